Background: an optimization exercise with open tools, aiming at small area. Do not read the settings as production practice.
The RTL was checked by simulation tests, not by an equivalence proof against the original design.
The runs stand in the order in which they began. Some may have run side by side, so a run need not build on the results above it, and the first need not be the original design.
Not every run is shown, and edits may drop behaviour that the tests do not exercise.
Power and IR drop assume default switching activity.

$ cat flow/config.mk
export PLATFORM = sky130hd
export DESIGN_NAME = fpu_top
export DESIGN_NICKNAME = fpu_top
export VERILOG_FILES = /design/flow/design.v
export SDC_FILE = /design/flow/constraint.sdc
export NUM_CORES = 4
export LEC_CHECK = 0
export CAP_MARGIN = 20
export CORE_MARGIN = 2
export CORE_UTILIZATION = 40
export SLEW_MARGIN = 20
$ cat flow/constraint.sdc
create_clock -name core_clock -period 10.0 [get_ports {clk}]
set_input_delay 2.0000 -clock core_clock [delete_from_list [all_inputs] [get_ports {clk}]]
set_output_delay 2.0000 -clock core_clock [all_outputs]
set_load 0.01 [all_outputs]
$ cat flow/design.v
`timescale 1ns/1ps
package fpu_pkg;
    localparam int EXP_W      = 8;
    localparam int FRAC_W     = 23;
    localparam int MANT_W     = 24;
    localparam int WORK_EXP_W = 10;
    localparam int GRS_W      = 3;
    localparam int PROD_W     = 48;
    localparam logic signed [WORK_EXP_W-1:0] EXP_BIAS     = 127;
    localparam logic signed [WORK_EXP_W-1:0] EXP_ALL_ONES = 255;
    localparam logic [31:0] QNAN       = 32'h7fc0_0000;
    localparam logic [31:0] MAX_FINITE = 32'h7f7f_ffff;
    typedef enum logic [3:0] {
        op_add    = 4'd0,
        op_sub    = 4'd1,
        op_mul    = 4'd2,
        op_add_rz = 4'd4,
        op_sub_rz = 4'd5,
        op_mul_rz = 4'd6
    } fp_op_t;
    typedef enum logic [1:0] {
        kind_add,
        kind_sub,
        kind_mul
    } calc_kind_t;
    typedef enum logic {
        round_nearest_even,
        round_to_zero
    } round_mode_t;
    typedef enum logic [1:0] {
        special_none,
        special_zero,
        special_inf,
        special_nan
    } special_t;
endpackage
`timescale 1ns/1ps
module operand_aligner (
    input  logic                  clk,
    input  logic                  reset,
    input  logic [3:0]            op,
    input  logic                  start,
    input  logic [31:0]           operand_a,
    input  logic [31:0]           operand_b,
    output logic                                      stage_valid,
    output fpu_pkg::calc_kind_t                       stage_kind,
    output fpu_pkg::round_mode_t                      stage_round_mode,
    output logic                                      stage_result_sign,
    output logic signed [fpu_pkg::WORK_EXP_W-1:0]     stage_exponent,
    output logic [fpu_pkg::MANT_W-1:0]                stage_fraction_a,
    output logic [fpu_pkg::MANT_W+fpu_pkg::GRS_W-1:0] stage_fraction_b,
    output fpu_pkg::special_t                         stage_special
);
    logic                                       sign_a;
    logic                                       sign_b;
    logic [fpu_pkg::EXP_W-1:0]                  exp_a;
    logic [fpu_pkg::EXP_W-1:0]                  exp_b;
    logic [fpu_pkg::MANT_W-1:0]                 frac_a;
    logic [fpu_pkg::MANT_W-1:0]                 frac_b;
    logic                                       zero_a;
    logic                                       zero_b;
    logic                                       inf_a;
    logic                                       inf_b;
    logic                                       nan_a;
    logic                                       nan_b;
    logic                                       is_sub;
    logic                                       is_mul;
    logic                                       op_defined;
    fpu_pkg::round_mode_t                       round_mode;
    logic                                       a_larger;
    logic [fpu_pkg::EXP_W-1:0]                  exp_big;
    logic [fpu_pkg::EXP_W-1:0]                  exp_small;
    logic [fpu_pkg::MANT_W-1:0]                 frac_big;
    logic [fpu_pkg::MANT_W-1:0]                 frac_small;
    logic [fpu_pkg::EXP_W-1:0]                  shift;
    logic [4:0]                                 shift_clamped;
    logic [fpu_pkg::MANT_W+fpu_pkg::GRS_W-1:0]  shifted;
    logic [fpu_pkg::MANT_W+fpu_pkg::GRS_W-1:0]  shifted_out;
    logic [fpu_pkg::MANT_W+fpu_pkg::GRS_W-1:0]  aligned_b;
    fpu_pkg::calc_kind_t                        kind;
    fpu_pkg::special_t                          special;
    logic                                       result_sign;
    logic signed [fpu_pkg::WORK_EXP_W-1:0]      exponent;
    always_comb begin
        exp_a  = operand_a[fpu_pkg::FRAC_W +: fpu_pkg::EXP_W];
        exp_b  = operand_b[fpu_pkg::FRAC_W +: fpu_pkg::EXP_W];
        zero_a = (exp_a == '0);
        zero_b = (exp_b == '0);
        inf_a  = (&exp_a) && (operand_a[fpu_pkg::FRAC_W-1:0] == '0);
        inf_b  = (&exp_b) && (operand_b[fpu_pkg::FRAC_W-1:0] == '0);
        nan_a  = (&exp_a) && (operand_a[fpu_pkg::FRAC_W-1:0] != '0);
        nan_b  = (&exp_b) && (operand_b[fpu_pkg::FRAC_W-1:0] != '0);
        frac_a = zero_a ? '0 : {1'b1, operand_a[fpu_pkg::FRAC_W-1:0]};
        frac_b = zero_b ? '0 : {1'b1, operand_b[fpu_pkg::FRAC_W-1:0]};
        is_sub     = 1'b0;
        is_mul     = 1'b0;
        op_defined = 1'b1;
        round_mode = fpu_pkg::round_nearest_even;
        case (op)
            fpu_pkg::op_add:    op_defined = 1'b1;
            fpu_pkg::op_sub:    is_sub = 1'b1;
            fpu_pkg::op_mul:    is_mul = 1'b1;
            fpu_pkg::op_add_rz: round_mode = fpu_pkg::round_to_zero;
            fpu_pkg::op_sub_rz: begin
                is_sub     = 1'b1;
                round_mode = fpu_pkg::round_to_zero;
            end
            fpu_pkg::op_mul_rz: begin
                is_mul     = 1'b1;
                round_mode = fpu_pkg::round_to_zero;
            end
            default:            op_defined = 1'b0;
        endcase
        sign_a = operand_a[31];
        sign_b = operand_b[31] ^ is_sub;
    end
    always_comb begin
        a_larger   = {exp_a, frac_a[fpu_pkg::FRAC_W-1:0]} >= {exp_b, frac_b[fpu_pkg::FRAC_W-1:0]};
        exp_big    = a_larger ? exp_a : exp_b;
        exp_small  = a_larger ? exp_b : exp_a;
        frac_big   = a_larger ? frac_a : frac_b;
        frac_small = a_larger ? frac_b : frac_a;
        shift = exp_big - exp_small;
        if (shift > 8'(fpu_pkg::MANT_W + fpu_pkg::GRS_W))
            shift_clamped = 5'(fpu_pkg::MANT_W + fpu_pkg::GRS_W);
        else
            shift_clamped = shift[4:0];
        {shifted, shifted_out} = {frac_small, {fpu_pkg::GRS_W{1'b0}},
                                  {(fpu_pkg::MANT_W + fpu_pkg::GRS_W){1'b0}}} >> shift_clamped;
        aligned_b = {shifted[fpu_pkg::MANT_W+fpu_pkg::GRS_W-1:1],
                     shifted[0] | (|shifted_out)};
    end
    always_comb begin
        special = fpu_pkg::special_none;
        if (is_mul) begin
            kind        = fpu_pkg::kind_mul;
            result_sign = sign_a ^ sign_b;
            exponent    = $signed({2'b00, exp_a}) + $signed({2'b00, exp_b}) - fpu_pkg::EXP_BIAS;
            if (nan_a || nan_b || (inf_a && zero_b) || (zero_a && inf_b))
                special = fpu_pkg::special_nan;
            else if (inf_a || inf_b)
                special = fpu_pkg::special_inf;
            else if (zero_a || zero_b)
                special = fpu_pkg::special_zero;
        end else begin
            kind        = (sign_a == sign_b) ? fpu_pkg::kind_add : fpu_pkg::kind_sub;
            result_sign = a_larger ? sign_a : sign_b;
            exponent    = {2'b00, exp_big};
            if (nan_a || nan_b || (inf_a && inf_b && (sign_a != sign_b))) begin
                special = fpu_pkg::special_nan;
            end else if (inf_a) begin
                special     = fpu_pkg::special_inf;
                result_sign = sign_a;
            end else if (inf_b) begin
                special     = fpu_pkg::special_inf;
                result_sign = sign_b;
            end else if (zero_a && zero_b) begin
                special     = fpu_pkg::special_zero;
                result_sign = sign_a & sign_b;
            end
        end
        if (!op_defined)
            special = fpu_pkg::special_nan;
    end
    always_ff @(posedge clk) begin
        if (reset)
            stage_valid <= 1'b0;
        else
            stage_valid <= start;
    end
    always_ff @(posedge clk) begin
        stage_kind        <= kind;
        stage_round_mode  <= round_mode;
        stage_result_sign <= result_sign;
        stage_exponent    <= exponent;
        stage_special     <= special;
        stage_fraction_a  <= is_mul ? frac_a : frac_big;
        stage_fraction_b  <= is_mul ? {frac_b, {fpu_pkg::GRS_W{1'b0}}} : aligned_b;
    end
endmodule
`timescale 1ns/1ps
module calculation_unit (
    input  logic        clk,
    input  logic        reset,
    input  logic                                      aligned_valid,
    input  fpu_pkg::calc_kind_t                       aligned_kind,
    input  fpu_pkg::round_mode_t                      aligned_round_mode,
    input  logic                                      aligned_result_sign,
    input  logic signed [fpu_pkg::WORK_EXP_W-1:0]     aligned_exponent,
    input  logic [fpu_pkg::MANT_W-1:0]                aligned_fraction_a,
    input  logic [fpu_pkg::MANT_W+fpu_pkg::GRS_W-1:0] aligned_fraction_b,
    input  fpu_pkg::special_t                         aligned_special,
    output logic                                      calc_valid,
    output fpu_pkg::round_mode_t                      calc_round_mode,
    output logic                                      calc_result_sign,
    output logic signed [fpu_pkg::WORK_EXP_W-1:0]     calc_exponent,
    output logic [fpu_pkg::PROD_W-1:0]                calc_fraction,
    output fpu_pkg::special_t                         calc_special
);
    logic [fpu_pkg::MANT_W+fpu_pkg::GRS_W:0]   addend_a;
    logic [fpu_pkg::MANT_W+fpu_pkg::GRS_W:0]   addend_b;
    logic [fpu_pkg::MANT_W+fpu_pkg::GRS_W:0]   sum;
    logic [fpu_pkg::MANT_W-1:0]                multiplier_b;
    logic [fpu_pkg::PROD_W-1:0]                fraction;
    always_comb begin
        addend_a     = {1'b0, aligned_fraction_a, {fpu_pkg::GRS_W{1'b0}}};
        addend_b     = {1'b0, aligned_fraction_b};
        multiplier_b = aligned_fraction_b[fpu_pkg::MANT_W+fpu_pkg::GRS_W-1:fpu_pkg::GRS_W];
        if (aligned_kind == fpu_pkg::kind_sub)
            sum = addend_a - addend_b;
        else
            sum = addend_a + addend_b;
        if (aligned_kind == fpu_pkg::kind_mul)
            fraction = aligned_fraction_a * multiplier_b;
        else
            fraction = {sum, {(fpu_pkg::PROD_W - fpu_pkg::MANT_W - fpu_pkg::GRS_W - 1){1'b0}}};
    end
    always_ff @(posedge clk) begin
        if (reset)
            calc_valid <= 1'b0;
        else
            calc_valid <= aligned_valid;
    end
    always_ff @(posedge clk) begin
        calc_round_mode  <= aligned_round_mode;
        calc_result_sign <= aligned_result_sign;
        calc_exponent    <= aligned_exponent;
        calc_fraction    <= fraction;
        calc_special     <= aligned_special;
    end
endmodule
`timescale 1ns/1ps
module result_stage (
    input  logic                                      calc_valid,
    input  fpu_pkg::round_mode_t                      calc_round_mode,
    input  logic                                      calc_result_sign,
    input  logic signed [fpu_pkg::WORK_EXP_W-1:0]     calc_exponent,
    input  logic [fpu_pkg::PROD_W-1:0]                calc_fraction,
    input  fpu_pkg::special_t                         calc_special,
    output logic [31:0]  result,
    output logic         valid
);
    logic [5:0]                              lead_zeros;
    logic signed [fpu_pkg::WORK_EXP_W-1:0]   lead_zeros_ext;
    logic [fpu_pkg::PROD_W-1:0]              normalized;
    logic signed [fpu_pkg::WORK_EXP_W-1:0]   norm_exp;
    logic signed [fpu_pkg::WORK_EXP_W-1:0]   final_exp;
    logic                                    guard;
    logic                                    round_bit;
    logic                                    sticky;
    logic                                    round_up;
    logic [fpu_pkg::MANT_W:0]                rounded;
    logic [fpu_pkg::FRAC_W-1:0]              mantissa;
    logic [31:0]                             computed;
    always_comb begin
        lead_zeros = '0;
        for (int i = 0; i < fpu_pkg::PROD_W; i++) begin
            if (calc_fraction[i])
                lead_zeros = 6'(fpu_pkg::PROD_W - 1 - i);
        end
        lead_zeros_ext = {{(fpu_pkg::WORK_EXP_W - 6){1'b0}}, lead_zeros};
        normalized = calc_fraction << lead_zeros;
        norm_exp   = calc_exponent - lead_zeros_ext + 10'sd1;
        guard     = normalized[fpu_pkg::PROD_W-fpu_pkg::MANT_W-1];
        round_bit = normalized[fpu_pkg::PROD_W-fpu_pkg::MANT_W-2];
        sticky    = |normalized[fpu_pkg::PROD_W-fpu_pkg::MANT_W-3:0];
        round_up  = (calc_round_mode == fpu_pkg::round_nearest_even) && guard &&
                    (round_bit || sticky || normalized[fpu_pkg::PROD_W-fpu_pkg::MANT_W]);
        rounded = {1'b0, normalized[fpu_pkg::PROD_W-1 -: fpu_pkg::MANT_W]} +
                  {{fpu_pkg::MANT_W{1'b0}}, round_up};
        if (rounded[fpu_pkg::MANT_W]) begin
            mantissa  = rounded[fpu_pkg::FRAC_W:1];
            final_exp = norm_exp + 10'sd1;
        end else begin
            mantissa  = rounded[fpu_pkg::FRAC_W-1:0];
            final_exp = norm_exp;
        end
    end
    always_comb begin
        if (calc_fraction == '0) begin
            computed = '0;
        end else if (final_exp >= fpu_pkg::EXP_ALL_ONES) begin
            if (calc_round_mode == fpu_pkg::round_to_zero)
                computed = {calc_result_sign, fpu_pkg::MAX_FINITE[30:0]};
            else
                computed = {calc_result_sign, fpu_pkg::EXP_ALL_ONES[fpu_pkg::EXP_W-1:0],
                            {fpu_pkg::FRAC_W{1'b0}}};
        end else if (final_exp[fpu_pkg::WORK_EXP_W-1] || final_exp == '0) begin
            computed = {calc_result_sign, 31'b0};
        end else begin
            computed = {calc_result_sign, final_exp[fpu_pkg::EXP_W-1:0], mantissa};
        end
        case (calc_special)
            fpu_pkg::special_zero: result = {calc_result_sign, 31'b0};
            fpu_pkg::special_inf:  result = {calc_result_sign,
                                             fpu_pkg::EXP_ALL_ONES[fpu_pkg::EXP_W-1:0],
                                             {fpu_pkg::FRAC_W{1'b0}}};
            fpu_pkg::special_nan:  result = fpu_pkg::QNAN;
            default:               result = computed;
        endcase
        valid = calc_valid;
    end
endmodule
`timescale 1ns/1ps
module fpu_top (
    input  logic             clk,
    input  logic             reset,
    input  logic [3:0]       op,
    input  logic             start,
    input  logic [31:0]      operand_a,
    input  logic [31:0]      operand_b,
    output logic             valid,
    output logic [31:0]      result
);
    logic                                      stage_valid;
    fpu_pkg::calc_kind_t                       stage_kind;
    fpu_pkg::round_mode_t                      stage_round_mode;
    logic                                      stage_result_sign;
    logic signed [fpu_pkg::WORK_EXP_W-1:0]     stage_exponent;
    logic [fpu_pkg::MANT_W-1:0]                stage_fraction_a;
    logic [fpu_pkg::MANT_W+fpu_pkg::GRS_W-1:0] stage_fraction_b;
    fpu_pkg::special_t                         stage_special;
    logic                                      calc_valid;
    fpu_pkg::round_mode_t                      calc_round_mode;
    logic                                      calc_result_sign;
    logic signed [fpu_pkg::WORK_EXP_W-1:0]     calc_exponent;
    logic [fpu_pkg::PROD_W-1:0]                calc_fraction;
    fpu_pkg::special_t                         calc_special;
    operand_aligner operand_aligner (
        .clk       (clk),
        .reset     (reset),
        .op        (op),
        .start     (start),
        .operand_a (operand_a),
        .operand_b (operand_b),
        .stage_valid (stage_valid),
        .stage_kind (stage_kind),
        .stage_round_mode (stage_round_mode),
        .stage_result_sign (stage_result_sign),
        .stage_exponent (stage_exponent),
        .stage_fraction_a (stage_fraction_a),
        .stage_fraction_b (stage_fraction_b),
        .stage_special (stage_special)
    );
    calculation_unit calculation_unit (
        .clk     (clk),
        .reset   (reset),
        .aligned_valid (stage_valid),
        .aligned_kind (stage_kind),
        .aligned_round_mode (stage_round_mode),
        .aligned_result_sign (stage_result_sign),
        .aligned_exponent (stage_exponent),
        .aligned_fraction_a (stage_fraction_a),
        .aligned_fraction_b (stage_fraction_b),
        .aligned_special (stage_special),
        .calc_valid (calc_valid),
        .calc_round_mode (calc_round_mode),
        .calc_result_sign (calc_result_sign),
        .calc_exponent (calc_exponent),
        .calc_fraction (calc_fraction),
        .calc_special (calc_special)
    );
    result_stage result_stage (
        .calc_valid (calc_valid),
        .calc_round_mode (calc_round_mode),
        .calc_result_sign (calc_result_sign),
        .calc_exponent (calc_exponent),
        .calc_fraction (calc_fraction),
        .calc_special (calc_special),
        .result (result),
        .valid  (valid)
    );
endmodule
$ cat flow/run.sh
#!/bin/bash
# synth_recipe.tcl (not shown) runs the flow's synth.tcl, then flattens the netlist and writes it again
# the make line also repeats each setting of config.mk as NAME=value (left out here)
make -C /OpenROAD-flow-scripts/flow DESIGN_CONFIG=/design/flow/config.mk WORK_HOME=/design/flow/orfs CLKGATE_MAP_FILE= SYNTH_SCRIPT=/design/flow/synth_recipe.tcl finish
==> impl_metrics.json, run 1 <==
{
  "grt_most_used_layer": "met2",
  "ys_seq_elements": 131,
  "path_cells": "nor4_1, o311ai_0, a21o_1, nand2_2, buf_4, a21oi_1, mux2_2, a21oi_1, a22oi_1, nor3_1, ha_1, inv_1, nor3b_2, nand4_4, nor2_2, buf_4, nand2_1, a221oi_4, buf_4, nand3_1, o311ai_0, clkdlybuf4s50_1",
  "grt_pass1_wl_mm": 185,
  "drv_cap": 0,
  "slowest_delay_ns": 0.65,
  "outcome": "no timing/DRC/antenna violations",
  "hold_start": "operand_aligner.stage_round_mode",
  "yosysSeqAreaShare": 0.0770,
  "avgSynthCellArea_um2": 7.81,
  "route.detailed.drc": 0,
  "clk_latency_ns": 0.45,
  "io_pins": 104,
  "start_util": 0.402,
  "yosys_warnings": 3,
  "final_common_cell": "inv_1",
  "die_area_um2": 87500,
  "dp_hpwl_mm": 96.2,
  "vias": 31300,
  "stdcell_count": 5507,
  "root_buffer": "clkbuf_16",
  "post-route-util": 0.437,
  "cts_max_path_buffers": 2,
  "antenna_found_initial": 1,
  "irDropWorstVdd_uv": 125,
  "finalHoldViolCount": 0,
  "coreArea_um2": 84700,
  "mostFrequentLayoutCells": "626 x inv_1, 603 x nand2_1, 485 x fa_1",
  "worst-path-buf-inv": 5,
  "grt_overflow": 0,
  "cp_max_fo": 66,
  "rows": 107,
  "final.setup.tns_ns": 0,
  "gp_congestion": 0.990,
  "grtUsageMet3": 0.0322,
  "cts_tree": "done",
  "ant_nets": 0,
  "cpMostUsedCell": "buf_4",
  "synth_top_area_share": 0.285,
  "use_met2": 0.443,
  "min_period_over_period": 0.954,
  "drive_gt1_frac": 0.0530,
  "drt_pass1_iterations": 6,
  "setup_violations": 0,
  "rsz0062_at_grt": "no",
  "finalNetCount": 5191,
  "hold_class": "register to register",
  "wl_mm": 120,
  "worstPathArrival_ns": 7.54,
  "synth_area_um2": 34100,
  "ys.flop_type": "dfxtp_1",
  "synth_top_area_cell": "fa_1",
  "area_growth_pct": 8.79,
  "synth.area.top_cells": "fa_1 28%, ha_1 11%, dfxtp_1 7.7%",
  "track_usage": 0.275,
  "cts_buffers": 17,
  "power_leakage_nw": 16.4,
  "grt_pass1_vias": 30900,
  "timing.fmax_ghz": 0.105,
  "vias_per_cell": 5.69,
  "critPathTopFamily": "simple AND/OR/NAND/NOR gates",
  "required_ns": 8.00,
  "timing.rr.start": "operand_aligner.stage_fraction_b[6]",
  "die_x_um": 296,
  "post-place-cells": 5473,
  "tightestPinTransition_ns": 1.08,
  "numClockSinks": 131,
  "dieHeight_um": 296,
  "htreeDepth": 4,
  "period_needed_ns": 9.54,
  "cts.clk_slew.worst_paths_ns": 0.08,
  "fin_skew_ns": 0.0232,
  "io_buffer_count": 103,
  "powerDensity_nw_per_um2": 169,
  "critical_path.endpoint_type": "output pin",
  "synth_edf_count": 0,
  "finalMaxSlewViolations": 0,
  "cp-startpoint": "calculation_unit.calc_fraction[45]",
  "slowest_stage": "nor4_1",
  "path_class": "register to output pin",
  "relSlewSlack": 0.278,
  "netlist_instances": 4363,
  "cp-start-kind": "register",
  "grt_max_degree": 67,
  "cts_setup_buffers": 0,
  "synth.distinct_cells": 97,
  "n_fill_cell": 8626,
  "routedWlPerCell_um": 21.8,
  "drt_iter0_drc": 2851,
  "async_reset_ff_frac": 0,
  "grt_util_met1": 0.388
}
## timing repair
action                                 CTS  global route
gates resized for setup                  0             6
endpoints found under the hold margin    0             0
hold buffers                             0             0
setup endpoints to repair                0            12
## worst register-to-register path, stage by stage, from the launching register on
cell	delay, ns
dfxtp_1	0.96
buf_4	0.42
nand2_1	0.12
fa_1	0.57
inv_1	0.05
fa_1	0.47
fa_1	0.54
inv_1	0.05
fa_1	0.48
fa_1	0.46
fa_1	0.44
fa_1	0.54
inv_1	0.05
ha_1	0.31
o21ai_0	0.49
nor3_1	0.15
a211oi_1	0.46
o31ai_1	0.24
o21a_1	0.28
a311oi_1	0.42
nor2_1	0.11
o21ai_0	0.22
o21ai_0	0.18
a21oi_1	0.21
xnor2_1	0.13
nor2_1	0.06
a31oi_1	0.21
## cell type report
class	instances	area, um2	area share
clock buffers	18	429	0.0116
repair buffers	214	1890	0.0510
multi-input cells	3351	28100	0.759
flip-flops and latches	131	2620	0.0708
clock inverters	14	188	0.00506
diodes	2	5.00	0.000135
inverters	633	2380	0.0641
well taps	1144	1430	0.0386
## final timing paths
check | end | slack [ns] | depth (start not counted)
worst max-delay path | result[22] | 0.46 | 22
worst min-delay path | calculation_unit.calc_round_mode | 0.31 | 0
worst max register to register | calculation_unit.calc_fraction[46] | 1.26 | 26
worst min register to register | calculation_unit.calc_round_mode | 0.31 | 0
## state kept, by name (all words and copies together), names as in the netlist
| signal | flops |
|---|---|
| calculation_unit.calc_round_mode | 1 |
| calculation_unit.calc_exponent | 10 |
| calculation_unit.calc_valid | 1 |
| calculation_unit.calc_fraction | 48 |
| operand_aligner.stage_fraction_a | 24 |
| operand_aligner.stage_round_mode | 1 |
| operand_aligner.stage_result_sign | 1 |
| operand_aligner.stage_special | 2 |
| operand_aligner.stage_exponent | 10 |
| operand_aligner.stage_kind | 2 |
| calculation_unit.calc_result_sign | 1 |
| operand_aligner.stage_valid | 1 |
| operand_aligner.stage_fraction_b | 27 |
| calculation_unit.calc_special | 2 |
## stage by stage
| stage | instance area [um2] | worst slack (ns) | power (W) | hold WS (ns) |
|---|---|---|---|---|
| after CTS | 37000 | 0.325 | 0.00622 | 0.311 |
| after detailed placement | 36400 | 0.569 | 0.00551 | 0.312 |
| after global routing | 37100 | 0.00538 | 0.00683 | 0.321 |
| final | 37100 | 0.461 | 0.00628 | 0.314 |
| after global placement | 36400 | 0.611 | 0.00551 | 0.310 |
| after floorplan | 34100 | 1.72 | 0.00403 | 0.310 |
## where the power goes
part	switching [W]	internal [W]	leakage, nW
clock	0.000281	0.000401	0.305
combinational	0.00297	0.00178	15.1
sequential	0.000231	0.000615	1.09
## cell families after synthesis
group	Yosys count	synth area share
xor gates and xnor gates	110	0.0283
muxes	90	0.0285
buffers and inverters	881	0.0993
and+or+nand+nor	1496	0.208
adders and majority gates	773	0.391
DFF	131	0.0770
AOI/OAI and AO/OA	882	0.169
## synth_stat cells, drive strengths merged, types with 83 or more instances
master	count
ha	287
nor3	89
and2	251
fa	485
clkbuf	195
nand2	604
nand3	83
dfxtp	131
a21oi	204
nor2	273
inv	629
o21ai	223
## routing by layer
| metal | share of wire | vias up | wire length (um) |
|---|---|---|---|
| li1 | - | 14400 | - |
| met1 | 0.45 | 15400 | 53500 |
| met2 | 0.46 | 1294 | 55000 |
| met3 | 0.065 | 196 | 7810 |
| met4 | 0.030 | 0 | 3620 |
| met5 | 0 | - | 0 |
--- run 2: outline of the changes from run 1 ---
flow/design.v: 373 -> 3724 lines; modules unchanged: 0
  operand_aligner: edited, 143 -> 145 lines
  fpu_fa: new, 10 lines
  fpu_mul: new, 3353 lines, shown in part
  calculation_unit: edited, 50 -> 54 lines
  result_stage: edited, 71 -> 72 lines
  fpu_top: edited, 69 -> 78 lines
  code outside the modules changed too, not shown
==> module operand_aligner as of run 2 <==
module operand_aligner (
    input  logic        clk,
    input  logic        reset,
    input  logic [3:0]  op,
    input  logic        start,
    input  logic [31:0] operand_a,
    input  logic [31:0] operand_b,
    output logic        stage_valid,
    output logic        stage_mul,
    output logic        stage_sub,
    output logic        stage_rz,
    output logic [1:0]  stage_special,
    output logic        stage_sign,
    output logic [9:0]  stage_exponent,
    output logic [22:0] stage_fraction_a,
    output logic [26:0] stage_fraction_b,
    output logic        stage_sticky
);
    logic        sign_a;
    logic        sign_b;
    logic [7:0]  exp_a;
    logic [7:0]  exp_b;
    logic [22:0] frac_a;
    logic [22:0] frac_b;
    logic        zero_a;
    logic        zero_b;
    logic        inf_a;
    logic        inf_b;
    logic        nan_a;
    logic        nan_b;
    logic        is_mul;
    logic        undefined;
    logic        a_larger;
    logic [7:0]  exp_big;
    logic [7:0]  exp_small;
    logic [22:0] frac_big;
    logic [23:0] mant_small;
    logic [7:0]  shift;
    logic [26:0] shifted;
    logic        sticky;
    logic        mul_sticky;
    logic [1:0]  special;
    logic        sign;
    always_comb begin
        exp_a  = operand_a[30:23];
        exp_b  = operand_b[30:23];
        frac_a = operand_a[22:0];
        frac_b = operand_b[22:0];
        zero_a = (exp_a == 8'd0);
        zero_b = (exp_b == 8'd0);
        inf_a  = (&exp_a) && (frac_a == 23'd0);
        inf_b  = (&exp_b) && (frac_b == 23'd0);
        nan_a  = (&exp_a) && (frac_a != 23'd0);
        nan_b  = (&exp_b) && (frac_b != 23'd0);
        undefined = op[3] | (op[1] & op[0]);
        is_mul    = op[1];
        sign_a    = operand_a[31];
        sign_b    = operand_b[31] ^ (op[0] & ~op[1]);
    end
    always_comb begin
        a_larger   = {exp_a, frac_a} >= {exp_b, frac_b};
        exp_big    = a_larger ? exp_a : exp_b;
        exp_small  = a_larger ? exp_b : exp_a;
        frac_big   = a_larger ? frac_a : frac_b;
        mant_small = a_larger ? {1'b1, frac_b} & {24{~zero_b}} : {1'b1, frac_a} & {24{~zero_a}};
        shift      = exp_big - exp_small;
        shifted = {mant_small, 3'b000};
        sticky  = 1'b0;
        if (shift[7:5] != 3'd0) begin
            sticky  = |mant_small;
            shifted = 27'd0;
        end
        if (shift[0]) begin
            sticky  = sticky | shifted[0];
            shifted = shifted >> 1;
        end
        if (shift[1]) begin
            sticky  = sticky | (|shifted[1:0]);
            shifted = shifted >> 2;
        end
        if (shift[2]) begin
            sticky  = sticky | (|shifted[3:0]);
            shifted = shifted >> 4;
        end
        if (shift[3]) begin
            sticky  = sticky | (|shifted[7:0]);
            shifted = shifted >> 8;
        end
        if (shift[4]) begin
            sticky  = sticky | (|shifted[15:0]);
            shifted = shifted >> 16;
        end
    end
    always_comb begin
        mul_sticky = 1'b0;
        for (int i = 0; i < 20; i++)
            mul_sticky = mul_sticky | (frac_a[i] & (|(frac_b & ((23'd1 << (20 - i)) - 23'd1))));
    end
    always_comb begin
        special = fpu_pkg::SPECIAL_NONE;
        if (is_mul) begin
            sign = sign_a ^ sign_b;
            if (nan_a || nan_b || (inf_a && zero_b) || (zero_a && inf_b))
                special = fpu_pkg::SPECIAL_NAN;
            else if (inf_a || inf_b)
                special = fpu_pkg::SPECIAL_INF;
            else if (zero_a || zero_b)
                special = fpu_pkg::SPECIAL_ZERO;
        end else begin
            sign = a_larger ? sign_a : sign_b;
            if (nan_a || nan_b || (inf_a && inf_b && (sign_a != sign_b))) begin
                special = fpu_pkg::SPECIAL_NAN;
            end else if (inf_a) begin
                special = fpu_pkg::SPECIAL_INF;
                sign    = sign_a;
            end else if (inf_b) begin
                special = fpu_pkg::SPECIAL_INF;
                sign    = sign_b;
            end else if (zero_a && zero_b) begin
                special = fpu_pkg::SPECIAL_ZERO;
                sign    = sign_a & sign_b;
            end
        end
        if (undefined)
            special = fpu_pkg::SPECIAL_NAN;
    end
    always_ff @(posedge clk) begin
        if (reset)
            stage_valid <= 1'b0;
        else
            stage_valid <= start;
    end
    always_ff @(posedge clk) begin
        stage_mul        <= is_mul;
        stage_sub        <= ~is_mul & (sign_a ^ sign_b);
        stage_rz         <= op[2];
        stage_special    <= special;
        stage_sign       <= sign;
        stage_exponent   <= is_mul ? {2'b00, exp_a} + {2'b00, exp_b} - 10'd126
                                   : {2'b00, exp_big} + 10'd1;
        stage_fraction_a <= is_mul ? frac_a : frac_big;
        stage_fraction_b <= is_mul ? {4'd0, frac_b} : {shifted[26:1], shifted[0] | sticky};
        stage_sticky     <= is_mul & mul_sticky;
    end
endmodule
==> module fpu_fa as of run 2 <==
module fpu_fa (
    input  logic a,
    input  logic b,
    input  logic c,
    output logic s,
    output logic co
);
    assign s  = a ^ b ^ c;
    assign co = (a & b) | (a & c) | (b & c);
endmodule
==> module fpu_mul as of run 2, first 70 of 3353 lines <==
module fpu_mul (
    input  logic [22:0] ma,
    input  logic [22:0] mb,
    input  logic        hb,
    input  logic [27:0] ix,
    input  logic [27:0] iy,
    input  logic        cin,
    output logic [27:0] f
);
    logic [47:0] tx;
    logic [47:0] ty;
    logic [47:0] x;
    logic [47:0] y;
    logic pp1;
    assign pp1 = ~(ma[0] & mb[0]);
    logic pp2;
    assign pp2 = ~(ma[1] & mb[0]);
    logic pp3;
    assign pp3 = ~(ma[2] & mb[0]);
    logic pp4;
    assign pp4 = ~(ma[3] & mb[0]);
    logic pp5;
    assign pp5 = ~(ma[4] & mb[0]);
    logic pp6;
    assign pp6 = ~(ma[5] & mb[0]);
    logic pp7;
    assign pp7 = ~(ma[6] & mb[0]);
    logic pp8;
    assign pp8 = ~(ma[7] & mb[0]);
    logic pp9;
    assign pp9 = ~(ma[8] & mb[0]);
    logic pp10;
    assign pp10 = ~(ma[9] & mb[0]);
    logic pp11;
    assign pp11 = ~(ma[10] & mb[0]);
    logic pp12;
    assign pp12 = ~(ma[11] & mb[0]);
    logic pp13;
    assign pp13 = ~(ma[12] & mb[0]);
    logic pp14;
    assign pp14 = ~(ma[13] & mb[0]);
    logic pp15;
    assign pp15 = ~(ma[14] & mb[0]);
    logic pp16;
    assign pp16 = ~(ma[15] & mb[0]);
    logic pp17;
    assign pp17 = ~(ma[16] & mb[0]);
    logic pp18;
    assign pp18 = ~(ma[17] & mb[0]);
    logic pp19;
    assign pp19 = ~(ma[18] & mb[0]);
    logic pp20;
    assign pp20 = ~(ma[19] & mb[0]);
    logic pp21;
    assign pp21 = ~(ma[20] & mb[0]);
    logic pp22;
    assign pp22 = ~(ma[21] & mb[0]);
    logic pp23;
    assign pp23 = ~(ma[22] & mb[0]);
    logic pp24;
    assign pp24 = ~(ma[0] & mb[1]);
    logic pp25;
    assign pp25 = ~(ma[1] & mb[1]);
    logic pp26;
    assign pp26 = ~(ma[2] & mb[1]);
    logic pp27;
    assign pp27 = ~(ma[3] & mb[1]);
    logic pp28;
    assign pp28 = ~(ma[4] & mb[1]);
    logic pp29;
==> module calculation_unit as of run 2 <==
module calculation_unit (
    input  logic        clk,
    input  logic        reset,
    input  logic        aligned_valid,
    input  logic        aligned_mul,
    input  logic        aligned_sub,
    input  logic        aligned_rz,
    input  logic [1:0]  aligned_special,
    input  logic        aligned_sign,
    input  logic [9:0]  aligned_exponent,
    input  logic [22:0] aligned_fraction_a,
    input  logic [26:0] aligned_fraction_b,
    input  logic        aligned_sticky,
    output logic        calc_valid,
    output logic        calc_rz,
    output logic [1:0]  calc_special,
    output logic        calc_sign,
    output logic [9:0]  calc_exponent,
    output logic [27:0] calc_fraction,
    output logic        calc_sticky
);
    logic        add;
    logic [27:0] addend_a;
    logic [27:0] addend_b;
    logic [27:0] fraction;
    always_comb begin
        add = ~aligned_mul;
        addend_a = {1'b0, 1'b1, aligned_fraction_a, 3'b000} & {28{add}};
        addend_b = ({1'b0, aligned_fraction_b} ^ {28{aligned_sub}}) & {28{add}};
    end
    fpu_mul fpu_mul (
        .ma  (aligned_fraction_a),
        .mb  (aligned_fraction_b[22:0] & {23{aligned_mul}}),
        .hb  (aligned_mul),
        .ix  (addend_a),
        .iy  (addend_b),
        .cin (add & aligned_sub),
        .f   (fraction)
    );
    always_ff @(posedge clk) begin
        if (reset)
            calc_valid <= 1'b0;
        else
            calc_valid <= aligned_valid;
    end
    always_ff @(posedge clk) begin
        calc_rz       <= aligned_rz;
        calc_special  <= aligned_special;
        calc_sign     <= aligned_sign;
        calc_exponent <= aligned_exponent;
        calc_fraction <= fraction;
        calc_sticky   <= aligned_sticky;
    end
endmodule
==> module result_stage as of run 2 <==
module result_stage (
    input  logic        calc_valid,
    input  logic        calc_rz,
    input  logic [1:0]  calc_special,
    input  logic        calc_sign,
    input  logic [9:0]  calc_exponent,
    input  logic [27:0] calc_fraction,
    input  logic        calc_sticky,
    output logic [31:0] result,
    output logic        valid
);
    logic [27:0] normalized;
    logic [4:0]  lead_zeros;
    logic        guard;
    logic        sticky;
    logic        round_up;
    logic [24:0] rounded;
    logic [9:0]  norm_exp;
    logic [9:0]  final_exp;
    logic [31:0] computed;
    always_comb begin
        normalized = calc_fraction;
        lead_zeros = 5'd0;
        if (normalized[27:12] == 16'd0) begin
            normalized    = normalized << 16;
            lead_zeros[4] = 1'b1;
        end
        if (normalized[27:20] == 8'd0) begin
            normalized    = normalized << 8;
            lead_zeros[3] = 1'b1;
        end
        if (normalized[27:24] == 4'd0) begin
            normalized    = normalized << 4;
            lead_zeros[2] = 1'b1;
        end
        if (normalized[27:26] == 2'd0) begin
            normalized    = normalized << 2;
            lead_zeros[1] = 1'b1;
        end
        if (!normalized[27]) begin
            normalized    = normalized << 1;
            lead_zeros[0] = 1'b1;
        end
        guard    = normalized[3];
        sticky   = (|normalized[2:0]) | calc_sticky;
        round_up = !calc_rz && guard && (sticky || normalized[4]);
        rounded  = {1'b0, normalized[27:4]} + {24'd0, round_up};
        norm_exp  = calc_exponent - {5'd0, lead_zeros};
        final_exp = norm_exp + {9'd0, rounded[24]};
    end
    always_comb begin
        if (!normalized[27]) begin
            computed = 32'd0;
        end else if ($signed(final_exp) >= $signed(10'd255)) begin
            if (calc_rz)
                computed = {calc_sign, 31'h7f7f_ffff};
            else
                computed = {calc_sign, 8'hff, 23'd0};
        end else if (final_exp[9] || final_exp == 10'd0) begin
            computed = {calc_sign, 31'd0};
        end else begin
            computed = {calc_sign, final_exp[7:0], rounded[22:0]};
        end
        case (calc_special)
            fpu_pkg::SPECIAL_ZERO: result = {calc_sign, 31'd0};
            fpu_pkg::SPECIAL_INF:  result = {calc_sign, 8'hff, 23'd0};
            fpu_pkg::SPECIAL_NAN:  result = fpu_pkg::QNAN;
            default:               result = computed;
        endcase
        valid = calc_valid;
    end
endmodule
==> module fpu_top as of run 2 <==
module fpu_top (
    input  logic             clk,
    input  logic             reset,
    input  logic [3:0]       op,
    input  logic             start,
    input  logic [31:0]      operand_a,
    input  logic [31:0]      operand_b,
    output logic             valid,
    output logic [31:0]      result
);
    logic        stage_valid;
    logic        stage_mul;
    logic        stage_sub;
    logic        stage_rz;
    logic [1:0]  stage_special;
    logic        stage_sign;
    logic [9:0]  stage_exponent;
    logic [22:0] stage_fraction_a;
    logic [26:0] stage_fraction_b;
    logic        stage_sticky;
    logic        calc_valid;
    logic        calc_rz;
    logic [1:0]  calc_special;
    logic        calc_sign;
    logic [9:0]  calc_exponent;
    logic [27:0] calc_fraction;
    logic        calc_sticky;
    operand_aligner operand_aligner (
        .clk              (clk),
        .reset            (reset),
        .op               (op),
        .start            (start),
        .operand_a        (operand_a),
        .operand_b        (operand_b),
        .stage_valid      (stage_valid),
        .stage_mul        (stage_mul),
        .stage_sub        (stage_sub),
        .stage_rz         (stage_rz),
        .stage_special    (stage_special),
        .stage_sign       (stage_sign),
        .stage_exponent   (stage_exponent),
        .stage_fraction_a (stage_fraction_a),
        .stage_fraction_b (stage_fraction_b),
        .stage_sticky     (stage_sticky)
    );
    calculation_unit calculation_unit (
        .clk                (clk),
        .reset              (reset),
        .aligned_valid      (stage_valid),
        .aligned_mul        (stage_mul),
        .aligned_sub        (stage_sub),
        .aligned_rz         (stage_rz),
        .aligned_special    (stage_special),
        .aligned_sign       (stage_sign),
        .aligned_exponent   (stage_exponent),
        .aligned_fraction_a (stage_fraction_a),
        .aligned_fraction_b (stage_fraction_b),
        .aligned_sticky     (stage_sticky),
        .calc_valid         (calc_valid),
        .calc_rz            (calc_rz),
        .calc_special       (calc_special),
        .calc_sign          (calc_sign),
        .calc_exponent      (calc_exponent),
        .calc_fraction      (calc_fraction),
        .calc_sticky        (calc_sticky)
    );
    result_stage result_stage (
        .calc_valid    (calc_valid),
        .calc_rz       (calc_rz),
        .calc_special  (calc_special),
        .calc_sign     (calc_sign),
        .calc_exponent (calc_exponent),
        .calc_fraction (calc_fraction),
        .calc_sticky   (calc_sticky),
        .result        (result),
        .valid         (valid)
    );
endmodule
--- a/flow/config.mk
+++ b/flow/config.mk
@@ -5,7 +5,9 @@
 export SDC_FILE = /design/flow/constraint.sdc
 export NUM_CORES = 4
 export LEC_CHECK = 0
+export ABC_AREA = 1
 export CAP_MARGIN = 20
 export CORE_MARGIN = 2
 export CORE_UTILIZATION = 40
 export SLEW_MARGIN = 20
+export SYNTH_HIERARCHICAL = 1
==> impl_metrics.json, run 2 <==
{
  "tightestPinTransition_ns": 1.04,
  "power_leakage_nw": 11.5,
  "required_ns": 8.00,
  "finalMaxSlewViolations": 0,
  "cts_buffers": 9,
  "crit_end": "result[22]",
  "ant_nets": 0,
  "htreeDepth": 3,
  "hold_class": "register to register",
  "setup_violations": 0,
  "power.total_w": 0.00730,
  "yosys_warnings": 9,
  "slowest_delay_ns": 0.47,
  "routedWlPerCell_um": 19.3,
  "fin_skew_ns": 0.0118,
  "cp-start-kind": "register",
  "reg2reg_depth": 32,
  "ys.flop_type": "dfxtp_1",
  "io_buffer_count": 103,
  "ys_top_cells_by_count": "1261 x nand2_1, 500 x fa_1, 465 x inv_1",
  "route.detailed.drc": 0,
  "start_util": 0.402,
  "drv_cap": 0,
  "root_buffer": "clkbuf_16",
  "vias": 23500,
  "coreArea_um2": 65400,
  "synth_most_common_cell": "nand2_1",
  "grt_max_degree": 56,
  "r2r_slack_ns": 2.17,
  "dieHeight_um": 260,
  "timing.fmax_ghz": 0.107,
  "fin_ws_ns": 0.621,
  "largestRegisters": "calculation_unit.calc_fraction: 28 flops, operand_aligner.stage_fraction_b: 27 flops, operand_aligner.stage_fraction_a: 23 flops",
  "drive_gt1_frac": 0.0680,
  "rows": 94,
  "async_reset_ff_frac": 0,
  "synth_top_area_share": 0.380,
  "dp_worst_setup_slack_ns": 0.217,
  "outcome": "no timing/DRC/antenna violations",
  "antenna_found_initial": 0,
  "drt_pass1_iterations": 6,
  "min_period_over_period": 0.938,
  "cp_max_fo": 24,
  "die_x_um": 260,
  "clk_latency_ns": 0.36,
  "wl_mm": 85.8,
  "yosysSeqAreaShare": 0.0852,
  "numClockSinks": 112,
  "mostFrequentLayoutCells": "1258 x nand2_1, 499 x fa_1, 464 x inv_1",
  "whs_ns": 0.328,
  "post-place-cells": 4407,
  "finalNetCount": 4252,
  "period_needed_ns": 9.38,
  "vias_per_cell": 5.29,
  "stdcell_count": 4439,
  "netlist_instances": 3573,
  "grt_pass1_vias": 23600,
  "regMostFlops": "calculation_unit.calc_fraction",
  "cts_hold_buffers": 0,
  "synth.area.top_cells": "fa_1 38%, nand2_1 18%, dfxtp_1 8.5%",
  "area_growth_pct": 8.16,
  "cp-startpoint": "calculation_unit.calc_fraction[12]",
  "timing.rr.end": "calculation_unit.calc_fraction[23]",
  "ys_seq_elements": 112,
  "track_usage": 0.257,
  "slowest_stage": "clkdlybuf4s50_1",
  "cts_tree": "done",
  "gp_congestion": 0.952,
  "relSlewSlack": 0.309,
  "antenna-diode-count": 0,
  "path_class": "register to output pin",
  "grt_overflow": 0,
  "powerDensity_nw_per_um2": 257,
  "drt_iter0_drc": 1880,
  "post-route-util": 0.435,
  "irDropWorstVdd_uv": 242,
  "synth_edf_count": 0,
  "finalHoldViolCount": 0,
  "io_pins": 104,
  "cpMostUsedCell": "nand2_1",
  "timing.rr.start": "operand_aligner.stage_mul",
  "synth_area_um2": 26300,
  "cts_max_path_buffers": 2,
  "critical_path.endpoint_type": "output pin",
  "synth.distinct_cells": 65,
  "largest_register_ffs": 28,
  "synth_top_area_cell": "fa_1",
  "worstPathArrival_ns": 7.38,
  "grt_pass1_wl_mm": 134,
  "final_common_cell": "nand2_1",
  "cts.clk_slew.worst_paths_ns": 0.09,
  "avgSynthCellArea_um2": 7.36,
  "dp_hpwl_mm": 65.6,
  "die_area_um2": 67800
}
==> run 2: cell families (layout without fill, tap and decap cells) <==
family / after synthesis / in the layout / share of synthesized area
fa+ha+maj: 611 / 611 / 0.433
flops: 112 / 112 / 0.0852
simple gates: 1844 / 1845 / 0.295
compound gates: 290 / 290 / 0.0652
buf+inv: 685 / 683 / 0.110
other cells: 1 / 4 / 0.000143
xor+xnor: 30 / 30 / 0.0103
==> run 2: worst max-delay path: cells and delay by family (launching register included) <==
family	cells	cell delay, ns
adders and majority gates	4	1.08
and+or+nand+nor	30	3.53
xor gates and xnor gates	1	0.09
AOI/OAI and AO/OA	7	0.90
DFF	1	0.35
buffers and inverters	7	1.04
==> run 2: layer usage <==
metal  part of all wire  wire length, um  up-vias  GRT usage
met4              0.029             2470        0     0.0729
met3              0.080             6870      166     0.0389
li1                   -                -    10900          -
met1               0.41            35400    11500      0.346
met2               0.48            41100      968      0.429
met5                  0                0        -          0
==> run 2: through the flow <==
stage / cell area, um2 / TNS (ns)
after floorplan: 26300 / 0
after global placement: 27800 / 0
after detailed placement: 27800 / 0
after CTS: 28200 / 0
after global routing: 28500 / -0.0103
final: 28500 / 0
==> run 2: cell type report <==
class                   instances  area (um2)
clock inverters                 7        88.8
fillers                      6809       36900
repair inverters                4        31.3
clock buffers                   9         225
multi-input cells            2780       21300
flip-flops and latches        112        2250
repair buffers                178        1650
well taps                     864        1080
inverters                     485        1840
==> run 2: per-module statistics from Yosys (local to each module, per instance), excerpt <==
| module | flip-flops and latches | area (um2) | cells inside | times used |
|---|---|---|---|---|
| fpu_fa | 0 | 20.0 | 1 | 483 |
| result_stage | 0 | 3310 | 681 | 1 |
| calculation_unit | 44 | 1770 | 263 | 1 |
| operand_aligner | 68 | 6390 | 1019 | 1 |
| fpu_mul | 0 | 5170 | 1127 | 1 |
==> run 2: timing repair <==
| item | CTS | global route |
|---|---|---|
| endpoints found under the setup margin | 22 | 30 |
| gates resized for setup | 12 | 50 |
| gates cloned | 3 | 2 |
| pin swaps | 1 | 11 |
| setup buffers | 0 | 11 |
==> run 2: worst min-delay path by stage <==
| stage | start | end | slack [ns] | depth (start not counted) |
|---|---|---|---|---|
| 2_1_floorplan | operand_aligner.stage_exponent[0] | calculation_unit.calc_exponent[0] | 0.31 | 0 |
| 3_3_place_gp | operand_aligner.stage_special[0] | calculation_unit.calc_special[0] | 0.31 | 0 |
| 3_5_place_dp | operand_aligner.stage_special[0] | calculation_unit.calc_special[0] | 0.31 | 0 |
| 4_1_cts | operand_aligner.stage_special[0] | calculation_unit.calc_special[0] | 0.32 | 0 |
| 5_1_grt | operand_aligner.stage_exponent[4] | calculation_unit.calc_exponent[4] | 0.34 | 0 |
| 6_report | operand_aligner.stage_special[0] | calculation_unit.calc_special[0] | 0.33 | 0 |
==> run 2: report_power, final <==
group          switching [W]  internal (W)  leakage, nW
clock               0.000191      0.000181        0.152
combinational        0.00389       0.00234         10.4
sequential         0.0000800      0.000619        0.941
total                0.00416       0.00314         11.5
--- run 3: outline of the changes from run 2 ---
flow/design.v: 3724 -> 2691 lines; modules unchanged: 3
  operand_aligner: edited, 145 -> 147 lines
  fpu_ha: new, 9 lines
  fpu_mul: edited, 3353 -> 2309 lines, shown in part
  calculation_unit: edited, 54 -> 54 lines
==> module operand_aligner, changes in run 3 <==
@@ -31,6 +31,7 @@
     logic        is_mul;
     logic        undefined;
     logic        a_larger;
+    logic        a_first;
     logic [7:0]  exp_big;
     logic [7:0]  exp_small;
     logic [22:0] frac_big;
@@ -59,11 +60,12 @@
     end
     always_comb begin
         a_larger   = {exp_a, frac_a} >= {exp_b, frac_b};
-        exp_big    = a_larger ? exp_a : exp_b;
-        exp_small  = a_larger ? exp_b : exp_a;
-        frac_big   = a_larger ? frac_a : frac_b;
-        mant_small = a_larger ? {1'b1, frac_b} & {24{~zero_b}} : {1'b1, frac_a} & {24{~zero_a}};
-        shift      = exp_big - exp_small;
+        a_first    = a_larger | is_mul;
+        exp_big    = a_first ? exp_a : exp_b;
+        exp_small  = a_first ? exp_b : exp_a;
+        frac_big   = a_first ? frac_a : frac_b;
+        mant_small = a_first ? {1'b1, frac_b} & {24{~zero_b}} : {1'b1, frac_a} & {24{~zero_a}};
+        shift      = (exp_big - exp_small) & {8{~is_mul}};
         shifted = {mant_small, 3'b000};
         sticky  = 1'b0;
         if (shift[7:5] != 3'd0) begin
@@ -138,8 +140,8 @@
         stage_sign       <= sign;
         stage_exponent   <= is_mul ? {2'b00, exp_a} + {2'b00, exp_b} - 10'd126
                                    : {2'b00, exp_big} + 10'd1;
-        stage_fraction_a <= is_mul ? frac_a : frac_big;
-        stage_fraction_b <= is_mul ? {4'd0, frac_b} : {shifted[26:1], shifted[0] | sticky};
+        stage_fraction_a <= frac_big;
+        stage_fraction_b <= {shifted[26:1], shifted[0] | sticky};
         stage_sticky     <= is_mul & mul_sticky;
     end
 endmodule
==> module fpu_ha as of run 3 <==
module fpu_ha (
    input  logic a,
    input  logic b,
    output logic s,
    output logic co
);
    assign s  = a ^ b;
    assign co = a & b;
endmodule
==> module fpu_mul as of run 3, first 54 of 2309 lines <==
module fpu_mul (
    input  logic [22:0] ma,
    input  logic [22:0] mb,
    input  logic        hb,
    input  logic [27:0] ix,
    input  logic [27:0] iy,
    input  logic        cin,
    output logic [27:0] f
);
    logic [47:0] tx;
    logic [47:0] ty;
    logic [47:0] x;
    logic [47:0] y;
    logic one1;
    logic two2;
    logic neg3;
    assign one1 = 1'b0 ^ mb[0];
    assign two2 = (mb[1] & ~mb[0] & ~1'b0) | (~mb[1] & mb[0] & 1'b0);
    assign neg3 = mb[1];
    logic bp4;
    assign bp4 = ((ma[0] & one1)) ^ neg3;
    logic bp5;
    assign bp5 = ((ma[1] & one1) | (ma[0] & two2)) ^ neg3;
    logic bp6;
    assign bp6 = ((ma[2] & one1) | (ma[1] & two2)) ^ neg3;
    logic bp7;
    assign bp7 = ((ma[3] & one1) | (ma[2] & two2)) ^ neg3;
    logic bp8;
    assign bp8 = ((ma[4] & one1) | (ma[3] & two2)) ^ neg3;
    logic bp9;
    assign bp9 = ((ma[5] & one1) | (ma[4] & two2)) ^ neg3;
    logic bp10;
    assign bp10 = ((ma[6] & one1) | (ma[5] & two2)) ^ neg3;
    logic bp11;
    assign bp11 = ((ma[7] & one1) | (ma[6] & two2)) ^ neg3;
    logic bp12;
    assign bp12 = ((ma[8] & one1) | (ma[7] & two2)) ^ neg3;
    logic bp13;
    assign bp13 = ((ma[9] & one1) | (ma[8] & two2)) ^ neg3;
    logic bp14;
    assign bp14 = ((ma[10] & one1) | (ma[9] & two2)) ^ neg3;
    logic bp15;
    assign bp15 = ((ma[11] & one1) | (ma[10] & two2)) ^ neg3;
    logic bp16;
    assign bp16 = ((ma[12] & one1) | (ma[11] & two2)) ^ neg3;
    logic bp17;
    assign bp17 = ((ma[13] & one1) | (ma[12] & two2)) ^ neg3;
    logic bp18;
    assign bp18 = ((ma[14] & one1) | (ma[13] & two2)) ^ neg3;
    logic bp19;
    assign bp19 = ((ma[15] & one1) | (ma[14] & two2)) ^ neg3;
    logic bp20;
    assign bp20 = ((ma[16] & one1) | (ma[15] & two2)) ^ neg3;
    logic bp21;
==> module calculation_unit, changes in run 3 <==
@@ -30,7 +30,7 @@
     end
     fpu_mul fpu_mul (
         .ma  (aligned_fraction_a),
-        .mb  (aligned_fraction_b[22:0] & {23{aligned_mul}}),
+        .mb  (aligned_fraction_b[25:3] & {23{aligned_mul}}),
         .hb  (aligned_mul),
         .ix  (addend_a),
         .iy  (addend_b),
--- a/flow/config.mk
+++ b/flow/config.mk
@@ -8,6 +8,7 @@
 export ABC_AREA = 1
 export CAP_MARGIN = 20
 export CORE_MARGIN = 2
-export CORE_UTILIZATION = 40
+export CORE_UTILIZATION = 60
+export PLACE_DENSITY = 0.72
 export SLEW_MARGIN = 20
 export SYNTH_HIERARCHICAL = 1
==> impl_metrics.json, run 3 <==
{
  "io_pins": 104,
  "coreArea_um2": 40900,
  "netlist_instances": 3457,
  "finalHoldViolCount": 0,
  "reg2reg_depth": 35,
  "grt_max_degree": 64,
  "final.setup.tns_ns": 0,
  "required_ns": 8.00,
  "timing.rr.end": "calculation_unit.calc_fraction[27]",
  "die_x_um": 208,
  "tightestPinTransition_ns": 1.08,
  "hold_class": "register to register",
  "worstPathArrival_ns": 7.45,
  "synth_top_area_cell": "fa_1",
  "cp-start-kind": "register",
  "vias": 24400,
  "yosys_warnings": 9,
  "r2r_slack_ns": 1.85,
  "async_reset_ff_frac": 0,
  "cpMostUsedCell": "nand2_1",
  "critPathTopFamily": "simple AND/OR/NAND/NOR gates",
  "antenna_found_initial": 2,
  "largestRegisters": "calculation_unit.calc_fraction: 28 flops, operand_aligner.stage_fraction_b: 27 flops, operand_aligner.stage_fraction_a: 23 flops",
  "slowest_delay_ns": 0.56,
  "synth_edf_count": 0,
  "cp-startpoint": "calculation_unit.calc_fraction[18]",
  "ys.flop_type": "dfxtp_1",
  "cts_buffers": 9,
  "mostFrequentLayoutCells": "739 x nand2_1, 352 x inv_1, 303 x xor2_1",
  "path_class": "register to output pin",
  "cp_max_fo": 26,
  "whs_path_depth": 0,
  "crit_end": "result[9]",
  "start_util": 0.609,
  "area_growth_pct": 5.75,
  "ys_seq_elements": 112,
  "dieHeight_um": 208,
  "htreeDepth": 3,
  "synth.area.top_cells": "fa_1 23%, nand2_1 11%, xor2_1 11%",
  "ant_nets": 0,
  "period_needed_ns": 9.45,
  "final_common_cell": "nand2_1",
  "timing.fmax_ghz": 0.106,
  "drt_iter0_drc": 2721,
  "cts.clk_slew.worst_paths_ns": 0.08,
  "route.detailed.drc": 0,
  "grt_pass1_vias": 24500,
  "relSlewSlack": 0.279,
  "grt_overflow": 0,
  "fin_ws_ns": 0.550,
  "io_buffer_count": 103,
  "dp_worst_setup_slack_ns": 0.260,
  "numClockSinks": 112,
  "slowest_stage": "clkdlybuf4s50_1",
  "critical_path.endpoint_type": "output pin",
  "regMostFlops": "calculation_unit.calc_fraction",
  "finalNetCount": 3894,
  "grt_pass1_wl_mm": 131,
  "drive_gt1_frac": 0.0952,
  "die_area_um2": 43200,
  "drt_pass1_iterations": 6,
  "wl_mm": 84.3,
  "path_depth": 43,
  "avgSynthCellArea_um2": 7.21,
  "stdcell_count": 3957,
  "root_buffer": "clkbuf_16",
  "yosysSeqAreaShare": 0.0900,
  "outcome": "no timing/DRC/antenna violations",
  "synth_most_common_cell": "nand2_1",
  "clk_latency_ns": 0.37,
  "synth.distinct_cells": 60,
  "post-place-cells": 3932,
  "min_period_over_period": 0.945,
  "track_usage": 0.383,
  "rows": 74,
  "cts_max_path_buffers": 2,
  "routedWlPerCell_um": 21.3,
  "fin_skew_ns": 0.0127,
  "gp_congestion": 0.988,
  "finalMaxSlewViolations": 0,
  "setup_violations": 0,
  "cts_tree": "done",
  "largest_register_ffs": 28,
  "synth_top_area_share": 0.227,
  "dp_hpwl_mm": 64.4,
  "post-route-util": 0.644,
  "drv_cap": 0,
  "vias_per_cell": 6.18,
  "worst-path-buf-inv": 6,
  "cts_hold_buffers": 0,
  "ys_top_cells_by_count": "740 x nand2_1, 354 x inv_1, 303 x xor2_1",
  "synth_area_um2": 24900,
  "timing.rr.start": "operand_aligner.stage_mul"
}
-- run 3: cell count changes in the layout (fill, tap and decap cells not counted), sizes merged, moves of 41 or more --
cell and delta:
inv -100, xor2 +281, nand2 -531, fa -218
o22ai +264, nor2 +41, or2 +53
-- run 3: cells by family after synthesis --
logic type | count (synthesis) | synth area share
adders and majority gates | 404 | 0.288
DFF | 112 | 0.0900
buffers and inverters | 620 | 0.112
xor gates and xnor gates | 312 | 0.110
AOI/OAI and AO/OA | 556 | 0.146
other | 2 | 0.000301
and+or+nand+nor | 1450 | 0.254
muxes | 1 | 0.000452
-- run 3: modules after synthesis (local to each module, per instance), a selection --
module            area (um2)  flip-flops and latches  cells inside  copies in the design
fpu_mul                 7870                       0          1169                     1
operand_aligner         6060                      68           993                     1
fpu_ha                  12.5                       0             1                    34
calculation_unit        1800                      44           263                     1
result_stage            3460                       0           733                     1
fpu_fa                  20.0                       0             1                   265
-- run 3: worst min-delay path by stage --
stage / start / to
floorplan: operand_aligner.stage_exponent[0] / calculation_unit.calc_exponent[0]
global placement: operand_aligner.stage_exponent[0] / calculation_unit.calc_exponent[0]
detailed placement: operand_aligner.stage_special[0] / calculation_unit.calc_special[0]
CTS: operand_aligner.stage_exponent[0] / calculation_unit.calc_exponent[0]
global route: operand_aligner.stage_exponent[7] / calculation_unit.calc_exponent[7]
finish: operand_aligner.stage_exponent[7] / calculation_unit.calc_exponent[7]
-- run 3: area by class of cell --
class | instances | area, um2
antenna | 1 | 2.50
clock buffer | 9 | 225
clock inverter | 7 | 75.1
fill | 3706 | 14600
inverter | 381 | 1440
multi-input combinational | 2729 | 20000
sequential | 112 | 2250
tap | 532 | 666
timing repair buffer | 185 | 1670
timing repair inverter | 1 | 7.51
-- run 3: per-stage QoR --
| stage | hold WS, ns | cell area (um2) |
|---|---|---|
| finish | 0.329 | 26300 |
| global route | 0.337 | 26300 |
| CTS | 0.331 | 26200 |
| detailed placement | 0.312 | 25800 |
| global placement | 0.311 | 25800 |
| floorplan | 0.310 | 24900 |
-- run 3: routing by layer --
metal | GRT usage | vias to the layer above | routed length, um
met2 | 0.615 | 1489 | 38500
met1 | 0.480 | 11500 | 32000
met3 | 0.0829 | 376 | 8450
met5 | 0.00334 | - | 0
li1 | - | 11100 | -
met4 | 0.208 | 0 | 5260
-- run 3: timing repair --
item,CTS,global route
pin swaps,0,7
gates cloned,0,2
setup buffers,0,6
gates resized for setup,3,36
setup endpoints to repair,22,31
Power of run 3 is not shown: default switching activity piles up to over one toggle a cycle in this logic, so the estimate is an artifact.
==> inputs of run 4 (changes only) <==
--- a/flow/design.v
+++ b/flow/design.v
@@ -20,7 +20,7 @@
     output logic        stage_rz,
     output logic [1:0]  stage_special,
     output logic        stage_sign,
-    output logic [9:0]  stage_exponent,
+    output logic [8:0]  stage_exponent,
     output logic [22:0] stage_fraction_a,
     output logic [26:0] stage_fraction_b,
     output logic        stage_sticky
@@ -39,13 +39,16 @@
     logic        nan_b;
     logic        is_mul;
     logic        undefined;
+    logic [8:0]  exp_diff_ab;
+    logic [7:0]  exp_diff_ba;
     logic        a_larger;
     logic        a_first;
     logic [7:0]  exp_big;
-    logic [7:0]  exp_small;
     logic [22:0] frac_big;
     logic [23:0] mant_small;
+    logic        zero_small;
     logic [7:0]  shift;
+    logic [4:0]  shift_sat;
     logic [26:0] shifted;
     logic        sticky;
     logic        mul_sticky;
@@ -68,39 +71,39 @@
         sign_b    = operand_b[31] ^ (op[0] & ~op[1]);
     end
     always_comb begin
-        a_larger   = {exp_a, frac_a} >= {exp_b, frac_b};
-        a_first    = a_larger | is_mul;
-        exp_big    = a_first ? exp_a : exp_b;
-        exp_small  = a_first ? exp_b : exp_a;
-        frac_big   = a_first ? frac_a : frac_b;
-        mant_small = a_first ? {1'b1, frac_b} & {24{~zero_b}} : {1'b1, frac_a} & {24{~zero_a}};
-        shift      = (exp_big - exp_small) & {8{~is_mul}};
+        exp_diff_ab = {1'b0, exp_a} - {1'b0, exp_b};
+        exp_diff_ba = exp_b - exp_a;
+        a_larger    = !exp_diff_ab[8] && (exp_diff_ab[7:0] != 8'd0 || frac_a >= frac_b);
+        a_first     = a_larger | is_mul;
+        exp_big     = a_first ? exp_a : exp_b;
+        frac_big    = a_first ? frac_a : frac_b;
+        mant_small  = {1'b1, a_first ? frac_b : frac_a};
+        zero_small  = a_first ? zero_b : zero_a;
+        shift       = a_larger ? exp_diff_ab[7:0] : exp_diff_ba;
+        shift_sat   = (shift[4:0] | {5{(|shift[7:5]) | zero_small}}) & {5{~is_mul}};
         shifted = {mant_small, 3'b000};
         sticky  = 1'b0;
-        if (shift[7:5] != 3'd0) begin
-            sticky  = |mant_small;
-            shifted = 27'd0;
-        end
-        if (shift[0]) begin
+        if (shift_sat[0]) begin
             sticky  = sticky | shifted[0];
             shifted = shifted >> 1;
         end
-        if (shift[1]) begin
+        if (shift_sat[1]) begin
             sticky  = sticky | (|shifted[1:0]);
             shifted = shifted >> 2;
         end
-        if (shift[2]) begin
+        if (shift_sat[2]) begin
             sticky  = sticky | (|shifted[3:0]);
             shifted = shifted >> 4;
         end
-        if (shift[3]) begin
+        if (shift_sat[3]) begin
             sticky  = sticky | (|shifted[7:0]);
             shifted = shifted >> 8;
         end
-        if (shift[4]) begin
+        if (shift_sat[4]) begin
             sticky  = sticky | (|shifted[15:0]);
             shifted = shifted >> 16;
         end
+        sticky = sticky & ~zero_small;
     end
     always_comb begin
         mul_sticky = 1'b0;
@@ -147,8 +150,7 @@
         stage_rz         <= op[2];
         stage_special    <= special;
         stage_sign       <= sign;
-        stage_exponent   <= is_mul ? {2'b00, exp_a} + {2'b00, exp_b} - 10'd126
-                                   : {2'b00, exp_big} + 10'd1;
+        stage_exponent   <= {1'b0, exp_big} + {1'b0, exp_b & {8{is_mul}}};
         stage_fraction_a <= frac_big;
         stage_fraction_b <= {shifted[26:1], shifted[0] | sticky};
         stage_sticky     <= is_mul & mul_sticky;
@@ -2492,7 +2494,7 @@
     input  logic        aligned_rz,
     input  logic [1:0]  aligned_special,
     input  logic        aligned_sign,
-    input  logic [9:0]  aligned_exponent,
+    input  logic [8:0]  aligned_exponent,
     input  logic [22:0] aligned_fraction_a,
     input  logic [26:0] aligned_fraction_b,
     input  logic        aligned_sticky,
@@ -2532,7 +2534,7 @@
         calc_rz       <= aligned_rz;
         calc_special  <= aligned_special;
         calc_sign     <= aligned_sign;
-        calc_exponent <= aligned_exponent;
+        calc_exponent <= {1'b0, aligned_exponent} + (aligned_mul ? 10'h382 : 10'h001);
         calc_fraction <= fraction;
         calc_sticky   <= aligned_sticky;
     end
@@ -2627,7 +2629,7 @@
     logic        stage_rz;
     logic [1:0]  stage_special;
     logic        stage_sign;
-    logic [9:0]  stage_exponent;
+    logic [8:0]  stage_exponent;
     logic [22:0] stage_fraction_a;
     logic [26:0] stage_fraction_b;
     logic        stage_sticky;
--- a/flow/config.mk
+++ b/flow/config.mk
@@ -9,6 +9,7 @@
 export CAP_MARGIN = 20
 export CORE_MARGIN = 2
 export CORE_UTILIZATION = 60
+export GPL_TIMING_DRIVEN = 0
 export PLACE_DENSITY = 0.72
 export SLEW_MARGIN = 20
 export SYNTH_HIERARCHICAL = 1
==> impl_metrics.json, run 4 <==
{
  "outcome": "no timing/DRC/antenna violations",
  "ys_seq_elements": 111,
  "ant_nets": 0,
  "fin_skew_ns": 0.0108,
  "stdcell_area_um2": 27100,
  "synth_fa_ha_area_frac": 0.293,
  "grt_overflow": 0,
  "route.detailed.drc": 0,
  "worst-path-buf-inv": 8,
  "antenna_found_initial": 1,
  "grt_pass1_wl_mm": 137,
  "regMostFlops": "calculation_unit.calc_fraction",
  "dp_hpwl_mm": 73.8,
  "post-route-util": 0.663,
  "synth_compound_area_frac": 0.157,
  "final_common_cell": "nand2_1",
  "io_pins": 104,
  "routedWlPerCell_um": 21.9,
  "critical_path.endpoint_type": "output pin",
  "netlist_instances": 3405,
  "finalNetCount": 4014,
  "cpMostUsedCell": "nand2_1",
  "synth_area_um2": 24800,
  "cts_max_path_buffers": 2,
  "cts_hold_buffers": 0,
  "antenna-diode-count": 0,
  "cts_tree": "done",
  "async_reset_ff_frac": 0,
  "drt_iter0_drc": 3238,
  "period_needed_ns": 9.56,
  "ys_top_cells_by_count": "713 x nand2_1, 338 x inv_1, 314 x xor2_1",
  "slowest_delay_ns": 0.47,
  "rows": 74,
  "tightestPinTransition_ns": 1.02,
  "cp-startpoint": "calculation_unit.calc_fraction[13]",
  "cp_max_fo": 10,
  "vias_per_cell": 6.21,
  "hold_start": "operand_aligner.stage_sticky",
  "finalMaxSlewViolations": 0,
  "synth_edf_count": 0,
  "yosys_warnings": 9,
  "critPathTopFamily": "simple AND/OR/NAND/NOR gates",
  "mostFrequentLayoutCells": "710 x nand2_1, 337 x inv_1, 313 x xor2_1",
  "largest_register_ffs": 28,
  "n_fill_cell": 3531,
  "area_growth_pct": 9.16,
  "root_buffer": "clkbuf_16",
  "coreArea_um2": 40800,
  "track_usage": 0.407,
  "ys.flop_type": "dfxtp_1",
  "required_ns": 8.00,
  "synth_top_area_cell": "fa_1",
  "synthMuxAreaShare": 0,
  "hold_class": "register to register",
  "htreeDepth": 3,
  "yosysSeqAreaShare": 0.0897,
  "finalHoldViolCount": 0,
  "io_buffer_count": 103,
  "wl_mm": 89.3,
  "drt_pass1_iterations": 8,
  "worstPathArrival_ns": 7.56,
  "synth_most_common_cell": "nand2_1",
  "cts_buffers": 9,
  "vias": 25300,
  "numClockSinks": 111,
  "drive_gt1_frac": 0.113,
  "drv_cap": 0,
  "synth_simple_gate_area_frac": 0.236,
  "synth.distinct_cells": 58,
  "path_class": "register to output pin",
  "synth-xor-area-share": 0.115,
  "avgSynthCellArea_um2": 7.28,
  "setup_violations": 0,
  "timing.fmax_ghz": 0.105,
  "cts.clk_slew.worst_paths_ns": 0.08,
  "synth_top_area_share": 0.230,
  "synth_comb_area_leader": "adder cells",
  "cp-start-kind": "register",
  "dieHeight_um": 207,
  "slowest_stage": "fa_1",
  "grt_max_degree": 21,
  "synth.area.top_cells": "fa_1 23%, xor2_1 11%, nand2_1 11%",
  "gp_congestion": 1.03,
  "grt_pass1_vias": 24800,
  "largestRegisters": "calculation_unit.calc_fraction: 28 flops, operand_aligner.stage_fraction_b: 27 flops, operand_aligner.stage_fraction_a: 23 flops",
  "timing.rr.start": "operand_aligner.stage_mul",
  "relSlewSlack": 0.320,
  "dpl_cell_area_um2": 26500,
  "clk_latency_ns": 0.37,
  "start_util": 0.607,
  "die_x_um": 207,
  "min_period_over_period": 0.956,
  "die_area_um2": 42900
}
## run 4: cell count changes in the layout (fill, tap and decap cells not counted), moves of 14 or more
cell	change
nand2_1	-29
o21ai_0	+38
buf_1	+48
clkbuf_1	+25
nand4_1	-18
buf_6	+15
a21oi_1	+26
buf_2	+92
inv_1	-15
nor2_1	-61
o22ai_1	-14
## run 4: per-layer routing
layer,track usage,up-vias,routed length [um]
li1,-,11300,-
met1,0.542,12000,35100
met2,0.639,1592,39700
met3,0.0915,328,9980
met4,0.176,0,4530
met5,0,-,0
## run 4: logic make-up (layout without fill, tap and decap cells)
group / count (synthesis) / in the layout
AND/OR/NAND/NOR: 1343 / 1344
AO/OA/AOI/OAI: 613 / 613
buffers and inverters: 601 / 730
adder cells (fa/ha/maj): 409 / 409
XOR/XNOR: 326 / 326
flip-flops: 111 / 111
other: 2 / 6
## run 4: repair_timing
item / CTS / global route
gates resized for setup: 11 / 37
endpoints found under the setup margin: 31 / 31
cloned: 0 / 1
setup buffers: 2 / 8
pin swaps: 2 / 10
## run 4: area by class of cell
type                    instances  area (um2)  share of cell area
plain buffers                 241        1370              0.0506
clock buffers                  10         229             0.00846
clock inverters                 6        88.8             0.00328
inverters                     359        1350              0.0500
multi-input cells            2698       20000               0.738
flip-flops and latches        111        2220              0.0822
well taps                     532         666              0.0246
repair buffers                114        1150              0.0426
## run 4: per-module statistics from Yosys, one instance, submodules excluded, excerpt
module            flops+latches  copies in the design
fpu_ha                        0                    34
operand_aligner              67                     1
fpu_mul                       0                     1
calculation_unit             44                     1
result_stage                  0                     1
fpu_fa                        0                   265
## run 4: final timing paths
check	end	slack [ns]	cells past startpoint
setup reg to reg	calculation_unit.calc_fraction[27]	1.47	38
hold / removal	calculation_unit.calc_sticky	0.33	0
setup / recovery	result[12]	0.44	48
hold reg to reg	calculation_unit.calc_sticky	0.33	0
## run 4: per-stage QoR
step / TNS [ns] / setup slack, ns / std cells / hold WS [ns]
final: 0 / 0.436 / 4071 / 0.327
after global routing: -0.268 / -0.0351 / 4071 / 0.338
after CTS: 0 / 0.0220 / 4062 / 0.330
after detailed placement: -9.11 / -0.402 / 4045 / 0.314
after global placement: -2.66 / -0.156 / 4044 / 0.315
after floorplan: 0 / 1.57 / 3409 / 0.310
Power of run 4 is left out for the same reason.
==> inputs of run 5 (changes only) <==
--- a/flow/design.v
+++ b/flow/design.v
@@ -42,6 +42,10 @@
     logic [8:0]  exp_diff_ab;
     logic [7:0]  exp_diff_ba;
     logic        a_larger;
+    logic        frac_ge;
+    logic [26:0] shifted_out;
+    logic        borrow_ab;
+    logic        borrow_ba;
     logic        a_first;
     logic [7:0]  exp_big;
     logic [22:0] frac_big;
@@ -71,9 +75,19 @@
         sign_b    = operand_b[31] ^ (op[0] & ~op[1]);
     end
     always_comb begin
-        exp_diff_ab = {1'b0, exp_a} - {1'b0, exp_b};
-        exp_diff_ba = exp_b - exp_a;
-        a_larger    = !exp_diff_ab[8] && (exp_diff_ab[7:0] != 8'd0 || frac_a >= frac_b);
+        borrow_ab = 1'b0;
+        borrow_ba = 1'b0;
+        for (int i = 0; i < 8; i++) begin
+            exp_diff_ab[i] = exp_a[i] ^ exp_b[i] ^ borrow_ab;
+            exp_diff_ba[i] = exp_a[i] ^ exp_b[i] ^ borrow_ba;
+            borrow_ab = (~exp_a[i] & exp_b[i]) | (~(exp_a[i] ^ exp_b[i]) & borrow_ab);
+            borrow_ba = (~exp_b[i] & exp_a[i]) | (~(exp_a[i] ^ exp_b[i]) & borrow_ba);
+        end
+        exp_diff_ab[8] = borrow_ab;
+        frac_ge = 1'b1;
+        for (int i = 0; i < 23; i++)
+            frac_ge = (frac_a[i] & ~frac_b[i]) | ((frac_a[i] | ~frac_b[i]) & frac_ge);
+        a_larger    = !exp_diff_ab[8] && (exp_diff_ab[7:0] != 8'd0 || frac_ge);
         a_first     = a_larger | is_mul;
         exp_big     = a_first ? exp_a : exp_b;
         frac_big    = a_first ? frac_a : frac_b;
@@ -81,28 +95,8 @@
         zero_small  = a_first ? zero_b : zero_a;
         shift       = a_larger ? exp_diff_ab[7:0] : exp_diff_ba;
         shift_sat   = (shift[4:0] | {5{(|shift[7:5]) | zero_small}}) & {5{~is_mul}};
-        shifted = {mant_small, 3'b000};
-        sticky  = 1'b0;
-        if (shift_sat[0]) begin
-            sticky  = sticky | shifted[0];
-            shifted = shifted >> 1;
-        end
-        if (shift_sat[1]) begin
-            sticky  = sticky | (|shifted[1:0]);
-            shifted = shifted >> 2;
-        end
-        if (shift_sat[2]) begin
-            sticky  = sticky | (|shifted[3:0]);
-            shifted = shifted >> 4;
-        end
-        if (shift_sat[3]) begin
-            sticky  = sticky | (|shifted[7:0]);
-            shifted = shifted >> 8;
-        end
-        if (shift_sat[4]) begin
-            sticky  = sticky | (|shifted[15:0]);
-            shifted = shifted >> 16;
-        end
+        {shifted, shifted_out} = {mant_small, 3'b000, 27'd0} >> shift_sat;
+        sticky = |shifted_out;
         sticky = sticky & ~zero_small;
     end
     always_comb begin
@@ -2557,8 +2551,14 @@
     logic        sticky;
     logic        round_up;
     logic [24:0] rounded;
+    logic [3:0]  block_ones;
+    logic [24:0] carry;
     logic [9:0]  norm_exp;
     logic [9:0]  final_exp;
+    logic        overflow;
+    logic [10:0] exp_borrow;
+    logic [7:0]  exp_carry;
+    logic        underflow;
     logic [31:0] computed;
     always_comb begin
         normalized = calc_fraction;
@@ -2586,19 +2586,37 @@
         guard    = normalized[3];
         sticky   = (|normalized[2:0]) | calc_sticky;
         round_up = !calc_rz && guard && (sticky || normalized[4]);
-        rounded  = {1'b0, normalized[27:4]} + {24'd0, round_up};
-        norm_exp  = calc_exponent - {5'd0, lead_zeros};
-        final_exp = norm_exp + {9'd0, rounded[24]};
+        block_ones = {&normalized[27:22], &normalized[21:16], &normalized[15:10], &normalized[9:4]};
+        carry[0]  = round_up;
+        carry[6]  = round_up & block_ones[0];
+        carry[12] = round_up & (&block_ones[1:0]);
+        carry[18] = round_up & (&block_ones[2:0]);
+        carry[24] = round_up & (&block_ones[3:0]);
+        for (int i = 1; i < 24; i++)
+            if (i % 6 != 0)
+                carry[i] = carry[i-1] & normalized[i+3];
+        rounded = {carry[24], normalized[27:4] ^ carry[23:0]};
+        exp_borrow[0] = 1'b0;
+        for (int i = 0; i < 10; i++) begin
+            norm_exp[i]     = calc_exponent[i] ^ (i < 5 ? lead_zeros[i] : 1'b0) ^ exp_borrow[i];
+            exp_borrow[i+1] = (~calc_exponent[i] & ((i < 5 ? lead_zeros[i] : 1'b0) | exp_borrow[i])) | ((i < 5 ? lead_zeros[i] : 1'b0) & exp_borrow[i]);
+        end
+        exp_carry[0] = rounded[24];
+        for (int i = 1; i < 8; i++)
+            exp_carry[i] = exp_carry[i-1] & norm_exp[i-1];
+        final_exp = {norm_exp[9:8], norm_exp[7:0] ^ exp_carry};
+        overflow  = !norm_exp[9] && (norm_exp[8] || (&norm_exp[7:1] && (norm_exp[0] || rounded[24])));
+        underflow = norm_exp[9] || (norm_exp == 10'd0 && !rounded[24]);
     end
     always_comb begin
         if (!normalized[27]) begin
             computed = 32'd0;
-        end else if ($signed(final_exp) >= $signed(10'd255)) begin
+        end else if (overflow) begin
             if (calc_rz)
                 computed = {calc_sign, 31'h7f7f_ffff};
             else
                 computed = {calc_sign, 8'hff, 23'd0};
-        end else if (final_exp[9] || final_exp == 10'd0) begin
+        end else if (underflow) begin
             computed = {calc_sign, 31'd0};
         end else begin
             computed = {calc_sign, final_exp[7:0], rounded[22:0]};
--- a/flow/config.mk
+++ b/flow/config.mk
@@ -9,7 +9,6 @@
 export CAP_MARGIN = 20
 export CORE_MARGIN = 2
 export CORE_UTILIZATION = 60
-export GPL_TIMING_DRIVEN = 0
 export PLACE_DENSITY = 0.72
 export SLEW_MARGIN = 20
 export SYNTH_HIERARCHICAL = 1
==> impl_metrics.json, run 5 <==
{
  "outcome": "no timing/DRC/antenna violations",
  "whs_path_depth": 0,
  "slowest_delay_ns": 0.57,
  "async_reset_ff_frac": 0,
  "reg2reg_depth": 28,
  "final_common_cell": "nand2_1",
  "drt_pass1_iterations": 5,
  "finalNetCount": 3585,
  "synth.distinct_cells": 56,
  "grt_pass1_wl_mm": 121,
  "avgSynthCellArea_um2": 7.56,
  "setup_violations": 0,
  "n_fill_cell": 3611,
  "rows": 73,
  "finalMaxSlewViolations": 0,
  "largest_register_ffs": 28,
  "stdcell_area_um2": 25100,
  "synth_top_area_cell": "fa_1",
  "mostFrequentLayoutCells": "600 x nand2_1, 328 x inv_1, 306 x xor2_1",
  "synth_edf_count": 0,
  "io_buffer_count": 103,
  "numClockSinks": 111,
  "yosys_warnings": 9,
  "drt_iter0_drc": 2252,
  "grt_overflow": 0,
  "regMostFlops": "calculation_unit.calc_fraction",
  "clk_latency_ns": 0.37,
  "drive_gt1_frac": 0.0928,
  "netlist_instances": 3161,
  "antenna_found_initial": 3,
  "synth_top_area_share": 0.250,
  "cp_max_fo": 42,
  "slowest_stage": "clkdlybuf4s50_1",
  "start_util": 0.604,
  "dp_hpwl_mm": 58.1,
  "critical_path.endpoint_type": "output pin",
  "tightestPinTransition_ns": 1.10,
  "synth.area.top_cells": "fa_1 25%, xor2_1 11%, nand2_1 9.4%",
  "synth_most_common_cell": "nand2_1",
  "track_usage": 0.373,
  "ys.flop_type": "dfxtp_1",
  "ant_nets": 0,
  "timing.fmax_ghz": 0.105,
  "worstPathArrival_ns": 7.50,
  "root_buffer": "clkbuf_16",
  "yosysSeqAreaShare": 0.0930,
  "finalHoldViolCount": 0,
  "dpl_cell_area_um2": 24800,
  "cts_max_path_buffers": 2,
  "cp-start-kind": "register",
  "hold_class": "register to register",
  "dieHeight_um": 204,
  "ys_seq_elements": 111,
  "required_ns": 8.00,
  "cts_resized": 0,
  "cts.clk_slew.worst_paths_ns": 0.07,
  "die_area_um2": 41400,
  "cts_buffers": 9,
  "vias": 22300,
  "cts_setup_buffers": 0,
  "fin_skew_ns": 0.0174,
  "cts_hold_buffers": 0,
  "synth_area_um2": 23900,
  "relSlewSlack": 0.264,
  "die_x_um": 204,
  "routedWlPerCell_um": 21.2,
  "coreArea_um2": 39500,
  "grt_pass1_vias": 22600,
  "grt_max_degree": 109,
  "htreeDepth": 3,
  "ys_top_cells_by_count": "600 x nand2_1, 329 x inv_1, 306 x xor2_1",
  "route.detailed.drc": 0,
  "largestRegisters": "calculation_unit.calc_fraction: 28 flops, operand_aligner.stage_fraction_b: 27 flops, operand_aligner.stage_fraction_a: 23 flops",
  "r2r_slack_ns": 1.92,
  "cts_tree": "done",
  "min_period_over_period": 0.950,
  "drv_cap": 0,
  "vias_per_cell": 6.13,
  "area_growth_pct": 5.16,
  "period_needed_ns": 9.50,
  "wl_mm": 77.1,
  "gp_congestion": 0.963,
  "path_class": "register to output pin",
  "io_pins": 104
}
[run 5: final timing paths]
check	startpoint	endpoint
setup / recovery	calculation_unit.calc_fraction[16]	result[21]
hold / removal	operand_aligner.stage_sign	calculation_unit.calc_sign
setup reg to reg	operand_aligner.stage_mul	calculation_unit.calc_fraction[15]
hold reg to reg	operand_aligner.stage_sign	calculation_unit.calc_sign
[run 5: final cells by class]
| class | count | area, um2 | share of cell area |
|---|---|---|---|
| Antenna cell | 3 | 7.51 | 0.000299 |
| Clock buffer | 9 | 225 | 0.00896 |
| Clock inverter | 7 | 80.1 | 0.00319 |
| Inverter | 349 | 1320 | 0.0527 |
| Multi-Input combinational cell | 2466 | 19000 | 0.758 |
| Sequential cell | 111 | 2230 | 0.0886 |
| Tap cell | 525 | 657 | 0.0261 |
| Timing Repair Buffer | 172 | 1560 | 0.0621 |
| Timing Repair inverter | 1 | 7.51 | 0.000299 |
[run 5: worst max-delay path: cells and delay by family (launching register included)]
| kind | cells | cell delay, ns |
|---|---|---|
| XOR/XNOR | 1 | 0.07 |
| buffers and inverters | 9 | 1.86 |
| adder cells (fa/ha/maj) | 9 | 2.19 |
| AO/OA/AOI/OAI | 2 | 0.33 |
| flip-flops | 1 | 0.31 |
| AND/OR/NAND/NOR | 16 | 2.37 |
[run 5: through the flow]
stage	setup slack (ns)	std cells	hold slack, ns	util	setup TNS, ns
3_5_place_dp	0.916	3623	0.314	0.627	0
2_1_floorplan	2.48	3165	0.310	-	0
5_1_grt	-0.0529	3640	0.338	0.635	-0.319
6_report	0.499	3643	0.329	0.635	0
4_1_cts	0.504	3639	0.333	0.635	0
3_3_place_gp	1.09	3623	0.310	0.627	0
[run 5: metal layers]
layer / share of wire / GRT usage
met3: 0.10 / 0.0842
met1: 0.39 / 0.471
met5: 0.00016 / 0
met2: 0.47 / 0.615
met4: 0.048 / 0.164
[run 5: cells by family (layout without fill, tap and decap cells)]
| logic type | Yosys count | after routing | share of synthesized area |
|---|---|---|---|
| AND/OR/NAND/NOR | 1147 | 1147 | 0.214 |
| AO/OA/AOI/OAI | 592 | 592 | 0.159 |
| buffers and inverters | 588 | 538 | 0.111 |
| adder cells (fa/ha/maj) | 404 | 404 | 0.305 |
| XOR/XNOR | 317 | 317 | 0.116 |
| flip-flops | 111 | 111 | 0.0930 |
| other | 2 | 9 | 0.000314 |
[run 5: Yosys stat by module (local to each module, per instance), a selection]
module / times used / area [um2] / flops+latches / cells
fpu_mul: 1 / 7870 / 0 / 1169
operand_aligner: 1 / 5280 / 67 / 848
fpu_ha: 34 / 12.5 / 0 / 1
fpu_fa: 265 / 20.0 / 0 / 1
calculation_unit: 1 / 1900 / 44 / 261
result_stage: 1 / 3110 / 0 / 584
Power of run 5 is not shown: the default activity estimate is doubtful for this run.
==> inputs of run 6 (changes only) <==
==> flow/flow/run.sh (new file) <==
#!/bin/bash
# Layout flow: the standard layout, except that synthesis maps the logic
# with an area-oriented ABC script (flow/abc_area.script: area-only mapping)
# in place of ORFS's delay-oriented one. Everything else, the registers
# included, comes from the standard scripts unchanged.
set -euo pipefail
work=$(pwd)

# a private copy of the ORFS scripts with only the ABC script replaced
rm -rf "$work/scripts"
cp -r "$FLOW_HOME/scripts" "$work/scripts"
cp "$work/flow/abc_area.script" "$work/scripts/abc_area.script"

# synthesis with that copy, then the rest of the standard layout
bash "$work/standard.sh" SCRIPTS_DIR="$work/scripts" synth > "$work/synth.log" 2>&1
bash "$work/standard.sh" finish > "$work/layout.log" 2>&1
==> flow/flow/abc_area.script (new file) <==
strash
dch
map -a
topo
dnsize -c
==> flow/standard.sh (new file) <==
#!/bin/bash
# synth_recipe.tcl (not shown) runs the flow's synth.tcl, then flattens the netlist and writes it again
# the make line also repeats each setting of config.mk as NAME=value (left out here)
make -C /OpenROAD-flow-scripts/flow DESIGN_CONFIG=/design/flow/config.mk WORK_HOME=/design/flow/orfs CLKGATE_MAP_FILE= SYNTH_SCRIPT=/design/flow/synth_recipe.tcl "${@:-finish}"
removed: flow/run.sh
==> impl_metrics.json, run 6 <==
{
  "synth_top_area_share": 0.283,
  "route.detailed.drc": 0,
  "rows": 68,
  "worst-path-buf-inv": 10,
  "largestRegisters": "calculation_unit.calc_fraction: 28 flops, operand_aligner.stage_fraction_b: 27 flops, operand_aligner.stage_fraction_a: 23 flops",
  "whs_ns": 0.319,
  "cp_max_fo": 27,
  "drive_gt1_frac": 0.0721,
  "slowest_delay_ns": 0.51,
  "n_fill_cell": 2991,
  "die_x_um": 192,
  "required_ns": 8.00,
  "final_common_cell": "nand2_1",
  "hold_class": "register to register",
  "ys_top_cells_by_count": "356 x nand2_1, 299 x fa_1, 296 x xor2_1",
  "cts.clk_slew.worst_paths_ns": 0.08,
  "track_usage": 0.405,
  "grt_pass1_wl_mm": 115,
  "synth_top_area_cell": "fa_1",
  "finalHoldViolCount": 0,
  "mostFrequentLayoutCells": "354 x nand2_1, 299 x fa_1, 296 x xor2_1",
  "io_pins": 104,
  "synth.distinct_cells": 44,
  "largest_register_ffs": 28,
  "async_reset_ff_frac": 0,
  "clk_latency_ns": 0.35,
  "cpMostUsedCell": "clkinv_1",
  "vias_per_cell": 6.35,
  "grt_max_degree": 66,
  "routedWlPerCell_um": 22.2,
  "dp_worst_setup_slack_ns": 0.463,
  "cts_max_path_buffers": 2,
  "critical_path.endpoint_type": "output pin",
  "die_area_um2": 36800,
  "grt_overflow": 0,
  "finalNetCount": 3328,
  "yosys_warnings": 9,
  "synth_area_um2": 21200,
  "cts_tree": "done",
  "dp_hpwl_mm": 56.5,
  "synth.area.top_cells": "fa_1 28%, xor2_1 12%, dfxtp_1 10%",
  "ant_nets": 0,
  "final.setup.tns_ns": 0,
  "root_buffer": "clkbuf_16",
  "gp_congestion": 1.01,
  "area_growth_pct": 12.2,
  "outcome": "no timing/DRC/antenna violations",
  "io_buffer_count": 103,
  "setup_violations": 0,
  "finalMaxSlewViolations": 0,
  "htreeDepth": 3,
  "vias": 21100,
  "period_needed_ns": 9.36,
  "numClockSinks": 111,
  "drt_pass1_iterations": 6,
  "synth_edf_count": 0,
  "path_class": "register to output pin",
  "start_util": 0.611,
  "fin_skew_ns": 0.0132,
  "drt_iter0_drc": 2191,
  "slowest_stage": "clkdlybuf4s50_1",
  "timing.fmax_ghz": 0.107,
  "drv_cap": 0,
  "fin_ws_ns": 0.642,
  "ys_seq_elements": 111,
  "tightestPinTransition_ns": 0.922,
  "cts_buffers": 9,
  "critPathTopFamily": "adder cells",
  "yosysSeqAreaShare": 0.105,
  "antenna_found_initial": 5,
  "netlist_instances": 2665,
  "synth_most_common_cell": "nand2_1",
  "avgSynthCellArea_um2": 7.95,
  "worstPathArrival_ns": 7.36,
  "ys.flop_type": "dfxtp_1",
  "relSlewSlack": 0.381,
  "cp-start-kind": "register",
  "wl_mm": 73.6,
  "coreArea_um2": 34600,
  "grt_pass1_vias": 21300,
  "regMostFlops": "calculation_unit.calc_fraction",
  "dieHeight_um": 192,
  "min_period_over_period": 0.936
}
[run 6: metrics by stage]
| step | util | instances | area, um2 |
|---|---|---|---|
| global route | 0.686 | 3312 | 23800 |
| global placement | 0.676 | 3291 | 23400 |
| floorplan | - | 2669 | 21300 |
| CTS | 0.683 | 3306 | 23700 |
| detailed placement | 0.676 | 3291 | 23400 |
| finish | 0.686 | 3313 | 23800 |
[run 6: worst paths after layout]
check,startpoint,endpoint,slack [ns],cells after the start
setup / recovery,calculation_unit.calc_fraction[24],result[17],0.64,34
hold / removal,operand_aligner.stage_special[1],calculation_unit.calc_special[1],0.32,0
setup reg to reg,operand_aligner.stage_mul,calculation_unit.calc_fraction[27],0.77,35
hold reg to reg,operand_aligner.stage_special[1],calculation_unit.calc_special[1],0.32,0
[run 6: per-module statistics from Yosys (local to each module, per instance), excerpt]
module / cells inside / copies in the design / area [um2]
result_stage: 418 / 1 / 2220
fpu_fa: 1 / 265 / 20.0
fpu_mul: 981 / 1 / 6690
calculation_unit: 227 / 1 / 1750
fpu_ha: 1 / 34 / 12.5
operand_aligner: 740 / 1 / 4790
[run 6: worst reg2reg max path, delay by kind of cell (launching register included)]
family / cells / cell delay (ns)
compound gates: 6 / 1.10
buf+inv: 6 / 1.44
flops: 1 / 0.35
fa+ha+maj: 7 / 3.30
simple gates: 13 / 2.35
xor+xnor: 3 / 0.62
[run 6: area by class of cell]
cell class | instances | area (um2) | area share
diodes | 1 | 2.50 | 0.000105
clock buffers | 9 | 225 | 0.00948
clock inverters | 6 | 45.0 | 0.00190
inverters | 286 | 1090 | 0.0460
multi-input cells | 2245 | 17800 | 0.751
flip-flops and latches | 111 | 2230 | 0.0937
well taps | 455 | 569 | 0.0240
repair buffers | 199 | 1750 | 0.0737
repair inverters | 1 | 7.51 | 0.000316
[run 6: cells by family (layout without fill, tap and decap cells)]
| family | Yosys count | in the layout | synth area share |
|---|---|---|---|
| AO/OA/AOI/OAI | 732 | 733 | 0.197 |
| XOR/XNOR | 320 | 320 | 0.132 |
| adder cells (fa/ha/maj) | 405 | 405 | 0.345 |
| buffers and inverters | 315 | 501 | 0.0610 |
| flip-flops | 111 | 111 | 0.105 |
| multiplexers | 15 | 15 | 0.00709 |
| other | 2 | 7 | 0.000355 |
| AND/OR/NAND/NOR | 765 | 766 | 0.152 |
[run 6: timing repair]
| action | 4_1_cts | 5_1_grt |
|---|---|---|
| setup endpoints to repair | 0 | 32 |
| hold endpoints to repair | 0 | 0 |
| hold buffers | 0 | 0 |
| setup buffers | 0 | 3 |
| resized for setup | 0 | 15 |
[run 6: layer usage]
layer	track usage	routed length, um
met3	0.120	8990
met4	0.177	3620
met2	0.646	33200
met1	0.510	27700
met5	0	12
Power of run 6 is not shown: default switching activity piles up to over one toggle a cycle in this logic, so the estimate is an artifact.
==> run 7: too many edits to list; what changed since run 6 <==
flow/design.v: 2711 -> 2659 lines; modules unchanged: 2
  operand_aligner: edited, 143 -> 141 lines
  calculation_unit: edited, 54 -> 2320 lines, shown in part
  result_stage: edited, 96 -> 95 lines
  fpu_top: edited, 78 -> 72 lines
  removed: fpu_mul
==> module operand_aligner, changes in run 7 <==
@@ -13,8 +13,7 @@
     output logic        stage_sign,
     output logic [8:0]  stage_exponent,
     output logic [22:0] stage_fraction_a,
-    output logic [26:0] stage_fraction_b,
-    output logic        stage_sticky
+    output logic [26:0] stage_fraction_b
 );
     logic        sign_a;
     logic        sign_b;
@@ -137,7 +136,6 @@
         stage_sign       <= sign;
         stage_exponent   <= {1'b0, exp_big} + {1'b0, exp_b & {8{is_mul}}};
         stage_fraction_a <= frac_big;
-        stage_fraction_b <= {shifted[26:1], shifted[0] | sticky};
-        stage_sticky     <= is_mul & mul_sticky;
+        stage_fraction_b <= {shifted[26:1], is_mul ? mul_sticky : shifted[0] | sticky};
     end
 endmodule
==> module calculation_unit, changes in run 7, first 53 of 2322 lines <==
@@ -10,33 +10,2300 @@
     input  logic [8:0]  aligned_exponent,
     input  logic [22:0] aligned_fraction_a,
     input  logic [26:0] aligned_fraction_b,
-    input  logic        aligned_sticky,
     output logic        calc_valid,
     output logic        calc_rz,
     output logic [1:0]  calc_special,
     output logic        calc_sign,
     output logic [9:0]  calc_exponent,
-    output logic [27:0] calc_fraction,
-    output logic        calc_sticky
+    output logic [27:0] calc_fraction
 );
     logic        add;
+    logic        hb;
+    logic [22:0] ma;
+    logic [22:0] mb;
     logic [27:0] addend_a;
     logic [27:0] addend_b;
+    logic        mul_sticky;
+    logic [47:0] tx;
+    logic [47:0] ty;
+    logic [47:0] x;
+    logic [47:0] y;
     logic [27:0] fraction;
     always_comb begin
         add = ~aligned_mul;
+        hb  = aligned_mul;
+        ma  = aligned_fraction_a;
+        mb  = aligned_fraction_b[25:3] & {23{aligned_mul}};
         addend_a = {1'b0, 1'b1, aligned_fraction_a, 3'b000} & {28{add}};
         addend_b = ({1'b0, aligned_fraction_b} ^ {28{aligned_sub}}) & {28{add}};
+        mul_sticky = aligned_mul & aligned_fraction_b[0];
     end
-    fpu_mul fpu_mul (
-        .ma  (aligned_fraction_a),
-        .mb  (aligned_fraction_b[25:3] & {23{aligned_mul}}),
-        .hb  (aligned_mul),
-        .ix  (addend_a),
-        .iy  (addend_b),
-        .cin (add & aligned_sub),
-        .f   (fraction)
-    );
+    logic one1;
+    logic two2;
+    assign one1 = 1'b0 ^ mb[0];
+    assign two2 = (mb[1] & ~mb[0] & ~1'b0) | (~mb[1] & mb[0] & 1'b0);
+    logic bp3;
+    assign bp3 = ((ma[0] & one1)) ^ mb[1];
+    logic bp4;
+    assign bp4 = ((ma[1] & one1) | (ma[0] & two2)) ^ mb[1];
+    logic bp5;
==> module result_stage, changes in run 7 <==
@@ -5,7 +5,6 @@
     input  logic        calc_sign,
     input  logic [9:0]  calc_exponent,
     input  logic [27:0] calc_fraction,
-    input  logic        calc_sticky,
     output logic [31:0] result,
     output logic        valid
 );
@@ -48,7 +47,7 @@
             lead_zeros[0] = 1'b1;
         end
         guard    = normalized[3];
-        sticky   = (|normalized[2:0]) | calc_sticky;
+        sticky   = |normalized[2:0];
         round_up = !calc_rz && guard && (sticky || normalized[4]);
         block_ones = {&normalized[27:22], &normalized[21:16], &normalized[15:10], &normalized[9:4]};
         carry[0]  = round_up;
==> module fpu_top, changes in run 7 <==
@@ -17,14 +17,12 @@
     logic [8:0]  stage_exponent;
     logic [22:0] stage_fraction_a;
     logic [26:0] stage_fraction_b;
-    logic        stage_sticky;
     logic        calc_valid;
     logic        calc_rz;
     logic [1:0]  calc_special;
     logic        calc_sign;
     logic [9:0]  calc_exponent;
     logic [27:0] calc_fraction;
-    logic        calc_sticky;
     operand_aligner operand_aligner (
         .clk              (clk),
         .reset            (reset),
@@ -40,8 +38,7 @@
         .stage_sign       (stage_sign),
         .stage_exponent   (stage_exponent),
         .stage_fraction_a (stage_fraction_a),
-        .stage_fraction_b (stage_fraction_b),
-        .stage_sticky     (stage_sticky)
+        .stage_fraction_b (stage_fraction_b)
     );
     calculation_unit calculation_unit (
         .clk                (clk),
@@ -55,14 +52,12 @@
         .aligned_exponent   (stage_exponent),
         .aligned_fraction_a (stage_fraction_a),
         .aligned_fraction_b (stage_fraction_b),
-        .aligned_sticky     (stage_sticky),
         .calc_valid         (calc_valid),
         .calc_rz            (calc_rz),
         .calc_special       (calc_special),
         .calc_sign          (calc_sign),
         .calc_exponent      (calc_exponent),
-        .calc_fraction      (calc_fraction),
-        .calc_sticky        (calc_sticky)
+        .calc_fraction      (calc_fraction)
     );
     result_stage result_stage (
         .calc_valid    (calc_valid),
@@ -71,7 +66,6 @@
         .calc_sign     (calc_sign),
         .calc_exponent (calc_exponent),
         .calc_fraction (calc_fraction),
-        .calc_sticky   (calc_sticky),
         .result        (result),
         .valid         (valid)
     );
==> impl_metrics.json, run 7 <==
{
  "ys_seq_elements": 109,
  "synth_edf_count": 0,
  "finalHoldViolCount": 0,
  "track_usage": 0.425,
  "finalMaxSlewViolations": 0,
  "mostFrequentLayoutCells": "372 x nand2_1, 298 x fa_1, 292 x clkinv_1",
  "rows": 68,
  "r2r_slack_ns": 0.66,
  "ys_top_cells_by_count": "372 x nand2_1, 298 x fa_1, 297 x clkinv_1",
  "fin_skew_ns": 0.00939,
  "largestRegisters": "calculation_unit.calc_fraction: 28 flops, operand_aligner.stage_fraction_b: 27 flops, operand_aligner.stage_fraction_a: 23 flops",
  "hold_start": "operand_aligner.stage_rz",
  "grt_pass1_wl_mm": 118,
  "synth_most_common_cell": "nand2_1",
  "vias_per_cell": 6.61,
  "drt_iter0_drc": 2478,
  "grt_max_degree": 76,
  "largest_register_ffs": 28,
  "cp-start-kind": "register",
  "grt_pass1_vias": 21500,
  "n_fill_cell": 2838,
  "die_x_um": 190,
  "routedWlPerCell_um": 23.5,
  "fin_ws_ns": 0.484,
  "start_util": 0.604,
  "hold_class": "register to register",
  "gp_congestion": 1.04,
  "avgSynthCellArea_um2": 7.97,
  "reg2reg_depth": 32,
  "tightestPinTransition_ns": 1.27,
  "dieHeight_um": 190,
  "coreArea_um2": 34300,
  "timing.rr.end": "calculation_unit.calc_fraction[27]",
  "synth_top_area_share": 0.288,
  "timing.rr.start": "operand_aligner.stage_fraction_b[6]",
  "outcome": "no timing/DRC/antenna violations",
  "synth.area.top_cells": "fa_1 29%, xor2_1 11%, dfxtp_1 11%",
  "cts_max_path_buffers": 2,
  "clk_latency_ns": 0.36,
  "ant_nets": 0,
  "antenna_found_initial": 2,
  "cpMostUsedCell": "clkinv_1",
  "area_growth_pct": 13.2,
  "cp_max_fo": 23,
  "synth.distinct_cells": 43,
  "numClockSinks": 109,
  "period_needed_ns": 9.52,
  "relSlewSlack": 0.148,
  "cp-startpoint": "calculation_unit.calc_fraction[22]",
  "yosysSeqAreaShare": 0.105,
  "cts.clk_slew.worst_paths_ns": 0.08,
  "slowest_delay_ns": 0.57,
  "htreeDepth": 3,
  "wl_mm": 76.4,
  "crit_end": "result[25]",
  "async_reset_ff_frac": 0,
  "root_buffer": "clkbuf_16",
  "drive_gt1_frac": 0.0550,
  "synth_area_um2": 20700,
  "required_ns": 8.00,
  "die_area_um2": 36000,
  "drt_pass1_iterations": 6,
  "netlist_instances": 2598,
  "regMostFlops": "calculation_unit.calc_fraction",
  "grt_overflow": 0,
  "setup_violations": 0,
  "io_buffer_count": 103,
  "drv_cap": 0,
  "final_common_cell": "nand2_1",
  "cts_hold_buffers": 0,
  "dp_hpwl_mm": 56.9,
  "finalNetCount": 3268,
  "route.detailed.drc": 0,
  "yosys_warnings": 9,
  "dp_worst_setup_slack_ns": 0.257,
  "path_class": "register to output pin",
  "worstPathArrival_ns": 7.52,
  "io_pins": 104,
  "cts_buffers": 9,
  "synth_top_area_cell": "fa_1",
  "timing.fmax_ghz": 0.105,
  "cts_tree": "done",
  "min_period_over_period": 0.952,
  "slowest_stage": "clkdlybuf4s50_1",
  "critical_path.endpoint_type": "output pin",
  "ys.flop_type": "dfxtp_1",
  "vias": 21500
}
==> run 7: cell count changes in the layout (fill, tap and decap cells not counted), sizes merged, moves of 22 or more <==
cell	before	now
o21ai	267	229
o21bai	3	26
xor2	296	261
o22ai	274	239
or2	59	9
a21oi	128	182
a221oi	6	28
==> run 7: cell families (layout without fill, tap and decap cells) <==
group	after synthesis	after routing	share of synthesized area
mux	22	22	0.0106
xor+xnor	276	276	0.117
fa+ha+maj	403	403	0.352
other cells	1	2	0.000181
compound gates	794	795	0.226
buf+inv	298	497	0.0542
flops	109	109	0.105
simple gates	695	696	0.135
==> run 7: through the flow <==
stage | cell area (um2) | instances | utilization | hold slack (ns) | setup TNS [ns]
6_report | 23400 | 3255 | 0.683 | 0.335 | 0
5_1_grt | 23400 | 3254 | 0.683 | 0.338 | -0.355
4_1_cts | 23300 | 3248 | 0.681 | 0.336 | 0
3_5_place_dp | 23000 | 3231 | 0.671 | 0.318 | 0
3_3_place_gp | 23000 | 3231 | 0.671 | 0.313 | 0
2_1_floorplan | 20800 | 2598 | - | 0.310 | 0
==> run 7: cell type report <==
| type | count | area [um2] | area share |
|---|---|---|---|
| multi-input combinational | 2193 | 17600 | 0.749 |
| clock inverter | 7 | 85.1 | 0.00363 |
| inverter | 297 | 1130 | 0.0483 |
| sequential | 109 | 2180 | 0.0932 |
| timing repair buffer | 184 | 1680 | 0.0716 |
| tap | 455 | 569 | 0.0243 |
| clock buffer | 9 | 225 | 0.00961 |
| antenna | 1 | 2.50 | 0.000107 |
==> run 7: per-module statistics from Yosys, one instance, submodules excluded, excerpt <==
module            flops+latches  cell area [um2]  times used
calculation_unit             43             7920           1
operand_aligner              66             4810           1
fpu_fa                        0             20.0         264
result_stage                  0             2260           1
fpu_ha                        0             12.5          34
==> run 7: worst max-delay path: cells and delay by family (launching register included) <==
family                   cells  cell delay [ns]
buffers and inverters       13             2.27
adder cells (fa/ha/maj)      8             2.15
AO/OA/AOI/OAI                6             1.41
AND/OR/NAND/NOR              7             0.93
flip-flops                   1             0.37
==> run 7: how the worst min path moves through the flow <==
| stage | end | depth (start not counted) |
|---|---|---|
| 2_1_floorplan | calculation_unit.calc_rz | 0 |
| 3_3_place_gp | calculation_unit.calc_rz | 0 |
| 3_5_place_dp | calculation_unit.calc_rz | 0 |
| 4_1_cts | calculation_unit.calc_rz | 0 |
| 5_1_grt | calculation_unit.calc_rz | 0 |
| 6_report | calculation_unit.calc_rz | 0 |
==> run 7: metal layers <==
| layer | routed length (um) | part of all wire | vias to the layer above | global-route usage |
|---|---|---|---|---|
| li1 | - | - | 9433 | - |
| met1 | 28500 | 0.37 | 10000 | 0.539 |
| met2 | 32400 | 0.42 | 1612 | 0.634 |
| met3 | 10800 | 0.14 | 445 | 0.163 |
| met4 | 4740 | 0.062 | 2 | 0.214 |
| met5 | 13 | 0.00017 | - | 0 |
==> run 7: timing repair <==
| item | CTS | global route |
|---|---|---|
| cloned | 1 | 1 |
| pin swaps | 1 | 1 |
| setup endpoints to repair | 29 | 40 |
| setup buffers | 0 | 5 |
| gates resized for setup | 2 | 8 |
Power of run 7 is not shown: the default activity estimate is doubtful for this run.
==> inputs of run 8 (changes only) <==
==> flow/flow/run.sh (replaced) <==
#!/bin/bash
# Layout flow: the standard layout, except that
#  - synthesis maps the logic with an area-oriented ABC script
#    (flow/abc_area.script: area-only mapping) in place of ORFS's
#    delay-oriented one; everything else in synthesis, the registers
#    included, comes from the standard scripts unchanged;
#  - every input and output port still gets its own buffer, but a
#    sky130_fd_sc_hd__buf_1 instead of the larger cell buffer_ports picks.
set -euo pipefail
work=$(pwd)

# a private copy of the ORFS scripts with only the ABC script replaced
rm -rf "$work/scripts"
cp -r "$FLOW_HOME/scripts" "$work/scripts"
cp "$work/flow/abc_area.script" "$work/scripts/abc_area.script"

# synthesis with that copy, then the rest of the standard layout
bash "$work/standard.sh" SCRIPTS_DIR="$work/scripts" synth > "$work/synth.log" 2>&1
BUFFER_PORTS_ARGS="-buffer_cell sky130_fd_sc_hd__buf_1" bash "$work/standard.sh" finish > "$work/layout.log" 2>&1
--- a/flow/config.mk
+++ b/flow/config.mk
@@ -9,6 +9,7 @@
 export CAP_MARGIN = 20
 export CORE_MARGIN = 2
 export CORE_UTILIZATION = 60
+export CTS_BUF_LIST = sky130_fd_sc_hd__clkbuf_8
 export PLACE_DENSITY = 0.72
 export SLEW_MARGIN = 20
 export SYNTH_HIERARCHICAL = 1
==> impl_metrics.json, run 8 <==
{
  "start_util": 0.604,
  "ys_top_cells_by_count": "372 x nand2_1, 298 x fa_1, 297 x clkinv_1",
  "whs_path_depth": 0,
  "mostFrequentLayoutCells": "372 x nand2_1, 298 x fa_1, 292 x clkinv_1",
  "grt_overflow": 0,
  "post-route-util": 0.664,
  "track_usage": 0.411,
  "synth_top_area_share": 0.288,
  "finalHoldViolCount": 0,
  "seqCellArea_um2": 2180,
  "n_fill_cell": 3107,
  "finalNetCount": 3280,
  "clk_latency_ns": 0.39,
  "hold_start": "operand_aligner.stage_special[0]",
  "slowest_stage": "o41ai_2",
  "synth_edf_count": 0,
  "ys_seq_elements": 109,
  "yosys_warnings": 9,
  "cpMostUsedCell": "clkinv_1",
  "relSlewSlack": 0.316,
  "io_pins": 104,
  "grt_max_degree": 76,
  "route.detailed.drc": 0,
  "grt_pass1_wl_mm": 115,
  "async_reset_ff_frac": 0,
  "synth.area.top_cells": "fa_1 29%, xor2_1 11%, dfxtp_1 11%",
  "cts_buffers": 9,
  "yosysSeqAreaShare": 0.105,
  "required_ns": 8.00,
  "drive_gt1_frac": 0.0598,
  "fin_skew_ns": 0.0183,
  "synth_comb_area_leader": "adder cells",
  "stdcell_count": 3267,
  "die_area_um2": 36000,
  "multi_input_area_um2": 17600,
  "min_period_over_period": 0.949,
  "largest_register_ffs": 28,
  "largestRegisters": "calculation_unit.calc_fraction: 28 flops, operand_aligner.stage_fraction_b: 27 flops, operand_aligner.stage_fraction_a: 23 flops",
  "final_common_cell": "nand2_1",
  "period_needed_ns": 9.49,
  "slowest_delay_ns": 0.59,
  "cts_tree": "done",
  "drt_pass1_iterations": 8,
  "outcome": "no timing/DRC/antenna violations",
  "dp_hpwl_mm": 55.5,
  "htreeDepth": 3,
  "hold_end": "calculation_unit.calc_special[0]",
  "cts_max_path_buffers": 2,
  "dieHeight_um": 190,
  "synth_compound_area_frac": 0.226,
  "synth.distinct_cells": 43,
  "synth_fa_ha_area_frac": 0.352,
  "timing.rr.start": "operand_aligner.stage_mul",
  "synthMuxAreaShare": 0.0106,
  "grt_pass1_vias": 20800,
  "worstPathArrival_ns": 7.49,
  "root_buffer": "clkbuf_8",
  "cp_max_fo": 23,
  "vias": 21300,
  "cts.clk_slew.worst_paths_ns": 0.12,
  "r2r_slack_ns": 0.52,
  "cp-start-kind": "register",
  "tightestPinTransition_ns": 1.02,
  "synth-xor-area-share": 0.117,
  "timing.fmax_ghz": 0.105,
  "critical_path.endpoint_type": "output pin",
  "io_buffer_count": 103,
  "reg2reg_depth": 33,
  "cts_hold_buffers": 0,
  "path_class": "register to output pin",
  "synth_top_area_cell": "fa_1",
  "antenna_found_initial": 1,
  "hold_class": "register to register",
  "synth_simple_gate_area_frac": 0.135,
  "post-place-cells": 3234,
  "avgSynthCellArea_um2": 7.97,
  "area_growth_pct": 10.0,
  "die_x_um": 190,
  "coreArea_um2": 34300,
  "netlist_instances": 2598,
  "routedWlPerCell_um": 22.8,
  "vias_per_cell": 6.53,
  "drv_cap": 0,
  "synth_area_um2": 20700,
  "wl_mm": 74.4,
  "finalMaxSlewViolations": 0,
  "rows": 68,
  "regMostFlops": "calculation_unit.calc_fraction",
  "gp_congestion": 1.00,
  "ant_nets": 0,
  "setup_violations": 0,
  "timing.rr.end": "calculation_unit.calc_fraction[27]",
  "numClockSinks": 109,
  "synth_most_common_cell": "nand2_1",
  "ys.flop_type": "dfxtp_1",
  "drt_iter0_drc": 2299
}
[run 8: how the worst max path moves through the flow]
| stage | slack, ns | endpoint | startpoint |
|---|---|---|---|
| 2_1_floorplan | 0.01 | operand_aligner.stage_fraction_b[0] | operand_a[23] |
| 3_3_place_gp | 0.57 | result[22] | calculation_unit.calc_fraction[14] |
| 3_5_place_dp | 0.34 | result[22] | calculation_unit.calc_fraction[14] |
| 4_1_cts | 0.01 | result[23] | calculation_unit.calc_fraction[14] |
| 5_1_grt | -0.10 | result[17] | calculation_unit.calc_fraction[14] |
| 6_report | 0.51 | result[14] | calculation_unit.calc_fraction[14] |
[run 8: critical path, delay by kind of cell, from the launching register on]
kind | cells | cell delay, ns
DFF | 1 | 0.40
AOI/OAI and AO/OA | 6 | 1.66
adders and majority gates | 8 | 2.12
buffers and inverters | 12 | 1.70
and+or+nand+nor | 8 | 1.19
[run 8: area by class of cell]
cell class	instances	share of cell area
Clock buffer	9	0.00544
Sequential cell	109	0.0959
Multi-Input combinational cell	2194	0.772
Tap cell	455	0.0250
Timing Repair inverter	1	0.000330
Inverter	297	0.0496
Antenna cell	1	0.000110
Clock inverter	7	0.00450
Timing Repair Buffer	194	0.0475
[run 8: timing repair]
action,in CTS,in global routing
gates resized for setup,1,10
pin swaps,1,2
setup endpoints to repair,24,36
gates cloned,1,3
setup buffers,0,12
[run 8: through the flow]
step	setup TNS, ns	cell area (um2)	setup slack (ns)	hold WS [ns]
after floorplan	0	20800	0.0135	0.310
after global placement	0	22400	0.567	0.314
after detailed placement	0	22400	0.344	0.312
after CTS	0	22600	0.00978	0.340
after global routing	-1.09	22800	-0.103	0.347
final	0	22800	0.514	0.340
[run 8: modules after synthesis, one instance, submodules excluded, a selection]
module | flops+latches | cells | copies in the design | cell area, um2
fpu_fa | 0 | 1 | 264 | 20.0
result_stage | 0 | 433 | 1 | 2260
calculation_unit | 43 | 1130 | 1 | 7920
operand_aligner | 66 | 737 | 1 | 4810
fpu_ha | 0 | 1 | 34 | 12.5
[run 8: logic make-up (layout without fill, tap and decap cells)]
| logic type | Yosys count | in the layout |
|---|---|---|
| compound gates | 794 | 795 |
| simple gates | 695 | 697 |
| fa+ha+maj | 403 | 403 |
| buf+inv | 298 | 508 |
| xor+xnor | 276 | 276 |
| flops | 109 | 109 |
| mux | 22 | 22 |
| other cells | 1 | 2 |
[run 8: layer usage]
layer	GRT usage	wire length, um	part of all wire	up-vias
met5	0	12	0.00016	-
met4	0.192	4000	0.054	2
met3	0.144	10100	0.14	316
met2	0.614	31700	0.43	1461
met1	0.535	28600	0.38	10100
li1	-	-	-	9452
Power of run 8 is not shown: the default activity estimate is doubtful for this run.
==> inputs of run 9 (changes only) <==
--- a/flow/config.mk
+++ b/flow/config.mk
@@ -10,6 +10,7 @@
 export CORE_MARGIN = 2
 export CORE_UTILIZATION = 60
 export CTS_BUF_LIST = sky130_fd_sc_hd__clkbuf_8
+export GPL_TIMING_DRIVEN = 0
 export PLACE_DENSITY = 0.72
 export SLEW_MARGIN = 20
 export SYNTH_HIERARCHICAL = 1
==> impl_metrics.json, run 9 <==
{
  "synth_top_area_cell": "fa_1",
  "timing.fmax_ghz": 0.105,
  "relSlewSlack": 0.179,
  "dpl_cell_area_um2": 22100,
  "dp_worst_setup_slack_ns": -1.80,
  "outcome": "no timing/DRC/antenna violations",
  "ys_seq_elements": 109,
  "grt_pass1_wl_mm": 116,
  "dp_hpwl_mm": 52.9,
  "yosys_warnings": 9,
  "synth_area_um2": 20700,
  "worstPathArrival_ns": 9.89,
  "finalNetCount": 3234,
  "min_period_over_period": 0.956,
  "tightestPinTransition_ns": 1.23,
  "gp_congestion": 0.969,
  "cpMostUsedCell": "fa_1",
  "synth.distinct_cells": 43,
  "drt_pass1_iterations": 8,
  "die_area_um2": 36000,
  "die_x_um": 190,
  "route.detailed.drc": 0,
  "drv_cap": 0,
  "track_usage": 0.415,
  "synth_edf_count": 0,
  "cts_buffers": 9,
  "required_ns": 10.32,
  "fin_ws_ns": 0.435,
  "io_pins": 104,
  "numClockSinks": 109,
  "drt_iter0_drc": 2484,
  "netlist_instances": 2598,
  "async_reset_ff_frac": 0,
  "fin_skew_ns": 0.0193,
  "setup_violations": 0,
  "n_fill_cell": 2998,
  "hold_class": "register to register",
  "cp_max_fo": 14,
  "ant_nets": 0,
  "coreArea_um2": 34300,
  "ys.flop_type": "dfxtp_1",
  "mostFrequentLayoutCells": "367 x nand2_1, 298 x fa_1, 282 x clkinv_1",
  "synth_most_common_cell": "nand2_1",
  "vias_per_cell": 6.65,
  "io_buffer_count": 103,
  "avgSynthCellArea_um2": 7.97,
  "antenna_found_initial": 3,
  "cts_max_path_buffers": 2,
  "slowest_delay_ns": 0.66,
  "grt_overflow": 0,
  "grt_max_degree": 119,
  "largestRegisters": "calculation_unit.calc_fraction: 28 flops, operand_aligner.stage_fraction_b: 27 flops, operand_aligner.stage_fraction_a: 23 flops",
  "finalHoldViolCount": 0,
  "rows": 68,
  "drive_gt1_frac": 0.0546,
  "slowest_stage": "nor2_4",
  "cts_tree": "done",
  "root_buffer": "clkbuf_8",
  "htreeDepth": 3,
  "synth_top_area_share": 0.288,
  "grt_pass1_vias": 20600,
  "stdcell_area_um2": 22800,
  "path_class": "register to register",
  "largest_register_ffs": 28,
  "cts.clk_slew.worst_paths_ns": 0.12,
  "vias": 21400,
  "cp-start-kind": "register",
  "critical_path.endpoint_type": "register",
  "cts_hold_buffers": 0,
  "start_util": 0.604,
  "period_needed_ns": 9.56,
  "regMostFlops": "calculation_unit.calc_fraction",
  "final_common_cell": "nand2_1",
  "dieHeight_um": 190,
  "yosysSeqAreaShare": 0.105,
  "synth.area.top_cells": "fa_1 29%, xor2_1 11%, dfxtp_1 11%",
  "routedWlPerCell_um": 23.5,
  "clk_latency_ns": 0.40,
  "wl_mm": 75.7,
  "finalMaxSlewViolations": 0,
  "ys_top_cells_by_count": "372 x nand2_1, 298 x fa_1, 297 x clkinv_1",
  "area_growth_pct": 10.2
}
==> run 9: kinds of logic (layout without fill, tap and decap cells) <==
| logic type | Yosys count | after routing | synth area share |
|---|---|---|---|
| muxes | 22 | 22 | 0.0106 |
| other | 1 | 2 | 0.000181 |
| adders and majority gates | 403 | 403 | 0.352 |
| AOI/OAI and AO/OA | 794 | 796 | 0.226 |
| xor gates and xnor gates | 276 | 276 | 0.117 |
| and+or+nand+nor | 695 | 706 | 0.135 |
| buffers and inverters | 298 | 452 | 0.0542 |
| DFF | 109 | 109 | 0.105 |
==> run 9: final timing paths <==
kind	start	end	slack [ns]	cells past startpoint
min	operand_aligner.stage_special[1]	calculation_unit.calc_special[1]	0.34	0
max reg2reg	operand_aligner.stage_fraction_b[16]	calculation_unit.calc_fraction[27]	0.44	33
max	operand_aligner.stage_fraction_b[16]	calculation_unit.calc_fraction[27]	0.44	33
min reg2reg	operand_aligner.stage_special[1]	calculation_unit.calc_special[1]	0.34	0
==> run 9: worst max-delay path, delay by kind of cell (launching register included) <==
kind | cells | cell delay (ns)
flops | 1 | 0.50
buf+inv | 5 | 1.16
xor+xnor | 3 | 0.48
compound gates | 12 | 2.90
fa+ha+maj | 7 | 2.98
simple gates | 6 | 1.46
==> run 9: per-layer routing <==
metal / global-route usage / vias to the layer above / share of wire
li1: - / 9413 / -
met1: 0.552 / 10100 / 0.39
met4: 0.185 / 4 / 0.051
met2: 0.626 / 1564 / 0.43
met3: 0.127 / 357 / 0.13
met5: 0 / - / 0.00034
==> run 9: final cells by class <==
class,count,area [um2],share of cell area
multi-input cells,2204,17800,0.780
flip-flops and latches,109,2190,0.0959
inverters,297,1190,0.0524
repair buffers,136,830,0.0364
well taps,455,569,0.0250
clock buffers,9,124,0.00543
clock inverters,7,85.1,0.00373
repair inverters,2,16.3,0.000713
plain buffers,1,7.51,0.000329
diodes,1,2.50,0.000110
==> run 9: Yosys stat by module, one instance, submodules excluded, a selection <==
| module | cells inside | copies in the design | flops+latches | area [um2] |
|---|---|---|---|---|
| calculation_unit | 1130 | 1 | 43 | 7920 |
| fpu_fa | 1 | 264 | 0 | 20.0 |
| result_stage | 433 | 1 | 0 | 2260 |
| fpu_ha | 1 | 34 | 0 | 12.5 |
| operand_aligner | 737 | 1 | 66 | 4810 |
==> run 9: timing repair <==
| item | 4_1_cts | 5_1_grt |
|---|---|---|
| gates cloned | 12 | 3 |
| pin swaps | 13 | 4 |
| endpoints found under the setup margin | 53 | 49 |
| setup buffers | 9 | 10 |
| gates resized for setup | 18 | 23 |
==> run 9: stage by stage <==
stage           util  TNS (ns)  hold slack, ns  cells
6_report       0.665         0           0.339   3221
4_1_cts        0.659         0           0.341   3206
3_3_place_gp   0.635   -145.66           0.311   3156
5_1_grt        0.665    -0.108           0.354   3220
2_1_floorplan      -         0           0.310   2598
3_5_place_dp   0.646    -76.36           0.312   3169
Power of run 9 is left out: the tool's default activity adds up to more than one toggle a clock period on the data nets, which glitch-free logic cannot reach.
==> inputs of run 10 (changes only) <==
--- a/flow/flow/run.sh
+++ b/flow/flow/run.sh
@@ -5,7 +5,9 @@
 #    delay-oriented one; everything else in synthesis, the registers
 #    included, comes from the standard scripts unchanged;
 #  - every input and output port still gets its own buffer, but a
-#    sky130_fd_sc_hd__buf_1 instead of the larger cell buffer_ports picks.
+#    sky130_fd_sc_hd__buf_1 instead of the larger cell buffer_ports picks;
+#  - after global routing, ORFS's own power recovery (RECOVER_POWER)
+#    downsizes gates on paths that keep positive slack.
 set -euo pipefail
 work=$(pwd)
 
@@ -16,4 +18,4 @@
 
 # synthesis with that copy, then the rest of the standard layout
 bash "$work/standard.sh" SCRIPTS_DIR="$work/scripts" synth > "$work/synth.log" 2>&1
-BUFFER_PORTS_ARGS="-buffer_cell sky130_fd_sc_hd__buf_1" bash "$work/standard.sh" finish > "$work/layout.log" 2>&1
+BUFFER_PORTS_ARGS="-buffer_cell sky130_fd_sc_hd__buf_1" RECOVER_POWER=100 bash "$work/standard.sh" finish > "$work/layout.log" 2>&1
--- a/flow/config.mk
+++ b/flow/config.mk
@@ -10,7 +10,6 @@
 export CORE_MARGIN = 2
 export CORE_UTILIZATION = 60
 export CTS_BUF_LIST = sky130_fd_sc_hd__clkbuf_8
-export GPL_TIMING_DRIVEN = 0
 export PLACE_DENSITY = 0.72
 export SLEW_MARGIN = 20
 export SYNTH_HIERARCHICAL = 1
==> impl_metrics.json, run 10 <==
{
  "reg2reg_depth": 33,
  "grt_pass1_vias": 20800,
  "tightestPinTransition_ns": 1.28,
  "timing.rr.start": "operand_aligner.stage_mul",
  "relSlewSlack": 0.144,
  "finalNetCount": 3280,
  "clk_latency_ns": 0.39,
  "vias": 21400,
  "die_area_um2": 36000,
  "netlist_instances": 2598,
  "drive_gt1_frac": 0.0591,
  "track_usage": 0.411,
  "whs_path_depth": 0,
  "mostFrequentLayoutCells": "372 x nand2_1, 298 x fa_1, 292 x clkinv_1",
  "synth_top_area_share": 0.288,
  "grt_overflow": 0,
  "ys_top_cells_by_count": "372 x nand2_1, 298 x fa_1, 297 x clkinv_1",
  "regMostFlops": "calculation_unit.calc_fraction",
  "vias_per_cell": 6.55,
  "synth_area_um2": 20700,
  "cpMostUsedCell": "fa_1",
  "hold_end": "calculation_unit.calc_special[0]",
  "rows": 68,
  "ant_nets": 0,
  "dp_hpwl_mm": 55.5,
  "synth.distinct_cells": 43,
  "synth_edf_count": 0,
  "grt_pass1_wl_mm": 115,
  "multi_input_area_um2": 17600,
  "dieHeight_um": 190,
  "cp_max_fo": 42,
  "period_needed_ns": 9.50,
  "yosys_warnings": 9,
  "cts.clk_slew.worst_paths_ns": 0.11,
  "required_ns": 10.32,
  "synth_top_area_cell": "fa_1",
  "final_common_cell": "nand2_1",
  "route.detailed.drc": 0,
  "whs_ns": 0.340,
  "finalHoldViolCount": 0,
  "outcome": "no timing/DRC/antenna violations",
  "timing.rr.end": "calculation_unit.calc_fraction[27]",
  "worst-path-buf-inv": 5,
  "gp_congestion": 1.00,
  "synth.area.top_cells": "fa_1 29%, xor2_1 11%, dfxtp_1 11%",
  "drt_pass1_iterations": 8,
  "wl_mm": 74.5,
  "start_util": 0.604,
  "worstPathArrival_ns": 9.83,
  "htreeDepth": 3,
  "timing.fmax_ghz": 0.105,
  "root_buffer": "clkbuf_8",
  "area_growth_pct": 9.96,
  "grt_max_degree": 76,
  "antenna_found_initial": 1,
  "drt_iter0_drc": 2343,
  "final.setup.tns_ns": 0,
  "slowest_stage": "o21ai_1",
  "drv_cap": 0,
  "routedWlPerCell_um": 22.8,
  "largest_register_ffs": 28,
  "largestRegisters": "calculation_unit.calc_fraction: 28 flops, operand_aligner.stage_fraction_b: 27 flops, operand_aligner.stage_fraction_a: 23 flops",
  "critical_path.endpoint_type": "register",
  "io_pins": 104,
  "coreArea_um2": 34300,
  "numClockSinks": 109,
  "r2r_slack_ns": 0.50,
  "synth_most_common_cell": "nand2_1",
  "seqCellArea_um2": 2180,
  "yosysSeqAreaShare": 0.105,
  "finalMaxSlewViolations": 0,
  "antenna-diode-count": 0,
  "async_reset_ff_frac": 0,
  "cts_max_path_buffers": 2,
  "hold_class": "register to register",
  "ys_seq_elements": 109,
  "slowest_delay_ns": 0.87,
  "io_buffer_count": 103,
  "setup_violations": 0,
  "fin_skew_ns": 0.0200,
  "n_fill_cell": 3109,
  "avgSynthCellArea_um2": 7.97,
  "cp-start-kind": "register",
  "cts_hold_buffers": 0,
  "ys.flop_type": "dfxtp_1",
  "cts_buffers": 9,
  "path_class": "register to register",
  "critPathTopFamily": "compound AO/OA/AOI/OAI gates",
  "min_period_over_period": 0.950,
  "hold_start": "operand_aligner.stage_special[0]",
  "cts_tree": "done",
  "die_x_um": 190
}
[run 10: layout make-up]
cell class | instances | share of cell area
sequential | 109 | 0.0959
clock buffer | 9 | 0.00544
timing repair buffer | 194 | 0.0472
inverter | 297 | 0.0496
multi-input combinational | 2194 | 0.772
timing repair inverter | 1 | 0.000330
clock inverter | 7 | 0.00451
tap | 455 | 0.0250
[run 10: worst max-delay path by stage]
stage / startpoint / end / slack (ns) / cells past startpoint
finish: operand_aligner.stage_mul / calculation_unit.calc_fraction[27] / 0.50 / 33
global route: calculation_unit.calc_fraction[14] / result[17] / -0.12 / 33
CTS: calculation_unit.calc_fraction[14] / result[23] / 0.01 / 37
detailed placement: calculation_unit.calc_fraction[14] / result[22] / 0.34 / 33
global placement: calculation_unit.calc_fraction[14] / result[22] / 0.57 / 33
floorplan: operand_a[23] / operand_aligner.stage_fraction_b[0] / 0.01 / 35
[run 10: cell families (layout without fill, tap and decap cells)]
group,after synthesis,in the layout,share of synthesized area
xor gates and xnor gates,276,276,0.117
DFF,109,109,0.105
adders and majority gates,403,403,0.352
muxes,22,22,0.0106
other,1,1,0.000181
buffers and inverters,298,508,0.0542
AOI/OAI and AO/OA,794,795,0.226
and+or+nand+nor,695,697,0.135
[run 10: metal layers]
metal | up-vias | share of wire | GRT usage
li1 | 9450 | - | -
met1 | 10100 | 0.38 | 0.535
met2 | 1493 | 0.43 | 0.614
met3 | 354 | 0.14 | 0.144
met4 | 2 | 0.057 | 0.192
met5 | - | 0.00016 | 0
[run 10: stage by stage]
stage	std cells	util	worst slack [ns]	area, um2
2_1_floorplan	2598	-	0.0135	20800
4_1_cts	3251	0.660	0.00978	22600
3_5_place_dp	3234	0.653	0.344	22400
5_1_grt	3266	0.664	-0.119	22800
6_report	3266	0.664	0.496	22800
3_3_place_gp	3234	0.653	0.567	22400
[run 10: repair_timing]
action,4_1_cts,5_1_grt
gates resized for setup,1,10
endpoints found under the setup margin,24,36
setup buffers,0,12
gates cloned,1,3
pin swaps,1,2
[run 10: worst reg2reg max path: cells and delay by family, from the launching register on]
kind | cells | cell delay [ns]
compound gates | 13 | 3.46
xor+xnor | 3 | 0.47
fa+ha+maj | 7 | 3.21
buf+inv | 5 | 1.08
flops | 1 | 0.40
simple gates | 5 | 0.81
[run 10: Yosys stat by module, one instance, submodules excluded, excerpt]
module | times used | cells
fpu_fa | 264 | 1
operand_aligner | 1 | 737
fpu_ha | 34 | 1
calculation_unit | 1 | 1130
result_stage | 1 | 433
Power of run 10 is not shown: the default activity estimate is doubtful for this run.
==> inputs of run 11 (changes only) <==
--- a/flow/config.mk
+++ b/flow/config.mk
@@ -6,10 +6,10 @@
 export NUM_CORES = 4
 export LEC_CHECK = 0
 export ABC_AREA = 1
-export CAP_MARGIN = 20
+export CAP_MARGIN = 10
 export CORE_MARGIN = 2
 export CORE_UTILIZATION = 60
 export CTS_BUF_LIST = sky130_fd_sc_hd__clkbuf_8
 export PLACE_DENSITY = 0.72
-export SLEW_MARGIN = 20
+export SLEW_MARGIN = 10
 export SYNTH_HIERARCHICAL = 1
==> impl_metrics.json, run 11 <==
{
  "synth_top_area_share": 0.288,
  "route.detailed.drc": 0,
  "io_buffer_count": 103,
  "final_common_cell": "nand2_1",
  "track_usage": 0.411,
  "start_util": 0.604,
  "synth.distinct_cells": 43,
  "synth.area.top_cells": "fa_1 29%, xor2_1 11%, dfxtp_1 11%",
  "drv_cap": 0,
  "drt_pass1_iterations": 8,
  "dpl_cell_area_um2": 22400,
  "largestRegisters": "calculation_unit.calc_fraction: 28 flops, operand_aligner.stage_fraction_b: 27 flops, operand_aligner.stage_fraction_a: 23 flops",
  "min_period_over_period": 0.950,
  "slowest_stage": "o21ai_1",
  "ant_nets": 0,
  "die_x_um": 190,
  "synth_most_common_cell": "nand2_1",
  "finalNetCount": 3280,
  "die_area_um2": 36000,
  "worstPathArrival_ns": 9.83,
  "io_pins": 104,
  "post-route-util": 0.664,
  "clk_latency_ns": 0.39,
  "regMostFlops": "calculation_unit.calc_fraction",
  "setup_violations": 0,
  "dieHeight_um": 190,
  "synth_top_area_cell": "fa_1",
  "grt_overflow": 0,
  "antenna-diode-count": 0,
  "path_class": "register to register",
  "period_needed_ns": 9.50,
  "ys_seq_elements": 109,
  "async_reset_ff_frac": 0,
  "coreArea_um2": 34300,
  "yosys_warnings": 9,
  "routedWlPerCell_um": 22.8,
  "stdcell_area_um2": 22800,
  "mostFrequentLayoutCells": "372 x nand2_1, 298 x fa_1, 292 x clkinv_1",
  "cts_max_path_buffers": 2,
  "cts.clk_slew.worst_paths_ns": 0.11,
  "synth_comb_area_leader": "adder cells",
  "hold_class": "register to register",
  "whs_ns": 0.340,
  "outcome": "no timing/DRC/antenna violations",
  "cts_tree": "done",
  "synthMuxAreaShare": 0.0106,
  "synth_compound_area_frac": 0.226,
  "netlist_instances": 2598,
  "rows": 68,
  "htreeDepth": 3,
  "yosysSeqAreaShare": 0.105,
  "ys.flop_type": "dfxtp_1",
  "cpMostUsedCell": "fa_1",
  "tightestPinTransition_ns": 1.28,
  "synth_area_um2": 20700,
  "synth_fa_ha_area_frac": 0.352,
  "antenna_found_initial": 1,
  "vias": 21400,
  "cp-start-kind": "register",
  "grt_max_degree": 76,
  "critical_path.endpoint_type": "register",
  "grt_pass1_vias": 20800,
  "cp_max_fo": 42,
  "fin_skew_ns": 0.0200,
  "area_growth_pct": 9.96,
  "numClockSinks": 109,
  "grt_pass1_wl_mm": 115,
  "relSlewSlack": 0.144,
  "ys_top_cells_by_count": "372 x nand2_1, 298 x fa_1, 297 x clkinv_1",
  "vias_per_cell": 6.55,
  "dp_hpwl_mm": 55.5,
  "root_buffer": "clkbuf_8",
  "drt_iter0_drc": 2343,
  "largest_register_ffs": 28,
  "synth-xor-area-share": 0.117,
  "slowest_delay_ns": 0.87,
  "finalHoldViolCount": 0,
  "synth_edf_count": 0,
  "synth_simple_gate_area_frac": 0.135,
  "gp_congestion": 1.00,
  "timing.fmax_ghz": 0.105,
  "cts_buffers": 9,
  "required_ns": 10.32,
  "final.setup.tns_ns": 0,
  "avgSynthCellArea_um2": 7.97,
  "finalMaxSlewViolations": 0,
  "drive_gt1_frac": 0.0591,
  "wl_mm": 74.5
}
[run 11: final timing paths]
check                                                      start                            endpoint  slack [ns]  depth (start not counted)
worst max-delay path                   operand_aligner.stage_mul  calculation_unit.calc_fraction[27]        0.50                         33
worst min-delay path            operand_aligner.stage_special[0]    calculation_unit.calc_special[0]        0.34                          0
worst max register to register         operand_aligner.stage_mul  calculation_unit.calc_fraction[27]        0.50                         33
worst min register to register  operand_aligner.stage_special[0]    calculation_unit.calc_special[0]        0.34                          0
[run 11: worst max-delay path, delay by kind of cell, from the launching register on]
kind / cells / cell delay (ns)
buffers and inverters: 5 / 1.08
xor gates and xnor gates: 3 / 0.47
adders and majority gates: 7 / 3.21
DFF: 1 / 0.40
and+or+nand+nor: 5 / 0.76
AOI/OAI and AO/OA: 13 / 3.46
[run 11: cell type report]
type | instances | area, um2
clock buffer | 9 | 124
clock inverter | 7 | 103
timing repair buffer | 194 | 1070
tap | 455 | 569
timing repair inverter | 1 | 7.51
multi-input combinational | 2194 | 17600
inverter | 297 | 1130
sequential | 109 | 2180
fill | 3109 | 11500
[run 11: Yosys stat by module, one instance, submodules excluded, excerpt]
module | area (um2) | flip-flops and latches | cells inside | times used
calculation_unit | 7920 | 43 | 1130 | 1
operand_aligner | 4810 | 66 | 737 | 1
result_stage | 2260 | 0 | 433 | 1
fpu_fa | 20.0 | 0 | 1 | 264
fpu_ha | 12.5 | 0 | 1 | 34
[run 11: kinds of logic after synthesis]
group	after synthesis
AOI/OAI and AO/OA	794
adders and majority gates	403
muxes	22
xor gates and xnor gates	276
and+or+nand+nor	695
DFF	109
other	1
buffers and inverters	298
[run 11: metal layers]
layer	share of wire	routed length, um	vias up	global-route usage
li1	-	-	9450	-
met1	0.38	28500	10100	0.535
met2	0.43	31700	1493	0.614
met3	0.14	10100	354	0.144
met4	0.057	4220	2	0.192
met5	0.00016	12	-	0
[run 11: per-stage QoR]
step	setup slack (ns)	instances
3_3_place_gp	0.567	3234
2_1_floorplan	0.0135	2598
3_5_place_dp	0.344	3234
4_1_cts	0.00978	3251
5_1_grt	-0.119	3266
6_report	0.496	3266
[run 11: repair_timing]
item | in CTS | in global routing
setup endpoints to repair | 24 | 36
resized for setup | 1 | 10
hold buffers | 0 | 0
pin swaps | 1 | 2
setup buffers | 0 | 12
cloned | 1 | 3
Power of run 11 is not shown: the default activity estimate is doubtful for this run.
==> inputs of run 12 (changes only) <==
==> flow/flow/run.sh (replaced) <==
#!/bin/bash
# Layout flow: the standard layout, except that
#  - synthesis maps the logic with an area-oriented ABC script
#    (flow/abc_area.script: area-only mapping) in place of ORFS's
#    delay-oriented one, and extracts full/half adder cells only in the
#    adder modules fpu_fa and fpu_ha (the rest of the logic is left to ABC);
#    everything else in synthesis, the registers included, comes from the
#    standard scripts unchanged;
#  - every input and output port still gets its own buffer, but a
#    sky130_fd_sc_hd__buf_1 instead of the larger cell buffer_ports picks.
set -euo pipefail
work=$(pwd)

# a private copy of the ORFS scripts with only those two changes
rm -rf "$work/scripts"
cp -r "$FLOW_HOME/scripts" "$work/scripts"
cp "$work/flow/abc_area.script" "$work/scripts/abc_area.script"
sed -i 's/^  extract_fa {\*}\[dont_use_extract_fa_args\]$/  extract_fa {*}[dont_use_extract_fa_args] fpu_fa fpu_ha/' "$work/scripts/synth.tcl"
grep -q '^  extract_fa {\*}\[dont_use_extract_fa_args\] fpu_fa fpu_ha$' "$work/scripts/synth.tcl"

# synthesis with that copy, then the rest of the standard layout
bash "$work/standard.sh" SCRIPTS_DIR="$work/scripts" synth > "$work/synth.log" 2>&1
BUFFER_PORTS_ARGS="-buffer_cell sky130_fd_sc_hd__buf_1" bash "$work/standard.sh" finish > "$work/layout.log" 2>&1
==> flow/flow/abc_area.script (replaced) <==
strash
dch
map -a
strash
dch
map -a
strash
dch
map -a
topo
dnsize -c
--- a/flow/config.mk
+++ b/flow/config.mk
@@ -6,10 +6,9 @@
 export NUM_CORES = 4
 export LEC_CHECK = 0
 export ABC_AREA = 1
-export CAP_MARGIN = 10
+export CAP_MARGIN = 20
 export CORE_MARGIN = 2
 export CORE_UTILIZATION = 60
-export CTS_BUF_LIST = sky130_fd_sc_hd__clkbuf_8
 export PLACE_DENSITY = 0.72
-export SLEW_MARGIN = 10
+export SLEW_MARGIN = 20
 export SYNTH_HIERARCHICAL = 1
==> impl_metrics.json, run 12 <==
{
  "outcome": "no timing/DRC/antenna violations",
  "drv_cap": 0,
  "regMostFlops": "calculation_unit.calc_fraction",
  "tightestPinTransition_ns": 1.21,
  "required_ns": 10.24,
  "path_class": "register to register",
  "vias_per_cell": 6.44,
  "final.setup.tns_ns": 0,
  "finalNetCount": 3304,
  "wl_mm": 72.6,
  "critical_path.endpoint_type": "register",
  "async_reset_ff_frac": 0,
  "synth_area_um2": 20100,
  "grt_pass1_wl_mm": 116,
  "dp_hpwl_mm": 54.6,
  "worstPathArrival_ns": 9.38,
  "drt_pass1_iterations": 6,
  "routedWlPerCell_um": 21.4,
  "synth.distinct_cells": 45,
  "netlist_instances": 2738,
  "slowest_delay_ns": 0.54,
  "cts_max_path_buffers": 2,
  "mostFrequentLayoutCells": "364 x nor2_1, 362 x nand2_1, 332 x clkinv_1",
  "grt_overflow": 0,
  "synth_top_area_share": 0.263,
  "cpMostUsedCell": "o21ai_0",
  "track_usage": 0.420,
  "relSlewSlack": 0.189,
  "n_fill_cell": 3034,
  "setup_violations": 0,
  "start_util": 0.605,
  "drt_iter0_drc": 2496,
  "largestRegisters": "calculation_unit.calc_fraction: 28 flops, operand_aligner.stage_fraction_b: 27 flops, operand_aligner.stage_fraction_a: 23 flops",
  "root_buffer": "clkbuf_16",
  "io_pins": 104,
  "ys_top_cells_by_count": "379 x nor2_1, 364 x nand2_1, 336 x clkinv_1",
  "finalHoldViolCount": 0,
  "drive_gt1_frac": 0.0490,
  "htreeDepth": 3,
  "area_growth_pct": 9.99,
  "antenna_found_initial": 2,
  "route.detailed.drc": 0,
  "avgSynthCellArea_um2": 7.35,
  "largest_register_ffs": 28,
  "grt_pass1_vias": 21500,
  "synth_top_area_cell": "fa_1",
  "fin_skew_ns": 0.0125,
  "cp-start-kind": "register",
  "ys_seq_elements": 109,
  "ant_nets": 0,
  "yosys_warnings": 9,
  "numClockSinks": 109,
  "rows": 67,
  "final_common_cell": "nor2_1",
  "grt_max_degree": 75,
  "synth.area.top_cells": "fa_1 26%, xor2_1 12%, dfxtp_1 11%",
  "min_period_over_period": 0.913,
  "cp_max_fo": 9,
  "slowest_stage": "fa_1",
  "hold_class": "register to register",
  "dieHeight_um": 187,
  "rsz0062_at_grt": "no",
  "timing.fmax_ghz": 0.109,
  "clk_latency_ns": 0.37,
  "period_needed_ns": 9.13,
  "coreArea_um2": 33300,
  "synth_most_common_cell": "nor2_1",
  "die_x_um": 187,
  "die_area_um2": 35000,
  "gp_congestion": 1.03,
  "cts_tree": "done",
  "cts_buffers": 9,
  "cts.clk_slew.worst_paths_ns": 0.08,
  "finalMaxSlewViolations": 0,
  "yosysSeqAreaShare": 0.108,
  "vias": 21800,
  "ys.flop_type": "dfxtp_1",
  "io_buffer_count": 103,
  "synth_edf_count": 0
}
==> run 12: changes by cell type after synthesis, sizes merged, moves of 10 or more <==
cell    previous run  this run
nor2             229       379
ha               105        34
a31oi             27         9
o21bai            26         9
o21ai            228       249
mux2i             22        10
xor2             261       275
o22ai            239       304
nor3              17        34
clkinv           297       336
fa               298       264
a31o              20         0
a22oi              3        13
==> run 12: timing repair <==
item	CTS	global route
hold buffers	0	0
setup buffers	0	2
gates resized for setup	1	10
gates cloned	0	1
setup endpoints to repair	23	31
==> run 12: per-layer routing <==
layer | vias up | wire (um) | global-route usage
met2 | 1490 | 31100 | 0.637
met5 | - | 12 | 0
met4 | 2 | 4340 | 0.221
met3 | 327 | 9690 | 0.116
li1 | 9791 | - | -
met1 | 10200 | 27500 | 0.548
==> run 12: stage by stage <==
stage	std cells	hold slack, ns	instance area, um2	setup slack (ns)	util
floorplan	2738	0.310	20200	0.317	-
global placement	3369	0.312	21800	0.726	0.654
detailed placement	3369	0.314	21800	0.329	0.654
CTS	3385	0.330	22100	0.140	0.663
global route	3388	0.348	22100	0.0319	0.665
finish	3389	0.327	22100	0.866	0.665
==> run 12: area by class of cell <==
cell class | instances | area, um2 | share of cell area
clock inverter | 7 | 77.6 | 0.00351
antenna | 1 | 2.50 | 0.000113
timing repair buffer | 186 | 1010 | 0.0456
clock buffer | 9 | 225 | 0.0102
sequential | 109 | 2180 | 0.0987
tap | 448 | 561 | 0.0253
multi-input combinational | 2292 | 16800 | 0.759
inverter | 336 | 1280 | 0.0577
timing repair inverter | 1 | 5.00 | 0.000226
==> run 12: path summary, 6_finish.rpt <==
kind	end	cells past startpoint	slack, ns	from
min	calculation_unit.calc_sign	0	0.33	operand_aligner.stage_sign
max reg2reg	calculation_unit.calc_fraction[27]	42	0.87	operand_aligner.stage_fraction_b[6]
max	calculation_unit.calc_fraction[27]	42	0.87	operand_aligner.stage_fraction_b[6]
min reg2reg	calculation_unit.calc_sign	0	0.33	operand_aligner.stage_sign
==> run 12: Yosys stat by module (local to each module, per instance), a selection <==
| module | times used | cell area, um2 | cells |
|---|---|---|---|
| result_stage | 1 | 2190 | 480 |
| fpu_fa | 264 | 20.0 | 1 |
| fpu_ha | 34 | 12.5 | 1 |
| operand_aligner | 1 | 4500 | 754 |
| calculation_unit | 1 | 7730 | 1206 |
==> run 12: cells by family (layout without fill, tap and decap cells) <==
group,count (synthesis),after routing,share of synthesized area
compound gates,820,820,0.236
xor+xnor,299,299,0.130
fa+ha+maj,300,300,0.285
buf+inv,337,539,0.0631
flops,109,109,0.108
mux,10,10,0.00498
other cells,1,2,0.000186
simple gates,862,862,0.172
==> run 12: worst max-delay path, delay by kind of cell (launching register included) <==
family / cells / cell delay (ns)
DFF: 1 / 0.48
xor gates and xnor gates: 2 / 0.34
and+or+nand+nor: 17 / 2.12
adders and majority gates: 6 / 2.52
AOI/OAI and AO/OA: 13 / 2.93
buffers and inverters: 4 / 0.65
Power of run 12 is not shown: the default activity estimate is doubtful for this run.
==> inputs of run 13 (changes only) <==
==> flow/flow/abc_area.script (replaced) <==
strash
dch
map -a
strash
dch
map -a
topo
dnsize -c
==> impl_metrics.json, run 13 <==
{
  "antenna_found_initial": 1,
  "area_growth_pct": 9.96,
  "largest_register_ffs": 28,
  "coreArea_um2": 33400,
  "regMostFlops": "calculation_unit.calc_fraction",
  "finalMaxSlewViolations": 0,
  "hold_class": "register to register",
  "ys_seq_elements": 109,
  "ant_nets": 0,
  "cts_max_path_buffers": 2,
  "grt_pass1_vias": 21600,
  "synth.distinct_cells": 46,
  "avgSynthCellArea_um2": 7.35,
  "cp-startpoint": "operand_aligner.stage_mul",
  "timing.fmax_ghz": 0.110,
  "whs_ns": 0.340,
  "stdcell_area_um2": 22200,
  "dp_hpwl_mm": 55.7,
  "synth_most_common_cell": "nor2_1",
  "outcome": "no timing/DRC/antenna violations",
  "finalHoldViolCount": 0,
  "fin_skew_ns": 0.0192,
  "synth_top_area_cell": "fa_1",
  "io_buffer_count": 103,
  "critPathTopFamily": "simple AND/OR/NAND/NOR gates",
  "synth_edf_count": 0,
  "ys_top_cells_by_count": "375 x nor2_1, 374 x nand2_1, 310 x clkinv_1",
  "tightestPinTransition_ns": 0.993,
  "cts_buffers": 9,
  "antenna-diode-count": 0,
  "timing.rr.start": "operand_aligner.stage_mul",
  "largestRegisters": "calculation_unit.calc_fraction: 28 flops, operand_aligner.stage_fraction_b: 27 flops, operand_aligner.stage_fraction_a: 23 flops",
  "drv_cap": 0,
  "synth_top_area_share": 0.262,
  "io_pins": 104,
  "grt_pass1_wl_mm": 116,
  "start_util": 0.605,
  "async_reset_ff_frac": 0,
  "finalNetCount": 3312,
  "vias": 21900,
  "ys.flop_type": "dfxtp_1",
  "netlist_instances": 2746,
  "setup_violations": 0,
  "worst-path-buf-inv": 6,
  "yosys_warnings": 9,
  "vias_per_cell": 6.46,
  "htreeDepth": 3,
  "critical_path.endpoint_type": "register",
  "final.setup.tns_ns": 0,
  "gp_congestion": 1.02,
  "slowest_delay_ns": 0.53,
  "dieHeight_um": 187,
  "synth.area.top_cells": "fa_1 26%, xor2_1 12%, dfxtp_1 11%",
  "die_area_um2": 35100,
  "synth_area_um2": 20200,
  "cp-start-kind": "register",
  "path_class": "register to register",
  "hold_start": "operand_aligner.stage_special[0]",
  "drt_iter0_drc": 2476,
  "mostFrequentLayoutCells": "371 x nand2_1, 362 x nor2_1, 305 x clkinv_1",
  "die_x_um": 187,
  "routedWlPerCell_um": 21.8,
  "grt_max_degree": 78,
  "numClockSinks": 109,
  "route.detailed.drc": 0,
  "yosysSeqAreaShare": 0.108,
  "slowest_stage": "fa_1",
  "cp_max_fo": 33,
  "period_needed_ns": 9.11,
  "final_common_cell": "nand2_1",
  "cts.clk_slew.worst_paths_ns": 0.09,
  "cpMostUsedCell": "nor2_1",
  "rsz0062_at_grt": "no",
  "min_period_over_period": 0.911,
  "drive_gt1_frac": 0.0502,
  "dpl_cell_area_um2": 21800,
  "grt_overflow": 0,
  "post-route-util": 0.665,
  "rows": 67,
  "clk_latency_ns": 0.39,
  "n_fill_cell": 3046,
  "cts_tree": "done",
  "drt_pass1_iterations": 9,
  "root_buffer": "clkbuf_16",
  "relSlewSlack": 0.334,
  "track_usage": 0.422,
  "cts_hold_buffers": 0,
  "worstPathArrival_ns": 9.43,
  "wl_mm": 73.9,
  "required_ns": 10.32
}
-- run 13: cell types whose count changed in the layout (fill, tap and decap cells not counted), moves of 7 or more --
cell	delta
a21oi_1	+14
a31oi_1	+15
clkinv_1	-27
nand2_1	+9
nand4_1	+7
nor4_1	+8
o211ai_1	+18
o21ai_0	+19
o22ai_1	-56
-- run 13: Yosys stat by module, one instance, submodules excluded, a selection --
module	cell area (um2)	flip-flops and latches
fpu_ha	12.5	0
calculation_unit	7790	43
fpu_fa	20.0	0
operand_aligner	4480	66
result_stage	2200	0
-- run 13: worst paths after layout --
path         slack, ns  cells past startpoint                                  to
max               0.89                     40  calculation_unit.calc_fraction[27]
min               0.34                      0    calculation_unit.calc_special[0]
max reg2reg       0.89                     40  calculation_unit.calc_fraction[27]
min reg2reg       0.34                      0    calculation_unit.calc_special[0]
-- run 13: stage by stage --
stage,std cells,setup WS (ns)
final,3396,0.887
after global routing,3396,0.00982
after CTS,3393,0.180
after detailed placement,3377,0.130
after global placement,3376,0.300
after floorplan,2746,-0.0982
-- run 13: timing repair --
item | in CTS | in global routing
endpoints found under the setup margin | 26 | 31
setup buffers | 0 | 3
gates resized for setup | 2 | 15
-- run 13: cell families after synthesis --
| kind of cell | share of synthesized area |
|---|---|
| buffers and inverters | 0.0580 |
| flip-flops | 0.108 |
| AO/OA/AOI/OAI | 0.239 |
| XOR/XNOR | 0.130 |
| adder cells (fa/ha/maj) | 0.283 |
| AND/OR/NAND/NOR | 0.177 |
| multiplexers | 0.00552 |
| other | 0.000186 |
-- run 13: routing by layer --
metal | wire length [um] | global-route usage
met5 | 0 | 0
met4 | 4710 | 0.229
met3 | 9960 | 0.129
met2 | 31400 | 0.643
met1 | 27800 | 0.537
-- run 13: area by class of cell --
class | instances | area [um2] | share of cell area
multi-input combinational | 2326 | 16900 | 0.763
inverter | 310 | 1180 | 0.0531
clock inverter | 7 | 72.6 | 0.00327
sequential | 109 | 2180 | 0.0984
tap | 448 | 561 | 0.0253
clock buffer | 9 | 225 | 0.0101
timing repair buffer | 187 | 1040 | 0.0467
Power of run 13 is not shown: the default activity estimate is doubtful for this run.

separate check: timing with driven ports:
No port has a modelled driver above. Below, the same layouts with a new extraction and two added sets of constraints.
Step 1 (the two cells are an assumption about what drives the block):
set clk [get_ports {clk}]
set_driving_cell -lib_cell sky130_fd_sc_hd__clkbuf_16 $clk
set_driving_cell -lib_cell sky130_fd_sc_hd__buf_2 [delete_from_list [all_inputs] $clk]
Step 2 adds t to the input delays and takes it off the output delays; t is the mean of the earliest and latest rising clock arrival at the registers after step 1. Input paths then give back, and output paths get back, about the clock's delay inside the block.
Slacks: no drivers / after step 1 / after step 2; pairs: no drivers / after step 1.
run	t (ns)	slack for setup (ns)	worst setup path at the end	clock arrival spread, ns	worst data-port slew with drivers (ns)
run 1	0.499	0.461 / 0.404 / 0.461	input to register	0.023 / 0.023	0.09
run 2	0.404	0.621 / 0.571 / 0.975	register to output	0.012 / 0.012	0.08
run 3	0.407	0.550 / 0.504 / 0.911	register to output	0.013 / 0.012	0.07
run 4	0.420	0.436 / 0.382 / 0.803	register to output	0.012 / 0.013	0.04
run 5	0.408	0.499 / 0.446 / 0.854	register to output	0.021 / 0.021	0.05
run 6	0.392	0.642 / 0.594 / 0.381	input to register	0.014 / 0.014	0.06
run 7	0.407	0.484 / 0.437 / 0.397	input to register	0.010 / 0.009	0.04
run 8	0.421	0.514 / 0.473 / 0.462	input to register	0.022 / 0.022	0.04
run 9	0.429	0.435 / 0.435 / 0.325	input to register	0.020 / 0.020	0.03
run 10	0.421	0.496 / 0.469 / 0.446	input to register	0.022 / 0.022	0.04
run 11	0.421	0.496 / 0.469 / 0.446	input to register	0.022 / 0.022	0.04
run 12	0.413	0.866 / 0.866 / 0.497	input to register	0.013 / 0.014	0.03
run 13	0.428	0.887 / 0.887 / 0.887	register to register	0.025 / 0.026	0.04
After both steps setup and hold are still met in every run listed. For run 12, which loses most, drivers alone change the setup slack by 0.000 ns; drivers and shift together by -0.369 ns.
